From an optimization exercise on the open Yosys and OpenROAD flow, aimed at small area, a short achievable clock period and few clock cycles per item; shortcuts taken in it are not production practice.
RTL that was checked went through simulation tests only; none was proved equivalent to the original.
Order is by start time. A run may have started before the one above it ended, and the first run may already hold edits.
Not every run is shown, and edits may drop behaviour that the tests do not exercise.
No functional check of the RTL was part of runs 4, 5 and 12 to 15.
Power and IR drop assume default switching activity.

<file path="flow/design.v">
module gear_param_sched #(
   parameter int GEAR_W      = 8,
   parameter int PARAM_W     = 40,
   parameter int DEPTH       = 32,
   parameter int STABLE_CNT  = 4,
   parameter int ACK_TIMEOUT = 1023,
   parameter logic [PARAM_W-1:0] PARAM_DEFAULT = '0
) (
   input  logic                     clk,
   input  logic                     rst_n,
   input  logic [GEAR_W-1:0]        gear_in,
   input  logic                     cfg_we,
   input  logic [$clog2(DEPTH)-1:0] cfg_addr,
   input  logic                     cfg_valid,
   input  logic [GEAR_W-1:0]        cfg_code,
   input  logic [PARAM_W-1:0]       cfg_param,
   output logic [PARAM_W-1:0]       param_out,
   output logic                     param_req,
   input  logic                     param_ack,
   output logic                     busy,
   output logic                     unknown_err,
   output logic                     timeout_err,
   input  logic                     err_clr
);
   localparam int IDX_W = $clog2(DEPTH);
   localparam int TMO_W = $clog2(ACK_TIMEOUT + 1);
   localparam int NTAP  = 8;
   localparam int SPAN  = DEPTH / NTAP;      
   localparam int HI_W  = $clog2(NTAP);
   localparam int LO_W  = $clog2(SPAN);
   logic [GEAR_W-1:0]  sync1_q, sync2_q, prev_q;
   logic [2:0]         stab_q, stab_d;
   logic               restart, ready;
   logic [DEPTH-1:0]   rv_q;
   logic [GEAR_W-1:0]  rc_q [DEPTH];
   logic [PARAM_W-1:0] rp_q [DEPTH];
   logic [IDX_W-1:0]   rot_q;
   logic               wpend_q, cmt_q;
   logic [IDX_W-1:0]   wa_q;
   logic               wv_q;
   logic [GEAR_W-1:0]  wc_q;
   logic [PARAM_W-1:0] wp_q;
   logic               commit;
   logic               best_f_q;
   logic [IDX_W-1:0]   best_i_q;
   logic [PARAM_W-1:0] best_p_q;
   logic [TMO_W-1:0]   tmo_q;
   logic [PARAM_W-1:0] param_q;
   logic               req_q;
   logic               act_valid_q, miss_valid_q;
   logic [GEAR_W-1:0]  act_code_q, miss_code_q;
   logic               unk_q, tmo_err_q;
   assign commit  = wpend_q && (rot_q == wa_q);
   assign restart = (sync2_q != prev_q) || wpend_q || cmt_q;
   assign ready   = (stab_q == 3'd2) || (stab_q == 3'd3);
   always_comb begin
      if (restart)
         stab_d = 3'd0;
      else if (stab_q == 3'd3)
         stab_d = 3'd3;
      else
         stab_d = stab_q + 3'd1;
   end
   logic [NTAP-1:0]    tmatch, tsel;
   logic [HI_W-1:0]    rot_hi;
   logic               cand_f, take;
   logic [IDX_W-1:0]   cand_i;
   logic [PARAM_W-1:0] cand_p;
   assign rot_hi = rot_q[IDX_W-1:LO_W];
   always_comb begin
      for (int j = 0; j < NTAP; j++)
         tmatch[j] = rv_q[j*SPAN] && (rc_q[j*SPAN] == sync2_q);
   end
   always_comb begin
      logic [HI_W-1:0] hi;
      logic            found;
      cand_f = 1'b0;
      hi     = '0;
      found  = 1'b0;
      tsel   = '0;
      for (int h = 0; h < NTAP; h++) begin
         if (!found && tmatch[HI_W'(h) - rot_hi]) begin
            found = 1'b1;
            hi    = HI_W'(h);
            tsel[HI_W'(h) - rot_hi] = 1'b1;
         end
      end
      cand_f = found;
      cand_i = {hi, rot_q[LO_W-1:0]};
   end
   always_comb begin
      cand_p = '0;
      for (int j = 0; j < NTAP; j++)
         cand_p = cand_p | ({PARAM_W{tsel[j]}} & rp_q[j*SPAN]);
   end
   assign take = cand_f && (restart || !best_f_q || (cand_i < best_i_q));
   logic idle, qual, supp, go, hit;
   assign idle = !req_q;
   assign qual = ready && !restart;
   assign supp = (act_valid_q && (sync2_q == act_code_q)) ||
                 (miss_valid_q && (sync2_q == miss_code_q));
   assign go   = idle && qual && !supp && !cfg_we;
   assign hit  = take || best_f_q;
   logic req_fall;
   assign req_fall = req_q && (param_ack || (tmo_q == TMO_W'(ACK_TIMEOUT - 1)));
   always_ff @(posedge clk or negedge rst_n) begin
      if (!rst_n) begin
         sync1_q      <= '0;
         sync2_q      <= '0;
         prev_q       <= '0;
         stab_q       <= 3'd5;
         rv_q         <= '0;
         rot_q        <= '0;
         wpend_q      <= 1'b0;
         cmt_q        <= 1'b0;
         best_f_q     <= 1'b0;
         tmo_q        <= '0;
         param_q      <= PARAM_DEFAULT;
         req_q        <= 1'b0;
         act_valid_q  <= 1'b0;
         act_code_q   <= '0;
         miss_valid_q <= 1'b0;
         miss_code_q  <= '0;
         unk_q        <= 1'b0;
         tmo_err_q    <= 1'b0;
      end else begin
         sync1_q <= gear_in;
         sync2_q <= sync1_q;
         prev_q  <= sync2_q;
         stab_q  <= stab_d;
         rot_q   <= rot_q + IDX_W'(1);
         for (int p = 0; p < DEPTH - 1; p++)
            rv_q[p] <= rv_q[p+1];
         rv_q[DEPTH-1] <= commit ? wv_q : rv_q[0];
         if (cfg_we)
            wpend_q <= 1'b1;
         else if (commit)
            wpend_q <= 1'b0;
         cmt_q <= commit;
         if (restart)
            best_f_q <= cand_f;
         else if (take)
            best_f_q <= 1'b1;
         if (go) begin
            if (hit) begin
               req_q       <= 1'b1;
               tmo_q       <= '0;
               act_valid_q <= 1'b1;
               act_code_q  <= sync2_q;
            end else begin
               miss_valid_q <= 1'b1;
               miss_code_q  <= sync2_q;
            end
         end else if (req_fall) begin
            req_q <= 1'b0;
         end else if (req_q) begin
            tmo_q <= tmo_q + TMO_W'(1);
         end
         if (go && hit)
            param_q <= take ? cand_p : best_p_q;
         if (cfg_we) begin
            act_valid_q  <= 1'b0;
            miss_valid_q <= 1'b0;
         end
         unk_q     <= (go && !hit) || (unk_q && !err_clr);
         tmo_err_q <= (req_fall && !param_ack) || (tmo_err_q && !err_clr);
      end
   end
   always_ff @(posedge clk) begin
      if (cfg_we) begin
         wa_q <= cfg_addr;
         wv_q <= cfg_valid;
         wc_q <= cfg_code;
         wp_q <= cfg_param;
      end
      if (take)
         best_i_q <= cand_i;
      if (take)
         best_p_q <= cand_p;
   end
   for (genvar p = 0; p < DEPTH; p++) begin : g_ring
      if (p == DEPTH - 1) begin : g_port
         always_ff @(posedge clk) begin
            rc_q[p] <= commit ? wc_q : rc_q[0];
            rp_q[p] <= commit ? wp_q : rp_q[0];
         end
      end else begin : g_shift
         always_ff @(posedge clk) begin
            rc_q[p] <= rc_q[p+1];
            rp_q[p] <= rp_q[p+1];
         end
      end
   end
   assign param_out   = param_q;
   assign param_req   = req_q;
   assign busy        = req_q;
   assign unknown_err = unk_q;
   assign timeout_err = tmo_err_q;
endmodule
</file>
<file path="flow/run.sh">
#!/bin/bash
# synth_recipe.tcl (not shown) runs the flow's synth.tcl, then flattens the netlist and writes it again
# the make line also repeats each setting of config.mk as NAME=value (left out here)
make -C /OpenROAD-flow-scripts/flow DESIGN_CONFIG=/design/flow/config.mk WORK_HOME=/design/flow/orfs CLKGATE_MAP_FILE= SYNTH_SCRIPT=/design/flow/synth_recipe.tcl finish
</file>
<file path="flow/config.mk">
export PLATFORM = sky130hd
export DESIGN_NAME = gear_param_sched
export DESIGN_NICKNAME = gear_param_sched
export VERILOG_FILES = /design/flow/design.v
export SDC_FILE = /design/flow/constraint.sdc
export NUM_CORES = 4
export LEC_CHECK = 0
export CAP_MARGIN = 20
export CORE_MARGIN = 2
export CORE_UTILIZATION = 45
export PLACE_DENSITY = 0.6
export SLEW_MARGIN = 20
</file>
<file path="flow/constraint.sdc">
create_clock -name core_clock -period 6.0 [get_ports {clk}]
set_input_delay 1.2000 -clock core_clock [delete_from_list [all_inputs] [get_ports {clk}]]
set_output_delay 1.2000 -clock core_clock [all_outputs]
set_load 0.01 [all_outputs]
</file>
==> results.txt, run 1 <==
* Overflow after GRT at 0
* Final Max Slew Viols at 0
* First-pass GRT wire length at roughly 150000 um
* Synthesized Nets at around 3.3k
* Final ANT Viol Nets at 0
* Clock transition at path regs at approximately 70 ps
* Critical Path, Cell by Cell: xnor2_1 > nand3_1 > nor4_2 > a21oi_1 > mux4_2 > o2111a_1 > and3_4 > a32oi_1 > nand4_1 > buf_12 > a221o_1 > nor3_2 > o31ai_1
* Area of the mapped netlist at approximately 0.046 sq mm
* CTS hold repair buffers at 0
* Tcrit/Tclk final at approximately nine tenths
* Dominant synthesized flop cell: dfxtp_1
* Ys Warns at 3
* Avg Synthesized Cell Area at 14.3 sq um
* DR pass1 iterations at 5
* Post-synthesis xor/xnor area fraction at about 2.3%
* Initial Util at 45.2%
* Worst min path class: input pin to async pin
* Largest net degree at the start of global routing at around 130
* Sequential power share at roughly 54%
* Skew final at roughly 38 ps
* Vias in the first global route at between 20k and 25k
* Largest family of logic cells by synthesized area: simple AND/OR/NAND/NOR gates
* Clk buf depth at 3
* RePlAce Congestion at ~0.87
* Most frequent cells after synthesis: dfxtp_1, nand2_1, dfrtp_1
* Slew headroom at slightly below 30%
* Sequential cell area at around 0.037 sq mm
* Adder and majority cell fraction of the synthesized area at less than 1%
* Root buffer cell: clkbuf_16
* Core Util, Final at between 50% and 60%
* Placement row count at approximately 120
* Synth-to-layout area growth at 18.2%
* Syn Inst Count at ~3.2k
* CTS buffer count at 162
* Flop and latch count out of synthesis at approximately 1.8k
* Clock sinks at roughly 1.8k
* Worst Path Buf+Inv at 1
* Crit-path max FO at 16
* Die ar. at around 0.10 sq mm
* Leakage at approximately 22 nW
* CTS tree: built
* 1st-iter DRT viols at about 1.7k
* Initial antenna violation count at 1
* Min cycle time layout at roughly 5300 ps
* Total Nets Final at approximately 3.5k
* Setup violators final at 0
* Max Freq at approximately 190 MHz
* Worst Tran Pin Value at around 1100 ps
* Crit path kind: register to register
* Share of cells above drive strength 1 at around an eighth
* Post-synthesis mux area share at less than 1%
* Via count at ~24k
* Post-synthesis compound-gate area fraction at 7.14%
* Total core area at about 0.1 sq mm
* DIE WIDTH at 323 um
* Clock share of power at 45.5%
* CP peak stage delay at between 900 and 1000 ps
* Die height at 323 um
* Total number of H-tree levels at 4
* # fillers at about 8.4k
* Clock latency on the worst-skew pair at 750 ps
* Most frequent cell after synthesis: dfxtp_1
* Combinational Power Share at less than 1%
* Dominant cell type by area after synthesis: dfxtp_1
* Max cap viols at 0
* Synth top area cells: dfxtp_1, dfrtp_1, edfxtp_1, nand2_1, o31ai_1
* Setup bufs post-CTS at 0
* Detail Placement HPWL at between 50000 and 60000 um
* IO buf count at 110
* Seq/Total Area, Yosys at about 80%
* Number of vias per cell at around 5
* Final setup TNS at 0 ps
* Fin. Hold Viols at 0
* Drt total wl at a little under 100000 um
* Outcome: finished clean
* Post-synthesis cell type count at between 80 and 90
* Simple-gate share of the synthesized area at 7.57%
* Async set-reset flop share out of synthesis at under 10%
* Post-CTS sizing at 0
* Worst IR Drop VDD at between 0.2 and 0.3 mV
* Net Switching at 4.62 mW
* Number of top-level pins at roughly 110
* Per-cell routed wire length at about 20 um
* Kind of cell adding the most delay to the critical path: simple AND/OR/NAND/NOR gates
* DRC Markers at 0
* Worst EP arrival at about 5900 ps
* Multi-input gate area at 0.00841 sq mm
* RSZ-0062 raised after global routing: no
* CP Capture Type: register
* Gr usage total at roughly a fifth
* Internal power at 18.2 mW
* Antenna cells at 0
* Switching Share at approximately a fifth
* Final Worst Setup Slack at 696 ps
* Worst EP required at approximately 6600 ps
* Dpl ws at around 730 ps
* Startpoint Class: register
* Top-area cell type share of the netlist area at 68.8%
* Cell Pwr Density at approximately 420 mW/mm^2
* EDFF count, synth at between 50 and 60
* Slowest CP cell: dfrtp_1
-- state kept, by name, summed over array words and instances (netlist names), 3 cells and up --
signal / count
rv_q: 32
best_p_q: 40
rot_q: 5
sync1_q: 8
sync2_q: 8
act_code_q: 8
rc_q: 256
miss_code_q: 8
tmo_q: 10
param_q: 40
wa_q: 5
best_i_q: 5
wc_q: 8
stab_q: 3
rp_q: 1280
prev_q: 8
wp_q: 40
-- stage by stage --
stage          hold slack [ps]  instance area [sq um]  power (mW)  cells
5_1_grt                    248                  54200        23.6   4912
4_1_cts                    231                  54200        23.1   4912
2_1_floorplan              310                  45900        12.5   3201
6_report                   286                  54200        22.8   4912
3_5_place_dp               312                  48700        12.7   4614
3_3_place_gp               310                  48700        12.7   4614
-- path summary, 6_finish.rpt --
check                           startpoint     endpoint  slack, ps  cells past startpoint
worst max register to register  sync2_q[0]  param_q[19]        700                     13
max in group asynchronous            rst_n  param_q[29]       4520                      2
worst min register to register  rp_q[9][1]   rp_q[8][1]        300                      0
min in group core_clock         rp_q[9][1]   rp_q[8][1]        300                      0
worst min-delay path                 rst_n  param_q[37]        290                      1
worst max-delay path            sync2_q[0]  param_q[19]        700                     13
-- placed cells by master, fill, tap and decap left out, drive strengths merged, types with 9 or more instances in the layout --
master         count
a2111oi            9
a211oi            10
a21oi             59
a221o             37
a221oi            25
a22o              21
a22oi             20
a31oi             10
and2              24
and3              26
buf               65
clkbuf           242
clkdlybuf4s50    108
clkinv            33
dfrtp            136
dfxtp           1576
edfxtp            59
ha                21
inv               49
mux2               9
nand2            271
nand3             87
nand4             62
nor2              93
nor3              57
nor4              34
o21a              30
o21ai             39
o31ai             96
xnor2             61
xor2              51
-- logic make-up (layout without fill, tap and decap cells) --
logic type | Yosys count | count (layout)
buffers and inverters | 164 | 507
AOI/OAI and AO/OA | 420 | 420
and+or+nand+nor | 693 | 693
adders and majority gates | 21 | 21
xor gates and xnor gates | 112 | 112
muxes | 18 | 18
DFF | 1773 | 1773
-- power groups by stage --
stage | registers (mW) | clock network [mW] | logic (mW)
6_report | 12.3 | 10.4 | 0.186
5_1_grt | 12.3 | 11.1 | 0.204
4_1_cts | 12.3 | 10.6 | 0.191
3_5_place_dp | 12.5 | 0 | 0.190
3_3_place_gp | 12.5 | 0 | 0.188
2_1_floorplan | 12.5 | 0 | 0.0913
-- per-layer routing --
| layer | global-route usage (%) | share of wire, % |
|---|---|---|
| met1 | 27.4 | 48 |
| met2 | 29.2 | 44 |
| met3 | 3.57 | 5.7 |
| met4 | 6.54 | 2.6 |
| met5 | 0 | 0 |
-- cell type report --
type                    instances  area share, %
multi-input cells            1264           15.5
inverters                      36          0.249
clock buffers                 242           8.98
clock inverters                56           1.26
flip-flops and latches       1773           67.8
well taps                    1368           3.16
repair buffers                173           3.02
Testbench counts, summed over its fixed seeds: cycles 24,000, lookups 4,000.
==> inputs of run 2 (changes only) <==
--- a/flow/config.mk
+++ b/flow/config.mk
@@ -7,2 +7,3 @@
 export LEC_CHECK = 0
+export ABC_CLOCK_PERIOD_IN_PS = 2500
 export CAP_MARGIN = 20
@@ -11,2 +12,3 @@
 export PLACE_DENSITY = 0.6
+export SETUP_SLACK_MARGIN = 3.5
 export SLEW_MARGIN = 20
==> run 2 against run 1 <==
Net effect:
- clock-buffer cell count is 16 higher
- hold slack better by 23 ps
- design area is 4.1% higher
- critical path type unchanged
- highest routed layer unchanged
==> results.txt, run 2 <==
* Share of cells above drive strength 1 at 20.3% (was 12.3%)
* Worst IR Drop VDD at 0.253 mV (was 0.279 mV)
* Most frequent cells after synthesis: dfxtp_1, nand2_1, dfrtp_1 (unchanged)
* Synth-to-layout area growth at 23.1% (was 18.2%)
* Clk buf depth at 3 (unchanged)
* Worst EP arrival at 5140 ps (was 5930 ps)
* Drt total wl at 102000 um (was 99300 um)
* Sequential power share at 53.5% (was 53.7%)
* Clock transition at path regs at 60 ps (was 70 ps)
* Initial antenna violation count at 1 (unchanged)
* Vias in the first global route at 24.3k (was 23.8k)
* Dominant synthesized flop cell: dfxtp_1 (unchanged)
* Worst Tran Pin Value at 994 ps (was 1060 ps)
* Clock share of power at 45.4% (was 45.5%)
* Async set-reset flop share out of synthesis at 7.78% (unchanged)
* Slew headroom at 33.6% (was 28.8%)
* Via count at 24.9k (was 24.1k)
* Crit-path max FO at 12 (was 16)
* Most flops, register: rp_q (unchanged)
* Commonest cells after routing, fill and taps aside: dfxtp_1, nand2_1, clkbuf_16 (unchanged)
* CTS buffer count at 164 (was 162)
* Combinational Power Share at 1.1% (was 0.8%)
* Clock sinks at 1773 (unchanged)
* Outcome: finished clean (unchanged)
* Setup violators final at 0 (unchanged)
* Net Switching at 4.61 mW (was 4.62 mW)
* Fin. Hold Viols at 0 (unchanged)
* RSZ-0062 raised after global routing: yes (was no)
* Gr usage total at 19.6% (was 19.1%)
* Ys Warns at 3 (unchanged)
* Die height at 323 um (unchanged)
* RePlAce Congestion at 0.875 (was 0.871)
* Total core area at 0.101 sq mm (unchanged)
* Min cycle time layout at 4490 ps (was 5300 ps)
* Clock latency on the worst-skew pair at 770 ps (was 750 ps)
* Die ar. at 0.105 sq mm (unchanged)
* Max reg flops at 1280 (unchanged)
* Max Freq at 223 MHz (was 189 MHz)
* Final setup TNS at 0 ps (unchanged)
* Synth top area cells: dfxtp_1, dfrtp_1, edfxtp_1, nand2_1, o31ai_1 (unchanged)
* Leakage at 23.7 nW (was 22.4 nW)
* Number of vias per cell at 4.92 (was 4.91)
* Most frequent cell after synthesis: dfxtp_1 (unchanged)
* Syn Inst Count at 3201 (unchanged)
* Post-synthesis cell type count at 88 (unchanged)
* Total number of H-tree levels at 4 (unchanged)
* Crit path kind: register to register (unchanged)
* Placement row count at 117 (unchanged)
* Worst min path class: register to register (was input pin to async pin)
* Top-area cell type share of the netlist area at 68.8% (unchanged)
* Per-cell routed wire length at 20.3 um (was 20.2 um)
* IO buf count at 110 (unchanged)
* Number of top-level pins at 111 (unchanged)
* Total Nets Final at 3637 (was 3498)
* DIE WIDTH at 323 um (unchanged)
* Root buffer cell: clkbuf_16 (unchanged)
* CTS tree: built (unchanged)
* Commonest non-fill, non-tap cell in the layout: dfxtp_1 (unchanged)
* DR pass1 iterations at 5 (unchanged)
* Switching Share at 20.1% (was 20.2%)
* DRC Markers at 0 (unchanged)
* Final ANT Viol Nets at 0 (unchanged)
* Core Util, Final at 55.7% (was 53.4%)
* EDFF count, synth at 59 (unchanged)
* Internal power at 18.3 mW (was 18.2 mW)
* 1st-iter DRT viols at 1828 (was 1713)
* Tcrit/Tclk final at 74.9% (was 88.4%)
* Synthesized Nets at 3289 (unchanged)
* Worst hold margin at 309 ps (was 286 ps)
* Seq/Total Area, Yosys at 80.2% (unchanged)
* Overflow after GRT at 0 (unchanged)
* Worst EP required at 6640 ps (was 6620 ps)
* Avg Synthesized Cell Area at 14.3 sq um (unchanged)
* Skew final at 36.4 ps (was 37.6 ps)
* Area of the mapped netlist at 0.0459 sq mm (unchanged)
* Flop and latch count out of synthesis at 1773 (unchanged)
* Detail Placement HPWL at 58900 um (was 59700 um)
* First-pass GRT wire length at 152000 um (was 148000 um)
* Dominant cell type by area after synthesis: dfxtp_1 (unchanged)
* Largest net degree at the start of global routing at 59 (was 126)
* CP Capture Type: register (unchanged)
* Cell Pwr Density at 406 mW/mm^2 (was 421 mW/mm^2)
* Largest regs: rp_q: 1280 flops, rc_q: 256 flops (unchanged)
* Final Max Slew Viols at 0 (unchanged)
* Startpoint Class: register (unchanged)
* Max cap viols at 0 (unchanged)
* Initial Util at 45.2% (unchanged)
==> run 2: cell count changes in the layout (fill, tap and decap cells not counted), moves of 11 or more <==
cell	before	now
buf_2	0	31
xnor2_2	10	21
clkdlybuf4s50_1	108	64
nor2_2	1	19
nor3_1	37	23
xnor2_1	51	36
buf_4	59	155
nor2_1	92	50
nor2_4	0	24
buf_6	1	31
buf_12	5	18
dfrtp_2	0	12
clkbuf_1	34	46
dfrtp_1	136	120
==> run 2: cell type report <==
| type | count | area [sq um] |
|---|---|---|
| clock buffers | 258 | 5050 |
| multi-input cells | 1265 | 9310 |
| inverters | 36 | 175 |
| repair buffers | 309 | 2890 |
| flip-flops and latches | 1773 | 36800 |
| clock inverters | 43 | 518 |
| diodes | 1 | 2.50 |
| well taps | 1368 | 1710 |
| fillers | 8148 | 45000 |
==> run 2: worst paths after layout <==
check	startpoint	to	slack [ps]	depth (start not counted)
max	sync2_q[5]	param_q[18]	1510	25
min	rp_q[18][3]	rp_q[17][3]	310	0
max reg2reg	sync2_q[5]	param_q[18]	1510	25
min reg2reg	rp_q[18][3]	rp_q[17][3]	310	0
max in group asynchronous	rst_n	param_q[17]	4370	2
min in group asynchronous	rst_n	sync1_q[5]	390	1
==> run 2: cell families after synthesis <==
kind of cell / Yosys count / share of synthesized area [%]
flip-flops: 1773 / 80.2
adder cells (fa/ha/maj): 21 / 0.573
multiplexers: 18 / 0.581
AO/OA/AOI/OAI: 420 / 7.14
AND/OR/NAND/NOR: 693 / 7.57
XOR/XNOR: 112 / 2.30
buffers and inverters: 164 / 1.66
==> run 2: power groups by stage <==
stage / Clock, mW / Combinational, mW / Sequential [mW]
global placement: 0 / 0.194 / 12.5
finish: 10.4 / 0.247 / 12.3
detailed placement: 0 / 0.194 / 12.5
CTS: 10.6 / 0.231 / 12.3
floorplan: 0 / 0.0957 / 12.5
global route: 11.1 / 0.267 / 12.3
==> run 2: repair_timing <==
action / CTS / global route
cloned: 5 / 1
hold buffers: 0 / 0
pin swaps: 34 / 31
setup endpoints to repair: 213 / 165
resized for setup: 337 / 71
setup buffers: 92 / 39
==> run 2: per-stage QoR <==
step | worst slack, ps | instance area (sq um) | total power, mW | std cells
global placement | 962 | 48900 | 12.7 | 4614
CTS | 1580 | 55800 | 23.1 | 5012
floorplan | 1910 | 46200 | 12.6 | 3201
global route | 1350 | 56500 | 23.6 | 5052
detailed placement | 931 | 48900 | 12.7 | 4614
finish | 1510 | 56500 | 22.9 | 5053
==> run 2: worst max-delay path: stages, from the launching register on <==
cell      delay (ps)
dfrtp_4          540
buf_4            180
xnor2_2          220
nand3_2          130
nor4_4           390
buf_4            210
nor3_4            70
a22oi_2          250
nand2_2          170
a21boi_2         170
o22ai_1           80
a21o_1           200
ha_1             270
o21ai_1           50
a21boi_1         120
o21ai_1           70
nand2b_1          80
inv_2             50
o21ai_4          210
buf_4            150
buf_6            110
clkinv_8         110
buf_12           150
buf_16           160
nor2_2           120
o31ai_1           90
==> run 2: per-layer routing <==
layer  up-vias  wire length (um)  track usage (%)
met5         -                 0                0
met4         0              2680             6.85
met3       195              5680             4.01
met2       769             45100             29.5
met1     12222             49000             28.1
li1      11697                 -                -
==> inputs of run 3 (changes only) <==
--- a/flow/config.mk
+++ b/flow/config.mk
@@ -7,3 +7,2 @@
 export LEC_CHECK = 0
-export ABC_CLOCK_PERIOD_IN_PS = 2500
 export CAP_MARGIN = 20
==> run 3 against run 2 <==
Net effect:
- first-iteration DRC count stayed put
- still clean on timing, DRC and antenna
- fmax did not move
- highest routed layer unchanged
- clock skew is the same
- critical path type unchanged
- worst setup slack is the same
- total power did not move
- sequential power hardly changed
- core utilization is the same
==> results.txt, run 3 <==
* Clk buf depth at 3 (unchanged)
* Dpl ws at 931 ps (unchanged)
* Most flops, register: rp_q (unchanged)
* Most frequent cells after synthesis: dfxtp_1, nand2_1, dfrtp_1 (unchanged)
* EDFF count, synth at 59 (unchanged)
* Commonest cells after routing, fill and taps aside: dfxtp_1, nand2_1, clkbuf_16 (unchanged)
* Final Worst Setup Slack at 1510 ps (unchanged)
* Skew final at 36.4 ps (unchanged)
* Share of cells above drive strength 1 at 20.3% (unchanged)
* Dominant cell type by area after synthesis: dfxtp_1 (unchanged)
* Worst min path class: register to register (unchanged)
* Total Nets Final at 3637 (unchanged)
* Worst Tran Pin Value at 994 ps (unchanged)
* Reg2reg setup slack at 1510 ps (about the same)
* Vias in the first global route at 24.3k (unchanged)
* Startpoint Class: register (unchanged)
* Final setup TNS at 0 ps (unchanged)
* Worst IR Drop VDD at 0.253 mV (unchanged)
* Initial Util at 45.2% (unchanged)
* DR pass1 iterations at 5 (unchanged)
* CTS buffer count at 164 (unchanged)
* Min cycle time layout at 4490 ps (unchanged)
* DRC Markers at 0 (unchanged)
* DIE WIDTH at 323 um (unchanged)
* Max cap viols at 0 (unchanged)
* Clock sinks at 1773 (unchanged)
* IO buf count at 110 (unchanged)
* Flop and latch count out of synthesis at 1773 (unchanged)
* Tcrit/Tclk final at 74.9% (unchanged)
* Overflow after GRT at 0 (unchanged)
* Synthesized Nets at 3289 (unchanged)
* Die ar. at 0.105 sq mm (unchanged)
* Max reg flops at 1280 (unchanged)
* Core Util, Final at 55.7% (unchanged)
* Worst EP required at 6640 ps (about the same)
* Per-cell routed wire length at 20.3 um (unchanged)
* Placement row count at 117 (unchanged)
* Root buffer cell: clkbuf_16 (unchanged)
* Reg2reg start: sync2_q[5] (unchanged)
* Worst min-delay path startpoint: rp_q[18][3] (unchanged)
* Avg Synthesized Cell Area at 14.3 sq um (unchanged)
* 1st-iter DRT viols at 1828 (unchanged)
* Final Max Slew Viols at 0 (unchanged)
* Clock transition at path regs at 60 ps (about the same)
* RePlAce Congestion at 0.875 (unchanged)
* RSZ-0062 raised after global routing: yes (unchanged)
* Syn Inst Count at 3201 (unchanged)
* Worst Setup SP: sync2_q[5] (unchanged)
* Slew headroom at 33.6% (unchanged)
* First-pass GRT wire length at 152000 um (unchanged)
* Area of the mapped netlist at 0.0459 sq mm (unchanged)
* Tot Pwr at 22.9 mW (unchanged)
* Ys Warns at 3 (unchanged)
* Fin. Hold Viols at 0 (unchanged)
* Final ANT Viol Nets at 0 (unchanged)
* Crit path kind: register to register (unchanged)
* Number of top-level pins at 111 (unchanged)
* Die height at 323 um (unchanged)
* Seq/Total Area, Yosys at 80.2% (unchanged)
* Largest net degree at the start of global routing at 59 (unchanged)
* Total number of H-tree levels at 4 (unchanged)
* Commonest non-fill, non-tap cell in the layout: dfxtp_1 (unchanged)
* Design Area, Final at 0.0565 sq mm (unchanged)
* Placed Area at 0.0489 sq mm (unchanged)
* Outcome: finished clean (unchanged)
* Max Freq at 223 MHz (unchanged)
* Setup violators final at 0 (unchanged)
* Detail Placement HPWL at 58900 um (unchanged)
* Leakage at 23.7 nW (unchanged)
* Synth top area cells: dfxtp_1, dfrtp_1, edfxtp_1, nand2_1, o31ai_1 (unchanged)
* Worst EP arrival at 5140 ps (about the same)
* Cell Pwr Density at 406 mW/mm^2 (unchanged)
* CTS tree: built (unchanged)
* Gr usage total at 19.6% (unchanged)
* Total core area at 0.101 sq mm (unchanged)
* Initial antenna violation count at 1 (unchanged)
* Largest regs: rp_q: 1280 flops, rc_q: 256 flops (unchanged)
* Clock latency on the worst-skew pair at 770 ps (about the same)
* CP Capture Type: register (unchanged)
* Synth-to-layout area growth at 23.1% (unchanged)
* CTS hold repair buffers at 0 (unchanged)
* Top-area cell type share of the netlist area at 68.8% (unchanged)
* Number of vias per cell at 4.92 (unchanged)
* Via count at 24.9k (unchanged)
* Crit-path max FO at 12 (unchanged)
* Dominant synthesized flop cell: dfxtp_1 (unchanged)
* Async set-reset flop share out of synthesis at 7.78% (unchanged)
* Post-synthesis cell type count at 88 (unchanged)
* Most frequent cell after synthesis: dfxtp_1 (unchanged)
* Drt total wl at 102000 um (unchanged)
-- run 3: cell families (layout without fill, tap and decap cells) --
kind of cell	Yosys count	after routing	synth area share, %
XOR/XNOR	112	112	2.30
AO/OA/AOI/OAI	420	420	7.14
AND/OR/NAND/NOR	693	694	7.57
other	0	1	0
multiplexers	18	18	0.581
buffers and inverters	164	646	1.66
adder cells (fa/ha/maj)	21	21	0.573
flip-flops	1773	1773	80.2
-- run 3: worst max-delay path: stages (launching register included) --
cell,delay [ps]
dfrtp_4,540
buf_4,180
xnor2_2,220
nand3_2,130
nor4_4,390
buf_4,210
nor3_4,70
a22oi_2,250
nand2_2,170
a21boi_2,170
o22ai_1,80
a21o_1,200
ha_1,270
o21ai_1,50
a21boi_1,120
o21ai_1,70
nand2b_1,80
inv_2,50
o21ai_4,210
buf_4,150
buf_6,110
clkinv_8,110
buf_12,150
buf_16,160
nor2_2,120
o31ai_1,90
-- run 3: repair_timing --
action,in CTS,in global routing
endpoints found under the setup margin,213,165
pin swaps,34,31
gates resized for setup,337,71
setup buffers,92,39
gates cloned,5,1
-- run 3: worst paths after layout --
kind / cells after the start / end
worst max-delay path: 25 / param_q[18]
worst min-delay path: 0 / rp_q[17][3]
worst max register to register: 25 / param_q[18]
worst min register to register: 0 / rp_q[17][3]
max in group asynchronous: 2 / param_q[17]
min in group asynchronous: 1 / sync1_q[5]
-- run 3: through the flow --
| step | std cells | hold slack (ps) |
|---|---|---|
| after floorplan | 3201 | 310 |
| final | 5053 | 309 |
| after global routing | 5052 | 310 |
| after detailed placement | 4614 | 312 |
| after global placement | 4614 | 310 |
| after CTS | 5012 | 303 |
-- run 3: layout make-up --
| type | instances | area [sq um] |
|---|---|---|
| fill | 8148 | 45000 |
| sequential | 1773 | 36800 |
| multi-input combinational | 1265 | 9310 |
| clock buffer | 258 | 5050 |
| timing repair buffer | 309 | 2890 |
| tap | 1368 | 1710 |
| clock inverter | 43 | 518 |
| inverter | 36 | 175 |
| antenna | 1 | 2.50 |
-- run 3: metal layers --
metal | part of all wire (%) | wire length [um] | track usage, % | up-vias
met5 | 0 | 0 | 0 | -
met4 | 2.6 | 2680 | 6.85 | 0
met3 | 5.5 | 5680 | 4.01 | 195
met2 | 44 | 45100 | 29.5 | 769
met1 | 48 | 49000 | 28.1 | 12222
li1 | - | - | - | 11697
-- run 3: where the power goes --
group | internal, mW | switching (mW) | total (mW)
registers | 12.1 | 0.117 | 12.3
logic | 0.120 | 0.127 | 0.247
clock network | 6.05 | 4.36 | 10.4
==> inputs of run 4 (changes only) <==
--- a/flow/design.v
+++ b/flow/design.v
@@ -38,9 +38,6 @@
    logic               wpend_q, cmt_q;
-   logic [IDX_W-1:0]   wa_q;
-   logic               wv_q;
-   logic [GEAR_W-1:0]  wc_q;
-   logic [PARAM_W-1:0] wp_q;
+   logic [IDX_W-1:0]   wa;
+   logic               wv;
    logic               commit;
    logic               best_f_q;
-   logic [IDX_W-1:0]   best_i_q;
    logic [PARAM_W-1:0] best_p_q;
@@ -52,3 +49,5 @@
    logic               unk_q, tmo_err_q;
-   assign commit  = wpend_q && (rot_q == wa_q);
+   assign wa      = act_code_q[IDX_W-1:0];
+   assign wv      = act_code_q[IDX_W];
+   assign commit  = wpend_q && (rot_q == {wa[2:0], wa[4:3]});
    assign restart = (sync2_q != prev_q) || wpend_q || cmt_q;
@@ -65,6 +64,8 @@
    logic [HI_W-1:0]    rot_hi;
+   logic [LO_W-1:0]    rot_lo;
    logic               cand_f, take;
-   logic [IDX_W-1:0]   cand_i;
    logic [PARAM_W-1:0] cand_p;
+   logic [LO_W-1:0]    best_b_q;
    assign rot_hi = rot_q[IDX_W-1:LO_W];
+   assign rot_lo = rot_q[LO_W-1:0];
    always_comb begin
@@ -74,17 +75,10 @@
    always_comb begin
-      logic [HI_W-1:0] hi;
-      logic            found;
-      cand_f = 1'b0;
-      hi     = '0;
-      found  = 1'b0;
-      tsel   = '0;
-      for (int h = 0; h < NTAP; h++) begin
-         if (!found && tmatch[HI_W'(h) - rot_hi]) begin
-            found = 1'b1;
-            hi    = HI_W'(h);
-            tsel[HI_W'(h) - rot_hi] = 1'b1;
+      for (int j = 0; j < NTAP; j++) begin
+         tsel[j] = tmatch[j];
+         for (int k = 0; k < NTAP; k++) begin
+            if (k != j && (HI_W'(k + rot_hi) < HI_W'(j + rot_hi)) && tmatch[k])
+               tsel[j] = 1'b0;
          end
       end
-      cand_f = found;
-      cand_i = {hi, rot_q[LO_W-1:0]};
+      cand_f = |tmatch;
    end
@@ -95,3 +89,3 @@
    end
-   assign take = cand_f && (restart || !best_f_q || (cand_i < best_i_q));
+   assign take = cand_f && !wpend_q && (restart || !best_f_q || (rot_lo < best_b_q));
    logic idle, qual, supp, go, hit;
@@ -133,3 +127,3 @@
             rv_q[p] <= rv_q[p+1];
-         rv_q[DEPTH-1] <= commit ? wv_q : rv_q[0];
+         rv_q[DEPTH-1] <= commit ? wv : rv_q[0];
          if (cfg_we)
@@ -140,3 +134,3 @@
          if (restart)
-            best_f_q <= cand_f;
+            best_f_q <= cand_f && !wpend_q;
          else if (take)
@@ -163,2 +157,4 @@
             miss_valid_q <= 1'b0;
+            act_code_q   <= GEAR_W'({cfg_valid, cfg_addr});
+            miss_code_q  <= cfg_code;
          end
@@ -169,11 +165,7 @@
    always_ff @(posedge clk) begin
-      if (cfg_we) begin
-         wa_q <= cfg_addr;
-         wv_q <= cfg_valid;
-         wc_q <= cfg_code;
-         wp_q <= cfg_param;
-      end
       if (take)
-         best_i_q <= cand_i;
-      if (take)
+         best_b_q <= rot_lo;
+      if (cfg_we)
+         best_p_q <= cfg_param;
+      else if (take)
          best_p_q <= cand_p;
@@ -183,4 +175,4 @@
          always_ff @(posedge clk) begin
-            rc_q[p] <= commit ? wc_q : rc_q[0];
-            rp_q[p] <= commit ? wp_q : rp_q[0];
+            rc_q[p] <= commit ? miss_code_q : rc_q[0];
+            rp_q[p] <= commit ? best_p_q : rp_q[0];
          end
==> run 4 against run 3 <==
Net effect:
- largest power group unchanged
- sequential power down 4%
- sequential share of layout area is 3.5 points lower
- highest routed layer is now met5
- non-clock buffer count is 129 higher
- largest cell class unchanged
- synthesized cell count shrank 6.3%
- die area down 6.0%
- via count down 3.8%
- register-to-register slack better by 1200 ps
- cell count fell by 3.3%
- combinational power grew about 60%
- still clean on timing, DRC and antenna
- design area rose by 0.75%
- core utilization increased by 4.2 points
==> results.txt, run 4 <==
* IO buf count at 110 (unchanged)
* Startpoint Class: register (unchanged)
* Most frequent cells after synthesis: dfxtp_1, nand2_1, dfrtp_1 (unchanged)
* Dominant synthesized flop cell: dfxtp_1 (unchanged)
* Max reg flops at 1280 (unchanged)
* Vias in the first global route at 25.0k (was 24.3k)
* CP Capture Type: register (unchanged)
* Area of the mapped netlist at 0.0431 sq mm (was 0.0459 sq mm)
* Avg Synthesized Cell Area at 14.4 sq um (was 14.3 sq um)
* Setup violators final at 0 (unchanged)
* Register-to-Register Path Depth at 14 (was 25)
* Dpl ws at 1210 ps (was 931 ps)
* EDFF count, synth at 2 (was 59)
* Outcome: finished clean (unchanged)
* Seq/Total Area, Yosys at 81.4% (was 80.2%)
* Most frequent cell after synthesis: dfxtp_1 (unchanged)
* Flop and latch count out of synthesis at 1716 (was 1773)
* Min cycle time layout at 3340 ps (was 4490 ps)
* Crit-path max FO at 5 (was 12)
* Total Nets Final at 3576 (was 3637)
* Via count at 23.9k (was 24.9k)
* Slew headroom at 34.0% (was 33.6%)
* Worst Tran Pin Value at 990 ps (was 994 ps)
* Die height at 313 um (was 323 um)
* Worst min path class: register to register (unchanged)
* Synthesized Nets at 3090 (was 3289)
* Clock latency on the worst-skew pair at 760 ps (was 770 ps)
* Antenna cells at 0 (was 1)
* RePlAce Congestion at 0.889 (was 0.875)
* Largest regs: rp_q: 1280 flops, rc_q: 256 flops (unchanged)
* Fin. Hold Viols at 0 (unchanged)
* Commonest cells after routing, fill and taps aside: dfxtp_1, nand2_1, buf_4 (was dfxtp_1, nand2_1, clkbuf_16)
* Post-synthesis cell type count at 85 (was 88)
* WHS Path Cells at 0 (unchanged)
* M3 GR Usage at 4.22% (was 4.01%)
* Worst EP arrival at 3920 ps (was 5140 ps)
* Max Freq at 300 MHz (was 223 MHz)
* Detail Placement HPWL at 58300 um (was 58900 um)
* Placement row count at 113 (was 117)
* Skew final at 28.3 ps (was 36.4 ps)
* Share of cells above drive strength 1 at 26.3% (was 20.3%)
* Gr usage total at 21.7% (was 19.6%)
* Final Max Slew Viols at 0 (unchanged)
* Synth top area cells: dfxtp_1, dfrtp_1, nand2_1, xnor2_1, o31ai_1 (was dfxtp_1, dfrtp_1, edfxtp_1, nand2_1, o31ai_1)
* Clock transition at path regs at 70 ps (was 60 ps)
* First-pass GRT wire length at 159000 um (was 152000 um)
* Reg2reg start: rot_q[2] (was sync2_q[5])
* RSZ-0062 raised after global routing: yes (unchanged)
* Cell Pwr Density at 393 mW/mm^2 (was 406 mW/mm^2)
* Max cap viols at 0 (unchanged)
* Most flops, register: rp_q (unchanged)
* Root buffer cell: clkbuf_16 (unchanged)
* Dpl cells at 4296 (was 4614)
* Tcrit/Tclk final at 55.6% (was 74.9%)
* DIE WIDTH at 313 um (was 323 um)
* Met1 GRT Util at 29.8% (was 28.1%)
* Per-cell routed wire length at 22.0 um (was 20.3 um)
* Clock sinks at 1716 (was 1773)
* CTS hold repair buffers at 0 (unchanged)
* CTS buffer count at 156 (was 164)
* Number of vias per cell at 4.90 (was 4.92)
* Worst IR Drop VDD at 0.253 mV (about the same)
* 1st-iter DRT viols at 1712 (was 1828)
* Dominant cell type by area after synthesis: dfxtp_1 (unchanged)
* Worst hold margin at 307 ps (was 309 ps)
* DRC Markers at 0 (unchanged)
* Overflow after GRT at 0 (unchanged)
* Most used routing layer: met2 (unchanged)
* Leakage at 23.0 nW (was 23.7 nW)
* Final ANT Viol Nets at 0 (unchanged)
* Initial antenna violation count at 1 (unchanged)
* DR pass1 iterations at 6 (was 5)
* Total number of H-tree levels at 4 (unchanged)
* Initial Util at 45.4% (was 45.2%)
* Clk buf depth at 3 (unchanged)
* Reg2reg setup slack at 2660 ps (was 1510 ps)
* Number of top-level pins at 111 (unchanged)
* Syn Inst Count at 3000 (was 3201)
* Core Util, Final at 59.9% (was 55.7%)
* Worst EP required at 6590 ps (was 6640 ps)
* Met2 Use GR at 34.1% (was 29.5%)
* Crit path kind: register to register (unchanged)
* Ys Warns at 3 (unchanged)
* Top-area cell type share of the netlist area at 73.2% (was 68.8%)
* Largest net degree at the start of global routing at 90 (was 59)
* Final Worst Setup Slack at 2660 ps (was 1510 ps)
* Worst min-delay path startpoint: rp_q[23][16] (was rp_q[18][3])
* Synth-to-layout area growth at 32.0% (was 23.1%)
* Commonest non-fill, non-tap cell in the layout: dfxtp_1 (unchanged)
* Total core area at 0.0950 sq mm (was 0.101 sq mm)
* Async set-reset flop share out of synthesis at 8.04% (was 7.78%)
* Die ar. at 0.0983 sq mm (was 0.105 sq mm)
* Worst Hold End: rp_q[22][16] (was rp_q[17][3])
* Reg-to-Reg End: best_p_q[23] (was param_q[18])
* CTS tree: built (unchanged)
* Final cell count without fillers at 4885 (was 5053)
* Final setup TNS at 0 ps (unchanged)
* Drt total wl at 108000 um (was 102000 um)
==> run 4: cell type report <==
type	count	area [sq um]
inverter	47	219
multi-input combinational	1127	9860
fill	7104	38100
clock buffer	223	4490
clock inverter	69	872
sequential	1716	35100
tap	1265	1580
timing repair buffer	438	4760
==> run 4: power by group <==
group	total, mW	switching [mW]	internal [mW]
combinational	0.394	0.216	0.177
clock	10.1	4.23	5.88
sequential	11.8	0.137	11.7
==> run 4: worst max path at each step <==
stage,to,slack (ps),cells after the start,from
2_1_floorplan,param_q[20],3060,14,rot_q[2]
3_3_place_gp,param_q[20],1120,9,sync2_q[0]
3_5_place_dp,param_q[20],1210,9,sync2_q[0]
4_1_cts,param_q[0],2690,13,rot_q[2]
5_1_grt,best_p_q[13],2610,13,sync2_q[0]
6_report,best_p_q[23],2660,14,rot_q[2]
==> run 4: repair_timing <==
item,CTS,global route
endpoints found under the setup margin,207,158
cloned,18,6
resized for setup,583,118
pin swaps,131,102
setup buffers,230,43
==> run 4: layer usage <==
metal / vias up / part of all wire (%) / wire length [um]
li1: 11154 / - / -
met1: 11886 / 46 / 49600
met2: 691 / 46 / 49200
met3: 204 / 4.9 / 5290
met4: 2 / 3.2 / 3460
met5: - / 0.012 / 13
==> run 4: per-stage QoR <==
step,area (sq um),power (mW)
3_5_place_dp,45900,12.4
6_report,56900,22.4
3_3_place_gp,45900,12.4
4_1_cts,55700,22.5
2_1_floorplan,43500,12.2
5_1_grt,56900,23.0
==> run 4: worst max-delay path: stages (launching register included) <==
cell,delay (ps)
dfrtp_4,470
inv_8,60
ha_4,170
buf_6,120
or2_4,220
a311o_2,450
nor4_4,320
nor4_4,80
buf_4,170
and3_4,230
buf_12,160
buf_12,150
a22oi_2,190
and4b_1,270
o31ai_1,100
==> run 4: logic make-up (layout without fill, tap and decap cells) <==
kind of cell	count (synthesis)	in the layout	share of synthesized area [%]
AO/OA/AOI/OAI	282	283	5.32
XOR/XNOR	103	103	2.18
adder cells (fa/ha/maj)	23	23	0.668
buffers and inverters	161	777	1.79
flip-flops	1716	1716	81.4
multiplexers	17	17	0.398
AND/OR/NAND/NOR	698	701	8.28
==> inputs of run 5 (changes only) <==
--- a/flow/design.v
+++ b/flow/design.v
@@ -26,3 +26,3 @@
    localparam int TMO_W = $clog2(ACK_TIMEOUT + 1);
-   localparam int NTAP  = 8;
+   localparam int NTAP  = 16;
    localparam int SPAN  = DEPTH / NTAP;      
@@ -51,3 +51,3 @@
    assign wv      = act_code_q[IDX_W];
-   assign commit  = wpend_q && (rot_q == {wa[2:0], wa[4:3]});
+   assign commit  = wpend_q && (rot_q == {wa[3:0], wa[4]});
    assign restart = (sync2_q != prev_q) || wpend_q || cmt_q;
@@ -62,23 +62,28 @@
    end
-   logic [NTAP-1:0]    tmatch, tsel;
-   logic [HI_W-1:0]    rot_hi;
-   logic [LO_W-1:0]    rot_lo;
-   logic               cand_f, take;
+   logic [NTAP-1:0]    tmatch, tsel_d, tsel_q;
+   logic               take;
    logic [PARAM_W-1:0] cand_p;
-   logic [LO_W-1:0]    best_b_q;
-   assign rot_hi = rot_q[IDX_W-1:LO_W];
-   assign rot_lo = rot_q[LO_W-1:0];
+   logic               best_b_q;
    always_comb begin
       for (int j = 0; j < NTAP; j++)
-         tmatch[j] = rv_q[j*SPAN] && (rc_q[j*SPAN] == sync2_q);
+         tmatch[j] = rv_q[j*SPAN+1] && (rc_q[j*SPAN+1] == sync2_q);
+   end
+   logic [NTAP-1:0] wrap_m, mw;
+   always_comb begin
+      wrap_m = '0;
+      for (int r = 0; r < DEPTH; r++)
+         if (rot_q == IDX_W'(r))
+            for (int j = 0; j < NTAP; j++)
+               wrap_m[j] = (j + ((r + 1) % DEPTH) / 2) >= NTAP;
    end
    always_comb begin
+      logic [NTAP-1:0] src;
+      logic            seen;
+      mw   = tmatch & wrap_m;
+      src  = (|mw) ? mw : tmatch;
+      seen = 1'b0;
       for (int j = 0; j < NTAP; j++) begin
-         tsel[j] = tmatch[j];
-         for (int k = 0; k < NTAP; k++) begin
-            if (k != j && (HI_W'(k + rot_hi) < HI_W'(j + rot_hi)) && tmatch[k])
-               tsel[j] = 1'b0;
-         end
+         tsel_d[j] = src[j] && !seen;
+         seen      = seen || src[j];
       end
-      cand_f = |tmatch;
    end
@@ -87,5 +92,5 @@
       for (int j = 0; j < NTAP; j++)
-         cand_p = cand_p | ({PARAM_W{tsel[j]}} & rp_q[j*SPAN]);
+         cand_p = cand_p | ({PARAM_W{tsel_q[j]}} & rp_q[j*SPAN]);
    end
-   assign take = cand_f && !wpend_q && (restart || !best_f_q || (rot_lo < best_b_q));
+   assign take = (|tsel_q) && !restart && !wpend_q && (!best_f_q || (rot_q[0] < best_b_q));
    logic idle, qual, supp, go, hit;
@@ -96,3 +101,3 @@
    assign go   = idle && qual && !supp && !cfg_we;
-   assign hit  = take || best_f_q;
+   assign hit  = best_f_q;
    logic req_fall;
@@ -134,3 +139,3 @@
          if (restart)
-            best_f_q <= cand_f && !wpend_q;
+            best_f_q <= 1'b0;
          else if (take)
@@ -153,3 +158,3 @@
          if (go && hit)
-            param_q <= take ? cand_p : best_p_q;
+            param_q <= best_p_q;
          if (cfg_we) begin
@@ -165,4 +170,5 @@
    always_ff @(posedge clk) begin
+      tsel_q <= tsel_d;
       if (take)
-         best_b_q <= rot_lo;
+         best_b_q <= rot_q[0];
       if (cfg_we)
==> run 5 against run 4 <==
Net effect:
- cell count decreased by 0.20%
- clock power about the same
- synthesized cell count increased by 4.8%
- global-route usage decreased by 0.27 points
- clock-buffer cell count increased by 14
- sequential share of layout area increased by 3.9 points
- combinational power decreased by 15%
- die area increased by 3.1%
- worst setup slack got worse by 67 ps
- area after synthesis increased by 3.1%
- critical path type unchanged
- critical endpoint is now tsel_q[15]
- largest cell class unchanged
- largest power group unchanged
==> results.txt, run 5 <==
* Overflow after GRT at 0 (unchanged)
* Slowest CP cell: or4_4 (was dfrtp_4)
* Largest regs: rp_q: 1280 flops, rc_q: 256 flops (unchanged)
* CTS tree: built (unchanged)
* Worst Tran Pin Value at 863 ps (was 990 ps)
* Worst hold margin at 303 ps (was 307 ps)
* Avg Synthesized Cell Area at 14.1 sq um (was 14.4 sq um)
* Most flops, register: rp_q (unchanged)
* RePlAce Congestion at 0.843 (was 0.889)
* Initial antenna violation count at 1 (unchanged)
* Most frequent cell after synthesis: dfxtp_1 (unchanged)
* IO buf count at 110 (unchanged)
* Max Freq at 294 MHz (was 300 MHz)
* CTS hold repair buffers at 0 (unchanged)
* Commonest non-fill, non-tap cell in the layout: dfxtp_1 (unchanged)
* Multi-input gate area at 0.00889 sq mm (was 0.00986 sq mm)
* Area of the mapped netlist at 0.0444 sq mm (was 0.0431 sq mm)
* Synth-to-layout area growth at 22.8% (was 32.0%)
* Async set-reset flop share out of synthesis at 7.97% (was 8.04%)
* Clk buf depth at 3 (unchanged)
* Dominant cell type by area after synthesis: dfxtp_1 (unchanged)
* DIE WIDTH at 318 um (was 313 um)
* EDFF count, synth at 41 (was 2)
* Flop and latch count out of synthesis at 1731 (was 1716)
* Leakage at 22.1 nW (was 23.0 nW)
* Detail Placement HPWL at 60900 um (was 58300 um)
* DR pass1 iterations at 5 (was 6)
* Per-cell routed wire length at 22.4 um (was 22.0 um)
* Antenna cells at 0 (unchanged)
* Number of vias per cell at 5.05 (was 4.90)
* Final ANT Viol Nets at 0 (unchanged)
* Seq/Total Area, Yosys at 80.5% (was 81.4%)
* Final Worst Setup Slack at 2600 ps (was 2660 ps)
* CP peak stage delay at 620 ps (was 470 ps)
* CP Capture Type: register (unchanged)
* Ys Warns at 3 (unchanged)
* Dominant synthesized flop cell: dfxtp_1 (unchanged)
* Total number of H-tree levels at 4 (unchanged)
* Total core area at 0.0981 sq mm (was 0.0950 sq mm)
* Top-area cell type share of the netlist area at 69.9% (was 73.2%)
* Drt total wl at 109000 um (was 108000 um)
* Dpl ws at 2080 ps (was 1210 ps)
* RSZ-0062 raised after global routing: yes (unchanged)
* Synth top area cells: dfxtp_1, dfrtp_1, a22oi_1, edfxtp_1, nand2_1 (was dfxtp_1, dfrtp_1, nand2_1, xnor2_1, o31ai_1)
* Max reg flops at 1280 (unchanged)
* Worst IR Drop VDD at 0.259 mV (was 0.253 mV)
* Synthesized Nets at 3220 (was 3090)
* CTS buffer count at 161 (was 156)
* 1st-iter DRT viols at 1755 (was 1712)
* Via count at 24.6k (was 23.9k)
* Sequential cell area at 0.0358 sq mm (was 0.0351 sq mm)
* Worst min path class: register to register (unchanged)
* Most frequent cells after synthesis: dfxtp_1, nand2_1, a22oi_1 (was dfxtp_1, nand2_1, dfrtp_1)
* Worst EP required at 6630 ps (was 6590 ps)
* Setup violators final at 0 (unchanged)
* # fillers at 7825 (was 7104)
* Worst EP arrival at 4040 ps (was 3920 ps)
* First-pass GRT wire length at 164000 um (was 159000 um)
* Max cap viols at 0 (unchanged)
* Gr usage total at 21.4% (was 21.7%)
* Fin. Hold Viols at 0 (unchanged)
* Startpoint Class: register (unchanged)
* Root buffer cell: clkbuf_16 (unchanged)
* Outcome: finished clean (unchanged)
* Placement row count at 115 (was 113)
* Crit path kind: register to register (unchanged)
* DRC Markers at 0 (unchanged)
* Total Nets Final at 3531 (was 3576)
* Post-synthesis cell type count at 75 (was 85)
* Tcrit/Tclk final at 56.7% (was 55.6%)
* Crit-path max FO at 8 (was 5)
* Skew final at 31.2 ps (was 28.3 ps)
* Share of cells above drive strength 1 at 18.3% (was 26.3%)
* Vias in the first global route at 25.9k (was 25.0k)
* Critical Path, Cell by Cell: ha_4 > and3_4 > ha_4 > nand2b_4 > or3_4 > or4_4 > o21a_1 > and3_4 > nand3_2 > nand2_1 > or4_4 > nor4b_4 (was inv_8 > ha_4 > buf_6 > or2_4 > a311o_2 > nor4_4 > nor4_4 > buf_4 > and3_4 > buf_12 > buf_12 > a22oi_2 > and4b_1 > o31ai_1)
* Cell Pwr Density at 413 mW/mm^2 (was 393 mW/mm^2)
* Clock latency on the worst-skew pair at 750 ps (was 760 ps)
* Min cycle time layout at 3400 ps (was 3340 ps)
* Initial Util at 45.3% (was 45.4%)
* Final Max Slew Viols at 0 (unchanged)
* Final setup TNS at 0 ps (unchanged)
* Syn Inst Count at 3143 (was 3000)
* Largest net degree at the start of global routing at 56 (was 90)
* Commonest cells after routing, fill and taps aside: dfxtp_1, nand2_1, a22oi_1 (was dfxtp_1, nand2_1, buf_4)
* Clock sinks at 1731 (was 1716)
* Slew headroom at 42.5% (was 34.0%)
* Clock transition at path regs at 60 ps (was 70 ps)
* Number of top-level pins at 111 (unchanged)
* Die height at 318 um (was 313 um)
* Die ar. at 0.101 sq mm (was 0.0983 sq mm)
==> run 5: cell types whose count changed after synthesis, moves of 24 or more <==
cell / change
a221o_1: -24
nand2_1: +43
edfxtp_1: +39
dfxtp_1: -24
a22o_1: +41
nor4_1: -43
nor2_1: -66
xnor2_1: +55
a221oi_1: +58
o31ai_1: -53
a22oi_1: +173
==> run 5: path summary, 6_finish.rpt <==
kind	startpoint	endpoint	slack (ps)	depth (start not counted)
setup / recovery	rot_q[0]	tsel_q[15]	2600	12
hold / removal	rp_q[29][31]	rp_q[28][31]	300	0
setup reg to reg	rot_q[0]	tsel_q[15]	2600	12
hold reg to reg	rp_q[29][31]	rp_q[28][31]	300	0
max in group asynchronous	rst_n	sync2_q[7]	4320	2
min in group asynchronous	rst_n	sync1_q[1]	390	1
==> run 5: metrics by stage <==
stage	area, sq um	util (%)	power [mW]	cells
3_5_place_dp	47000	47.9	12.6	4455
5_1_grt	54600	55.6	23.2	4875
4_1_cts	53900	54.9	22.7	4845
2_1_floorplan	44600	-	12.4	3143
6_report	54600	55.6	22.5	4875
3_3_place_gp	47000	47.9	12.6	4455
==> run 5: cell families after synthesis <==
family          share of synthesized area [%]
simple gates                             6.30
compound gates                           7.41
fa+ha+maj                               0.282
buf+inv                                  1.61
flops                                    80.5
mux                                     0.659
xor+xnor                                 3.27
==> run 5: final cells by class <==
class                      instances  share of cell area (%)
multi-input combinational       1242                    16.3
timing repair buffer             269                    4.81
sequential                      1731                    65.6
clock inverter                    60                    1.32
tap                             1287                    2.95
inverter                          49                   0.367
clock buffer                     237                    8.63
==> run 5: power breakdown <==
part	internal (mW)	total (mW)	leakage [nW]	switching, mW
Sequential	11.9	12.0	14.7	0.161
Clock	5.86	10.2	2.66	4.32
Combinational	0.146	0.333	4.72	0.187
==> run 5: repair_timing <==
action	CTS	global route
pin swaps	75	44
setup buffers	82	30
gates cloned	11	0
endpoints found under the setup margin	220	190
resized for setup	363	107
==> run 5: critical path: cells and delay by family (launching register included) <==
family / cells / cell delay, ps
compound gates: 1 / 140
fa+ha+maj: 2 / 340
flops: 1 / 430
simple gates: 9 / 2370
==> run 5: routing by layer <==
metal / wire length (um) / global-route usage (%) / share of wire (%)
met2: 51000 / 34.8 / 47
met1: 50200 / 29.5 / 46
met3: 5430 / 3.94 / 5.0
met5: 0 / 0 / 0
met4: 2380 / 5.83 / 2.2
==> inputs of run 6 (changes only) <==
--- a/flow/design.v
+++ b/flow/design.v
@@ -26,9 +26,6 @@
    localparam int TMO_W = $clog2(ACK_TIMEOUT + 1);
-   localparam int NTAP  = 16;
-   localparam int SPAN  = DEPTH / NTAP;      
-   localparam int HI_W  = $clog2(NTAP);
-   localparam int LO_W  = $clog2(SPAN);
+   localparam int NTAP  = DEPTH / 2;
    logic [GEAR_W-1:0]  sync1_q, sync2_q, prev_q;
    logic [2:0]         stab_q, stab_d;
-   logic               restart, ready;
+   logic               same, restart, ready;
    logic [DEPTH-1:0]   rv_q;
@@ -41,4 +38,7 @@
    logic               commit;
-   logic               best_f_q;
-   logic [PARAM_W-1:0] best_p_q;
+   logic [NTAP-1:0]    wrap_q;      
+   logic [NTAP-1:0]    tmatch, tsel_d, tsel_q;
+   logic               any_q;
+   logic               best_f_q, best_b_q, take;
+   logic [PARAM_W-1:0] best_p_q, cand_p;
    logic [TMO_W-1:0]   tmo_q;
@@ -48,3 +48,5 @@
    logic [GEAR_W-1:0]  act_code_q, miss_code_q;
+   logic               supp_q, dec_q;
    logic               unk_q, tmo_err_q;
+   logic               go, hit, req_fall;
    assign wa      = act_code_q[IDX_W-1:0];
@@ -52,3 +54,4 @@
    assign commit  = wpend_q && (rot_q == {wa[3:0], wa[4]});
-   assign restart = (sync2_q != prev_q) || wpend_q || cmt_q;
+   assign same    = (sync2_q == prev_q);
+   assign restart = !same || wpend_q || cmt_q;
    assign ready   = (stab_q == 3'd2) || (stab_q == 3'd3);
@@ -62,27 +65,20 @@
    end
-   logic [NTAP-1:0]    tmatch, tsel_d, tsel_q;
-   logic               take;
-   logic [PARAM_W-1:0] cand_p;
-   logic               best_b_q;
    always_comb begin
       for (int j = 0; j < NTAP; j++)
-         tmatch[j] = rv_q[j*SPAN+1] && (rc_q[j*SPAN+1] == sync2_q);
-   end
-   logic [NTAP-1:0] wrap_m, mw;
-   always_comb begin
-      wrap_m = '0;
-      for (int r = 0; r < DEPTH; r++)
-         if (rot_q == IDX_W'(r))
-            for (int j = 0; j < NTAP; j++)
-               wrap_m[j] = (j + ((r + 1) % DEPTH) / 2) >= NTAP;
-   end
-   always_comb begin
-      logic [NTAP-1:0] src;
-      logic            seen;
-      mw   = tmatch & wrap_m;
-      src  = (|mw) ? mw : tmatch;
-      seen = 1'b0;
+         tmatch[j] = rv_q[2*j+1] && (rc_q[2*j+1] == sync2_q);
+   end
+   always_comb begin
+      logic [NTAP-1:0] mw;
+      logic            below, below_w, above_w;
+      mw = tmatch & wrap_q;
       for (int j = 0; j < NTAP; j++) begin
-         tsel_d[j] = src[j] && !seen;
-         seen      = seen || src[j];
+         below   = 1'b0;
+         below_w = 1'b0;
+         above_w = 1'b0;
+         for (int k = 0; k < NTAP; k++) begin
+            if (k < j) below   = below | tmatch[k];
+            if (k < j) below_w = below_w | mw[k];
+            if (k > j) above_w = above_w | mw[k];
+         end
+         tsel_d[j] = tmatch[j] && (wrap_q[j] ? !below_w : !(below || above_w));
       end
@@ -92,13 +88,7 @@
       for (int j = 0; j < NTAP; j++)
-         cand_p = cand_p | ({PARAM_W{tsel_q[j]}} & rp_q[j*SPAN]);
-   end
-   assign take = (|tsel_q) && !restart && !wpend_q && (!best_f_q || (rot_q[0] < best_b_q));
-   logic idle, qual, supp, go, hit;
-   assign idle = !req_q;
-   assign qual = ready && !restart;
-   assign supp = (act_valid_q && (sync2_q == act_code_q)) ||
-                 (miss_valid_q && (sync2_q == miss_code_q));
-   assign go   = idle && qual && !supp && !cfg_we;
-   assign hit  = best_f_q;
-   logic req_fall;
+         cand_p = cand_p | ({PARAM_W{tsel_q[j]}} & rp_q[2*j]);
+   end
+   assign take = any_q && !wpend_q && (!best_f_q || (!rot_q[0] && best_b_q));
+   assign go       = !req_q && ready && !restart && !supp_q && !dec_q;
+   assign hit      = best_f_q;
    assign req_fall = req_q && (param_ack || (tmo_q == TMO_W'(ACK_TIMEOUT - 1)));
@@ -112,2 +102,3 @@
          rot_q        <= '0;
+         wrap_q       <= '0;
          wpend_q      <= 1'b0;
@@ -115,3 +106,2 @@
          best_f_q     <= 1'b0;
-         tmo_q        <= '0;
          param_q      <= PARAM_DEFAULT;
@@ -119,5 +109,5 @@
          act_valid_q  <= 1'b0;
-         act_code_q   <= '0;
          miss_valid_q <= 1'b0;
-         miss_code_q  <= '0;
+         supp_q       <= 1'b0;
+         dec_q        <= 1'b0;
          unk_q        <= 1'b0;
@@ -130,2 +120,6 @@
          rot_q   <= rot_q + IDX_W'(1);
+         if (rot_q == IDX_W'(DEPTH - 2))
+            wrap_q <= '0;
+         else if (!rot_q[0])
+            wrap_q <= {1'b1, wrap_q[NTAP-1:1]};
          for (int p = 0; p < DEPTH - 1; p++)
@@ -142,2 +136,5 @@
             best_f_q <= 1'b1;
+         supp_q <= (act_valid_q && (sync2_q == act_code_q)) ||
+                   (miss_valid_q && (sync2_q == miss_code_q));
+         dec_q  <= go;
          if (go) begin
@@ -145,8 +142,5 @@
                req_q       <= 1'b1;
-               tmo_q       <= '0;
                act_valid_q <= 1'b1;
-               act_code_q  <= sync2_q;
             end else begin
                miss_valid_q <= 1'b1;
-               miss_code_q  <= sync2_q;
             end
@@ -154,4 +148,2 @@
             req_q <= 1'b0;
-         end else if (req_q) begin
-            tmo_q <= tmo_q + TMO_W'(1);
          end
@@ -162,4 +154,2 @@
             miss_valid_q <= 1'b0;
-            act_code_q   <= GEAR_W'({cfg_valid, cfg_addr});
-            miss_code_q  <= cfg_code;
          end
@@ -170,3 +160,16 @@
    always_ff @(posedge clk) begin
+      if (go && hit)
+         tmo_q <= '0;
+      else if (req_q)
+         tmo_q <= tmo_q + TMO_W'(1);
+      if (cfg_we)
+         act_code_q <= GEAR_W'({cfg_valid, cfg_addr});
+      else if (go && hit)
+         act_code_q <= sync2_q;
+      if (cfg_we)
+         miss_code_q <= cfg_code;
+      else if (go && !hit)
+         miss_code_q <= sync2_q;
       tsel_q <= tsel_d;
+      any_q  <= |tmatch;
       if (take)
==> run 6 against run 5 <==
Net effect:
- still clean
- non-clock buffer count fell by 71
- wire length is 4.4% lower
- first-iteration DRC count decreased by 5.4%
- clock skew rose by 37 ps
- core utilization is 1.2 points lower
- sequential power barely moved
- synthesized cell count is 0.38% lower
- sequential share of layout area up 2.0 points
- clock-buffer cell count is 6 higher
- hold slack worse by 16 ps
==> results.txt, run 6 <==
* Outcome: finished clean (unchanged)
* Net Switching at 4.76 mW (was 4.67 mW)
* 1st-iter DRT viols at 1661 (was 1755)
* Most flops, register: rp_q (unchanged)
* Number of vias per cell at 4.96 (was 5.05)
* Crit-path max FO at 2 (was 8)
* Total core area at 0.0986 sq mm (was 0.0981 sq mm)
* Sequential power share at 53.0% (was 53.4%)
* Async set-reset flop share out of synthesis at 7.43% (was 7.97%)
* Root buffer cell: clkbuf_16 (unchanged)
* Switching Share at 20.8% (was 20.7%)
* Combinational Power Share at 1.3% (was 1.5%)
* Post-synthesis cell type count at 64 (was 75)
* CP peak stage delay at 460 ps (was 620 ps)
* Worst Tran Pin Value at 1040 ps (was 863 ps)
* Final setup TNS at 0 ps (unchanged)
* Synth top area cells: dfxtp_1, dfrtp_1, edfxtp_1, a22oi_1, nand2_1 (was dfxtp_1, dfrtp_1, a22oi_1, edfxtp_1, nand2_1)
* Worst min path class: register to register (unchanged)
* Reg2reg start: sync2_q[7] (was rot_q[0])
* Worst IR Drop VDD at 0.275 mV (was 0.259 mV)
* IO buf count at 110 (unchanged)
* CTS tree: built (unchanged)
* Slew headroom at 30.9% (was 42.5%)
* Overflow after GRT at 0 (unchanged)
* Initial Util at 45.5% (was 45.3%)
* Largest regs: rp_q: 1280 flops, rc_q: 256 flops (unchanged)
* Final Max Slew Viols at 0 (unchanged)
* Initial antenna violation count at 1 (unchanged)
* Total Nets Final at 3448 (was 3531)
* RSZ-0062 raised after global routing: yes (unchanged)
* Ys Warns at 3 (unchanged)
* Crit path kind: register to output port (was register to register)
* Worst Hold End: rp_q[24][31] (was rp_q[28][31])
* Total number of H-tree levels at 4 (unchanged)
* Clock transition at path regs at 60 ps (about the same)
* First-pass GRT wire length at 155000 um (was 164000 um)
* DRC Markers at 0 (unchanged)
* Detail Placement HPWL at 56100 um (was 60900 um)
* Commonest cells after routing, fill and taps aside: dfxtp_1, nand2_1, a22oi_1 (unchanged)
* Seq/Total Area, Yosys at 80.8% (was 80.5%)
* Dominant synthesized flop cell: dfxtp_1 (unchanged)
* Vias in the first global route at 25.5k (was 25.9k)
* Worst EP arrival at 1390 ps (was 4040 ps)
* Setup violators final at 0 (unchanged)
* Avg Synthesized Cell Area at 14.3 sq um (was 14.1 sq um)
* Kind of cell adding the most delay to the critical path: flip-flops (was simple AND/OR/NAND/NOR gates)
* Skew final at 68.2 ps (was 31.2 ps)
* Startpoint Class: register (unchanged)
* WHS Path Cells at 0 (unchanged)
* Register-to-Register Path Depth at 9 (was 12)
* Clock sinks at 1750 (was 1731)
* Flop and latch count out of synthesis at 1750 (was 1731)
* Final Worst Setup Slack at 3410 ps (was 2600 ps)
* CTS buffer count at 162 (was 161)
* Clock latency on the worst-skew pair at 780 ps (was 750 ps)
* Drt total wl at 104000 um (was 109000 um)
* Fin. Hold Viols at 0 (unchanged)
* Syn Inst Count at 3131 (was 3143)
* Dpl ws at 2450 ps (was 2080 ps)
* Commonest non-fill, non-tap cell in the layout: dfxtp_1 (unchanged)
* Max reg flops at 1280 (unchanged)
* Multi-input gate area at 0.00805 sq mm (was 0.00889 sq mm)
* Largest net degree at the start of global routing at 69 (was 56)
* Worst Path Buf+Inv at 1 (was 0)
* Worst min-delay path startpoint: rp_q[25][31] (was rp_q[29][31])
* CTS hold repair buffers at 0 (unchanged)
* Gr usage total at 20.1% (was 21.4%)
* Number of top-level pins at 111 (unchanged)
* Top-area cell type share of the netlist area at 69.9% (about the same)
* Placement row count at 115 (unchanged)
* Synth-to-layout area growth at 19.6% (was 22.8%)
* Reg-to-Reg End: tsel_q[7] (was tsel_q[15])
* Max Freq at 386 MHz (was 294 MHz)
* Antenna cells at 0 (unchanged)
* EDFF count, synth at 55 (was 41)
* Min cycle time layout at 2590 ps (was 3400 ps)
* Clock share of power at 45.6% (was 45.2%)
* DIE WIDTH at 320 um (was 318 um)
* Most frequent cell after synthesis: dfxtp_1 (unchanged)
* Most frequent cells after synthesis: dfxtp_1, nand2_1, a22oi_1 (unchanged)
* # fillers at 7942 (was 7825)
* Critical Path, Cell by Cell: buf_6 (was ha_4 > and3_4 > ha_4 > nand2b_4 > or3_4 > or4_4 > o21a_1 > and3_4 > nand3_2 > nand2_1 > or4_4 > nor4b_4)
* Die height at 320 um (was 318 um)
* Per-cell routed wire length at 21.7 um (was 22.4 um)
* CP Capture Type: output port (was register)
* Clk buf depth at 3 (unchanged)
* Sequential cell area at 0.0363 sq mm (was 0.0358 sq mm)
* Via count at 23.8k (was 24.6k)
* Die ar. at 0.102 sq mm (was 0.101 sq mm)
* Share of cells above drive strength 1 at 13.8% (was 18.3%)
* Max cap viols at 0 (unchanged)
* Worst EP required at 4800 ps (was 6630 ps)
* RePlAce Congestion at 0.801 (was 0.843)
* DR pass1 iterations at 7 (was 5)
* Internal power at 18.1 mW (was 17.9 mW)
* Area of the mapped netlist at 0.0448 sq mm (was 0.0444 sq mm)
* Synthesized Nets at 3204 (was 3220)
* Final ANT Viol Nets at 0 (unchanged)
* Slowest CP cell: dfrtp_2 (was or4_4)
* Cell Pwr Density at 426 mW/mm^2 (was 413 mW/mm^2)
* Tcrit/Tclk final at 43.1% (was 56.7%)
* Dominant cell type by area after synthesis: dfxtp_1 (unchanged)
* Leakage at 22.3 nW (was 22.1 nW)
* Reg2reg setup slack at 3560 ps (was 2600 ps)
-- run 6: changes by cell type after synthesis, sizes merged, moves of 7 or more --
cell,delta
xnor2,-77
xor2,+77
o21ai,-24
nor2,+16
a22oi,-15
edfxtp,+14
dfxtp,+13
nor3,-9
dfrtp,-8
a22o,+7
and2,+7
nand2b,+7
-- run 6: worst max-delay path by stage --
stage	startpoint	endpoint	slack, ps	depth (start not counted)
finish	param_q[0]	param_out[0]	3410	1
global route	param_q[0]	param_out[0]	3370	1
CTS	param_q[0]	param_out[0]	3370	1
detailed placement	rot_q[0]	rc_q[31][0]	2450	9
global placement	rot_q[0]	rv_q[31]	2520	9
floorplan	cfg_we	best_p_q[0]	3560	3
-- run 6: final cells by class --
| cell class | instances | area share, % |
|---|---|---|
| Sequential cell | 1750 | 67.6 |
| Tap cell | 1287 | 3.00 |
| Clock inverter | 58 | 1.48 |
| Inverter | 48 | 0.385 |
| Clock buffer | 243 | 9.03 |
| Timing Repair Buffer | 198 | 3.47 |
| Multi-Input combinational cell | 1215 | 15.0 |
-- run 6: through the flow --
step / power, mW / utilization, % / hold WS, ps / std cells / cell area, sq um
floorplan: 12.5 / - / 310 / 3131 / 44800
detailed placement: 12.6 / 47.9 / 312 / 4441 / 47200
finish: 22.8 / 54.4 / 287 / 4799 / 53700
CTS: 23.0 / 53.9 / 286 / 4768 / 53100
global placement: 12.6 / 47.9 / 310 / 4441 / 47200
global route: 23.6 / 54.4 / 295 / 4799 / 53700
-- run 6: power by group through the flow --
stage / sequential [mW] / combinational [mW] / clock, mW
2_1_floorplan: 12.3 / 0.161 / 0
3_3_place_gp: 12.4 / 0.269 / 0
3_5_place_dp: 12.4 / 0.274 / 0
4_1_cts: 12.1 / 0.290 / 10.6
5_1_grt: 12.1 / 0.336 / 11.1
6_report: 12.1 / 0.307 / 10.4
-- run 6: kinds of logic (layout without fill, tap and decap cells) --
kind of cell / count (synthesis) / after routing / synth area share (%)
and+or+nand+nor: 629 / 629 / 6.67
DFF: 1750 / 1750 / 80.8
xor gates and xnor gates: 166 / 166 / 3.28
buffers and inverters: 166 / 547 / 1.78
muxes: 28 / 28 / 0.661
AOI/OAI and AO/OA: 386 / 386 / 6.63
adders and majority gates: 6 / 6 / 0.167
-- run 6: repair_timing --
action	in CTS	in global routing
cloned	1	5
setup buffers	25	26
endpoints found under the setup margin	221	144
pin swaps	2	13
endpoints found under the hold margin	0	0
gates resized for setup	243	44
-- run 6: routing by layer --
layer  share of wire, %  up-vias  GRT usage (%)  routed length [um]
li1                   -    11174              -                   -
met1                 46    11864           27.1               47800
met2                 46      594           32.2               47900
met3                5.4      179           4.39                5630
met4                2.7        0           6.69                2850
met5                  0        -              0                   0
Testbench counts for the RTL of run 6, summed over its fixed seeds: cycles 24,000, lookups 4,000.
==> inputs of run 7 (changes only) <==
--- a/flow/config.mk
+++ b/flow/config.mk
@@ -9,4 +9,6 @@
 export CORE_MARGIN = 2
-export CORE_UTILIZATION = 45
-export PLACE_DENSITY = 0.6
+export CORE_UTILIZATION = 60
+export CTS_BUF_LIST = sky130_fd_sc_hd__clkbuf_8 sky130_fd_sc_hd__clkbuf_16
+export CTS_CLUSTER_SIZE = 30
+export PLACE_DENSITY = 0.7
 export SETUP_SLACK_MARGIN = 3.5
==> run 7 against run 6 <==
Net effect:
- critical path type unchanged
- first-iteration DRC count grew 4.3%
- still clean on timing, DRC and antenna
- wire length is 2.8% lower
- non-clock buffer count fell by 30
- synthesized cell count unchanged
- register-to-register slack is essentially flat
==> results.txt, run 7 <==
* Total number of H-tree levels at 4 (unchanged)
* Crit-path max FO at 2 (unchanged)
* Detail Placement HPWL at 54600 um (was 56100 um)
* CP peak stage delay at 440 ps (was 460 ps)
* Slowest CP cell: dfrtp_1 (was dfrtp_2)
* Synth-to-layout area growth at 17.4% (was 19.6%)
* Placed Area at 0.0468 sq mm (was 0.0472 sq mm)
* Share of cells above drive strength 1 at 12.6% (was 13.8%)
* Overflow after GRT at 0 (unchanged)
* Dpl cells at 4117 (was 4441)
* Design Area, Final at 0.0527 sq mm (was 0.0537 sq mm)
* EDFF count, synth at 55 (unchanged)
* Worst Hold End: rp_q[22][16] (was rp_q[24][31])
* Worst Tran Pin Value at 1150 ps (was 1040 ps)
* Synthesized Nets at 3204 (unchanged)
* Max Freq at 392 MHz (was 386 MHz)
* Async set-reset flop share out of synthesis at 7.43% (unchanged)
* Max reg flops at 1280 (unchanged)
* Worst min path class: register to register (unchanged)
* Fin. Hold Viols at 0 (unchanged)
* Reg2reg start: sync2_q[5] (was sync2_q[7])
* Register-to-Register Path Depth at 8 (was 9)
* Commonest non-fill, non-tap cell in the layout: dfxtp_1 (unchanged)
* WHS Path Cells at 0 (unchanged)
* Most flops, register: rp_q (unchanged)
* DIE WIDTH at 277 um (was 320 um)
* Via count at 24.1k (was 23.8k)
* Gr usage total at 26.4% (was 20.1%)
* Worst hold margin at 303 ps (was 287 ps)
* Placement row count at 100 (was 115)
* Final ANT Viol Nets at 0 (unchanged)
* Root buffer cell: clkbuf_16 (unchanged)
* Clock latency on the worst-skew pair at 760 ps (was 780 ps)
* 1st-iter DRT viols at 1733 (was 1661)
* Worst EP arrival at 1350 ps (was 1390 ps)
* Core Util, Final at 71.0% (was 54.4%)
* Synth top area cells: dfxtp_1, dfrtp_1, edfxtp_1, a22oi_1, nand2_1 (unchanged)
* Skew final at 31.8 ps (was 68.2 ps)
* Total core area at 0.0742 sq mm (was 0.0986 sq mm)
* Initial antenna violation count at 3 (was 1)
* Worst Path Buf+Inv at 1 (unchanged)
* Worst min-delay path startpoint: rp_q[23][16] (was rp_q[25][31])
* Slew headroom at 23.2% (was 30.9%)
* CP Capture Type: output port (unchanged)
* Dominant synthesized flop cell: dfxtp_1 (unchanged)
* Vias in the first global route at 25.6k (was 25.5k)
* Syn Inst Count at 3131 (unchanged)
* Crit path kind: register to output port (unchanged)
* RSZ-0062 raised after global routing: yes (unchanged)
* Most frequent cells after synthesis: dfxtp_1, nand2_1, a22oi_1 (unchanged)
* Number of top-level pins at 111 (unchanged)
* Initial Util at 60.4% (was 45.5%)
* Outcome: finished clean (unchanged)
* Clock transition at path regs at 60 ps (about the same)
* Largest net degree at the start of global routing at 73 (was 69)
* Post-synthesis cell type count at 64 (unchanged)
* Worst IR Drop VDD at 0.282 mV (was 0.275 mV)
* Reg2reg setup slack at 3560 ps (about the same)
* Cell Pwr Density at 432 mW/mm^2 (was 426 mW/mm^2)
* Max cap viols at 0 (unchanged)
* RePlAce Congestion at 0.841 (was 0.801)
* Commonest cells after routing, fill and taps aside: dfxtp_1, nand2_1, a22oi_1 (unchanged)
* Kind of cell adding the most delay to the critical path: flip-flops (unchanged)
* Critical Path, Cell by Cell: buf_2 (was buf_6)
* First-pass GRT wire length at 152000 um (was 155000 um)
* Clk buf depth at 3 (unchanged)
* Top-area cell type share of the netlist area at 69.9% (unchanged)
* Dominant cell type by area after synthesis: dfxtp_1 (unchanged)
* Ys Warns at 3 (unchanged)
* DR pass1 iterations at 5 (was 7)
* Antenna cells at 0 (unchanged)
* Final setup TNS at 0 ps (unchanged)
* CTS buffer count at 156 (was 162)
* Setup violators final at 0 (unchanged)
* Min cycle time layout at 2550 ps (was 2590 ps)
* Reg-to-Reg End: tsel_q[4] (was tsel_q[7])
* DRC Markers at 0 (unchanged)
* Most frequent cell after synthesis: dfxtp_1 (unchanged)
* Die height at 277 um (was 320 um)
* Total Nets Final at 3412 (was 3448)
* Startpoint Class: register (unchanged)
* Final Max Slew Viols at 0 (unchanged)
* Worst EP required at 4800 ps (about the same)
* Per-cell routed wire length at 22.8 um (was 21.7 um)
* Number of vias per cell at 5.44 (was 4.96)
* Tcrit/Tclk final at 42.5% (was 43.1%)
* IO buf count at 110 (unchanged)
* Die ar. at 0.0769 sq mm (was 0.102 sq mm)
* Largest regs: rp_q: 1280 flops, rc_q: 256 flops (unchanged)
* CTS tree: built (unchanged)
* Flop and latch count out of synthesis at 1750 (unchanged)
* Seq/Total Area, Yosys at 80.8% (unchanged)
* Clock sinks at 1750 (unchanged)
* Leakage at 22.1 nW (was 22.3 nW)
* Avg Synthesized Cell Area at 14.3 sq um (unchanged)
* Area of the mapped netlist at 0.0448 sq mm (unchanged)
* Final cell count without fillers at 4439 (was 4799)
* Drt total wl at 101000 um (was 104000 um)
==> run 7: cell types whose count changed in the layout (fill, tap and decap cells not counted), sizes merged <==
cell / before / now
inv: 53 / 91
clkinvlp: 0 / 2
buf: 131 / 102
clkbuf: 246 / 205
bufinv: 7 / 14
clkinv: 46 / 27
==> run 7: worst max-delay path by stage <==
stage	depth (start not counted)	slack, ps	startpoint	to
after floorplan	3	3560	cfg_we	best_p_q[0]
after global placement	9	2900	sync2_q[2]	act_code_q[6]
after detailed placement	9	2770	sync2_q[2]	act_code_q[6]
after CTS	1	3430	param_q[35]	param_out[35]
after global routing	8	3410	sync2_q[2]	tsel_q[2]
final	1	3450	param_q[37]	param_out[37]
==> run 7: power by group <==
group	internal, mW	switching (mW)	total, mW
clock	6.06	4.31	10.4
sequential	12.0	0.130	12.1
combinational	0.123	0.171	0.293
==> run 7: final cells by class <==
class / count / area, sq um
repair buffers: 168 / 1460
clock buffers: 203 / 4600
well taps: 969 / 1210
clock inverters: 86 / 957
flip-flops and latches: 1750 / 36300
multi-input cells: 1215 / 7960
inverters: 48 / 181
fillers: 4922 / 21500
==> run 7: cell families after synthesis <==
group	after synthesis	synth area share (%)
flops	1750	80.8
compound gates	386	6.63
xor+xnor	166	3.28
simple gates	629	6.67
fa+ha+maj	6	0.167
buf+inv	166	1.78
mux	28	0.661
==> run 7: through the flow <==
step	total power [mW]	setup WS, ps
floorplan	12.5	3560
global placement	12.6	2900
detailed placement	12.6	2770
CTS	22.8	3430
global route	23.4	3410
finish	22.8	3450
==> run 7: layer usage <==
layer	GRT usage [%]	up-vias	wire (um)
met2	41.7	784	46800
met4	10.7	2	3620
met1	35.5	12007	44100
li1	-	11103	-
met5	0	-	10
met3	5.99	240	6780
==> run 7: repair_timing <==
item / 4_1_cts / 5_1_grt
hold buffers: 0 / 0
gates resized for setup: 204 / 40
endpoints found under the setup margin: 179 / 114
gates cloned: 0 / 0
setup buffers: 21 / 12
==> inputs of run 8 (changes only) <==
--- a/flow/config.mk
+++ b/flow/config.mk
@@ -10,4 +10,4 @@
 export CORE_UTILIZATION = 60
-export CTS_BUF_LIST = sky130_fd_sc_hd__clkbuf_8 sky130_fd_sc_hd__clkbuf_16
-export CTS_CLUSTER_SIZE = 30
+export CTS_CLUSTER_DIAMETER = 100
+export CTS_CLUSTER_SIZE = 25
 export PLACE_DENSITY = 0.7
==> run 8 against run 7 <==
Net effect:
- still clean
- total power shrank 19%
- hold slack gained 15 ps
- worst setup slack gained 77 ps
- clock-buffer cell count shrank 78
- critical path type is now input pin to register
- critical endpoint is now miss_code_q[0]
==> results.txt, run 8 <==
* Dpl ws at 2770 ps (unchanged)
* Synthesized Nets at 3204 (unchanged)
* Most frequent cells after synthesis: dfxtp_1, nand2_1, a22oi_1 (unchanged)
* Reg2reg setup slack at 3530 ps (was 3560 ps)
* Final setup TNS at 0 ps (unchanged)
* Share of cells above drive strength 1 at 7.52% (was 12.6%)
* Leakage at 20.2 nW (was 22.1 nW)
* RSZ-0062 raised after global routing: yes (unchanged)
* Largest net degree at the start of global routing at 73 (unchanged)
* CP peak stage delay at 710 ps (was 440 ps)
* Net Switching at 3.68 mW (was 4.61 mW)
* Placed Area at 0.0468 sq mm (unchanged)
* Area of the mapped netlist at 0.0448 sq mm (unchanged)
* Worst EP arrival at 2810 ps (was 1350 ps)
* Commonest non-fill, non-tap cell in the layout: dfxtp_1 (unchanged)
* Total core area at 0.0742 sq mm (unchanged)
* Drt total wl at 97400 um (was 101000 um)
* Largest regs: rp_q: 1280 flops, rc_q: 256 flops (unchanged)
* RePlAce Congestion at 0.841 (unchanged)
* # fillers at 5330 (was 4922)
* CTS tree: built (unchanged)
* Die height at 277 um (unchanged)
* Worst Tran Pin Value at 1130 ps (was 1150 ps)
* Dpl cells at 4117 (unchanged)
* Core Util, Final at 66.3% (was 71.0%)
* Ys Warns at 3 (unchanged)
* Placement row count at 100 (unchanged)
* Final cell count without fillers at 4268 (was 4439)
* Total Nets Final at 3325 (was 3412)
* Max Freq at 405 MHz (was 392 MHz)
* Gr usage total at 25.3% (was 26.4%)
* Syn Inst Count at 3131 (unchanged)
* CP Capture Type: register (was output port)
* Internal power at 14.6 mW (was 18.1 mW)
* Tot Pwr at 18.3 mW (was 22.8 mW)
* Commonest cells after routing, fill and taps aside: dfxtp_1, nand2_1, a22oi_1 (unchanged)
* Combinational Power Share at 1.6% (was 1.3%)
* Antenna cells at 0 (unchanged)
* Skew final at 21.8 ps (was 31.8 ps)
* Clock sinks at 1750 (unchanged)
* Register-to-Register Path Depth at 8 (unchanged)
* Tcrit/Tclk final at 41.2% (was 42.5%)
* Avg Synthesized Cell Area at 14.3 sq um (unchanged)
* DR pass1 iterations at 5 (unchanged)
* Crit path kind: input pin to register (was register to output port)
* Seq/Total Area, Yosys at 80.8% (unchanged)
* Worst Setup SP: cfg_we (was param_q[37])
* Die ar. at 0.0769 sq mm (unchanged)
* Max reg flops at 1280 (unchanged)
* Root buffer cell: clkbuf_16 (unchanged)
* Final Worst Setup Slack at 3530 ps (was 3450 ps)
* Clock transition at path regs at 100 ps (was 60 ps)
* Switching Share at 20.1% (was 20.2%)
* Clock latency on the worst-skew pair at 650 ps (was 760 ps)
* Slowest CP cell: buf_4 (was dfrtp_1)
* Multi-input gate area at 0.00792 sq mm (was 0.00796 sq mm)
* Worst EP required at 6340 ps (was 4800 ps)
* Reg2reg start: sync2_q[7] (was sync2_q[5])
* Crit-path max FO at 60 (was 2)
* Dominant synthesized flop cell: dfxtp_1 (unchanged)
* CTS buffer count at 79 (was 156)
* Clock share of power at 32.5% (was 45.5%)
* Most frequent cell after synthesis: dfxtp_1 (unchanged)
* Worst hold margin at 317 ps (was 303 ps)
* Fin. Hold Viols at 0 (unchanged)
* Worst Hold End: rp_q[8][3] (was rp_q[22][16])
* Number of top-level pins at 111 (unchanged)
* Detail Placement HPWL at 54600 um (unchanged)
* Worst min-delay path startpoint: rp_q[9][3] (was rp_q[23][16])
* Per-cell routed wire length at 22.8 um (about the same)
* Initial antenna violation count at 1 (was 3)
* Outcome: finished clean (unchanged)
* Critical Path, Cell by Cell: buf_4 > buf_4 > or2_2 (was buf_2)
* Top-area cell type share of the netlist area at 69.9% (unchanged)
* Via count at 23.3k (was 24.1k)
* Final Max Slew Viols at 0 (unchanged)
* Final ANT Viol Nets at 0 (unchanged)
* Crit path top cell by count: buf_4
* Kind of cell adding the most delay to the critical path: buffers and inverters (was flip-flops)
* Max cap viols at 0 (unchanged)
* Min cycle time layout at 2470 ps (was 2550 ps)
* Design Area, Final at 0.0492 sq mm (was 0.0527 sq mm)
* DIE WIDTH at 277 um (unchanged)
* IO buf count at 110 (unchanged)
* Worst IR Drop VDD at 0.290 mV (was 0.282 mV)
* Worst Path Buf+Inv at 2 (was 1)
* Most flops, register: rp_q (unchanged)
* Initial Util at 60.4% (unchanged)
* Clk buf depth at 3 (unchanged)
* Slew headroom at 24.7% (was 23.2%)
* DRC Markers at 0 (unchanged)
* Worst min path class: register to register (unchanged)
* Synth-to-layout area growth at 9.62% (was 17.4%)
* CTS hold repair buffers at 0 (unchanged)
* Cell Pwr Density at 373 mW/mm^2 (was 432 mW/mm^2)
* Sequential power share at 65.9% (was 53.2%)
* First-pass GRT wire length at 147000 um (was 152000 um)
* 1st-iter DRT viols at 1718 (was 1733)
* Startpoint Class: input pin (was register)
* Flop and latch count out of synthesis at 1750 (unchanged)
* Async set-reset flop share out of synthesis at 7.43% (unchanged)
* Dominant cell type by area after synthesis: dfxtp_1 (unchanged)
* Reg-to-Reg End: tsel_q[9] (was tsel_q[4])
* WHS Path Cells at 0 (unchanged)
* Post-synthesis cell type count at 64 (unchanged)
* Sequential cell area at 0.0363 sq mm (about the same)
* Setup violators final at 0 (unchanged)
* EDFF count, synth at 55 (unchanged)
* Synth top area cells: dfxtp_1, dfrtp_1, edfxtp_1, a22oi_1, nand2_1 (unchanged)
* Number of vias per cell at 5.46 (was 5.44)
* Overflow after GRT at 0 (unchanged)
* Vias in the first global route at 24.1k (was 25.6k)
* Total number of H-tree levels at 3 (was 4)
-- run 8: cell types whose count changed in the layout (fill, tap and decap cells not counted), sizes merged --
cell,delta
inv,-42
buf,-8
clkbuf,-80
bufinv,-14
clkinvlp,-2
clkinv,-25
-- run 8: cell type report --
class,instances,share of cell area [%]
clock buffers,125,4.50
repair buffers,158,2.67
clock inverters,3,0.0687
well taps,969,2.47
flip-flops and latches,1750,73.8
inverters,48,0.369
multi-input cells,1215,16.1
-- run 8: cell families (layout without fill, tap and decap cells) --
family,after synthesis,after routing,share of synthesized area [%]
DFF,1750,1750,80.8
AOI/OAI and AO/OA,386,386,6.63
muxes,28,28,0.661
xor gates and xnor gates,166,166,3.28
and+or+nand+nor,629,629,6.67
buffers and inverters,166,334,1.78
adders and majority gates,6,6,0.167
-- run 8: worst max-delay path by stage --
stage                     slack, ps  cells after the start             end
after floorplan                3560                      3     best_p_q[0]
after global placement         2900                      9   act_code_q[6]
after detailed placement       2770                      9   act_code_q[6]
after CTS                      3520                      1   param_out[35]
after global routing           3410                      8      tsel_q[11]
final                          3530                      3  miss_code_q[0]
-- run 8: repair_timing --
item / CTS / global route
setup buffers: 21 / 2
endpoints found under the setup margin: 173 / 79
resized for setup: 201 / 24
-- run 8: worst reg2reg max path, delay by kind of cell (launching register included) --
kind | cells | cell delay [ps]
and+or+nand+nor | 4 | 1130
DFF | 1 | 380
AOI/OAI and AO/OA | 2 | 380
xor gates and xnor gates | 1 | 270
buffers and inverters | 1 | 200
-- run 8: power groups by stage --
stage / Clock [mW] / Sequential, mW / Combinational (mW)
2_1_floorplan: 0 / 12.3 / 0.161
3_3_place_gp: 0 / 12.3 / 0.272
3_5_place_dp: 0 / 12.3 / 0.277
4_1_cts: 6.05 / 12.1 / 0.287
5_1_grt: 6.45 / 12.1 / 0.315
6_report: 5.95 / 12.1 / 0.289
-- run 8: per-layer routing --
layer	share of wire, %	global-route usage, %	vias to the layer above
met3	5.9	4.70	155
met2	46	40.5	673
li1	-	-	10830
met1	45	35.3	11661
met5	0	0	-
met4	2.8	7.43	0
==> inputs of run 9 (changes only) <==
--- a/flow/config.mk
+++ b/flow/config.mk
@@ -11,3 +11,3 @@
 export CTS_CLUSTER_DIAMETER = 100
-export CTS_CLUSTER_SIZE = 25
+export CTS_CLUSTER_SIZE = 30
 export PLACE_DENSITY = 0.7
==> run 9 against run 8 <==
Net effect:
- sequential share of layout area increased by 0.16 points
- worst setup slack worse by 1.3 ps
- register-to-register slack improved by 30 ps
- critical endpoint is now param_out[0]
- largest cell class unchanged
==> results.txt, run 9 <==
* Outcome: finished clean (unchanged)
* Worst EP required at 4800 ps (was 6340 ps)
* Final cell count without fillers at 4259 (was 4268)
* Commonest non-fill, non-tap cell in the layout: dfxtp_1 (unchanged)
* DR pass1 iterations at 5 (unchanged)
* Clk buf depth at 3 (unchanged)
* Min cycle time layout at 2470 ps (about the same)
* Worst EP arrival at 1270 ps (was 2810 ps)
* 1st-iter DRT viols at 1716 (was 1718)
* Ys Warns at 3 (unchanged)
* Max reg flops at 1280 (unchanged)
* Initial Util at 60.4% (unchanged)
* Number of vias per cell at 5.45 (was 5.46)
* CP peak stage delay at 450 ps (was 710 ps)
* Internal power at 14.4 mW (was 14.6 mW)
* Net Switching at 3.66 mW (was 3.68 mW)
* Initial antenna violation count at 2 (was 1)
* Number of top-level pins at 111 (unchanged)
* Dpl cells at 4117 (unchanged)
* Cell Pwr Density at 368 mW/mm^2 (was 373 mW/mm^2)
* Clock transition at path regs at 110 ps (was 100 ps)
* Largest net degree at the start of global routing at 73 (unchanged)
* Synth top area cells: dfxtp_1, dfrtp_1, edfxtp_1, a22oi_1, nand2_1 (unchanged)
* Slew headroom at 21.3% (was 24.7%)
* Root buffer cell: clkbuf_16 (unchanged)
* Vias in the first global route at 24.0k (was 24.1k)
* Worst IR Drop VDD at 0.289 mV (was 0.290 mV)
* Setup violators final at 0 (unchanged)
* DRC Markers at 0 (unchanged)
* Worst Setup SP: param_q[0] (was cfg_we)
* Commonest cells after routing, fill and taps aside: dfxtp_1, nand2_1, a22oi_1 (unchanged)
* Crit path kind: register to output port (was input pin to register)
* Post-synthesis cell type count at 64 (unchanged)
* Gr usage total at 25.1% (was 25.3%)
* Leakage at 20.2 nW (about the same)
* First-pass GRT wire length at 146000 um (was 147000 um)
* Reg2reg setup slack at 3560 ps (was 3530 ps)
* CP Capture Type: output port (was register)
* Final setup TNS at 0 ps (unchanged)
* Per-cell routed wire length at 22.8 um (about the same)
* Kind of cell adding the most delay to the critical path: flip-flops (was buffers and inverters)
* # fillers at 5354 (was 5330)
* RSZ-0062 raised after global routing: yes (unchanged)
* Top-area cell type share of the netlist area at 69.9% (unchanged)
* Most frequent cells after synthesis: dfxtp_1, nand2_1, a22oi_1 (unchanged)
* DIE WIDTH at 277 um (unchanged)
* Async set-reset flop share out of synthesis at 7.43% (unchanged)
* Clock latency on the worst-skew pair at 650 ps (about the same)
* Tcrit/Tclk final at 41.2% (about the same)
* Detail Placement HPWL at 54600 um (unchanged)
* Avg Synthesized Cell Area at 14.3 sq um (unchanged)
* Max Freq at 404 MHz (was 405 MHz)
* Final Max Slew Viols at 0 (unchanged)
* Most frequent cell after synthesis: dfxtp_1 (unchanged)
* Via count at 23.2k (was 23.3k)
* Most flops, register: rp_q (unchanged)
* Flop and latch count out of synthesis at 1750 (unchanged)
* Synthesized Nets at 3204 (unchanged)
* Placement row count at 100 (unchanged)
* Total core area at 0.0742 sq mm (unchanged)
* Startpoint Class: register (was input pin)
* Drt total wl at 97100 um (was 97400 um)
* Fin. Hold Viols at 0 (unchanged)
* Critical Path, Cell by Cell: buf_2 (was buf_4 > buf_4 > or2_2)
* Skew final at 29.0 ps (was 21.8 ps)
* Overflow after GRT at 0 (unchanged)
* Worst Tran Pin Value at 1180 ps (was 1130 ps)
* Total number of H-tree levels at 3 (unchanged)
* Total Nets Final at 3317 (was 3325)
* Die ar. at 0.0769 sq mm (unchanged)
* Final ANT Viol Nets at 0 (unchanged)
* Dominant cell type by area after synthesis: dfxtp_1 (unchanged)
* Worst min path class: register to register (unchanged)
* Share of cells above drive strength 1 at 7.51% (was 7.52%)
* Clock share of power at 31.3% (was 32.5%)
* Switching Share at 20.3% (was 20.1%)
* Largest regs: rp_q: 1280 flops, rc_q: 256 flops (unchanged)
* Slowest CP cell: dfrtp_1 (was buf_4)
* IO buf count at 110 (unchanged)
* Crit-path max FO at 2 (was 60)
* EDFF count, synth at 55 (unchanged)
* Area of the mapped netlist at 0.0448 sq mm (unchanged)
* Syn Inst Count at 3131 (unchanged)
* Die height at 277 um (unchanged)
* Clock sinks at 1750 (unchanged)
* CTS hold repair buffers at 0 (unchanged)
* Worst min-delay path startpoint: rc_q[14][7] (was rp_q[9][3])
* CTS buffer count at 68 (was 79)
* CTS tree: built (unchanged)
* Reg2reg start: tsel_q[4] (was sync2_q[7])
* Sequential power share at 67.0% (was 65.9%)
* Dominant synthesized flop cell: dfxtp_1 (unchanged)
* Combinational Power Share at 1.6% (about the same)
* Synth-to-layout area growth at 9.39% (was 9.62%)
* Max cap viols at 0 (unchanged)
* RePlAce Congestion at 0.841 (unchanged)
* Worst Path Buf+Inv at 1 (was 2)
* Seq/Total Area, Yosys at 80.8% (unchanged)
* Tot Pwr at 18.0 mW (was 18.3 mW)
-- run 9: repair_timing --
item,4_1_cts,5_1_grt
setup buffers,21,5
pin swaps,0,5
setup endpoints to repair,179,69
resized for setup,202,39
gates cloned,0,0
-- run 9: kinds of logic after synthesis --
| kind of cell | synth area share, % |
|---|---|
| adder cells (fa/ha/maj) | 0.167 |
| AO/OA/AOI/OAI | 6.63 |
| multiplexers | 0.661 |
| flip-flops | 80.8 |
| XOR/XNOR | 3.28 |
| buffers and inverters | 1.78 |
| AND/OR/NAND/NOR | 6.67 |
-- run 9: final cells by class --
class | instances | area (sq um) | share of cell area (%)
Timing Repair Buffer | 161 | 1360 | 2.78
Tap cell | 969 | 1210 | 2.47
Inverter | 48 | 181 | 0.370
Clock inverter | 4 | 68.8 | 0.140
Antenna cell | 1 | 2.50 | 0.00510
Multi-Input combinational cell | 1215 | 7990 | 16.3
Clock buffer | 111 | 1950 | 3.97
Sequential cell | 1750 | 36300 | 74.0
-- run 9: path summary, 6_finish.rpt --
kind	to	cells after the start
setup / recovery	param_out[0]	1
min in group asynchronous	sync1_q[6]	1
max in group asynchronous	rot_q[0]	2
hold / removal	rc_q[13][7]	0
setup reg to reg	best_p_q[20]	6
hold reg to reg	rc_q[13][7]	0
-- run 9: power by group through the flow --
| stage | combinational, mW | sequential [mW] | clock [mW] |
|---|---|---|---|
| floorplan | 0.161 | 12.3 | 0 |
| global placement | 0.272 | 12.3 | 0 |
| detailed placement | 0.277 | 12.3 | 0 |
| CTS | 0.288 | 12.1 | 5.71 |
| global route | 0.319 | 12.1 | 6.12 |
| finish | 0.293 | 12.1 | 5.65 |
-- run 9: worst register-to-register path, stage by stage, from the launching register on --
cell and delay [ps]:
dfxtp_2 1130, buf_4 520, a22o_1 210, a221oi_1 50
nand3_1 150, nor3_1 70, a21oi_1 160
-- run 9: through the flow --
stage / utilization, % / hold slack (ps) / cell area (sq um) / setup WS (ps)
after detailed placement: 63.0 / 312 / 46800 / 2770
after global placement: 63.0 / 310 / 46800 / 2900
after CTS: 65.8 / 312 / 48800 / 3510
after floorplan: - / 310 / 44800 / 3560
after global routing: 66.1 / 321 / 49100 / 3470
final: 66.1 / 308 / 49100 / 3530
-- run 9: routing by layer --
metal / part of all wire, % / vias to the layer above / GRT usage (%)
met2: 46 / 672 / 39.9
li1: - / 10807 / -
met5: 0 / - / 0
met3: 6.7 / 170 / 4.62
met1: 45 / 11556 / 35.4
met4: 2.7 / 0 / 7.71
==> inputs of run 10 (changes only) <==
--- a/flow/config.mk
+++ b/flow/config.mk
@@ -7,2 +7,3 @@
 export LEC_CHECK = 0
+export ABC_AREA = 1
 export CAP_MARGIN = 20
==> run 10 against run 9 <==
Net effect:
- first-iteration DRC count up 19%
- cell count up 18%
- still clean
- via count up 12%
- area after synthesis up 2.9%
- largest power group unchanged
==> results.txt, run 10 <==
* Outcome: finished clean (unchanged)
* Seq/Total Area, Yosys at 78.5% (was 80.8%)
* Gr usage total at 25.5% (was 25.1%)
* Dominant synthesized flop cell: dfxtp_1 (unchanged)
* Multi-input gate area at 0.00883 sq mm (was 0.00799 sq mm)
* Synth-to-layout area growth at 9.75% (was 9.39%)
* Total core area at 0.0761 sq mm (was 0.0742 sq mm)
* Cell Pwr Density at 354 mW/mm^2 (was 368 mW/mm^2)
* CP Capture Type: register (was output port)
* Most flops, register: rp_q (unchanged)
* Initial antenna violation count at 0 (was 2)
* Via count at 26.0k (was 23.2k)
* Register-to-Register Path Depth at 14 (was 6)
* Placed Area at 0.0481 sq mm (was 0.0468 sq mm)
* Worst min path class: register to register (unchanged)
* Setup violators final at 0 (unchanged)
* CTS tree: built (unchanged)
* Async set-reset flop share out of synthesis at 7.43% (unchanged)
* First-pass GRT wire length at 151000 um (was 146000 um)
* Crit-path max FO at 45 (was 2)
* # fillers at 5692 (was 5354)
* Core Util, Final at 66.6% (was 66.1%)
* 1st-iter DRT viols at 2035 (was 1716)
* Placement row count at 101 (was 100)
* Clk buf depth at 3 (unchanged)
* Ys Warns at 3 (unchanged)
* CTS buffer count at 68 (unchanged)
* Final cell count without fillers at 5005 (was 4259)
* Dominant cell type by area after synthesis: dfxtp_1 (unchanged)
* DIE WIDTH at 281 um (was 277 um)
* RSZ-0062 raised after global routing: yes (unchanged)
* Max Freq at 403 MHz (was 404 MHz)
* Total Nets Final at 4010 (was 3317)
* IO buf count at 110 (unchanged)
* Sequential cell area at 0.0363 sq mm (about the same)
* Initial Util at 60.7% (was 60.4%)
* Area of the mapped netlist at 0.0462 sq mm (was 0.0448 sq mm)
* Drt total wl at 100000 um (was 97100 um)
* CTS hold repair buffers at 0 (unchanged)
* Tcrit/Tclk final at 41.4% (was 41.2%)
* Top-area cell type share of the netlist area at 67.9% (was 69.9%)
* Per-cell routed wire length at 20.0 um (was 22.8 um)
* Commonest cells after routing, fill and taps aside: dfxtp_1, nand2_1, inv_1 (was dfxtp_1, nand2_1, a22oi_1)
* Worst IR Drop VDD at 0.305 mV (was 0.289 mV)
* Dpl cells at 4854 (was 4117)
* Overflow after GRT at 0 (unchanged)
* Flop and latch count out of synthesis at 1750 (unchanged)
* Worst hold margin at 315 ps (was 308 ps)
* DRC Markers at 0 (unchanged)
* Startpoint Class: input pin (was register)
* Vias in the first global route at 25.5k (was 24.0k)
* Worst EP arrival at 2770 ps (was 1270 ps)
* Final ANT Viol Nets at 0 (unchanged)
* Reg2reg setup slack at 3580 ps (was 3560 ps)
* Final Worst Setup Slack at 3520 ps (was 3530 ps)
* WHS Path Cells at 0 (unchanged)
* Dpl ws at 2400 ps (was 2770 ps)
* Die ar. at 0.0792 sq mm (was 0.0769 sq mm)
* Worst min-delay path startpoint: rc_q[24][2] (was rc_q[14][7])
* Skew final at 26.8 ps (was 29.0 ps)
* Synthesized Nets at 3884 (was 3204)
* Clock latency on the worst-skew pair at 650 ps (about the same)
* Tot Pwr at 17.9 mW (was 18.0 mW)
* Design Area, Final at 0.0507 sq mm (was 0.0491 sq mm)
* DR pass1 iterations at 5 (unchanged)
* Slew headroom at 23.1% (was 21.3%)
* Leakage at 21.0 nW (was 20.2 nW)
* Largest net degree at the start of global routing at 52 (was 73)
* RePlAce Congestion at 0.849 (was 0.841)
* Largest regs: rp_q: 1280 flops, rc_q: 256 flops (unchanged)
* Detail Placement HPWL at 56800 um (was 54600 um)
* Antenna cells at 0 (was 1)
* Crit path kind: input pin to register (was register to output port)
* Die height at 281 um (was 277 um)
* Share of cells above drive strength 1 at 7.35% (was 7.51%)
* Syn Inst Count at 3811 (was 3131)
* Final Max Slew Viols at 0 (unchanged)
* Synth top area cells: dfxtp_1, nand2_1, dfrtp_1, edfxtp_1, nand4_1 (was dfxtp_1, dfrtp_1, edfxtp_1, a22oi_1, nand2_1)
* EDFF count, synth at 55 (unchanged)
* Total number of H-tree levels at 3 (unchanged)
* Clock transition at path regs at 110 ps (about the same)
* Worst EP required at 6290 ps (was 4800 ps)
* Fin. Hold Viols at 0 (unchanged)
* Final setup TNS at 0 ps (unchanged)
* Reg2reg start: sync2_q[6] (was tsel_q[4])
* Min cycle time layout at 2480 ps (was 2470 ps)
* Most frequent cell after synthesis: dfxtp_1 (unchanged)
* Max reg flops at 1280 (unchanged)
* Root buffer cell: clkbuf_16 (unchanged)
* Avg Synthesized Cell Area at 12.1 sq um (was 14.3 sq um)
* Reg-to-Reg End: tsel_q[14] (was best_p_q[20])
* Most frequent cells after synthesis: dfxtp_1, nand2_1, inv_1 (was dfxtp_1, nand2_1, a22oi_1)
* Worst Hold End: rc_q[23][2] (was rc_q[13][7])
* Max cap viols at 0 (unchanged)
* Clock sinks at 1750 (unchanged)
* Number of top-level pins at 111 (unchanged)
* Post-synthesis cell type count at 65 (was 64)
* Commonest non-fill, non-tap cell in the layout: dfxtp_1 (unchanged)
* Worst Tran Pin Value at 1150 ps (was 1180 ps)
* Number of vias per cell at 5.20 (was 5.45)
run 10: cell types whose count changed after synthesis, moves of 25 or more:
| cell | change |
|---|---|
| nand4_1 | +51 |
| nor2_1 | +94 |
| a21oi_1 | +65 |
| nor3_1 | -25 |
| a22o_1 | -58 |
| xnor2_1 | -31 |
| o21ai_0 | +62 |
| nand2_1 | +620 |
| nand3_1 | +41 |
| inv_1 | +98 |
| xor2_1 | -74 |
| a22oi_1 | -174 |
run 10: critical path, cell delays in order:
cell and delay [ps]:
buf_4 450, buf_4 520, or2_4 510
run 10: cell type report:
class | instances | area share (%)
flip-flops and latches | 1750 | 71.6
multi-input cells | 1783 | 17.4
clock buffers | 103 | 3.72
repair buffers | 178 | 3.25
well taps | 1030 | 2.54
inverters | 155 | 1.27
clock inverters | 5 | 0.153
repair inverters | 1 | 0.0124
run 10: cell families after synthesis:
family / synth area share [%]
buffers and inverters: 2.72
flip-flops: 78.5
AND/OR/NAND/NOR: 13.0
adder cells (fa/ha/maj): 0.163
XOR/XNOR: 1.12
AO/OA/AOI/OAI: 4.51
run 10: where the power goes:
group	leakage, nW	switching (mW)	internal, mW
clock	0.943	3.35	2.24
sequential	14.9	0.103	11.9
combinational	5.16	0.216	0.128
total	21.0	3.67	14.3
run 10: how the worst max path moves through the flow:
stage                     to          start  cells after the start
6_report        best_p_q[28]         cfg_we                      3
5_1_grt            tsel_q[3]     sync2_q[2]                     13
4_1_cts          param_q[33]     sync2_q[1]                     12
3_5_place_dp   act_code_q[7]     sync2_q[7]                     12
3_3_place_gp         wpend_q  act_code_q[0]                      6
2_1_floorplan    best_p_q[0]         cfg_we                      3
run 10: metal layers:
layer	up-vias	global-route usage, %	wire, um
li1	12567	-	-
met1	12628	36.8	46500
met2	694	40.5	45700
met3	156	3.36	5470
met4	0	7.58	2640
met5	-	0	0
run 10: what timing repair did:
| item | 4_1_cts | 5_1_grt |
|---|---|---|
| gates resized for setup | 210 | 57 |
| setup endpoints to repair | 233 | 148 |
| pin swaps | 6 | 5 |
| gates cloned | 8 | 0 |
| setup buffers | 19 | 16 |
==> inputs of run 11 (changes only) <==
--- a/flow/config.mk
+++ b/flow/config.mk
@@ -7,9 +7,8 @@
 export LEC_CHECK = 0
-export ABC_AREA = 1
 export CAP_MARGIN = 20
 export CORE_MARGIN = 2
-export CORE_UTILIZATION = 60
+export CORE_UTILIZATION = 75
 export CTS_CLUSTER_DIAMETER = 100
 export CTS_CLUSTER_SIZE = 30
-export PLACE_DENSITY = 0.7
+export PLACE_DENSITY = 0.85
 export SETUP_SLACK_MARGIN = 3.5
==> run 11 against run 10 <==
Net effect:
- sequential cell count did not move
- critical path depth rose by 6
- design area fell by 3.2%
- via count fell by 4.7%
- non-clock buffer count fell by 3
- critical endpoint is now tsel_q[11]
- combinational power fell by about 10%
- worst setup slack got worse by 70 ps
- core utilization rose by 16 points
- critical path type is now register to register
- largest power group unchanged
==> results.txt, run 11 <==
* Worst IR Drop VDD at 0.364 mV (was 0.305 mV)
* Detail Placement HPWL at 54800 um (was 56800 um)
* Placement row count at 89 (was 101)
* Clock sinks at 1750 (unchanged)
* First-pass GRT wire length at 154000 um (was 151000 um)
* Internal power at 14.4 mW (was 14.3 mW)
* Final setup TNS at 0 ps (unchanged)
* Total Nets Final at 3332 (was 4010)
* DRC Markers at 0 (unchanged)
* Commonest cells after routing, fill and taps aside: dfxtp_1, nand2_1, a22oi_1 (was dfxtp_1, nand2_1, inv_1)
* Die height at 249 um (was 281 um)
* Largest regs: rp_q: 1280 flops, rc_q: 256 flops (unchanged)
* RePlAce Congestion at 0.888 (was 0.849)
* CP peak stage delay at 460 ps (was 520 ps)
* Final Worst Setup Slack at 3450 ps (was 3520 ps)
* Worst EP arrival at 3100 ps (was 2770 ps)
* Per-cell routed wire length at 25.3 um (was 20.0 um)
* Leakage at 20.3 nW (was 21.0 nW)
* Vias in the first global route at 26.0k (was 25.5k)
* IO buf count at 110 (unchanged)
* Via count at 24.8k (was 26.0k)
* CTS buffer count at 68 (unchanged)
* Initial Util at 76.0% (was 60.7%)
* Clock latency on the worst-skew pair at 650 ps (about the same)
* Number of top-level pins at 111 (unchanged)
* Most flops, register: rp_q (unchanged)
* Cell Pwr Density at 369 mW/mm^2 (was 354 mW/mm^2)
* Die ar. at 0.0618 sq mm (was 0.0792 sq mm)
* Most frequent cell after synthesis: dfxtp_1 (unchanged)
* Reg2reg start: sync2_q[4] (was sync2_q[6])
* Clock transition at path regs at 100 ps (was 110 ps)
* Dominant synthesized flop cell: dfxtp_1 (unchanged)
* Final ANT Viol Nets at 0 (unchanged)
* Total core area at 0.0590 sq mm (was 0.0761 sq mm)
* Crit-path max FO at 20 (was 45)
* Antenna cells at 0 (unchanged)
* Seq/Total Area, Yosys at 80.8% (was 78.5%)
* Commonest non-fill, non-tap cell in the layout: dfxtp_1 (unchanged)
* Synth top area cells: dfxtp_1, dfrtp_1, edfxtp_1, a22oi_1, nand2_1 (was dfxtp_1, nand2_1, dfrtp_1, edfxtp_1, nand4_1)
* Area of the mapped netlist at 0.0448 sq mm (was 0.0462 sq mm)
* Final Max Slew Viols at 0 (unchanged)
* Fin. Hold Viols at 0 (unchanged)
* Worst Setup SP: sync2_q[4] (was cfg_we)
* Number of vias per cell at 6.08 (was 5.20)
* Async set-reset flop share out of synthesis at 7.43% (unchanged)
* Clk buf depth at 3 (unchanged)
* Sequential power share at 67.0% (was 66.9%)
* Max cap viols at 0 (unchanged)
* Largest net degree at the start of global routing at 77 (was 52)
* Skew final at 40.1 ps (was 26.8 ps)
* Most frequent cells after synthesis: dfxtp_1, nand2_1, a22oi_1 (was dfxtp_1, nand2_1, inv_1)
* Worst min-delay path startpoint: rc_q[22][6] (was rc_q[24][2])
* Worst min path class: register to register (unchanged)
* RSZ-0062 raised after global routing: yes (unchanged)
* Dominant cell type by area after synthesis: dfxtp_1 (unchanged)
* # fillers at 2819 (was 5692)
* Min cycle time layout at 2550 ps (was 2480 ps)
* Outcome: finished clean (unchanged)
* Startpoint Class: register (was input pin)
* Share of cells above drive strength 1 at 8.26% (was 7.35%)
* Tcrit/Tclk final at 42.5% (was 41.4%)
* Slowest CP cell: dfrtp_2 (was buf_4)
* Syn Inst Count at 3131 (was 3811)
* Top-area cell type share of the netlist area at 69.9% (was 67.9%)
* Post-synthesis cell type count at 64 (was 65)
* Net Switching at 3.66 mW (was 3.67 mW)
* Worst EP required at 6540 ps (was 6290 ps)
* Slew headroom at 38.1% (was 23.1%)
* Dpl ws at 2890 ps (was 2400 ps)
* Initial antenna violation count at 2 (was 0)
* Worst Tran Pin Value at 928 ps (was 1150 ps)
* Flop and latch count out of synthesis at 1750 (unchanged)
* Crit path kind: register to register (was input pin to register)
* Ys Warns at 3 (unchanged)
* 1st-iter DRT viols at 2157 (was 2035)
* Switching Share at 20.3% (was 20.4%)
* Synth-to-layout area growth at 9.32% (was 9.75%)
* Root buffer cell: clkbuf_16 (unchanged)
* Combinational Power Share at 1.7% (was 1.9%)
* Max Freq at 392 MHz (was 403 MHz)
* CP Capture Type: register (unchanged)
* Clock share of power at 31.3% (was 31.1%)
* DR pass1 iterations at 6 (was 5)
* Critical Path, Cell by Cell: buf_12 > xor2_2 > nor3_1 > or4b_4 > nand4_1 > buf_4 > nor4_2 > nand3_1 > a21boi_0 (was buf_4 > buf_4 > or2_4)
* Total number of H-tree levels at 3 (unchanged)
* Synthesized Nets at 3204 (was 3884)
* CTS tree: built (unchanged)
* EDFF count, synth at 55 (unchanged)
* Avg Synthesized Cell Area at 14.3 sq um (was 12.1 sq um)
* Gr usage total at 32.9% (was 25.5%)
* DIE WIDTH at 249 um (was 281 um)
* CTS hold repair buffers at 0 (unchanged)
* Max reg flops at 1280 (unchanged)
* Overflow after GRT at 0 (unchanged)
* Drt total wl at 103000 um (was 100000 um)
* Setup violators final at 0 (unchanged)
[run 11: changes by cell type after synthesis, sizes merged, moves of 25 or more]
cell / delta
a22oi: +174
nand2: -622
nor2: -107
nor3: +25
xor2: +76
a22o: +58
nand3: -44
inv: -107
xnor2: +31
o21ai: -67
a21oi: -67
nand4: -52
[run 11: layer usage]
metal | global-route usage [%] | share of wire, % | vias to the layer above
li1 | - | - | 10859
met1 | 43.2 | 40 | 12405
met2 | 54.1 | 48 | 1193
met3 | 5.74 | 7.0 | 362
met4 | 14.7 | 4.6 | 2
met5 | 0 | 0.015 | -
[run 11: layout make-up]
| type | count | area (sq um) | share of cell area, % |
|---|---|---|---|
| Tap cell | 773 | 967 | 1.97 |
| Multi-Input combinational cell | 1216 | 8040 | 16.4 |
| Clock buffer | 117 | 1990 | 4.06 |
| Timing Repair Buffer | 175 | 1530 | 3.13 |
| Inverter | 48 | 180 | 0.368 |
| Sequential cell | 1750 | 36300 | 74.0 |
| Clock inverter | 1 | 20.0 | 0.0408 |
[run 11: power by group through the flow]
stage                     clock (mW)  sequential (mW)  combinational [mW]
after floorplan                    0             12.3               0.161
after global placement             0             12.3               0.259
after detailed placement           0             12.4               0.270
after CTS                       5.67             12.1               0.293
after global routing            6.08             12.1               0.331
final                           5.66             12.1               0.309
[run 11: cells by family (layout without fill, tap and decap cells)]
family | after synthesis | in the layout | synth area share (%)
simple gates | 629 | 630 | 6.67
buf+inv | 166 | 341 | 1.78
compound gates | 386 | 386 | 6.63
mux | 28 | 28 | 0.661
flops | 1750 | 1750 | 80.8
xor+xnor | 166 | 166 | 3.28
fa+ha+maj | 6 | 6 | 0.167
[run 11: per-stage QoR]
stage / std cells / instance area, sq um / total power [mW] / hold WS, ps / utilization, %
CTS: 4068 / 48800 / 18.1 / 317 / 82.7
detailed placement: 3920 / 46500 / 12.6 / 312 / 78.8
finish: 4080 / 49000 / 18.1 / 316 / 83.1
floorplan: 3131 / 44800 / 12.5 / 310 / -
global placement: 3920 / 46500 / 12.6 / 310 / 78.8
global route: 4080 / 49000 / 18.5 / 315 / 83.1
[run 11: worst max-delay path, delay by kind of cell, from the launching register on]
family | cells | cell delay (ps)
and+or+nand+nor | 5 | 1100
AOI/OAI and AO/OA | 1 | 210
xor gates and xnor gates | 1 | 250
buffers and inverters | 2 | 420
DFF | 1 | 460
[run 11: what timing repair did]
action                     in CTS  in global routing
pin swaps                       2                  6
setup endpoints to repair     200                 91
setup buffers                  28                 11
gates cloned                    2                  1
gates resized for setup       201                 41
[run 11: worst paths after layout]
path	endpoint	cells after the start	slack, ps
worst min-delay path	rc_q[21][6]	0	320
worst max-delay path	tsel_q[11]	9	3450
max in group asynchronous	rot_q[0]	2	3990
min in group asynchronous	sync2_q[1]	1	610
worst max register to register	tsel_q[11]	9	3450
worst min register to register	rc_q[21][6]	0	320
==> inputs of run 12 (changes only) <==
--- a/flow/design.v
+++ b/flow/design.v
@@ -48,5 +48,4 @@
    logic [GEAR_W-1:0]  act_code_q, miss_code_q;
-   logic               supp_q, dec_q;
    logic               unk_q, tmo_err_q;
-   logic               go, hit, req_fall;
+   logic               supp, go, hit, req_fall;
    assign wa      = act_code_q[IDX_W-1:0];
@@ -91,3 +90,5 @@
    assign take = any_q && !wpend_q && (!best_f_q || (!rot_q[0] && best_b_q));
-   assign go       = !req_q && ready && !restart && !supp_q && !dec_q;
+   assign supp     = (act_valid_q && (prev_q == act_code_q)) ||
+                     (miss_valid_q && (prev_q == miss_code_q));
+   assign go       = !req_q && ready && !restart && !supp;
    assign hit      = best_f_q;
@@ -110,4 +111,2 @@
          miss_valid_q <= 1'b0;
-         supp_q       <= 1'b0;
-         dec_q        <= 1'b0;
          unk_q        <= 1'b0;
@@ -136,5 +135,2 @@
             best_f_q <= 1'b1;
-         supp_q <= (act_valid_q && (sync2_q == act_code_q)) ||
-                   (miss_valid_q && (sync2_q == miss_code_q));
-         dec_q  <= go;
          if (go) begin
--- a/flow/config.mk
+++ b/flow/config.mk
@@ -9,6 +9,6 @@
 export CORE_MARGIN = 2
-export CORE_UTILIZATION = 75
+export CORE_UTILIZATION = 60
 export CTS_CLUSTER_DIAMETER = 100
 export CTS_CLUSTER_SIZE = 30
-export PLACE_DENSITY = 0.85
+export PLACE_DENSITY = 0.7
 export SETUP_SLACK_MARGIN = 3.5
==> run 12 against run 11 <==
Net effect:
- wire length is 8.1% lower
- still clean
- global-route usage is 8.4 points lower
- register-to-register slack hardly changed
==> results.txt, run 12 <==
* Commonest cells after routing, fill and taps aside: dfxtp_1, nand2_1, a22oi_1 (unchanged)
* Syn Inst Count at 3027 (was 3131)
* CTS tree: built (unchanged)
* Share of cells above drive strength 1 at 9.67% (was 8.26%)
* 1st-iter DRT viols at 1502 (was 2157)
* Most frequent cell after synthesis: dfxtp_1 (unchanged)
* Detail Placement HPWL at 53000 um (was 54800 um)
* Overflow after GRT at 0 (unchanged)
* Dominant cell type by area after synthesis: dfxtp_1 (unchanged)
* Critical Path, Cell by Cell: buf_12 > xor2_1 > nor4_4 > nand4_2 > o221ai_2 > or4b_4 > or4b_1 > a21boi_1 (was buf_12 > xor2_2 > nor3_1 > or4b_4 > nand4_1 > buf_4 > nor4_2 > nand3_1 > a21boi_0)
* Tcrit/Tclk final at 42.6% (was 42.5%)
* Simple-gate share of the synthesized area at 5.35% (was 6.67%)
* Post-synthesis mux area share at 1.69% (was 0.661%)
* Synth-to-layout area growth at 10.6% (was 9.32%)
* CTS hold repair buffers at 0 (unchanged)
* Adder and majority cell fraction of the synthesized area at 0.168% (was 0.167%)
* Most flops, register: rp_q (unchanged)
* Placement row count at 100 (was 89)
* Crit path kind: register to register (unchanged)
* Synth top area cells: dfxtp_1, dfrtp_1, edfxtp_1, a22oi_1, xnor2_1 (was dfxtp_1, dfrtp_1, edfxtp_1, a22oi_1, nand2_1)
* Kind of cell adding the most delay to the critical path: simple AND/OR/NAND/NOR gates (unchanged)
* Die ar. at 0.0767 sq mm (was 0.0618 sq mm)
* Max Freq at 391 MHz (was 392 MHz)
* Total Nets Final at 3248 (was 3332)
* Leakage at 20.0 nW (was 20.3 nW)
* Avg Synthesized Cell Area at 14.8 sq um (was 14.3 sq um)
* Ys Warns at 3 (unchanged)
* CP Capture Type: register (unchanged)
* Startpoint Class: register (unchanged)
* Crit-path max FO at 19 (was 20)
* Fin. Hold Viols at 0 (unchanged)
* Clock transition at path regs at 100 ps (about the same)
* Dpl ws at 1860 ps (was 2890 ps)
* Final Max Slew Viols at 0 (unchanged)
* Largest regs: rp_q: 1280 flops, rc_q: 256 flops (unchanged)
* Die height at 277 um (was 249 um)
* Most frequent cells after synthesis: dfxtp_1, nand2_1, a22oi_1 (unchanged)
* Worst Path Buf+Inv at 1 (was 2)
* Total core area at 0.0741 sq mm (was 0.0590 sq mm)
* Synthesized Nets at 3100 (was 3204)
* Slew headroom at 29.0% (was 38.1%)
* Clock sinks at 1748 (was 1750)
* Slowest CP cell: or4b_4 (was dfrtp_2)
* Max cap viols at 0 (unchanged)
* # fillers at 5170 (was 2819)
* Vias in the first global route at 23.5k (was 26.0k)
* Final Worst Setup Slack at 3450 ps (about the same)
* Initial Util at 60.3% (was 76.0%)
* Largest net degree at the start of global routing at 88 (was 77)
* RSZ-0062 raised after global routing: yes (unchanged)
* Worst min path class: register to register (unchanged)
* Dominant synthesized flop cell: dfxtp_1 (unchanged)
* CTS buffer count at 68 (unchanged)
* Total number of H-tree levels at 3 (unchanged)
* Skew final at 27.9 ps (was 40.1 ps)
* Worst Tran Pin Value at 1070 ps (was 928 ps)
* EDFF count, synth at 55 (unchanged)
* Final ANT Viol Nets at 0 (unchanged)
* RePlAce Congestion at 0.838 (was 0.888)
* DIE WIDTH at 277 um (was 249 um)
* Per-cell routed wire length at 22.7 um (was 25.3 um)
* Drt total wl at 94900 um (was 103000 um)
* Post-synthesis xor/xnor area fraction at 3.25% (was 3.28%)
* Clock latency on the worst-skew pair at 660 ps (was 650 ps)
* Initial antenna violation count at 0 (was 2)
* Gr usage total at 24.5% (was 32.9%)
* Worst EP arrival at 3120 ps (was 3100 ps)
* Outcome: finished clean (unchanged)
* Flop and latch count out of synthesis at 1748 (was 1750)
* Root buffer cell: clkbuf_16 (unchanged)
* Max reg flops at 1280 (unchanged)
* Post-synthesis cell type count at 71 (was 64)
* Largest family of logic cells by synthesized area: compound AO/OA/AOI/OAI gates (was simple AND/OR/NAND/NOR gates)
* Number of vias per cell at 5.48 (was 6.08)
* Worst IR Drop VDD at 0.288 mV (was 0.364 mV)
* CP peak stage delay at 540 ps (was 460 ps)
* Clk buf depth at 3 (unchanged)
* Min cycle time layout at 2550 ps (about the same)
* Final setup TNS at 0 ps (unchanged)
* Setup violators final at 0 (unchanged)
* Worst hold margin at 313 ps (was 316 ps)
* Cell Pwr Density at 365 mW/mm^2 (was 369 mW/mm^2)
* First-pass GRT wire length at 143000 um (was 154000 um)
* Top-area cell type share of the netlist area at 70.1% (was 69.9%)
* Async set-reset flop share out of synthesis at 7.32% (was 7.43%)
* Number of top-level pins at 111 (unchanged)
* Commonest non-fill, non-tap cell in the layout: dfxtp_1 (unchanged)
* Worst EP required at 6570 ps (was 6540 ps)
* IO buf count at 110 (unchanged)
* Seq/Total Area, Yosys at 81.0% (was 80.8%)
* DRC Markers at 0 (unchanged)
* DR pass1 iterations at 8 (was 6)
* Design Area, Final at 0.0494 sq mm (was 0.0490 sq mm)
* Placed Area at 0.0466 sq mm (was 0.0465 sq mm)
* Via count at 23.0k (was 24.8k)
* Post-synthesis compound-gate area fraction at 6.90% (was 6.63%)
* Area of the mapped netlist at 0.0447 sq mm (was 0.0448 sq mm)
-- run 12: logic make-up after synthesis --
| family | Yosys count |
|---|---|
| compound gates | 401 |
| xor+xnor | 166 |
| fa+ha+maj | 6 |
| buf+inv | 160 |
| flops | 1748 |
| mux | 69 |
| simple gates | 477 |
-- run 12: layout make-up --
| class | count | area [sq um] | area share [%] |
|---|---|---|---|
| multi-input cells | 1121 | 8100 | 16.4 |
| clock inverters | 4 | 75.1 | 0.152 |
| clock buffers | 107 | 1930 | 3.91 |
| inverters | 47 | 179 | 0.362 |
| well taps | 969 | 1210 | 2.45 |
| repair buffers | 189 | 1710 | 3.46 |
| flip-flops and latches | 1748 | 36200 | 73.3 |
| diodes | 1 | 2.50 | 0.00506 |
-- run 12: timing repair --
item,4_1_cts,5_1_grt
gates resized for setup,228,44
setup endpoints to repair,137,75
cloned,1,5
setup buffers,27,26
pin swaps,12,13
-- run 12: metrics by stage --
step           instances  utilization (%)  total power [mW]
6_report            4186             66.8              18.0
5_1_grt             4185             66.8              18.6
4_1_cts             4154             66.2              18.1
3_5_place_dp        4015             63.0              12.6
3_3_place_gp        4015             63.0              12.6
2_1_floorplan       3027                -              12.4
-- run 12: final timing paths --
| check | start | endpoint | slack, ps | depth (start not counted) |
|---|---|---|---|---|
| worst max-delay path | sync2_q[5] | tsel_q[3] | 3450 | 8 |
| worst min-delay path | rc_q[14][1] | rc_q[13][1] | 310 | 0 |
| worst max register to register | sync2_q[5] | tsel_q[3] | 3450 | 8 |
| worst min register to register | rc_q[14][1] | rc_q[13][1] | 310 | 0 |
| max in group asynchronous | rst_n | sync2_q[3] | 4100 | 2 |
| min in group asynchronous | rst_n | param_q[13] | 650 | 1 |
-- run 12: routing by layer --
metal / wire length (um) / GRT usage [%]
met1: 44200 / 35.5
met2: 43800 / 39.0
met3: 4900 / 3.39
met4: 1980 / 6.54
met5: 0 / 0
-- run 12: worst register-to-register path, stage by stage (launching register included) --
cell      delay [ps]
dfrtp_1          410
buf_12           180
xor2_1           300
nor4_4           120
nand4_2          150
o221ai_2         150
or4b_4           550
or4b_1           490
a21boi_1         140
-- run 12: power by group --
part	switching [mW]	leakage, nW	total (mW)	internal, mW
combinational	0.177	4.13	0.318	0.141
clock	3.35	0.961	5.64	2.28
sequential	0.127	14.9	12.1	11.9
total	3.66	20.0	18.0	14.4
==> inputs of run 13 (changes only) <==
--- a/flow/config.mk
+++ b/flow/config.mk
@@ -13,3 +13,3 @@
 export PLACE_DENSITY = 0.7
-export SETUP_SLACK_MARGIN = 3.5
+export SETUP_SLACK_MARGIN = 3.8
 export SLEW_MARGIN = 20
==> run 13 against run 12 <==
Net effect:
- combinational power rose by 2%
- hold slack improved by 1.6 ps
- clock power decreased by 0.7%
- cell count grew 1.2%
- critical path depth stayed put
- clock skew up 4.5 ps
- non-clock buffer count increased by 46
- total power decreased by 0.14%
- fmax shrank 3.0%
==> results.txt, run 13 <==
* Max Freq at 380 MHz (was 391 MHz)
* Min cycle time layout at 2630 ps (was 2550 ps)
* Synth top area cells: dfxtp_1, dfrtp_1, edfxtp_1, a22oi_1, xnor2_1 (unchanged)
* Setup violators final at 0 (unchanged)
* Clock latency on the worst-skew pair at 650 ps (was 660 ps)
* Final setup TNS at 0 ps (unchanged)
* Area of the mapped netlist at 0.0447 sq mm (unchanged)
* Simple-gate share of the synthesized area at 5.35% (unchanged)
* Post-synthesis mux area share at 1.69% (unchanged)
* EDFF count, synth at 55 (unchanged)
* Top-area cell type share of the netlist area at 70.1% (unchanged)
* Sequential power share at 67.1% (was 67.0%)
* Via count at 23.1k (was 23.0k)
* Post-synthesis cell type count at 71 (unchanged)
* Die ar. at 0.0767 sq mm (unchanged)
* Worst Tran Pin Value at 958 ps (was 1070 ps)
* Clock transition at path regs at 110 ps (was 100 ps)
* Switching Share at 20.2% (was 20.3%)
* Clock share of power at 31.1% (was 31.3%)
* Clk buf depth at 3 (unchanged)
* Worst EP required at 6560 ps (was 6570 ps)
* Final ANT Viol Nets at 0 (unchanged)
* Ys Warns at 3 (unchanged)
* Final Max Slew Viols at 0 (unchanged)
* Internal power at 14.4 mW (about the same)
* Multi-input gate area at 0.00850 sq mm (was 0.00810 sq mm)
* Overflow after GRT at 0 (unchanged)
* Most frequent cell after synthesis: dfxtp_1 (unchanged)
* Skew final at 32.4 ps (was 27.9 ps)
* Most flops, register: rp_q (unchanged)
* Die height at 277 um (unchanged)
* Startpoint Class: register (unchanged)
* Max reg flops at 1280 (unchanged)
* Total Nets Final at 3295 (was 3248)
* Antenna cells at 0 (was 1)
* DIE WIDTH at 277 um (unchanged)
* Flop and latch count out of synthesis at 1748 (unchanged)
* Leakage at 20.5 nW (was 20.0 nW)
* Max cap viols at 0 (unchanged)
* Initial antenna violation count at 0 (unchanged)
* Tot Pwr at 18.0 mW (about the same)
* Slew headroom at 36.1% (was 29.0%)
* Largest regs: rp_q: 1280 flops, rc_q: 256 flops (unchanged)
* Worst min path class: register to register (unchanged)
* Root buffer cell: clkbuf_16 (unchanged)
* Per-cell routed wire length at 23.1 um (was 22.7 um)
* RSZ-0062 raised after global routing: yes (unchanged)
* Dominant cell type by area after synthesis: dfxtp_1 (unchanged)
* DR pass1 iterations at 5 (was 8)
* Crit path kind: register to register (unchanged)
* Adder and majority cell fraction of the synthesized area at 0.168% (unchanged)
* Total number of H-tree levels at 3 (unchanged)
* CTS hold repair buffers at 0 (unchanged)
* Net Switching at 3.64 mW (was 3.66 mW)
* Worst IR Drop VDD at 0.256 mV (was 0.288 mV)
* Fin. Hold Viols at 0 (unchanged)
* Largest net degree at the start of global routing at 90 (was 88)
* Detail Placement HPWL at 54700 um (was 53000 um)
* Syn Inst Count at 3027 (unchanged)
* Vias in the first global route at 24.0k (was 23.5k)
* 1st-iter DRT viols at 1757 (was 1502)
* Avg Synthesized Cell Area at 14.8 sq um (unchanged)
* Synthesized Nets at 3100 (unchanged)
* Crit-path max FO at 5 (was 19)
* Combinational Power Share at 1.8% (about the same)
* Share of cells above drive strength 1 at 12.7% (was 9.67%)
* Number of top-level pins at 111 (unchanged)
* CTS tree: built (unchanged)
* RePlAce Congestion at 0.869 (was 0.838)
* Async set-reset flop share out of synthesis at 7.32% (unchanged)
* Gr usage total at 25.3% (was 24.5%)
* Largest family of logic cells by synthesized area: compound AO/OA/AOI/OAI gates (unchanged)
* Commonest non-fill, non-tap cell in the layout: dfxtp_1 (unchanged)
* Drt total wl at 97900 um (was 94900 um)
* Seq/Total Area, Yosys at 81.0% (unchanged)
* Tcrit/Tclk final at 43.9% (was 42.6%)
* CTS buffer count at 68 (unchanged)
* Worst EP arrival at 3200 ps (was 3120 ps)
* Dominant synthesized flop cell: dfxtp_1 (unchanged)
* Post-synthesis compound-gate area fraction at 6.90% (unchanged)
* Clock sinks at 1748 (unchanged)
* IO buf count at 110 (unchanged)
* Number of vias per cell at 5.46 (was 5.48)
* Commonest cells after routing, fill and taps aside: dfxtp_1, nand2_1, a22oi_1 (unchanged)
* Most frequent cells after synthesis: dfxtp_1, nand2_1, a22oi_1 (unchanged)
* Initial Util at 60.3% (unchanged)
* # fillers at 5050 (was 5170)
* Post-synthesis xor/xnor area fraction at 3.25% (unchanged)
* CP Capture Type: register (unchanged)
* DRC Markers at 0 (unchanged)
* Synth-to-layout area growth at 12.7% (was 10.6%)
* First-pass GRT wire length at 147000 um (was 143000 um)
* Sequential cell area at 0.0362 sq mm (about the same)
* Placement row count at 100 (unchanged)
* Cell Pwr Density at 357 mW/mm^2 (was 365 mW/mm^2)
* Outcome: finished clean (unchanged)
* Total core area at 0.0741 sq mm (unchanged)
## run 13: cell counts after synthesis
Identical to the previous run, type by type.
## run 13: worst max-delay path, stage by stage, from the launching register on
cell      delay, ps
dfrtp_4         540
buf_12          150
xnor2_2         130
nand4_1         190
nor4_4           90
nor3b_4         250
or4b_4          520
or4b_4          500
a21boi_2        170
## run 13: final timing paths
path                            start          to  slack (ps)  cells after the start
max                        sync2_q[5]   tsel_q[3]        3370                      8
min                        rp_q[7][3]  rp_q[6][3]         310                      0
max reg2reg                sync2_q[5]   tsel_q[3]        3370                      8
min reg2reg                rp_q[7][3]  rp_q[6][3]         310                      0
max in group asynchronous       rst_n  param_q[3]        4170                      2
min in group asynchronous       rst_n  sync2_q[1]         610                      1
## run 13: cells by family (layout without fill, tap and decap cells)
| family | after synthesis | in the layout |
|---|---|---|
| buf+inv | 160 | 396 |
| mux | 69 | 69 |
| simple gates | 477 | 480 |
| compound gates | 401 | 401 |
| flops | 1748 | 1748 |
| xor+xnor | 166 | 166 |
| fa+ha+maj | 6 | 6 |
## run 13: cell type report
cell class / count / share of cell area [%]
multi-input cells: 1122 / 16.9
clock inverters: 5 / 0.159
clock buffers: 109 / 3.81
inverters: 47 / 0.360
flip-flops and latches: 1748 / 71.9
well taps: 969 / 2.41
repair buffers: 235 / 4.47
## run 13: metrics by stage
stage | hold slack, ps | utilization, % | setup WS [ps] | instances | area, sq um
finish | 315 | 68.0 | 3370 | 4235 | 50400
global route | 319 | 68.0 | 3330 | 4235 | 50400
CTS | 320 | 67.3 | 3410 | 4205 | 49900
detailed placement | 312 | 63.0 | 2110 | 4020 | 46700
global placement | 310 | 63.0 | 2240 | 4020 | 46700
floorplan | 310 | - | 3710 | 3027 | 44800
## run 13: per-layer routing
metal  vias up  routed length, um  track usage, %
li1      10730                  -               -
met1     11620              43400            35.1
met2       599              46700            41.1
met3       170               4920            3.96
met4         0               2930            8.33
met5         -                  0               0
## run 13: power by group through the flow
stage                     Clock (mW)  Sequential, mW  Combinational [mW]
after detailed placement           0            12.3               0.283
after floorplan                    0            12.3               0.169
after CTS                       5.67            12.1               0.321
final                           5.60            12.1               0.323
after global routing            6.09            12.1               0.348
after global placement             0            12.3               0.279
## run 13: what timing repair did
action	in CTS	in global routing
pin swaps	28	26
setup buffers	65	29
resized for setup	333	72
gates cloned	6	1
setup endpoints to repair	249	166
==> inputs of run 14 (changes only) <==
--- a/flow/design.v
+++ b/flow/design.v
@@ -70,4 +70,5 @@
       logic [NTAP-1:0] mw;
-      logic            below, below_w, above_w;
-      mw = tmatch & wrap_q;
+      logic            any_w, below, below_w;
+      mw    = tmatch & wrap_q;
+      any_w = |mw;
       for (int j = 0; j < NTAP; j++) begin
@@ -75,9 +76,7 @@
          below_w = 1'b0;
-         above_w = 1'b0;
-         for (int k = 0; k < NTAP; k++) begin
-            if (k < j) below   = below | tmatch[k];
-            if (k < j) below_w = below_w | mw[k];
-            if (k > j) above_w = above_w | mw[k];
+         for (int k = 0; k < j; k++) begin
+            below   = below | tmatch[k];
+            below_w = below_w | mw[k];
          end
-         tsel_d[j] = tmatch[j] && (wrap_q[j] ? !below_w : !(below || above_w));
+         tsel_d[j] = tmatch[j] && !(wrap_q[j] ? below_w : (below || any_w));
       end
--- a/flow/config.mk
+++ b/flow/config.mk
@@ -13,3 +13,3 @@
 export PLACE_DENSITY = 0.7
-export SETUP_SLACK_MARGIN = 3.8
+export SETUP_SLACK_MARGIN = 3.5
 export SLEW_MARGIN = 20
==> run 14 against run 13 <==
Net effect:
- register-to-register slack better by 160 ps
- highest routed layer is now met5
- critical path depth is 1 higher
- sequential power about the same
- area after synthesis down 0.23%
- non-clock buffer count shrank 33
- synthesized cell count up 0.20%
- critical path type unchanged
- total power down 0.39%
- hold slack better by 5.4 ps
==> results.txt, run 14 <==
* Max cap viols at 0 (unchanged)
* Worst Tran Pin Value at 951 ps (was 958 ps)
* Commonest non-fill, non-tap cell in the layout: dfxtp_1 (unchanged)
* Flop and latch count out of synthesis at 1748 (unchanged)
* Fin. Hold Viols at 0 (unchanged)
* Crit path kind: register to register (unchanged)
* Cell Pwr Density at 365 mW/mm^2 (was 357 mW/mm^2)
* Worst min-delay path startpoint: rp_q[17][3] (was rp_q[7][3])
* Die height at 277 um (about the same)
* Tcrit/Tclk final at 41.2% (was 43.9%)
* Leakage at 19.8 nW (was 20.5 nW)
* Placement row count at 99 (was 100)
* Max Freq at 405 MHz (was 380 MHz)
* Area of the mapped netlist at 0.0446 sq mm (was 0.0447 sq mm)
* Commonest cells after routing, fill and taps aside: dfxtp_1, nand2_1, a22oi_1 (unchanged)
* Synthesized Nets at 3106 (was 3100)
* Final Worst Setup Slack at 3530 ps (was 3370 ps)
* RSZ-0062 raised after global routing: yes (unchanged)
* Tot Pwr at 17.9 mW (was 18.0 mW)
* Worst min path class: register to register (unchanged)
* Antenna cells at 0 (unchanged)
* Largest regs: rp_q: 1280 flops, rc_q: 256 flops (unchanged)
* Dominant cell type by area after synthesis: dfxtp_1 (unchanged)
* Skew final at 31.6 ps (was 32.4 ps)
* Largest net degree at the start of global routing at 80 (was 90)
* Per-cell routed wire length at 22.1 um (was 23.1 um)
* Design Area, Final at 0.0491 sq mm (was 0.0504 sq mm)
* Initial Util at 60.8% (was 60.3%)
* Detail Placement HPWL at 51600 um (was 54700 um)
* CTS tree: built (unchanged)
* Initial antenna violation count at 3 (was 0)
* Synth top area cells: dfxtp_1, dfrtp_1, edfxtp_1, a22oi_1, xnor2_1 (unchanged)
* Worst hold margin at 320 ps (was 315 ps)
* Number of vias per cell at 5.45 (was 5.46)
* Outcome: finished clean (unchanged)
* Reg2reg setup slack at 3530 ps (was 3370 ps)
* Vias in the first global route at 23.4k (was 24.0k)
* Die ar. at 0.0765 sq mm (was 0.0767 sq mm)
* Sequential cell area at 0.0362 sq mm (about the same)
* Worst IR Drop VDD at 0.266 mV (was 0.256 mV)
* Total Nets Final at 3261 (was 3295)
* Startpoint Class: register (unchanged)
* DIE WIDTH at 277 um (about the same)
* Register-to-Register Path Depth at 9 (was 8)
* DR pass1 iterations at 5 (unchanged)
* Number of top-level pins at 111 (unchanged)
* Final ANT Viol Nets at 0 (unchanged)
* Post-synthesis cell type count at 52 (was 71)
* Routed length on met1 at 42100 um (was 43400 um)
* Final setup TNS at 0 ps (unchanged)
* Setup violators final at 0 (unchanged)
* Total core area at 0.0733 sq mm (was 0.0741 sq mm)
* Post-synthesis xor/xnor area fraction at 3.32% (was 3.25%)
* DRC Markers at 0 (unchanged)
* Multi-input gate area at 0.00785 sq mm (was 0.00850 sq mm)
* Gr usage total at 24.0% (was 25.3%)
* Most frequent cell after synthesis: dfxtp_1 (unchanged)
* Slew headroom at 36.6% (was 36.1%)
* Top-area cell type share of the netlist area at 70.3% (was 70.1%)
* Overflow after GRT at 0 (unchanged)
* Clock sinks at 1748 (unchanged)
* WHS Path Cells at 0 (unchanged)
* Reg2reg start: sync2_q[7] (was sync2_q[5])
* Drt total wl at 92600 um (was 97900 um)
* First-pass GRT wire length at 141000 um (was 147000 um)
* Dominant synthesized flop cell: dfxtp_1 (unchanged)
* Worst EP required at 6590 ps (was 6560 ps)
* Share of cells above drive strength 1 at 9.72% (was 12.7%)
* Synth-to-layout area growth at 10.1% (was 12.7%)
* CTS buffer count at 68 (unchanged)
* # fillers at 5194 (was 5050)
* Ys Warns at 3 (unchanged)
* Worst Hold End: rp_q[16][3] (was rp_q[6][3])
* Syn Inst Count at 3033 (was 3027)
* Largest family of logic cells by synthesized area: compound AO/OA/AOI/OAI gates (unchanged)
* Dpl ws at 2440 ps (was 2110 ps)
* Clock transition at path regs at 110 ps (about the same)
* Post-synthesis compound-gate area fraction at 6.73% (was 6.90%)
* Metal3 WL at 4890 um (was 4920 um)
* Reg-to-Reg End: tsel_q[15] (was tsel_q[3])
* Final Max Slew Viols at 0 (unchanged)
* Clock latency on the worst-skew pair at 650 ps (about the same)
* 1st-iter DRT viols at 1768 (was 1757)
* CP Capture Type: register (unchanged)
* Most frequent cells after synthesis: dfxtp_1, nand2_1, a22oi_1 (unchanged)
* Root buffer cell: clkbuf_16 (unchanged)
* Placed Area at 0.0466 sq mm (was 0.0467 sq mm)
* Post-synthesis mux area share at 1.72% (was 1.69%)
* Met2 WL at 43200 um (was 46700 um)
* IO buf count at 110 (unchanged)
* Avg Synthesized Cell Area at 14.7 sq um (was 14.8 sq um)
* Worst EP arrival at 3060 ps (was 3200 ps)
* CTS hold repair buffers at 0 (unchanged)
* Async set-reset flop share out of synthesis at 7.32% (unchanged)
* Min cycle time layout at 2470 ps (was 2630 ps)
* Total number of H-tree levels at 3 (unchanged)
* Highest Signal Layer: met5 (was met4)
* Seq/Total Area, Yosys at 81.2% (was 81.0%)
* Clk buf depth at 3 (unchanged)
* Via count at 22.8k (was 23.1k)
* RePlAce Congestion at 0.802 (was 0.869)
* Adder and majority cell fraction of the synthesized area at 0.168% (about the same)
* Max reg flops at 1280 (unchanged)
* Most flops, register: rp_q (unchanged)
* Crit-path max FO at 20 (was 5)
* EDFF count, synth at 55 (unchanged)
* Simple-gate share of the synthesized area at 5.40% (was 5.35%)
==> run 14: layout make-up <==
| class | instances | area share [%] |
|---|---|---|
| timing repair buffer | 202 | 3.47 |
| tap | 959 | 2.44 |
| sequential | 1748 | 73.8 |
| inverter | 42 | 0.326 |
| multi-input combinational | 1126 | 16.0 |
| clock inverter | 6 | 0.181 |
| clock buffer | 108 | 3.81 |
==> run 14: how the worst max path moves through the flow <==
| stage | slack [ps] | endpoint | startpoint | cells after the start |
|---|---|---|---|---|
| after global placement | 2580 | act_code_q[1] | sync2_q[7] | 8 |
| after detailed placement | 2440 | act_code_q[2] | sync2_q[7] | 8 |
| after floorplan | 3510 | act_code_q[0] | sync2_q[7] | 9 |
| after global routing | 3460 | tsel_q[15] | sync2_q[7] | 9 |
| final | 3530 | tsel_q[15] | sync2_q[7] | 9 |
| after CTS | 3500 | tsel_q[15] | sync2_q[0] | 9 |
==> run 14: what timing repair did <==
action,CTS,global route
setup buffers,15,54
pin swaps,5,9
setup endpoints to repair,169,61
resized for setup,208,26
==> run 14: power breakdown <==
group / switching (mW) / internal, mW
registers: 0.128 / 11.9
clock network: 3.33 / 2.22
logic: 0.165 / 0.150
total: 3.62 / 14.3
==> run 14: cell families after synthesis <==
| kind of cell | count (synthesis) |
|---|---|
| flops | 1748 |
| simple gates | 490 |
| compound gates | 391 |
| xor+xnor | 169 |
| buf+inv | 159 |
| mux | 70 |
| fa+ha+maj | 6 |
==> run 14: worst max-delay path, cell delays in order (launching register included) <==
cell	delay, ps
dfrtp_1	360
buf_8	220
xor2_1	190
nor3_1	110
and4_1	230
or4_4	570
nor4_4	160
buf_6	170
and4_4	220
o2111a_1	180
==> run 14: per-layer routing <==
layer	vias to the layer above	GRT usage [%]
li1	10648	-
met1	11409	33.8
met2	608	39.1
met3	170	3.63
met4	4	6.84
met5	-	0
==> run 14: stage by stage <==
| step | std cells | util [%] |
|---|---|---|
| finish | 4191 | 67.0 |
| CTS | 4137 | 66.3 |
| global route | 4191 | 67.0 |
| global placement | 4008 | 63.5 |
| floorplan | 3033 | - |
| detailed placement | 4008 | 63.5 |
==> inputs of run 15 (changes only) <==
==> flow/flow/run.sh (new file) <==
#!/bin/bash
# The standard layout (standard.sh: standard synthesis, floorplan, placement, CTS,
# routing) with one change: the port buffers that global placement inserts use buf_2 instead
# of the delay cell buffer_ports picks by default. Full tool output goes to standard.log here;
# ORFS keeps each step's own log under orfs/logs/.
set -euo pipefail
bash standard.sh "BUFFER_PORTS_ARGS=-buffer_cell sky130_fd_sc_hd__buf_2" finish > standard.log 2>&1
==> flow/standard.sh (new file) <==
#!/bin/bash
# synth_recipe.tcl (not shown) runs the flow's synth.tcl, then flattens the netlist and writes it again
# the make line also repeats each setting of config.mk as NAME=value (left out here)
make -C /OpenROAD-flow-scripts/flow DESIGN_CONFIG=/design/flow/config.mk WORK_HOME=/design/flow/orfs CLKGATE_MAP_FILE= SYNTH_SCRIPT=/design/flow/synth_recipe.tcl "${@:-finish}"
removed: flow/run.sh
==> run 15 against run 14 <==
Net effect:
- still clean
- clock-buffer cell count is 6 higher
- synthesized cell count is the same
- clock power increased by 2%
- area after synthesis is the same
- total power grew 0.30%
- cell count fell by 0.86%
- first-iteration DRC count down 5.3%
- clock skew rose by 3.5 ps
- die area is the same
- critical path depth shrank 1
- combinational power is 15% lower
- fmax fell by 2.5%
- largest cell class unchanged
- largest power group unchanged
- highest routed layer unchanged
==> results.txt, run 15 <==
* Outcome: finished clean (unchanged)
* CTS hold repair buffers at 0 (unchanged)
* Number of top-level pins at 111 (unchanged)
* Post-synthesis compound-gate area fraction at 6.73% (unchanged)
* Max cap viols at 0 (unchanged)
* Die height at 277 um (unchanged)
* Clock latency on the worst-skew pair at 660 ps (was 650 ps)
* Total number of H-tree levels at 3 (unchanged)
* Largest family of logic cells by synthesized area: compound AO/OA/AOI/OAI gates (unchanged)
* Simple-gate share of the synthesized area at 5.40% (unchanged)
* Post-synthesis mux area share at 1.72% (unchanged)
* Vias in the first global route at 23.5k (was 23.4k)
* Synthesized Nets at 3106 (unchanged)
* Worst Setup SP: sync2_q[7] (unchanged)
* Min cycle time layout at 2530 ps (was 2470 ps)
* Synth-to-layout area growth at 8.82% (was 10.1%)
* CP peak stage delay at 380 ps (was 570 ps)
* Tcrit/Tclk final at 42.2% (was 41.2%)
* Adder and majority cell fraction of the synthesized area at 0.168% (unchanged)
* Dpl ws at 2620 ps (was 2440 ps)
* Most flops, register: rp_q (unchanged)
* Slowest CP cell: dfrtp_1 (was or4_4)
* CP Capture Type: register (unchanged)
* EDFF count, synth at 55 (unchanged)
* Total Nets Final at 3220 (was 3261)
* Area of the mapped netlist at 0.0446 sq mm (unchanged)
* Dominant synthesized flop cell: dfxtp_1 (unchanged)
* Slew headroom at 25.5% (was 36.6%)
* Worst min path class: register to register (unchanged)
* RePlAce Congestion at 0.822 (was 0.802)
* Cell Pwr Density at 371 mW/mm^2 (was 365 mW/mm^2)
* Most frequent cell after synthesis: dfxtp_1 (unchanged)
* Largest regs: rp_q: 1280 flops, rc_q: 256 flops (unchanged)
* Share of cells above drive strength 1 at 10.8% (was 9.72%)
* Placement row count at 99 (unchanged)
* Number of vias per cell at 5.47 (was 5.45)
* DR pass1 iterations at 5 (unchanged)
* Clock transition at path regs at 110 ps (about the same)
* Leakage at 19.6 nW (was 19.8 nW)
* Initial antenna violation count at 3 (unchanged)
* RSZ-0062 raised after global routing: yes (unchanged)
* Worst EP required at 6540 ps (was 6590 ps)
* CTS buffer count at 68 (unchanged)
* Gr usage total at 24.3% (was 24.0%)
* Worst EP arrival at 3070 ps (was 3060 ps)
* Ys Warns at 3 (unchanged)
* Fin. Hold Viols at 0 (unchanged)
* Final Worst Setup Slack at 3470 ps (was 3530 ps)
* Core Util, Final at 66.2% (was 67.0%)
* Die ar. at 0.0765 sq mm (unchanged)
* 1st-iter DRT viols at 1674 (was 1768)
* Overflow after GRT at 0 (unchanged)
* Root buffer cell: clkbuf_16 (unchanged)
* DRC Markers at 0 (unchanged)
* Reg-to-Reg End: param_q[2] (was tsel_q[15])
* First-pass GRT wire length at 143000 um (was 141000 um)
* Initial Util at 60.8% (unchanged)
* Max reg flops at 1280 (unchanged)
* Setup crit end: param_q[2] (was tsel_q[15])
* Most frequent cells after synthesis: dfxtp_1, nand2_1, a22oi_1 (unchanged)
* Total core area at 0.0733 sq mm (unchanged)
* Critical Path, Cell by Cell: buf_6 > xor2_1 > nor4_2 > nand3_2 > nor4_4 > nand2_4 > buf_12 > mux2_2 (was buf_8 > xor2_1 > nor3_1 > and4_1 > or4_4 > nor4_4 > buf_6 > and4_4 > o2111a_1)
* Antenna cells at 0 (unchanged)
* Seq/Total Area, Yosys at 81.2% (unchanged)
* Avg Synthesized Cell Area at 14.7 sq um (unchanged)
* Max Freq at 395 MHz (was 405 MHz)
* Post-synthesis cell type count at 52 (unchanged)
* Crit-path max FO at 21 (was 20)
* Clock sinks at 1748 (unchanged)
* Skew final at 35.0 ps (was 31.6 ps)
* Detail Placement HPWL at 53000 um (was 51600 um)
* Startpoint Class: register (unchanged)
* Worst Tran Pin Value at 1120 ps (was 951 ps)
* Top-area cell type share of the netlist area at 70.3% (unchanged)
* DIE WIDTH at 277 um (unchanged)
* Per-cell routed wire length at 22.6 um (was 22.1 um)
* Register-to-Register Path Depth at 8 (was 9)
* Flop and latch count out of synthesis at 1748 (unchanged)
* Worst IR Drop VDD at 0.277 mV (was 0.266 mV)
* Setup violators final at 0 (unchanged)
* IO buf count at 110 (unchanged)
* Commonest non-fill, non-tap cell in the layout: dfxtp_1 (unchanged)
* Crit path kind: register to register (unchanged)
* Dominant cell type by area after synthesis: dfxtp_1 (unchanged)
* Reg2reg start: sync2_q[7] (unchanged)
* Commonest cells after routing, fill and taps aside: dfxtp_1, nand2_1, a22oi_1 (unchanged)
* Synth top area cells: dfxtp_1, dfrtp_1, edfxtp_1, a22oi_1, xnor2_1 (unchanged)
* Syn Inst Count at 3033 (unchanged)
* Drt total wl at 93800 um (was 92600 um)
* Via count at 22.7k (was 22.8k)
* Final ANT Viol Nets at 0 (unchanged)
* Reg2reg setup slack at 3470 ps (was 3530 ps)
* Clk buf depth at 3 (unchanged)
* Final setup TNS at 0 ps (unchanged)
* Largest net degree at the start of global routing at 56 (was 80)
* CTS tree: built (unchanged)
* Async set-reset flop share out of synthesis at 7.32% (unchanged)
* Final Max Slew Viols at 0 (unchanged)
* Post-synthesis xor/xnor area fraction at 3.32% (unchanged)
[run 15: cell count changes in the layout (fill, tap and decap cells not counted), sizes merged]
cell / delta
inv: -1
buf: +23
clkdlybuf4s50: -64
clkbuf: +6
[run 15: layout make-up]
class	count	area, sq um
well taps	959	1200
inverters	42	163
clock buffers	114	1940
clock inverters	5	80.1
fillers	5204	24800
repair buffers	161	1040
multi-input cells	1126	7860
flip-flops and latches	1748	36200
[run 15: worst max-delay path: cells and delay by family (launching register included)]
| family | cells | cell delay, ps |
|---|---|---|
| and+or+nand+nor | 4 | 1020 |
| buffers and inverters | 2 | 420 |
| DFF | 1 | 380 |
| muxes | 1 | 330 |
| xor gates and xnor gates | 1 | 200 |
[run 15: worst min path at each step]
stage	from	slack [ps]	depth (start not counted)	to
4_1_cts	rc_q[12][4]	330	0	rc_q[11][4]
3_3_place_gp	rc_q[12][1]	310	0	rc_q[11][1]
3_5_place_dp	rc_q[28][0]	310	0	rc_q[27][0]
5_1_grt	rp_q[1][1]	330	0	rp_q[0][1]
2_1_floorplan	rc_q[12][0]	310	0	rc_q[11][0]
6_report	rp_q[31][39]	320	0	rp_q[30][39]
[run 15: power breakdown]
part | switching, mW | internal, mW | total, mW
Clock | 3.36 | 2.28 | 5.63
Sequential | 0.136 | 11.9 | 12.1
Combinational | 0.158 | 0.111 | 0.269
Total | 3.65 | 14.3 | 18.0
[run 15: cells by family (layout without fill, tap and decap cells)]
kind of cell | Yosys count | count (layout)
adder cells (fa/ha/maj) | 6 | 6
flip-flops | 1748 | 1748
XOR/XNOR | 169 | 169
multiplexers | 70 | 70
AO/OA/AOI/OAI | 391 | 391
AND/OR/NAND/NOR | 490 | 490
buffers and inverters | 159 | 322
[run 15: metrics by stage]
stage          instance area, sq um  power [mW]  cells  hold WS [ps]
5_1_grt                       48500        18.5   4155           331
3_3_place_gp                  46100        12.6   4008           310
4_1_cts                       48300        18.1   4143           326
6_report                      48500        18.0   4155           322
3_5_place_dp                  46100        12.6   4008           312
2_1_floorplan                 44600        12.4   3033           310
[run 15: repair_timing]
item	4_1_cts	5_1_grt
setup buffers	16	11
gates resized for setup	45	19
pin swaps	7	2
cloned	0	1
endpoints found under the setup margin	138	64
[run 15: layer usage]
metal | part of all wire [%] | wire (um) | global-route usage (%)
met3 | 4.5 | 4190 | 3.37
met4 | 2.2 | 2110 | 5.99
met5 | 0.042 | 39 | 0
met1 | 46 | 43200 | 34.3
met2 | 47 | 44200 | 40.2

what the ideal ports hide:
The flow's constraints put no driver on any port. The routed layouts listed below were extracted and timed again, unchanged, in two steps. Step 1 (the two cells are an assumption about what drives the block):
set clk [get_ports {clk}]
set_driving_cell -lib_cell sky130_fd_sc_hd__clkbuf_16 $clk
set_driving_cell -lib_cell sky130_fd_sc_hd__buf_2 [delete_from_list [all_inputs] $clk]
Step 2, shift: input delay + t, output delay - t, t = (earliest + latest rising clock arrival at the registers) / 2. This alone moves slack from input paths to output paths. Three values: ideal, step 1, step 2; two values: the first two.
run	shift t [ns]	setup WS [ns]	worst setup path after step 2
run 1	0.805	0.696 / 0.696 / 0.696	register to register
run 2	0.829	1.506 / 1.506 / 1.506	register to register
run 3	0.829	1.506 / 1.506 / 1.506	register to register
run 4	0.817	2.663 / 2.663 / 2.627	input to register
run 5	0.803	2.596 / 2.596 / 2.596	register to register
run 6	0.819	3.412 / 3.340 / 2.858	input to register
run 7	0.804	3.452 / 3.387 / 2.858	input to register
run 8	0.709	3.528 / 3.464 / 2.857	input to register
run 9	0.706	3.527 / 3.461 / 2.895	input to register
run 10	0.701	3.518 / 3.460 / 2.851	input to register
run 11	0.698	3.448 / 3.448 / 2.974	input to register
run 12	0.710	3.446 / 3.408 / 3.014	input to register
run 13	0.695	3.366 / 3.366 / 3.075	input to register
run 14	0.701	3.531 / 3.476 / 2.976	input to register
run 15	0.704	3.468 / 3.466 / 2.947	input to register
After both steps every run listed still meets setup and hold. The setup slack of run 8, which loses most, moves by -0.064 ns with the drivers and by -0.671 ns with both steps.
